Background: an optimization exercise with open tools, aiming at small area, a short achievable clock period and few clock cycles. Do not read the settings as production practice. RTL that was checked went through simulation tests only; none was proved equivalent to the original. Runs are listed by start time; runs that overlapped did not see each other's results, and the first one shown may already differ from the original design. Not every run is shown, and edits may drop behaviour that the tests do not exercise. Function not checked in run 3: the RTL went through the layout flow alone. Power and IR drop assume default switching activity.

[flow/design.v]
`default_nettype none
package dw_quant_pkg;
    typedef logic signed [7:0]  data_t;    
    typedef logic signed [31:0] acc_t;
    typedef logic signed [15:0] mul_t;
    typedef logic        [5:0]  shift_t;
    typedef logic [71:0] kernel_t;    
    typedef struct packed {
        acc_t   bias;
        mul_t   mul;
        shift_t shift;
        data_t  relu_min;
        data_t  relu_max;
    } quant_t;
    typedef struct packed {
        logic  valid;
        logic  last;     
        data_t data;
    } tap_t;
    typedef struct packed {
        logic  valid;
        data_t data;
    } res_t;
endpackage
`default_nettype wire
`default_nettype none
package conv_geom_pkg;
    typedef logic        [15:0] dim_t;
    typedef logic signed [16:0] coord_t;   
    typedef logic        [31:0] addr_t;
    typedef struct packed {
        dim_t                in_img_h;
        dim_t                in_img_w;
        coord_t              tile_in_row;
        coord_t              tile_in_col;
        dim_t                tile_out_h;
        dim_t                tile_out_w;
        dim_t                channels;
        dim_t                stride;
        logic signed [7:0]    pad_value;
        addr_t               in_base;
        addr_t               buf_base;
    } tile_cfg_t;
    typedef struct packed {
        logic  en;
        addr_t addr;
    } mem_rd_req_t;
    typedef struct packed {
        logic                en;
        addr_t               addr;
        logic signed [7:0]   data;
    } buf_wr_t;
endpackage
`default_nettype wire
`timescale 1ns/1ps
`default_nettype none
module dw_tile_seq (
    input  wire                       clk,
    input  wire                       rst_n,
    input  wire                       start_i,
    input  wire  conv_geom_pkg::dim_t channels_i,
    input  wire                       ch_done_i,
    output logic                      busy_o,
    output logic                      done_o,
    output logic                      cfg_load_o,
    output logic                      ch_start_o,
    output conv_geom_pkg::dim_t       ch_idx_o
);
    typedef enum logic [1:0] {
        S_IDLE,
        S_CH_SETUP,
        S_CH_RUN,
        S_DONE
    } state_t;
    state_t state;
    conv_geom_pkg::dim_t   last_ch;
    assign last_ch = channels_i - 1'b1;
    assign cfg_load_o = start_i && ((state == S_IDLE) || (state == S_DONE));
    assign busy_o     = (state == S_CH_SETUP) || (state == S_CH_RUN);
    assign done_o     = (state == S_DONE);
    always_ff @(posedge clk or negedge rst_n) begin
        if (!rst_n) begin
            state      <= S_IDLE;
            ch_start_o <= 1'b0;
            ch_idx_o   <= '0;
        end else begin
            ch_start_o <= 1'b0;
            case (state)
                S_IDLE, S_DONE: begin
                    state <= S_IDLE;
                    if (start_i) begin
                        ch_idx_o <= '0;
                        state    <= S_CH_SETUP;
                    end
                end
                S_CH_SETUP: begin
                    ch_start_o <= 1'b1;
                    state      <= S_CH_RUN;
                end
                S_CH_RUN: begin
                    if (ch_done_i) begin
                        if (ch_idx_o == last_ch) begin
                            state <= S_DONE;
                        end else begin
                            ch_idx_o <= ch_idx_o + 1'b1;
                            state    <= S_CH_SETUP;
                        end
                    end
                end
                default: state <= S_IDLE;
            endcase
        end
    end
endmodule
`default_nettype wire
`timescale 1ns/1ps
`default_nettype none
module dw_tap_fetch (
    input  wire                             clk,
    input  wire                             rst_n,
    input  wire                             ch_start_i,
    input  wire  conv_geom_pkg::dim_t       ch_idx_i,
    input  wire  conv_geom_pkg::tile_cfg_t  cfg_i,
    output conv_geom_pkg::mem_rd_req_t      in_rd_o,
    input  wire  dw_quant_pkg::data_t       in_rd_data_i,
    output dw_quant_pkg::tap_t              tap_o
);
    logic       active;
    conv_geom_pkg::dim_t       oy;
    conv_geom_pkg::dim_t       ox;
    logic [1:0] ky;
    logic [1:0] kx;
    conv_geom_pkg::coord_t     row_base;    
    conv_geom_pkg::coord_t     col_base;
    conv_geom_pkg::coord_t     step;
    conv_geom_pkg::coord_t     row;
    conv_geom_pkg::coord_t     col;
    conv_geom_pkg::addr_t      plane_base;
    logic       pad;
    logic       tap_end;
    logic       side_valid;
    logic       side_last;
    logic       side_pad;
    dw_quant_pkg::data_t      side_pad_val;
    assign step    = conv_geom_pkg::coord_t'(cfg_i.stride);
    assign row     = row_base + conv_geom_pkg::coord_t'(ky);
    assign col     = col_base + conv_geom_pkg::coord_t'(kx);
    assign tap_end = (ky == 2'd2) && (kx == 2'd2);
    assign pad = row[16] || col[16] || (row[15:0] >= cfg_i.in_img_h) ||
                 (col[15:0] >= cfg_i.in_img_w);
    always_comb begin
        in_rd_o.en   = active && !pad;    
        in_rd_o.addr = plane_base + conv_geom_pkg::addr_t'(row[15:0]) * conv_geom_pkg::addr_t'(cfg_i.in_img_w) +
                       conv_geom_pkg::addr_t'(col[15:0]);
    end
    always_ff @(posedge clk or negedge rst_n) begin
        if (!rst_n) begin
            active     <= 1'b0;
            oy         <= '0;
            ox         <= '0;
            ky         <= '0;
            kx         <= '0;
            row_base   <= '0;
            col_base   <= '0;
            plane_base <= '0;
        end else if (ch_start_i) begin
            active     <= 1'b1;
            oy         <= '0;
            ox         <= '0;
            ky         <= '0;
            kx         <= '0;
            row_base   <= cfg_i.tile_in_row;
            col_base   <= cfg_i.tile_in_col;
            plane_base <= cfg_i.in_base +
                          conv_geom_pkg::addr_t'(ch_idx_i) * conv_geom_pkg::addr_t'(cfg_i.in_img_h) * conv_geom_pkg::addr_t'(cfg_i.in_img_w);
        end else if (active) begin
            if (kx != 2'd2) begin
                kx <= kx + 2'd1;
            end else begin
                kx <= '0;
                if (ky != 2'd2) begin
                    ky <= ky + 2'd1;
                end else begin
                    ky <= '0;
                    if (ox != cfg_i.tile_out_w - 1'b1) begin
                        ox       <= ox + 1'b1;
                        col_base <= col_base + step;
                    end else begin
                        ox       <= '0;
                        col_base <= cfg_i.tile_in_col;
                        if (oy != cfg_i.tile_out_h - 1'b1) begin
                            oy       <= oy + 1'b1;
                            row_base <= row_base + step;
                        end else begin
                            active <= 1'b0;
                        end
                    end
                end
            end
        end
    end
    always_ff @(posedge clk or negedge rst_n) begin
        if (!rst_n) begin
            side_valid   <= 1'b0;
            side_last    <= 1'b0;
            side_pad     <= 1'b0;
            side_pad_val <= '0;
        end else begin
            side_valid   <= active;
            side_last    <= active && tap_end;
            side_pad     <= pad;
            side_pad_val <= cfg_i.pad_value;
        end
    end
    always_comb begin
        tap_o.valid = side_valid;
        tap_o.last  = side_last;
        tap_o.data  = side_pad ? side_pad_val : in_rd_data_i;
    end
endmodule
`default_nettype wire
`timescale 1ns/1ps
`default_nettype none
module dw_mac_requant (
    input  wire                         clk,
    input  wire                         rst_n,
    input  wire  dw_quant_pkg::tap_t    tap_i,
    input  wire  dw_quant_pkg::kernel_t kernel_i,
    input  wire  dw_quant_pkg::quant_t  quant_i,
    output dw_quant_pkg::res_t          res_o
);
    logic [3:0]         tap_cnt;
    dw_quant_pkg::data_t              weight;
    logic signed [15:0] prod;
    dw_quant_pkg::acc_t               acc;
    dw_quant_pkg::acc_t               acc_next;
    logic               sum_valid;   
    logic signed [47:0] scaled;
    logic signed [47:0] shifted;
    dw_quant_pkg::data_t              clamped;
    assign weight   = kernel_i[8*tap_cnt +: 8];
    assign prod     = $signed(tap_i.data) * weight;
    assign acc_next = ((tap_cnt == 4'd0) ? quant_i.bias : acc) + dw_quant_pkg::acc_t'(prod);
    always_ff @(posedge clk or negedge rst_n) begin
        if (!rst_n) begin
            tap_cnt   <= '0;
            sum_valid <= 1'b0;
        end else begin
            sum_valid <= tap_i.valid && tap_i.last;
            if (tap_i.valid) begin
                tap_cnt <= tap_i.last ? 4'd0 : tap_cnt + 4'd1;
            end
        end
    end
    always_ff @(posedge clk) begin
        if (tap_i.valid) begin
            acc <= acc_next;
        end
    end
    assign scaled  = acc * $signed(quant_i.mul);
    assign shifted = scaled >>> quant_i.shift;    
    always_comb begin
        if (shifted > $signed(quant_i.relu_max)) begin
            clamped = quant_i.relu_max;
        end else if (shifted < $signed(quant_i.relu_min)) begin
            clamped = quant_i.relu_min;
        end else begin
            clamped = shifted[7:0];
        end
    end
    always_ff @(posedge clk or negedge rst_n) begin
        if (!rst_n) begin
            res_o <= '0;
        end else begin
            res_o.valid <= sum_valid;
            res_o.data  <= clamped;
        end
    end
endmodule
`default_nettype wire
`timescale 1ns/1ps
`default_nettype none
module dw_buf_writer (
    input  wire                            clk,
    input  wire                            rst_n,
    input  wire                            ch_start_i,
    input  wire  conv_geom_pkg::dim_t      ch_idx_i,
    input  wire  conv_geom_pkg::tile_cfg_t cfg_i,
    input  wire  dw_quant_pkg::res_t       res_i,
    output conv_geom_pkg::buf_wr_t         buf_wr_o,
    output logic                           ch_done_o
);
    conv_geom_pkg::addr_t ch_base;
    conv_geom_pkg::addr_t pix_cnt;
    conv_geom_pkg::addr_t pix_total;
    assign pix_total = conv_geom_pkg::addr_t'(cfg_i.tile_out_h) * conv_geom_pkg::addr_t'(cfg_i.tile_out_w);
    always_ff @(posedge clk or negedge rst_n) begin
        if (!rst_n) begin
            ch_base   <= '0;
            pix_cnt   <= '0;
            buf_wr_o  <= '0;
            ch_done_o <= 1'b0;
        end else begin
            buf_wr_o.en <= 1'b0;
            ch_done_o   <= 1'b0;
            if (ch_start_i) begin
                ch_base <= cfg_i.buf_base + conv_geom_pkg::addr_t'(ch_idx_i) * pix_total;
                pix_cnt <= '0;
            end else if (res_i.valid) begin
                buf_wr_o.en   <= 1'b1;
                buf_wr_o.addr <= ch_base + pix_cnt;   
                buf_wr_o.data <= res_i.data;
                pix_cnt       <= pix_cnt + 1'b1;
                ch_done_o     <= (pix_cnt == pix_total - 1'b1);
            end
        end
    end
endmodule
`default_nettype wire
`timescale 1ns/1ps
`default_nettype none
module dw_tile_runner (
    input  wire                            clk,
    input  wire                            rst_n,
    input  wire                            start_i,
    output logic                           busy_o,
    output logic                           done_o,
    input  wire  conv_geom_pkg::tile_cfg_t cfg_i,
    output conv_geom_pkg::mem_rd_req_t     in_rd_o,
    input  wire  dw_quant_pkg::data_t      in_rd_data_i,
    output conv_geom_pkg::buf_wr_t         buf_wr_o,
    input  wire  dw_quant_pkg::kernel_t    kernel_i,
    input  wire  dw_quant_pkg::quant_t     quant_i,
    output conv_geom_pkg::dim_t            ch_idx_o
);
    conv_geom_pkg::tile_cfg_t cfg_q;        
    logic      cfg_load;
    logic      ch_start;
    logic      ch_done;
    dw_quant_pkg::tap_t      tap;
    dw_quant_pkg::res_t      res;
    always_ff @(posedge clk) begin
        if (cfg_load) begin
            cfg_q <= cfg_i;
        end
    end
    dw_tile_seq u_seq (
        .clk        (clk),
        .rst_n      (rst_n),
        .start_i    (start_i),
        .channels_i (cfg_q.channels),
        .ch_done_i  (ch_done),
        .busy_o     (busy_o),
        .done_o     (done_o),
        .cfg_load_o (cfg_load),
        .ch_start_o (ch_start),
        .ch_idx_o   (ch_idx_o)
    );
    dw_tap_fetch u_fetch (
        .clk          (clk),
        .rst_n        (rst_n),
        .ch_start_i   (ch_start),
        .ch_idx_i     (ch_idx_o),
        .cfg_i        (cfg_q),
        .in_rd_o      (in_rd_o),
        .in_rd_data_i (in_rd_data_i),
        .tap_o        (tap)
    );
    dw_mac_requant u_mac (
        .clk      (clk),
        .rst_n    (rst_n),
        .tap_i    (tap),
        .kernel_i (kernel_i),
        .quant_i  (quant_i),
        .res_o    (res)
    );
    dw_buf_writer u_writer (
        .clk        (clk),
        .rst_n      (rst_n),
        .ch_start_i (ch_start),
        .ch_idx_i   (ch_idx_o),
        .cfg_i      (cfg_q),
        .res_i      (res),
        .buf_wr_o   (buf_wr_o),
        .ch_done_o  (ch_done)
    );
endmodule
`default_nettype wire
`timescale 1ns/1ps
`default_nettype none
module dw_tile_top (
    input  wire         clk,
    input  wire         rst_n,
    input  wire         start_i,
    output logic        busy_o,
    output logic        done_o,
    input  wire  [15:0] cfg_in_img_h_i,
    input  wire  [15:0] cfg_in_img_w_i,
    input  wire  [16:0] cfg_tile_in_row_i,
    input  wire  [16:0] cfg_tile_in_col_i,
    input  wire  [15:0] cfg_tile_out_h_i,
    input  wire  [15:0] cfg_tile_out_w_i,
    input  wire  [15:0] cfg_channels_i,
    input  wire  [15:0] cfg_stride_i,
    input  wire  [7:0]  cfg_pad_value_i,
    input  wire  [31:0] cfg_in_base_i,
    input  wire  [31:0] cfg_buf_base_i,
    output logic        in_rd_en_o,
    output logic [31:0] in_rd_addr_o,
    input  wire  [7:0]  in_rd_data_i,
    output logic        buf_wr_en_o,
    output logic [31:0] buf_wr_addr_o,
    output logic [7:0]  buf_wr_data_o,
    input  wire  [71:0] kernel_i,
    input  wire  [31:0] q_bias_i,
    input  wire  [15:0] q_mul_i,
    input  wire  [5:0]  q_shift_i,
    input  wire  [7:0]  q_relu_min_i,
    input  wire  [7:0]  q_relu_max_i,
    output logic [15:0] ch_idx_o
);
    conv_geom_pkg::tile_cfg_t   cfg;
    conv_geom_pkg::mem_rd_req_t in_rd;
    conv_geom_pkg::buf_wr_t     buf_wr;
    dw_quant_pkg::kernel_t      kernel;
    dw_quant_pkg::quant_t       quant;
    always_comb begin
        cfg.in_img_h    = cfg_in_img_h_i;
        cfg.in_img_w    = cfg_in_img_w_i;
        cfg.tile_in_row = cfg_tile_in_row_i;
        cfg.tile_in_col = cfg_tile_in_col_i;
        cfg.tile_out_h  = cfg_tile_out_h_i;
        cfg.tile_out_w  = cfg_tile_out_w_i;
        cfg.channels    = cfg_channels_i;
        cfg.stride      = cfg_stride_i;
        cfg.pad_value   = cfg_pad_value_i;
        cfg.in_base     = cfg_in_base_i;
        cfg.buf_base    = cfg_buf_base_i;
        kernel          = kernel_i;
        quant.bias      = q_bias_i;
        quant.mul       = q_mul_i;
        quant.shift     = q_shift_i;
        quant.relu_min  = q_relu_min_i;
        quant.relu_max  = q_relu_max_i;
    end
    assign in_rd_en_o    = in_rd.en;
    assign in_rd_addr_o  = in_rd.addr;
    assign buf_wr_en_o   = buf_wr.en;
    assign buf_wr_addr_o = buf_wr.addr;
    assign buf_wr_data_o = buf_wr.data;
    dw_tile_runner u_runner (
        .clk          (clk),
        .rst_n        (rst_n),
        .start_i      (start_i),
        .busy_o       (busy_o),
        .done_o       (done_o),
        .cfg_i        (cfg),
        .in_rd_o      (in_rd),
        .in_rd_data_i (in_rd_data_i),
        .buf_wr_o     (buf_wr),
        .kernel_i     (kernel),
        .quant_i      (quant),
        .ch_idx_o     (ch_idx_o)
    );
endmodule
`default_nettype wire
[flow/config.mk]
export PLATFORM = sky130hd
export DESIGN_NAME = dw_tile_top
export DESIGN_NICKNAME = dw_tile_top
export VERILOG_FILES = /design/flow/design.v
export SDC_FILE = /design/flow/constraint.sdc
export NUM_CORES = 4
export LEC_CHECK = 0
export CAP_MARGIN = 20
export CORE_MARGIN = 2
export CORE_UTILIZATION = 40
export SLEW_MARGIN = 20
[flow/run.sh]
#!/bin/bash
# synth_recipe.tcl (not shown) runs the flow's synth.tcl, then flattens the netlist and writes it again
# the make line also repeats each setting of config.mk as NAME=value (left out here)
make -C /OpenROAD-flow-scripts/flow DESIGN_CONFIG=/design/flow/config.mk WORK_HOME=/design/flow/orfs CLKGATE_MAP_FILE= SYNTH_SCRIPT=/design/flow/synth_recipe.tcl finish
[flow/constraint.sdc]
create_clock -name core_clock -period 14.0 [get_ports {clk}]
set_input_delay 2.8000 -clock core_clock [delete_from_list [all_inputs] [get_ports {clk}]]
set_output_delay 2.8000 -clock core_clock [all_outputs]
set_load 0.01 [all_outputs]
==> flow_summary.yaml, run 1 <==
cells_and_area:
  n_fill_cell: 24900
  area_growth_pct: 11.7
  final_cells: 15300
  multi_input_area_um2: 80600
  final_common_cell: "inv_1"
  final_nets: 14900
  final_cell_mix: "inv_1 (2,381), fa_1 (1,924), nand2_1 (1,328)"
  regArea_um2: 13400
  drive_above_1_share_pct: 5.52
yosys:
  synth_area_leaders: "fa_1 (37%), ha_1 (9.9%), inv_1 (8.5%), edfxtp_1 (6.7%), dfrtp_1 (6.0%)"
  synth_top_cell_by_area: "fa_1"
  synth-edff-count: 234
  synth_compound_area_share_pct: 6.96
  synth_area_um2: 105000
  syn_nets: 14600
  synth-xor-area-share_pct: 4.21
  syn_inst: 11400
  synthMuxAreaShare_pct: 2.71
  async_reset_ff_share_pct: 52.0
  yosysWarningCount: 6
  synth-main-ff-cell: "dfrtp_1"
  synth.top_cell.area_share_pct: 36.8
  synth_cell_type_count: 113
  ys_seq_area_share_pct: 12.8
  synth_comb_area_leader: "adder cells"
  synth-seq-cells: 487
  avgSynthCellArea_um2: 9.15
  synthAdderAreaFrac_pct: 46.7
  synth-simple-area-share_pct: 16.2
critical_path:
  cp_max_fo: 18
  crit_top_cell: "fa_1"
  cp.arrival_ns: 14.09
  criticalPathCategory: "reg -> reg"
  required_ns: 14.67
  critPathLaunchType: "flip-flop"
  crit_slowest_cell: "dfrtp_2"
  endpoint_kind: "flip-flop"
  cp_top_family: "adder cells"
  cp_slowest_stage_delay_ns: 0.59
  worst-path-buf-inv: 8
cts:
  h-tree-depth: 3
  clk_path_buf_depth: 3
  clk_pin_slew_ns: 0.07
  numCtsBuffers: 69
  tritoncts: "built"
  clock_sinks: 487
  clk-insertion-delay-late_ns: 0.76
  clockRootBuffer: "clkbuf_16"
route:
  drc: 0
  drt_first_pass_iters: 6
  drt-total-wl_um: 310000
  dr.first_iter.drc_count: 4928
  vias_per_cell: 5.18
  wl_per_cell_um: 20.2
  num_vias: 79500
  antenna_left: 0
die:
  die_h_um: 516
  fp.coreArea_um2: 260000
  die_w_um: 516
  die_area_um2: 266000
  io_pins: 447
  num_rows: 187
  start_util_pct: 40.3
timing:
  finalMaxSlewViolations: 0
  worst_pin_slew_ns: 1.08
  period_share_pct: 95.9
  final_hold_viol_count: 0
  whs_ns: 0.332
  setup_viol: 0
  post-route-min-period_ns: 13.42
  skew_ns: 0.0625
  max_freq_mhz: 74.5
  slew_headroom_pct: 27.5
hold_path:
  hold_path.class: "reg -> reg"
placed_design:
  io_buffers: 446
  dp.cells: 15200
  hpwl_um: 249000
  place_congestion: 0.920
global_routing:
  grt_max_degree: 73
  grt_pass1_vias: 86600
  grt_pass1_wl_um: 494000
  overflow: 0
  grt.total_usage_pct: 23.8
  antenna_found_initial: 17
run:
  cap_violations: 0
outcome:
  status: "complete, no violations"
[area by class of cell]
type	instances	area share [%]
Sequential cell	487	11.4
Tap cell	3496	3.74
Multi-Input combinational cell	8063	69.0
Inverter	2385	7.66
Antenna cell	8	0.0171
Clock buffer	91	1.64
Clock inverter	37	0.402
Timing Repair Buffer	773	6.15
[repair_timing]
item                       CTS  global route
pin swaps                    1             2
hold buffers                 0             0
setup buffers                3            50
hold endpoints to repair     0             0
resized for setup            1            13
setup endpoints to repair    1            10
[cells in the mapped netlist, drive strengths merged (163+ instances only)]
cell / instances
nor2: 460
clkbuf: 472
and2: 990
o21ai: 323
edfxtp: 234
xnor2: 320
xor2: 163
nand2: 1329
a21oi: 318
dfrtp: 253
ha: 832
inv: 2382
fa: 1924
[flip-flops by register name, indices dropped and copies added, names as in the netlist, 2 cells and up]
| register | count |
|---|---|
| u_runner.cfg_q | 202 |
| u_runner.u_fetch.col_base | 17 |
| u_runner.u_fetch.kx | 2 |
| u_runner.u_fetch.ky | 2 |
| u_runner.u_fetch.ox | 16 |
| u_runner.u_fetch.oy | 16 |
| u_runner.u_fetch.plane_base | 32 |
| u_runner.u_fetch.row_base | 17 |
| u_runner.u_fetch.side_pad_val | 8 |
| u_runner.u_mac.acc | 32 |
| u_runner.u_mac.res_o | 9 |
| u_runner.u_mac.tap_cnt | 4 |
| u_runner.u_seq.ch_idx_o | 16 |
| u_runner.u_seq.state | 2 |
| u_runner.u_writer.buf_wr_o | 41 |
| u_runner.u_writer.ch_base | 32 |
| u_runner.u_writer.pix_cnt | 32 |
[worst reg2reg max path, delay by kind of cell, from the launching register on]
kind                     cells  cell delay, ns
AND/OR/NAND/NOR              3            0.56
buffers and inverters        8            0.43
XOR/XNOR                    12            2.73
AO/OA/AOI/OAI               11            2.67
adder cells (fa/ha/maj)     13            6.38
flip-flops                   1            0.59
[kinds of logic after synthesis]
group | after synthesis
mux | 231
compound gates | 1141
flops | 487
fa+ha+maj | 2756
buf+inv | 2899
simple gates | 3446
xor+xnor | 489
[routing by layer]
layer	vias to the layer above	share of wire [%]	track usage, %
li1	35900	-	-
met1	40700	42	31.1
met2	2387	48	40.4
met3	485	6.0	3.45
met4	8	3.6	8.04
met5	-	0.018	0
[metrics by stage]
step | utilization, % | setup TNS [ns] | instance area, um2 | setup WS, ns
final | 45.0 | 0 | 117000 | 0.581
after global routing | 45.0 | -0.0676 | 117000 | -0.0676
after detailed placement | 43.8 | -0.283 | 114000 | -0.283
after CTS | 44.7 | 0 | 116000 | 0.188
after floorplan | - | 0 | 105000 | 1.06
after global placement | 43.8 | -0.109 | 114000 | -0.0402
[final timing paths]
check / start / to / slack (ns) / depth (start not counted)
max: u_runner.u_seq.ch_idx_o[8]$_DFFE_PN0P_ / u_runner.u_fetch.plane_base[31]$_DFFE_PN0P_ / 0.58 / 47
min: u_runner.cfg_q[64]$_DFFE_PP_ / u_runner.u_fetch.side_pad_val[0]$_DFF_PN0_ / 0.33 / 0
max reg2reg: u_runner.u_seq.ch_idx_o[8]$_DFFE_PN0P_ / u_runner.u_fetch.plane_base[31]$_DFFE_PN0P_ / 0.58 / 47
min reg2reg: u_runner.cfg_q[64]$_DFFE_PP_ / u_runner.u_fetch.side_pad_val[0]$_DFF_PN0_ / 0.33 / 0
max in group asynchronous: rst_n / u_runner.u_mac.tap_cnt[0]$_DFFE_PN0P_ / 9.58 / 3
min in group asynchronous: rst_n / u_runner.u_fetch.plane_base[27]$_DFFE_PN0P_ / 2.02 / 1
Testbench counts, summed over its fixed seeds: cycles 190,863.
Power of run 1 is left out: the tool's default activity adds up to more than one toggle a clock period on the data nets, which glitch-free logic cannot reach.
==> run 2, diff against run 1 <==
==> flow/design.v (replaced) <==
`default_nettype none
package dw_quant_pkg;
    typedef logic signed [7:0]  data_t;    
    typedef logic signed [31:0] acc_t;
    typedef logic signed [15:0] mul_t;
    typedef logic        [5:0]  shift_t;
    typedef logic [71:0] kernel_t;    
    typedef struct packed {
        acc_t   bias;
        mul_t   mul;
        shift_t shift;
        data_t  relu_min;
        data_t  relu_max;
    } quant_t;
    typedef struct packed {
        logic  valid;
        logic  last;     
        data_t data;
    } tap_t;
    typedef struct packed {
        logic  valid;
        data_t data;
    } res_t;
endpackage
`default_nettype wire
`default_nettype none
package conv_geom_pkg;
    typedef logic        [15:0] dim_t;
    typedef logic signed [16:0] coord_t;   
    typedef logic        [31:0] addr_t;
    typedef struct packed {
        dim_t                in_img_h;
        dim_t                in_img_w;
        coord_t              tile_in_row;
        coord_t              tile_in_col;
        dim_t                tile_out_h;
        dim_t                tile_out_w;
        dim_t                channels;
        dim_t                stride;
        logic signed [7:0]    pad_value;
        addr_t               in_base;
        addr_t               buf_base;
    } tile_cfg_t;
    typedef struct packed {
        logic  en;
        addr_t addr;
    } mem_rd_req_t;
    typedef struct packed {
        logic                en;
        addr_t               addr;
        logic signed [7:0]   data;
    } buf_wr_t;
endpackage
`default_nettype wire
`timescale 1ns/1ps
`default_nettype none
module dw_tile_top (
    input  wire         clk,
    input  wire         rst_n,
    input  wire         start_i,
    output logic        busy_o,
    output logic        done_o,
    input  wire  [15:0] cfg_in_img_h_i,
    input  wire  [15:0] cfg_in_img_w_i,
    input  wire  [16:0] cfg_tile_in_row_i,
    input  wire  [16:0] cfg_tile_in_col_i,
    input  wire  [15:0] cfg_tile_out_h_i,
    input  wire  [15:0] cfg_tile_out_w_i,
    input  wire  [15:0] cfg_channels_i,
    input  wire  [15:0] cfg_stride_i,
    input  wire  [7:0]  cfg_pad_value_i,
    input  wire  [31:0] cfg_in_base_i,
    input  wire  [31:0] cfg_buf_base_i,
    output logic        in_rd_en_o,
    output logic [31:0] in_rd_addr_o,
    input  wire  [7:0]  in_rd_data_i,
    output logic        buf_wr_en_o,
    output logic [31:0] buf_wr_addr_o,
    output logic [7:0]  buf_wr_data_o,
    input  wire  [71:0] kernel_i,
    input  wire  [31:0] q_bias_i,
    input  wire  [15:0] q_mul_i,
    input  wire  [5:0]  q_shift_i,
    input  wire  [7:0]  q_relu_min_i,
    input  wire  [7:0]  q_relu_max_i,
    output logic [15:0] ch_idx_o
);
    logic start_acc;
    assign start_acc = start_i && !busy_o;
    logic [15:0] h_q, w_q, oh_q, ow_q, cm1_q, cs_q;
    logic [16:0] r0_q, x0_q, s2_q;
    logic [1:0]  sm_q;           
    logic [7:0]  pad_q;
    always_ff @(posedge clk) begin
        if (start_acc) begin
            h_q   <= cfg_in_img_h_i;
            w_q   <= cfg_in_img_w_i;
            oh_q  <= cfg_tile_out_h_i;
            ow_q  <= cfg_tile_out_w_i;
            cm1_q <= cfg_channels_i - 16'd1;
            cs_q  <= (cfg_stride_i >= 16'd3) ? cfg_stride_i - 16'd2 : 16'd1;
            sm_q  <= (cfg_stride_i >= 16'd3) ? 2'd3 : cfg_stride_i[1:0];
            r0_q  <= cfg_tile_in_row_i;
            x0_q  <= cfg_tile_in_col_i;
            s2_q  <= {cfg_stride_i, 1'b0};
            pad_q <= cfg_pad_value_i;
        end
    end
    logic        init_q;         
    logic        run_q;          
    logic        wdone_q;        
    logic        w_t_q;          
    logic        q_t_q;          
    logic        ch_inc_q;       
    logic        ch_chg_q;       
    logic        cool_q;         
    logic [1:0]  mop_q;          
    logic [1:0]  mcnt_q;
    logic [31:0] chan_q;         
    logic [31:0] band_q;         
    logic [31:0] rdp_q;          
    logic [31:0] jw_q;           
    logic [31:0] hw_q;           
    logic [15:0] m_a;
    logic [3:0]  m_d;
    logic [19:0] m_p;
    logic [31:0] m_t, m_dst, m_sum;
    logic        jw_ok, hw_ok;
    always_comb begin
        case (mop_q)
            2'd0:    m_a = r0_q[15:0];
            2'd1:    m_a = cs_q;
            default: m_a = h_q;
        endcase
        m_d = m_a[4*mcnt_q +: 4];
        m_p = w_q * m_d;
        m_t = {12'd0, m_p} << {mcnt_q, 2'b00};
        case (mop_q)
            2'd0:    m_dst = chan_q;
            2'd1:    m_dst = jw_q;
            default: m_dst = hw_q;
        endcase
        m_sum = m_dst + m_t;
    end
    assign jw_ok = mop_q[1];
    assign hw_ok = (mop_q == 2'd3);
    logic [16:0] top_q;          
    logic [16:0] rc_q;           
    logic [16:0] xc_q;           
    logic [16:0] rem_q;          
    logic [15:0] rrem_q;         
    logic [2:0]  step_q;         
    logic [2:0]  fstep_q;        
    logic        dir_q;          
    logic        bempty_q;       
    logic [1:0]  kx_q;           
    logic        oxg1_q, oxg2_q;
    logic        colf_q;         
    logic        has2, lastband, colin, rcneg, rcin, jdn, jup, rcdn_in;
    logic [2:0]  last_step;
    logic [16:0] rc_dn, rc_up;
    logic [31:0] p_dn, p_up;
    logic        seek, rd, cont, colend, lastcol, kwrap;
    logic        sv0, sv1, sv2, cpl, stall, adv;
    logic [1:0]  sc;
    logic [31:0] nb_sum;
    always_comb begin
        has2      = |rrem_q[15:1];
        lastband  = (rrem_q <= 16'd2);
        last_step = has2 ? ({1'b0, sm_q} + 3'd2) : 3'd2;
        colin     = !xc_q[16] && (xc_q[15:0] < w_q);
        rcneg     = rc_q[16];
        rcin      = !rc_q[16] && (rc_q[15:0] < h_q);
        jdn       = (sm_q == 2'd3) && (step_q == 3'd2);
        jup       = (sm_q == 2'd3) && (step_q == 3'd3);
        rc_dn     = rc_q + (jdn ? {1'b0, cs_q} : 17'd1);
        rc_up     = rc_q - (jup ? {1'b0, cs_q} : 17'd1);
        p_dn      = rdp_q + (jdn ? jw_q : {16'd0, w_q});
        p_up      = rdp_q - (jup ? jw_q : {16'd0, w_q});
        rcdn_in   = !rc_dn[16] && (rc_dn[15:0] < h_q);
        seek   = colin && !bempty_q && rcneg;
        rd     = colin && !bempty_q && rcin;
        cont   = dir_q ? (step_q > fstep_q) : ((step_q < last_step) && rcdn_in);
        colend = !seek && !(rd && cont);
        sv0 = !rem_q[16];
        sv1 = oxg1_q && ($signed(rem_q) >= -17'sd1);
        sv2 = oxg2_q && ($signed(rem_q) >= -17'sd2);
        kwrap = ({1'b0, kx_q} + 3'd1 == {1'b0, sm_q});
        case (sm_q)
            2'd1: begin
                lastcol = (rem_q == 17'h1FFFE);
                cpl     = sv2;
                sc      = 2'd2;
            end
            2'd2: begin
                lastcol = (rem_q == 17'h1FFFF) && (kx_q == 2'd0);
                cpl     = sv1 && (kx_q == 2'd0);
                sc      = 2'd1;
            end
            default: begin
                lastcol = (rem_q == 17'd0) && (kx_q == 2'd2);
                cpl     = sv0 && (kx_q == 2'd2);
                sc      = 2'd0;
            end
        endcase
        stall = colend && ((cpl && (cool_q || (q_t_q != w_t_q))) ||
                           (lastcol && (!jw_ok || (lastband && !hw_ok))));
        adv   = run_q && !wdone_q && !stall;
        nb_sum = lastband ? (chan_q + hw_q) : (band_q + {jw_q[30:0], 1'b0} + {w_q, 2'b00});
    end
    assign in_rd_en_o   = adv && rd;
    assign in_rd_addr_o = rdp_q;
    logic        c1_v, c1_rd, c1_sh, c1_cpl, c1_h2, c1_be;
    logic [2:0]  c1_step, c1_sv;
    logic [1:0]  c1_kx, c1_sc;
    logic        c2_v, c2_sh, c2_cpl, c2_h2, c2_be;
    logic [1:0]  c2_sc;
    logic signed [8:0] dq;
    logic [5:0][7:0]   w2;
    logic [5:0][19:0]  acc_q;
    logic        h_v0, h_v1, h_be, h_p2;
    logic [19:0] h_s0, h_s1;
    logic        r0_v, r0_row1, r0_be, r0_p2;
    logic [31:0] r0_a;
    logic        r1_v, r1_row1, r1_be, r1_p2;
    logic [47:0] r1_p;
    logic [31:0] wp_q;           
    logic [31:0] q_init;
    logic [15:0] q_mul;
    logic [5:0]  q_shift;
    logic [7:0]  q_rmin, q_rmax;
    logic signed [11:0] sw_q;
    logic pipe_empty, qload, last_out;
    assign pipe_empty = !(c1_v && c1_cpl) && !(c2_v && c2_cpl) && !h_v0 && !h_v1 && !r0_v && !r1_v;
    assign qload      = busy_o && (q_t_q != w_t_q) && !ch_inc_q && !ch_chg_q && pipe_empty;
    assign last_out   = wdone_q && r1_v && !r0_v && !h_v0 && !h_v1 &&
                        !(c1_v && c1_cpl) && !(c2_v && c2_cpl);
    always_ff @(posedge clk or negedge rst_n) begin
        if (!rst_n) begin
            busy_o   <= 1'b0;
            done_o   <= 1'b0;
            init_q   <= 1'b0;
            run_q    <= 1'b0;
            wdone_q  <= 1'b0;
            w_t_q    <= 1'b0;
            q_t_q    <= 1'b0;
            ch_inc_q <= 1'b0;
            ch_chg_q <= 1'b0;
            cool_q   <= 1'b0;
            mop_q    <= 2'd3;
            mcnt_q   <= 2'd0;
            ch_idx_o <= 16'd0;
            c1_v     <= 1'b0;
            c2_v     <= 1'b0;
            h_v0     <= 1'b0;
            h_v1     <= 1'b0;
            r0_v     <= 1'b0;
            r1_v     <= 1'b0;
            buf_wr_en_o <= 1'b0;
        end else begin
            done_o   <= 1'b0;
            ch_inc_q <= 1'b0;
            ch_chg_q <= ch_inc_q;
            if (ch_inc_q) ch_idx_o <= ch_idx_o + 16'd1;
            cool_q   <= 1'b0;
            c1_v     <= adv;
            c2_v     <= c1_v;
            r1_v     <= r0_v;
            buf_wr_en_o <= r1_v;
            if (qload) q_t_q <= w_t_q;
            r0_v <= h_v0 || h_v1;
            if (h_v1) h_v1 <= 1'b0;
            else if (h_v0) h_v0 <= 1'b0;
            if (c2_v && c2_cpl) begin
                h_v0 <= 1'b1;
                h_v1 <= c2_h2;
            end
            if (start_acc) begin
                busy_o   <= 1'b1;
                init_q   <= 1'b1;
                run_q    <= 1'b0;
                wdone_q  <= 1'b0;
                w_t_q    <= ~w_t_q;
                ch_idx_o <= 16'd0;
                ch_chg_q <= 1'b1;
                mop_q    <= 2'd0;
                mcnt_q   <= 2'd0;
            end else begin
                if (last_out) begin
                    busy_o <= 1'b0;
                    done_o <= 1'b1;
                    run_q  <= 1'b0;
                end
                if (mop_q != 2'd3) begin
                    mcnt_q <= mcnt_q + 2'd1;
                    if (mcnt_q == 2'd3) begin
                        case (mop_q)
                            2'd0: begin
                                mop_q  <= (sm_q == 2'd3) ? 2'd1 : 2'd2;
                                init_q <= 1'b0;
                                run_q  <= 1'b1;
                            end
                            2'd1:    mop_q <= 2'd2;
                            default: mop_q <= 2'd3;
                        endcase
                    end
                end
                if (adv) begin
                    if (colend && cpl && has2) cool_q <= 1'b1;
                    if (colend && lastcol && lastband) begin
                        if (ch_idx_o == cm1_q) begin
                            wdone_q <= 1'b1;
                        end else begin
                            w_t_q    <= ~w_t_q;
                            ch_inc_q <= 1'b1;
                        end
                    end
                end
            end
        end
    end
    always_ff @(posedge clk) begin
        if (start_acc) begin
            chan_q   <= cfg_in_base_i + {{15{cfg_tile_in_col_i[16]}}, cfg_tile_in_col_i} -
                        (cfg_tile_in_row_i[16] ? {cfg_in_img_w_i, 16'd0} : 32'd0);
            jw_q     <= (cfg_stride_i == 16'd1) ? -{16'd0, cfg_in_img_w_i} : 32'd0;
            hw_q     <= 32'd0;
            top_q    <= cfg_tile_in_row_i;
            rc_q     <= cfg_tile_in_row_i;
            xc_q     <= cfg_tile_in_col_i;
            rem_q    <= {1'b0, cfg_tile_out_w_i} - 17'd1;
            rrem_q   <= cfg_tile_out_h_i;
            step_q   <= 3'd0;
            fstep_q  <= 3'd0;
            dir_q    <= 1'b0;
            bempty_q <= 1'b0;
            kx_q     <= 2'd0;
            oxg1_q   <= 1'b0;
            oxg2_q   <= 1'b0;
            colf_q   <= 1'b1;
        end else begin
            if (mop_q != 2'd3) begin
                case (mop_q)
                    2'd0:    chan_q <= m_sum;
                    2'd1:    jw_q   <= m_sum;
                    default: hw_q   <= m_sum;
                endcase
                if (mop_q == 2'd0 && mcnt_q == 2'd3) begin
                    band_q <= m_sum;
                    rdp_q  <= m_sum;
                end
            end
            if (adv) begin
                colf_q <= 1'b0;
                if (seek) begin
                    if (step_q < last_step) begin
                        step_q  <= step_q + 3'd1;
                        fstep_q <= step_q + 3'd1;
                        rc_q    <= rc_dn;
                        rdp_q   <= p_dn;
                    end else begin
                        bempty_q <= 1'b1;
                    end
                end else if (rd && cont) begin
                    step_q <= dir_q ? step_q - 3'd1 : step_q + 3'd1;
                    rc_q   <= dir_q ? rc_up : rc_dn;
                    rdp_q  <= dir_q ? p_up : p_dn;
                end else begin
                    colf_q <= 1'b1;
                    if (rd) dir_q <= ~dir_q;
                    if (lastcol) begin
                        xc_q     <= x0_q;
                        kx_q     <= 2'd0;
                        rem_q    <= {1'b0, ow_q} - 17'd1;
                        oxg1_q   <= 1'b0;
                        oxg2_q   <= 1'b0;
                        step_q   <= 3'd0;
                        fstep_q  <= 3'd0;
                        dir_q    <= 1'b0;
                        bempty_q <= 1'b0;
                        band_q   <= nb_sum;
                        rdp_q    <= nb_sum;
                        if (lastband) begin
                            chan_q <= nb_sum;
                            rrem_q <= oh_q;
                            top_q  <= r0_q;
                            rc_q   <= r0_q;
                        end else begin
                            rrem_q <= rrem_q - 16'd2;
                            top_q  <= top_q + s2_q;
                            rc_q   <= top_q + s2_q;
                        end
                    end else if (!kwrap) begin
                        kx_q  <= kx_q + 2'd1;
                        xc_q  <= xc_q + 17'd1;
                        rdp_q <= rdp_q + 32'd1;
                    end else begin
                        kx_q   <= 2'd0;
                        xc_q   <= xc_q + {1'b0, cs_q};
                        rdp_q  <= rdp_q + {16'd0, cs_q};
                        rem_q  <= rem_q - 17'd1;
                        oxg1_q <= 1'b1;
                        oxg2_q <= oxg1_q;
                    end
                end
            end
        end
    end
    always_ff @(posedge clk) begin
        c1_rd   <= rd;
        c1_sh   <= colf_q && (kx_q == 2'd0);
        c1_cpl  <= colend && cpl;
        c1_h2   <= has2;
        c1_be   <= lastcol;
        c1_step <= step_q;
        c1_sv   <= {sv2, sv1, sv0};
        c1_kx   <= kx_q;
        c1_sc   <= sc;
    end
    logic [5:0]       l_en;
    logic [5:0][3:0]  l_idx;
    logic [2:0][3:0]  kxs;
    logic [2:0]       ky1;
    always_comb begin
        ky1 = c1_step - {1'b0, sm_q};
        for (int s = 0; s < 3; s++) begin
            kxs[s]     = {2'd0, c1_kx} + 4'(s) * {2'd0, sm_q};
            l_en[s]    = c1_rd && c1_sv[s] && (kxs[s] <= 4'd2) && (c1_step <= 3'd2);
            l_idx[s]   = {1'b0, c1_step} * 4'd3 + kxs[s];
            l_en[3+s]  = c1_rd && c1_sv[s] && (kxs[s] <= 4'd2) && c1_h2 && (c1_step >= {1'b0, sm_q});
            l_idx[3+s] = {1'b0, ky1} * 4'd3 + kxs[s];
        end
    end
    always_ff @(posedge clk) begin
        c2_sh  <= c1_sh;
        c2_cpl <= c1_cpl;
        c2_h2  <= c1_h2;
        c2_be  <= c1_be;
        c2_sc  <= c1_sc;
        dq     <= $signed({in_rd_data_i[7], in_rd_data_i}) - $signed({pad_q[7], pad_q});
        for (int l = 0; l < 6; l++) begin
            w2[l] <= l_en[l] ? kernel_i[8*l_idx[l] +: 8] : 8'd0;
        end
    end
    logic [5:0][19:0] acc_n;
    logic [5:0][19:0] mbase;
    logic [5:0][16:0] mprod;
    always_comb begin
        for (int l = 0; l < 6; l++) begin
            if (!c2_sh)                mbase[l] = acc_q[l];
            else if (l == 0 || l == 3) mbase[l] = 20'd0;
            else                       mbase[l] = acc_q[l-1];
            mprod[l] = 17'(dq * $signed(w2[l]));
            acc_n[l] = mbase[l] + {{3{mprod[l][16]}}, mprod[l]};
        end
    end
    always_ff @(posedge clk) begin
        if (c2_v) acc_q <= acc_n;
        if (c2_v && c2_cpl) begin
            h_s0 <= acc_n[c2_sc];
            h_s1 <= acc_n[3 + c2_sc];
            h_be <= c2_be;
            h_p2 <= c2_h2;
        end
    end
    logic signed [19:0] psw;
    assign psw = $signed(pad_q) * sw_q;
    always_ff @(posedge clk) begin
        sw_q <= $signed(kernel_i[7:0])   + $signed(kernel_i[15:8])  + $signed(kernel_i[23:16]) +
                $signed(kernel_i[31:24]) + $signed(kernel_i[39:32]) + $signed(kernel_i[47:40]) +
                $signed(kernel_i[55:48]) + $signed(kernel_i[63:56]) + $signed(kernel_i[71:64]);
        if (qload) begin
            q_init  <= q_bias_i + {{12{psw[19]}}, psw};
            q_mul   <= q_mul_i;
            q_shift <= q_shift_i;
            q_rmin  <= q_relu_min_i;
            q_rmax  <= q_relu_max_i;
        end
    end
    logic [19:0]        hsel;
    logic signed [47:0] m48;
    assign hsel = h_v1 ? h_s1 : h_s0;
    assign m48  = $signed(r0_a) * $signed(q_mul);
    always_ff @(posedge clk) begin
        r0_row1 <= h_v1;
        r0_be   <= !h_v1 && h_be;
        r0_p2   <= h_p2;
        r0_a    <= {{12{hsel[19]}}, hsel} + q_init;
        r1_row1 <= r0_row1;
        r1_be   <= r0_be;
        r1_p2   <= r0_p2;
        r1_p    <= m48;
    end
    logic signed [47:0] sh;
    logic               fits, gt, lt;
    logic [7:0]         res;
    logic [31:0]        wp_b, wp_sum;
    always_comb begin
        sh   = $signed(r1_p) >>> q_shift;
        fits = (sh[47:7] == {41{sh[47]}});
        gt   = fits ? ($signed(sh[7:0]) > $signed(q_rmax)) : !sh[47];
        lt   = fits ? ($signed(sh[7:0]) < $signed(q_rmin)) : sh[47];
        res  = gt ? q_rmax : (lt ? q_rmin : sh[7:0]);
        wp_b = r1_row1 ? {16'd0, ow_q} :
               ((r1_be && r1_p2) ? {16'd0, ow_q} + 32'd1 : 32'd1);
        wp_sum = wp_q + wp_b;
    end
    always_ff @(posedge clk) begin
        if (start_acc) begin
            wp_q <= cfg_buf_base_i;
        end else if (r1_v && !r1_row1) begin
            wp_q <= wp_sum;
        end
        buf_wr_data_o <= res;
        buf_wr_addr_o <= r1_row1 ? wp_sum : wp_q;
    end
endmodule
`default_nettype wire
==> run 2 against run 1 <==
  * Die area increased by 6.3%
  * Flip-flop and latch count increased by 442
  * Cell area increased by 6.0%
  * Synthesized cell count increased by 5.4%
  * Non-clock buffer count decreased by 202
  * Cell count increased by 5.2%
  * Maximum frequency increased by 23%
  * Setup slack improved by 2.5 ns
  * Via count increased by 11%
  * Critical path depth decreased by 23
  * Count of clock-buffer cells in the layout increased by 71
  * Sequential share of layout area increased by 8.6 points
  * Critical endpoint is now in_rd_en_o
  * Largest cell class unchanged
==> flow_summary.yaml, run 2 <==
cells_and_area:
  final_nets: 14700
  final_cell_mix: "inv_1 (1,539), nand2_1 (1,253), fa_1 (1,079)"
  postLayoutCoreUtil_pct: 44.8
  n_fill_cell: 27100
  final_common_cell: "inv_1"
  drive_above_1_share_pct: 5.68
  area_growth_pct: 11.2
  largest_reg_flops: 120
  top_register: "acc_q"
  stdcell_area_um2: 124000
  top_regs: "acc_q: 120 flops, r1_p: 48 flops, w2: 48 flops"
cts:
  clk-insertion-delay-late_ns: 0.93
  clk_pin_slew_ns: 0.06
  h-tree-depth: 3
  clk_path_buf_depth: 4
  ctsResizeCount: 0
  numCtsBuffers: 118
  cts_setup_buffers: 0
  clockRootBuffer: "clkbuf_16"
  tritoncts: "built"
  postCtsHoldBufs: 0
  clock_sinks: 929
die:
  num_rows: 193
  fp.coreArea_um2: 277000
  die_area_um2: 283000
  die_h_um: 532
  die_w_um: 532
  start_util_pct: 40.3
  io_pins: 447
route:
  drt-total-wl_um: 348000
  num_vias: 87800
  wl_per_cell_um: 21.5
  dr.first_iter.drc_count: 6849
  drc: 0
  drt_first_pass_iters: 6
  antenna_left: 0
  vias_per_cell: 5.44
timing:
  worst_pin_slew_ns: 1.17
  tns_ns: 0
  slew_headroom_pct: 20.3
  skew_ns: 0.132
  rsz0062_at_grt: "no"
  final_hold_viol_count: 0
  finalMaxSlewViolations: 0
  post-route-min-period_ns: 10.89
  max_freq_mhz: 91.8
  period_share_pct: 77.8
  setup_viol: 0
critical_path:
  cp_max_fo: 20
  cp_slowest_stage_delay_ns: 0.95
  crit_top_cell: "ha_1"
  endpoint_kind: "primary output"
  criticalPathCategory: "reg -> out"
  crit_chain: "ha_1 > nand2_1 > nor2_4 > and2_1 > ha_1 > a21o_1 > a21oi_1 > nor2b_1 > o21ai_0 > a211oi_1 > or3_1 > a41o_1 > a41oi_1 > xnor2_1 > ha_1 > nand2_1 > nor2_1 > a211oi_1 > and3_1 > nand3_1 > o31ai_4 > o31ai_2 > nor2_1 > clkdlybuf4s50_1"
  rr_startpoint: "mop_q[0]$_DFFE_PN1P_"
  cp.arrival_ns: 8.09
  r2r-end: "rdp_q[30]$_DFFE_PN_"
  r2r_setup_slack_ns: 4.65
  crit_slowest_cell: "o31ai_4"
  required_ns: 11.20
  r2r_cells: 31
  critPathLaunchType: "flip-flop"
hold_path:
  hold_path.class: "reg -> reg"
  min-delay-start: "r0_row1$_DFF_P_"
  holdPathStages: 0
  min_to: "r1_row1$_DFF_P_"
yosys:
  synth-main-ff-cell: "edfxtp_1"
  syn_inst: 12100
  ys_seq_area_share_pct: 22.2
  synth_cell_type_count: 99
  synth-edff-count: 600
  yosysWarningCount: 1
  syn_nets: 14500
  avgSynthCellArea_um2: 9.24
  synth_area_leaders: "fa_1 (19%), edfxtp_1 (16%), ha_1 (11%), dfxtp_1 (5.3%), inv_1 (5.2%)"
  async_reset_ff_share_pct: 3.88
  synth_area_um2: 111000
  synth_top_cell_by_area: "fa_1"
  synth-seq-cells: 929
  synth.top_cell.area_share_pct: 19.4
  yosysMostFrequentCell: "inv_1"
  synthTopCellsByCount: "inv_1 (1,541), nand2_1 (1,256), fa_1 (1,079)"
global_routing:
  grt.total_usage_pct: 24.2
  antenna_found_initial: 44
  overflow: 0
  grt_pass1_wl_um: 534000
  grt_max_degree: 123
  grt_pass1_vias: 88000
run:
  cap_violations: 0
placed_design:
  hpwl_um: 272000
  place_congestion: 0.940
  io_buffers: 446
  placed_area_um2: 120000
outcome:
  status: "complete, no violations"
## run 2: how the worst max path moves through the flow
stage / endpoint / depth (start not counted) / from / slack, ns
global route: in_rd_en_o / 24 / sm_q[1]$_SDFFCE_PP1P_ / 2.72
global placement: in_rd_en_o / 24 / sm_q[1]$_SDFFCE_PP1P_ / 4.28
floorplan: jw_q[0]$_DFFE_PP_ / 7 / start_i / 5.01
CTS: in_rd_en_o / 24 / sm_q[1]$_SDFFCE_PP1P_ / 3.16
detailed placement: in_rd_en_o / 24 / sm_q[1]$_SDFFCE_PP1P_ / 4.21
finish: in_rd_en_o / 24 / sm_q[1]$_SDFFCE_PP1P_ / 3.11
## run 2: layer usage
layer	part of all wire (%)	global-route usage (%)
met1	44	32.9
met2	46	39.0
met3	6.5	4.21
met4	3.4	7.55
met5	0.11	0
## run 2: final cells by class
cell class | count | area (um2) | share of cell area [%]
diodes | 13 | 32.5 | 0.0263
clock buffers | 162 | 3440 | 2.78
clock inverters | 56 | 498 | 0.402
inverters | 1544 | 5800 | 4.68
multi-input cells | 9160 | 79200 | 64.0
flip-flops and latches | 929 | 24800 | 20.0
well taps | 3705 | 4640 | 3.74
repair buffers | 571 | 5440 | 4.39
## run 2: kinds of logic (layout without fill, tap and decap cells)
| logic type | Yosys count | in the layout | synth area share (%) |
|---|---|---|---|
| compound gates | 2320 | 2320 | 13.2 |
| other cells | 0 | 13 | 0 |
| flops | 929 | 929 | 22.2 |
| fa+ha+maj | 2055 | 2055 | 30.3 |
| buf+inv | 1976 | 2333 | 6.74 |
| xor+xnor | 758 | 758 | 6.01 |
| simple gates | 3509 | 3509 | 15.1 |
| mux | 518 | 518 | 6.41 |
## run 2: per-stage QoR
| step | std cells | hold slack (ns) | setup WS (ns) |
|---|---|---|---|
| finish | 16100 | 0.321 | 3.11 |
| global route | 16100 | 0.340 | 2.72 |
| CTS | 16100 | 0.324 | 3.16 |
| detailed placement | 15900 | 0.315 | 4.21 |
| global placement | 15900 | 0.310 | 4.28 |
| floorplan | 12100 | 0.310 | 5.01 |
## run 2: critical path, delay by kind of cell (launching register included)
kind	cells	cell delay, ns
and+or+nand+nor	10	2.15
AOI/OAI and AO/OA	9	2.69
xor gates and xnor gates	1	0.18
DFF	1	0.62
buffers and inverters	1	0.63
adders and majority gates	3	0.88
Testbench counts for the RTL of run 2, summed over its fixed seeds: cycles 63,136.
Power of run 2 is left out for the same reason.
==> run 3, diff against run 2 <==
==> flow/design.v (replaced) <==
`default_nettype none
package dw_quant_pkg;
    typedef logic signed [7:0]  data_t;    
    typedef logic signed [31:0] acc_t;
    typedef logic signed [15:0] mul_t;
    typedef logic        [5:0]  shift_t;
    typedef logic [71:0] kernel_t;    
    typedef struct packed {
        acc_t   bias;
        mul_t   mul;
        shift_t shift;
        data_t  relu_min;
        data_t  relu_max;
    } quant_t;
    typedef struct packed {
        logic  valid;
        logic  last;     
        data_t data;
    } tap_t;
    typedef struct packed {
        logic  valid;
        data_t data;
    } res_t;
endpackage
`default_nettype wire
`default_nettype none
package conv_geom_pkg;
    typedef logic        [15:0] dim_t;
    typedef logic signed [16:0] coord_t;   
    typedef logic        [31:0] addr_t;
    typedef struct packed {
        dim_t                in_img_h;
        dim_t                in_img_w;
        coord_t              tile_in_row;
        coord_t              tile_in_col;
        dim_t                tile_out_h;
        dim_t                tile_out_w;
        dim_t                channels;
        dim_t                stride;
        logic signed [7:0]    pad_value;
        addr_t               in_base;
        addr_t               buf_base;
    } tile_cfg_t;
    typedef struct packed {
        logic  en;
        addr_t addr;
    } mem_rd_req_t;
    typedef struct packed {
        logic                en;
        addr_t               addr;
        logic signed [7:0]   data;
    } buf_wr_t;
endpackage
`default_nettype wire
`timescale 1ns/1ps
`default_nettype none
module dw_tile_top (
    input  wire         clk,
    input  wire         rst_n,
    input  wire         start_i,
    output logic        busy_o,
    output logic        done_o,
    input  wire  [15:0] cfg_in_img_h_i,
    input  wire  [15:0] cfg_in_img_w_i,
    input  wire  [16:0] cfg_tile_in_row_i,
    input  wire  [16:0] cfg_tile_in_col_i,
    input  wire  [15:0] cfg_tile_out_h_i,
    input  wire  [15:0] cfg_tile_out_w_i,
    input  wire  [15:0] cfg_channels_i,
    input  wire  [15:0] cfg_stride_i,
    input  wire  [7:0]  cfg_pad_value_i,
    input  wire  [31:0] cfg_in_base_i,
    input  wire  [31:0] cfg_buf_base_i,
    output logic        in_rd_en_o,
    output logic [31:0] in_rd_addr_o,
    input  wire  [7:0]  in_rd_data_i,
    output logic        buf_wr_en_o,
    output logic [31:0] buf_wr_addr_o,
    output logic [7:0]  buf_wr_data_o,
    input  wire  [71:0] kernel_i,
    input  wire  [31:0] q_bias_i,
    input  wire  [15:0] q_mul_i,
    input  wire  [5:0]  q_shift_i,
    input  wire  [7:0]  q_relu_min_i,
    input  wire  [7:0]  q_relu_max_i,
    output logic [15:0] ch_idx_o
);
    logic start_acc;
    assign start_acc = start_i && !busy_o;
    logic [15:0] h_q, hm1_q, w_q, oh_q, ow_q, cm1_q, cs_q;
    logic [16:0] h2_q;           
    logic [16:0] r0_q, x0_q, bst_q;
    logic [1:0]  sm_q;           
    logic [7:0]  pad_q;
    logic        x0in_q, r0in_q, r0dn_q, hm1nz_q;
    logic        ohh2_q, ohlb_q;     
    logic        cf_s3;
    logic [15:0] cf_hm1;
    assign cf_s3  = (cfg_stride_i >= 16'd3);
    assign cf_hm1 = cfg_in_img_h_i - 16'd1;
    always_ff @(posedge clk) begin
        if (start_acc) begin
            h_q     <= cfg_in_img_h_i;
            hm1_q   <= cf_hm1;
            h2_q    <= {1'b0, cfg_in_img_h_i} - 17'd2;
            hm1nz_q <= (cf_hm1 != 16'd0);
            w_q     <= cfg_in_img_w_i;
            oh_q    <= cfg_tile_out_h_i;
            ow_q    <= cfg_tile_out_w_i;
            cm1_q   <= cfg_channels_i - 16'd1;
            cs_q    <= cf_s3 ? cfg_stride_i - 16'd2 : 16'd1;
            sm_q    <= cf_s3 ? 2'd3 : cfg_stride_i[1:0];
            bst_q   <= cf_s3 ? {1'b0, cfg_stride_i} : {cfg_stride_i, 1'b0};
            r0_q    <= cfg_tile_in_row_i;
            x0_q    <= cfg_tile_in_col_i;
            pad_q   <= cfg_pad_value_i;
            x0in_q  <= !cfg_tile_in_col_i[16] && (cfg_tile_in_col_i[15:0] < cfg_in_img_w_i);
            r0in_q  <= !cfg_tile_in_row_i[16] && (cfg_tile_in_row_i[15:0] <= cf_hm1);
            r0dn_q  <= (cfg_tile_in_row_i[15:0] < cf_hm1);
            ohh2_q  <= !cf_s3 && (cfg_tile_out_h_i >= 16'd2);
            ohlb_q  <= (cfg_tile_out_h_i <= ((!cf_s3 && (cfg_tile_out_h_i >= 16'd2)) ? 16'd2 : 16'd1));
        end
    end
    logic        run_q;          
    logic        wdone_q;        
    logic        w_t_q;          
    logic        q_t_q;          
    logic        ch_inc_q;       
    logic [1:0]  chs_q;          
    logic        cool_q;         
    logic [1:0]  mop_q;          
    logic [2:0]  mcnt_q;         
    logic [3:0]  m_dq;           
    logic [31:0] macc_q;
    logic [31:0] chan_q;         
    logic [31:0] band_q;         
    logic [31:0] rdp_q;          
    logic [31:0] bs_q;           
    logic [31:0] hw_q;           
    logic        bs_ok, hw_ok, m_fin0;
    logic [15:0] m_a_n;
    logic [1:0]  mop_n;
    logic [2:0]  mcnt_n;
    always_comb begin
        mop_n  = mop_q;
        mcnt_n = mcnt_q;
        if (mop_q != 2'd3) begin
            mcnt_n = mcnt_q + 3'd1;
            if (mcnt_q == 3'd4) begin
                mcnt_n = 3'd0;
                case (mop_q)
                    2'd0:    mop_n = (sm_q == 2'd3) ? 2'd1 : 2'd2;
                    2'd1:    mop_n = 2'd2;
                    default: mop_n = 2'd3;
                endcase
            end
        end
        case (mop_n)
            2'd0:    m_a_n = r0_q[15:0];
            2'd1:    m_a_n = bst_q[15:0];
            default: m_a_n = h_q;
        endcase
    end
    assign bs_ok  = mop_q[1];
    assign hw_ok  = (mop_q == 2'd3);
    assign m_fin0 = (mop_q == 2'd0) && (mcnt_q == 3'd4);
    logic [16:0] top_q;          
    logic [16:0] rc_q;           
    logic [16:0] xc_q;           
    logic [16:0] rem_q;          
    logic [15:0] rrem_q;         
    logic [2:0]  step_q;         
    logic [2:0]  fstep_q;        
    logic [2:0]  lstep_q;        
    logic        dir_q;          
    logic        bempty_q;       
    logic [1:0]  kx_q;           
    logic        oxg1_q, oxg2_q;
    logic        colf_q;         
    logic        colin_q, rcin_q, rcdn_q;
    logic        kwrap_q, lastcol_q, cpl_q, has2_q, lastband_q;
    logic [2:0]  sv_q;
    logic [1:0]  sc_q;           
    logic        rowok, seek, rd, cont, colend, stall, adv;
    logic [15:0] rdec;
    logic [31:0] row_sum, oth_a, oth_b, oth_sum;
    logic [16:0] rc_pm, xc_sum, top_sum;
    logic [15:0] rr_sub;
    always_comb begin
        rowok  = colin_q && !bempty_q;
        seek   = rowok && rc_q[16];
        rd     = rowok && rcin_q;
        cont   = dir_q ? (step_q != fstep_q) : ((step_q != lstep_q) && rcdn_q);
        colend = !seek && !(rd && cont);
        stall = colend && ((cpl_q && (cool_q || (q_t_q != w_t_q))) ||
                           (lastcol_q && (!bs_ok || (lastband_q && !hw_ok))));
        adv   = run_q && !wdone_q && !stall;
        row_sum = rdp_q + ({16'd0, w_q} ^ {32{dir_q}}) + {31'd0, dir_q};
        if (m_fin0) begin
            oth_a = chan_q;
            oth_b = macc_q;
        end else if (lastcol_q) begin
            oth_a = lastband_q ? chan_q : band_q;
            oth_b = lastband_q ? hw_q : bs_q;
        end else begin
            oth_a = rdp_q;
            oth_b = kwrap_q ? {16'd0, cs_q} : 32'd1;
        end
        oth_sum = oth_a + oth_b;
        rc_pm   = dir_q ? rc_q - 17'd1 : rc_q + 17'd1;
        xc_sum  = xc_q + (kwrap_q ? {1'b0, cs_q} : 17'd1);
        top_sum = top_q + bst_q;
        rdec    = has2_q ? 16'd2 : 16'd1;
        rr_sub  = rrem_q - rdec;
    end
    assign in_rd_en_o   = run_q && !wdone_q && rd;
    assign in_rd_addr_o = rdp_q;
    logic        k_wrap_n, k_last_n, k_cpl_n;
    logic [2:0]  k_sv_n;
    logic [1:0]  kx_n;
    logic        oxg1_n, oxg2_n;
    logic        r_ge0, r_gem1, r_gem2, r_eqdl;    
    logic [16:0] mdl;                              
    always_comb begin
        case (sm_q)
            2'd1:    mdl = 17'h1FFFE;
            2'd2:    mdl = 17'h1FFFF;
            default: mdl = 17'h00000;
        endcase
        if (!kwrap_q) begin
            kx_n   = kx_q + 2'd1;
            oxg1_n = oxg1_q;
            oxg2_n = oxg2_q;
            r_ge0  = !rem_q[16];
            r_gem1 = !rem_q[16] || (rem_q == 17'h1FFFF);
            r_gem2 = !rem_q[16] || (rem_q == 17'h1FFFF) || (rem_q == 17'h1FFFE);
            r_eqdl = (rem_q == mdl);
        end else begin
            kx_n   = 2'd0;
            oxg1_n = 1'b1;
            oxg2_n = oxg1_q;
            r_ge0  = !rem_q[16] && (rem_q != 17'd0);
            r_gem1 = !rem_q[16];
            r_gem2 = !rem_q[16] || (rem_q == 17'h1FFFF);
            r_eqdl = (rem_q == mdl + 17'd1);
        end
        k_sv_n   = {oxg2_n && r_gem2, oxg1_n && r_gem1, r_ge0};
        k_wrap_n = ({1'b0, kx_n} + 3'd1 == {1'b0, sm_q});
        k_last_n = r_eqdl && (kx_n == ((sm_q == 2'd3) ? 2'd2 : 2'd0));
        case (sm_q)
            2'd1:    k_cpl_n = k_sv_n[2];
            2'd2:    k_cpl_n = k_sv_n[1] && (kx_n == 2'd0);
            default: k_cpl_n = k_sv_n[0] && (kx_n == 2'd2);
        endcase
    end
    logic b_has2_n, b_last_n;
    always_comb begin
        b_has2_n = (sm_q != 2'd3) && (rr_sub >= 16'd2);
        b_last_n = (rr_sub <= (b_has2_n ? 16'd2 : 16'd1));
    end
    logic        c1_rd, c1_sh, c1_cpl, c1_h2, c1_be;
    logic [2:0]  c1_step, c1_sv;
    logic [1:0]  c1_kx;
    logic        c2_sh, c2_cpl, c2_h2, c2_be;
    logic signed [8:0] dq;
    logic [5:0][7:0]   w2;
    logic [5:0][19:0]  acc_q;
    logic        c3_cpl, c3_h2, c3_be;
    logic        h_v0, h_be, h_p2;
    logic [19:0] h_s0;
    logic        r0_v, r0_row1, r0_be, r0_p2;
    logic [31:0] r0_a;
    logic        r1_v, r1_row1, r1_be, r1_p2;
    logic [31:0] r1_a;
    logic [39:0] r1_lo;
    logic        r2_v, r2_row1, r2_be, r2_p2;
    logic [47:0] r2_p;
    logic        r3_v, r3_row1, r3_be, r3_p2;
    logic [7:0]  r3_lo8;
    logic        r3_fits, r3_neg;
    logic [31:0] wp_q;           
    logic [31:0] q_init;
    logic [15:0] q_mul;
    logic [5:0]  q_shift;
    logic [7:0]  q_rmin, q_rmax;
    logic signed [9:0]  sw1_q [3];
    logic signed [11:0] sw_q;
    logic signed [19:0] psw_q;
    logic pipe_empty, qload, last_out;
    assign pipe_empty = !c1_cpl && !c2_cpl && !c3_cpl && !h_v0 && !r0_v && !r1_v && !r2_v && !r3_v;
    assign qload      = busy_o && (q_t_q != w_t_q) && !ch_inc_q && (chs_q == 2'd3) && pipe_empty;
    assign last_out   = wdone_q && r3_v && !r2_v && !r1_v && !r0_v && !h_v0 &&
                        !c1_cpl && !c2_cpl && !c3_cpl;
    always_ff @(posedge clk or negedge rst_n) begin
        if (!rst_n) begin
            busy_o    <= 1'b0;
            done_o    <= 1'b0;
            run_q     <= 1'b0;
            wdone_q   <= 1'b0;
            w_t_q     <= 1'b0;
            q_t_q     <= 1'b0;
            ch_inc_q  <= 1'b0;
            chs_q     <= 2'd0;
            cool_q    <= 1'b0;
            mop_q     <= 2'd3;
            mcnt_q    <= 3'd0;
            ch_idx_o  <= 16'd0;
            c1_rd     <= 1'b0;
            c1_cpl    <= 1'b0;
            c1_sh     <= 1'b0;
            c2_cpl    <= 1'b0;
            c2_sh     <= 1'b0;
            c3_cpl    <= 1'b0;
            h_v0      <= 1'b0;
            r0_v      <= 1'b0;
            r1_v      <= 1'b0;
            r2_v      <= 1'b0;
            r3_v      <= 1'b0;
            buf_wr_en_o <= 1'b0;
        end else begin
            done_o    <= 1'b0;
            ch_inc_q  <= 1'b0;
            if (chs_q != 2'd3) chs_q <= chs_q + 2'd1;
            if (ch_inc_q) begin
                ch_idx_o <= ch_idx_o + 16'd1;
                chs_q    <= 2'd0;
            end
            cool_q    <= 1'b0;
            c1_rd     <= adv && rd;
            c1_cpl    <= adv && colend && cpl_q;
            c1_sh     <= adv && colf_q && (kx_q == 2'd0);
            c2_cpl    <= c1_cpl;
            c2_sh     <= c1_sh;
            c3_cpl    <= c2_cpl;
            r1_v      <= r0_v;
            r2_v      <= r1_v;
            r3_v      <= r2_v;
            buf_wr_en_o <= r3_v;
            if (qload) q_t_q <= w_t_q;
            r0_v <= c3_cpl || h_v0;
            if (c3_cpl) h_v0 <= c3_h2;
            else        h_v0 <= 1'b0;
            mop_q  <= mop_n;
            mcnt_q <= mcnt_n;
            if (m_fin0) run_q <= 1'b1;
            if (start_acc) begin
                busy_o   <= 1'b1;
                run_q    <= 1'b0;
                wdone_q  <= 1'b0;
                w_t_q    <= ~w_t_q;
                ch_idx_o <= 16'd0;
                chs_q    <= 2'd0;
                mop_q    <= 2'd0;
                mcnt_q   <= 3'd0;
            end else begin
                if (last_out) begin
                    busy_o <= 1'b0;
                    done_o <= 1'b1;
                    run_q  <= 1'b0;
                end
                if (adv) begin
                    if (colend && cpl_q && has2_q) cool_q <= 1'b1;
                    if (colend && lastcol_q && lastband_q) begin
                        if (ch_idx_o == cm1_q) begin
                            wdone_q <= 1'b1;
                        end else begin
                            w_t_q    <= ~w_t_q;
                            ch_inc_q <= 1'b1;
                        end
                    end
                end
            end
        end
    end
    always_ff @(posedge clk) begin
        m_dq <= start_acc ? cfg_tile_in_row_i[15:12] : m_a_n[4*(3 - mcnt_n[1:0]) +: 4];
        if (mcnt_q != 3'd4) begin
            macc_q <= ((mcnt_q == 3'd0) ? 32'd0 : {macc_q[27:0], 4'd0}) + w_q * m_dq;
        end
        if (start_acc) begin
            chan_q   <= cfg_in_base_i + {{15{cfg_tile_in_col_i[16]}}, cfg_tile_in_col_i} -
                        (cfg_tile_in_row_i[16] ? {cfg_in_img_w_i, 16'd0} : 32'd0);
            bs_q     <= (cfg_stride_i == 16'd1) ? {15'd0, cfg_in_img_w_i, 1'b0} :
                        (cfg_stride_i == 16'd2) ? {14'd0, cfg_in_img_w_i, 2'b0} : 32'd0;
            top_q    <= cfg_tile_in_row_i;
            rc_q     <= cfg_tile_in_row_i;
            xc_q     <= cfg_tile_in_col_i;
            rem_q    <= {1'b0, cfg_tile_out_w_i} - 17'd1;
            rrem_q   <= cfg_tile_out_h_i;
            step_q   <= 3'd0;
            fstep_q  <= 3'd0;
            dir_q    <= 1'b0;
            bempty_q <= 1'b0;
            kx_q     <= 2'd0;
            oxg1_q   <= 1'b0;
            oxg2_q   <= 1'b0;
            colf_q   <= 1'b1;
            colin_q  <= !cfg_tile_in_col_i[16] && (cfg_tile_in_col_i[15:0] < cfg_in_img_w_i);
            rcin_q   <= !cfg_tile_in_row_i[16] && (cfg_tile_in_row_i[15:0] <= cf_hm1);
            rcdn_q   <= (cfg_tile_in_row_i[15:0] < cf_hm1);
            kwrap_q  <= (cfg_stride_i == 16'd1);
            lastcol_q <= 1'b0;
            cpl_q    <= 1'b0;
            sv_q     <= 3'b001;
            sc_q     <= cf_s3 ? 2'd0 : (cfg_stride_i == 16'd2) ? 2'd1 : 2'd2;
            has2_q   <= !cf_s3 && (cfg_tile_out_h_i >= 16'd2);
            lastband_q <= (cfg_tile_out_h_i <= ((!cf_s3 && (cfg_tile_out_h_i >= 16'd2)) ? 16'd2 : 16'd1));
            lstep_q  <= (!cf_s3 && (cfg_tile_out_h_i >= 16'd2)) ? {1'b0, cfg_stride_i[1:0]} + 3'd2 : 3'd2;
        end else begin
            if (mcnt_q == 3'd4) begin
                case (mop_q)
                    2'd1:    bs_q <= macc_q;
                    2'd2:    hw_q <= macc_q;
                    default: ;
                endcase
            end
            if (m_fin0) begin
                chan_q <= oth_sum;
                band_q <= oth_sum;
                rdp_q  <= oth_sum;
            end
            if (adv) begin
                colf_q <= 1'b0;
                if (seek) begin
                    if (step_q != lstep_q) begin
                        step_q  <= step_q + 3'd1;
                        fstep_q <= step_q + 3'd1;
                        rc_q    <= rc_pm;
                        rdp_q   <= row_sum;
                        rcin_q  <= (rc_q == 17'h1FFFF);
                        rcdn_q  <= hm1nz_q;
                    end else begin
                        bempty_q <= 1'b1;
                    end
                end else if (rd && cont) begin
                    step_q <= dir_q ? step_q - 3'd1 : step_q + 3'd1;
                    rc_q   <= rc_pm;
                    rdp_q  <= row_sum;
                    rcin_q <= dir_q ? 1'b1 : rcdn_q;
                    rcdn_q <= dir_q ? 1'b1 : ($signed({1'b0, rc_q[15:0]}) < $signed(h2_q));
                end else begin
                    colf_q <= 1'b1;
                    rdp_q  <= oth_sum;
                    if (rd) dir_q <= ~dir_q;
                    if (lastcol_q) begin
                        xc_q      <= x0_q;
                        colin_q   <= x0in_q;
                        kx_q      <= 2'd0;
                        rem_q     <= {1'b0, ow_q} - 17'd1;
                        oxg1_q    <= 1'b0;
                        oxg2_q    <= 1'b0;
                        kwrap_q   <= (sm_q == 2'd1);
                        lastcol_q <= 1'b0;
                        cpl_q     <= 1'b0;
                        sv_q      <= 3'b001;
                        step_q    <= 3'd0;
                        fstep_q   <= 3'd0;
                        dir_q     <= 1'b0;
                        bempty_q  <= 1'b0;
                        band_q    <= oth_sum;
                        if (lastband_q) begin
                            chan_q     <= oth_sum;
                            rrem_q     <= oh_q;
                            has2_q     <= ohh2_q;
                            lastband_q <= ohlb_q;
                            lstep_q    <= ohh2_q ? {1'b0, sm_q} + 3'd2 : 3'd2;
                            top_q      <= r0_q;
                            rc_q       <= r0_q;
                            rcin_q     <= r0in_q;
                            rcdn_q     <= r0dn_q;
                        end else begin
                            rrem_q     <= rr_sub;
                            has2_q     <= b_has2_n;
                            lastband_q <= b_last_n;
                            lstep_q    <= b_has2_n ? {1'b0, sm_q} + 3'd2 : 3'd2;
                            top_q      <= top_sum;
                            rc_q       <= top_sum;
                            rcin_q     <= !top_sum[16] && (top_sum[15:0] <= hm1_q);
                            rcdn_q     <= (top_sum[15:0] < hm1_q);
                        end
                    end else begin
                        xc_q      <= xc_sum;
                        colin_q   <= !xc_sum[16] && (xc_sum[15:0] < w_q);
                        kx_q      <= kx_n;
                        oxg1_q    <= oxg1_n;
                        oxg2_q    <= oxg2_n;
                        if (kwrap_q) rem_q <= rem_q - 17'd1;
                        kwrap_q   <= k_wrap_n;
                        lastcol_q <= k_last_n;
                        cpl_q     <= k_cpl_n;
                        sv_q      <= k_sv_n;
                    end
                end
            end
        end
    end
    always_ff @(posedge clk) begin
        c1_h2   <= has2_q;
        c1_be   <= lastcol_q;
        c1_step <= step_q;
        c1_sv   <= sv_q;
        c1_kx   <= kx_q;
    end
    logic [5:0]       l_en;
    logic [5:0][3:0]  l_idx;
    logic [2:0][3:0]  kxs;
    logic [2:0]       ky1;
    always_comb begin
        ky1 = c1_step - {1'b0, sm_q};
        for (int s = 0; s < 3; s++) begin
            kxs[s]     = {2'd0, c1_kx} + 4'(s) * {2'd0, sm_q};
            l_en[s]    = c1_rd && c1_sv[s] && (kxs[s] <= 4'd2) && (c1_step <= 3'd2);
            l_idx[s]   = {1'b0, c1_step} * 4'd3 + kxs[s];
            l_en[3+s]  = c1_rd && c1_sv[s] && (kxs[s] <= 4'd2) && c1_h2 && (c1_step >= {1'b0, sm_q});
            l_idx[3+s] = {1'b0, ky1} * 4'd3 + kxs[s];
        end
    end
    always_ff @(posedge clk) begin
        c2_h2  <= c1_h2;
        c2_be  <= c1_be;
        c3_h2  <= c2_h2;
        c3_be  <= c2_be;
        dq     <= $signed({in_rd_data_i[7], in_rd_data_i}) - $signed({pad_q[7], pad_q});
        for (int l = 0; l < 6; l++) begin
            w2[l] <= l_en[l] ? kernel_i[8*l_idx[l] +: 8] : 8'd0;
        end
    end
    logic [5:0][19:0] mbase;
    always_comb begin
        for (int l = 0; l < 6; l++) begin
            if (!c2_sh)                mbase[l] = acc_q[l];
            else if (l == 0 || l == 3) mbase[l] = 20'd0;
            else                       mbase[l] = acc_q[l-1];
        end
    end
    always_ff @(posedge clk) begin
        for (int l = 0; l < 6; l++) begin
            acc_q[l] <= $signed(mbase[l]) + dq * $signed(w2[l]);
        end
    end
    always_ff @(posedge clk) begin
        for (int g = 0; g < 3; g++) begin
            sw1_q[g] <= $signed(kernel_i[24*g +: 8]) + $signed(kernel_i[24*g+8 +: 8]) +
                        $signed(kernel_i[24*g+16 +: 8]);
        end
        sw_q  <= sw1_q[0] + sw1_q[1] + sw1_q[2];
        psw_q <= $signed(pad_q) * sw_q;
        if (qload) begin
            q_init  <= q_bias_i + {{12{psw_q[19]}}, psw_q};
            q_mul   <= q_mul_i;
            q_shift <= q_shift_i;
            q_rmin  <= q_relu_min_i;
            q_rmax  <= q_relu_max_i;
        end
    end
    logic [19:0]        s_in;
    logic signed [39:0] m_lo;
    logic signed [47:0] m_hi;
    always_comb begin
        if (c3_cpl) s_in = c3_h2 ? acc_q[3 + sc_q] : acc_q[sc_q];
        else        s_in = h_s0;
        m_lo = $signed(r0_a) * $signed({1'b0, q_mul[7:0]});
        m_hi = $signed({r1_a, 8'd0}) * $signed(q_mul[15:8]) + $signed(r1_lo);
    end
    always_ff @(posedge clk) begin
        if (c3_cpl) begin
            h_s0 <= acc_q[sc_q];
            h_be <= c3_be;
            h_p2 <= c3_h2;
        end
        r0_row1 <= c3_cpl && c3_h2;
        r0_be   <= c3_cpl ? (!c3_h2 && c3_be) : h_be;
        r0_p2   <= c3_cpl ? c3_h2 : h_p2;
        r0_a    <= {{12{s_in[19]}}, s_in} + q_init;
        r1_row1 <= r0_row1;
        r1_be   <= r0_be;
        r1_p2   <= r0_p2;
        r1_a    <= r0_a;
        r1_lo   <= m_lo;
        r2_row1 <= r1_row1;
        r2_be   <= r1_be;
        r2_p2   <= r1_p2;
        r2_p    <= m_hi;
    end
    logic signed [47:0] sh;
    logic [47:0]        zb, mask;
    logic [6:0]         fpos;
    logic               gt, lt;
    logic [7:0]         res;
    logic [31:0]        wp_b, wp_sum;
    always_comb begin
        sh   = $signed(r2_p) >>> q_shift;
        zb   = r2_p ^ {48{r2_p[47]}};
        fpos = {1'b0, q_shift} + 7'd7;
        mask = ~48'd0 << fpos;
        gt   = r3_fits ? ($signed(r3_lo8) > $signed(q_rmax)) : !r3_neg;
        lt   = r3_fits ? ($signed(r3_lo8) < $signed(q_rmin)) : r3_neg;
        res  = gt ? q_rmax : (lt ? q_rmin : r3_lo8);
        wp_b = r3_row1 ? {16'd0, ow_q} :
               ((r3_be && r3_p2) ? {16'd0, ow_q} + 32'd1 : 32'd1);
        wp_sum = wp_q + wp_b;
    end
    always_ff @(posedge clk) begin
        r3_row1 <= r2_row1;
        r3_be   <= r2_be;
        r3_p2   <= r2_p2;
        r3_lo8  <= sh[7:0];
        r3_fits <= ((zb & mask) == 48'd0);
        r3_neg  <= r2_p[47];
        if (start_acc) begin
            wp_q <= cfg_buf_base_i;
        end else if (r3_v && !r3_row1) begin
            wp_q <= wp_sum;
        end
        buf_wr_data_o <= res;
        buf_wr_addr_o <= r3_row1 ? wp_sum : wp_q;
    end
endmodule
`default_nettype wire
==> run 3 against run 2 <==
  * Cell count shrank 2.7%
  * Non-clock buffer count shrank 25
  * Critical path depth grew 5
  * Count of clock-buffer cells in the layout grew 35
==> flow_summary.yaml, run 3 <==
cells_and_area:
  regArea_um2: 28700
  final_cells: 15700
  multi_input_area_um2: 75000
  top_regs: "acc_q: 120 flops, r2_p: 48 flops, w2: 48 flops"
  postLayoutCoreUtil_pct: 45.2
  final_nets: 14300
  drive_above_1_share_pct: 5.12
  n_fill_cell: 26300
  final_common_cell: "inv_1"
  area_growth_pct: 12.2
  top_register: "acc_q"
  final_cell_mix: "inv_1 (1,655), fa_1 (1,137), nand2_1 (1,050)"
  largest_reg_flops: 120
cts:
  h-tree-depth: 4
  clock_sinks: 1137
  postCtsHoldBufs: 0
  clk-insertion-delay-late_ns: 0.86
  numCtsBuffers: 149
  clk_pin_slew_ns: 0.06
  cts_setup_buffers: 0
  ctsResizeCount: 0
  clk_path_buf_depth: 4
  clockRootBuffer: "clkbuf_16"
  tritoncts: "built"
yosys:
  async_reset_ff_share_pct: 3.78
  ys_seq_area_share_pct: 25.8
  synth-main-ff-cell: "edfxtp_1"
  syn_nets: 14000
  synth_area_leaders: "fa_1 (20%), edfxtp_1 (15%), ha_1 (11%), dfxtp_1 (9.3%), inv_1 (5.6%)"
  synth.top_cell.area_share_pct: 20.4
  yosysWarningCount: 2
  synth_cell_type_count: 101
  synth_area_um2: 111000
  yosysMostFrequentCell: "inv_1"
  syn_inst: 11600
  avgSynthCellArea_um2: 9.64
  synth-edff-count: 574
  synth_top_cell_by_area: "fa_1"
  synthTopCellsByCount: "inv_1 (1,657), fa_1 (1,137), nand2_1 (1,051)"
  synth-seq-cells: 1137
global_routing:
  grt_pass1_vias: 87400
  use_met1_pct: 31.4
  antenna_found_initial: 40
  grt_pass1_wl_um: 521000
  grt.total_usage_pct: 23.6
  grt.busiest_layer: "met2"
  grt_max_degree: 158
  grt_util_met3_pct: 2.92
  overflow: 0
  gr-usage-met2_pct: 39.0
hold_path:
  hold_path.class: "reg -> reg"
timing:
  final_hold_viol_count: 0
  worst_pin_slew_ns: 1.14
  period_share_pct: 59.8
  whs_ns: 0.319
  post-route-min-period_ns: 8.38
  slew_headroom_pct: 24.1
  rsz0062_at_grt: "no"
  tns_ns: 0
  max_freq_mhz: 119
  setup_viol: 0
  skew_ns: 0.0757
  finalMaxSlewViolations: 0
placed_design:
  hpwl_um: 268000
  dp.cells: 15400
  place_congestion: 0.966
  io_buffers: 446
route:
  drt-total-wl_um: 340000
  num_vias: 84900
  vias_per_cell: 5.41
  drt_first_pass_iters: 6
  drc: 0
  wl_per_cell_um: 21.6
  antenna_left: 0
  dr.first_iter.drc_count: 6112
die:
  die_area_um2: 283000
  die_h_um: 532
  start_util_pct: 40.3
  fp.coreArea_um2: 277000
  io_pins: 447
  die_w_um: 532
  num_rows: 193
critical_path:
  r2r-end: "r2_p[47]$_DFF_P_"
  cp_slowest_stage_delay_ns: 0.80
  cp-endpoint: "r2_p[47]$_DFF_P_"
  critPathLaunchType: "flip-flop"
  cp_top_family: "compound AO/OA/AOI/OAI gates"
  worst-path-buf-inv: 4
  cp_max_fo: 27
  r2r_setup_slack_ns: 5.62
  criticalPathCategory: "reg -> reg"
  required_ns: 14.71
  crit_top_cell: "fa_1"
  endpoint_kind: "flip-flop"
  r2r_cells: 29
  rr_startpoint: "q_mul[15]$_DFFE_PP_"
  cp.arrival_ns: 9.08
  crit_slowest_cell: "clkinv_1"
  cp.depth: 29
  crit_path_start: "q_mul[15]$_DFFE_PP_"
outcome:
  status: "complete, no violations"
run:
  cap_violations: 0
[run 3: per-stage QoR]
stage | area (um2) | setup WS [ns]
2_1_floorplan | 111000 | 3.52
3_3_place_gp | 120000 | 5.52
3_5_place_dp | 120000 | 5.53
4_1_cts | 125000 | 5.47
5_1_grt | 125000 | 4.87
6_report | 125000 | 5.62
[run 3: worst min path at each step]
stage / start / endpoint / slack [ns] / cells after the start
floorplan: c1_be$_DFF_P_ / c2_be$_DFF_P_ / 0.31 / 0
global placement: c2_be$_DFF_P_ / c3_be$_DFF_P_ / 0.31 / 0
detailed placement: c2_h2$_DFF_P_ / c3_h2$_DFF_P_ / 0.31 / 0
CTS: c2_be$_DFF_P_ / c3_be$_DFF_P_ / 0.31 / 0
global route: r2_row1$_DFF_P_ / r3_row1$_DFF_P_ / 0.33 / 0
finish: c2_be$_DFF_P_ / c3_be$_DFF_P_ / 0.32 / 0
[run 3: layer usage]
metal	vias up	routed length (um)	share of wire (%)
met5	-	48	0.014
met4	6	15200	4.5
met2	2638	159000	47
met1	42500	146000	43
li1	39200	-	-
met3	586	19600	5.8
[run 3: area by class of cell]
class	count	area share, %
Timing Repair Buffer	546	4.20
Clock inverter	72	0.721
Antenna cell	36	0.0720
Inverter	1662	4.99
Tap cell	3705	3.71
Multi-Input combinational cell	8348	60.0
Clock buffer	197	3.34
Sequential cell	1137	23.0
[run 3: logic make-up after synthesis]
kind of cell / Yosys count / synth area share (%)
simple gates: 3109 / 13.7
fa+ha+maj: 2102 / 31.3
buf+inv: 2074 / 7.00
compound gates: 1969 / 11.2
flops: 1137 / 25.8
xor+xnor: 714 / 5.62
mux: 453 / 5.50
other cells: 1 / 0.00337
Power of run 3 is left out for the same reason.
==> run 4, diff against run 3 <==
--- a/flow/design.v
+++ b/flow/design.v
@@ -90,3 +90,2 @@
     logic [15:0] h_q, hm1_q, w_q, oh_q, ow_q, cm1_q, cs_q;
-    logic [16:0] h2_q;           
     logic [16:0] r0_q, x0_q, bst_q;
@@ -94,3 +93,3 @@
     logic [7:0]  pad_q;
-    logic        x0in_q, r0in_q, r0dn_q, hm1nz_q;
+    logic        x0in_q, r0in_q, r0dn_q;
     logic        ohh2_q, ohlb_q;     
@@ -101,7 +100,5 @@
     always_ff @(posedge clk) begin
-        if (start_acc) begin
+        if (!busy_o) begin
             h_q     <= cfg_in_img_h_i;
             hm1_q   <= cf_hm1;
-            h2_q    <= {1'b0, cfg_in_img_h_i} - 17'd2;
-            hm1nz_q <= (cf_hm1 != 16'd0);
             w_q     <= cfg_in_img_w_i;
@@ -263,3 +260,3 @@
     logic [1:0]  c1_kx;
-    logic        c2_sh, c2_cpl, c2_h2, c2_be;
+    logic        c2_cpl, c2_h2, c2_be;
     logic signed [8:0] dq;
@@ -267,12 +264,11 @@
     logic [5:0][19:0]  acc_q;
-    logic        c3_cpl, c3_h2, c3_be;
+    logic        c3_cpl, c3_h2;
     logic        h_v0, h_be, h_p2;
-    logic [19:0] h_s0;
-    logic        r0_v, r0_row1, r0_be, r0_p2;
-    logic [31:0] r0_a;
-    logic        r1_v, r1_row1, r1_be, r1_p2;
-    logic [31:0] r1_a;
-    logic [39:0] r1_lo;
-    logic        r2_v, r2_row1, r2_be, r2_p2;
-    logic [47:0] r2_p;
+    logic [19:0] h_s0, h_s1;
+    logic        r0_v, r0_row1, r0_be, r0_p2, r0_ihm;
+    logic [20:0] r0_x;           
+    logic [1:0]  r0_c, r0_k;     
+    logic        r1_v, r1_row1, r1_be, r1_p2, r1_ihm;
+    logic [36:0] r1_lo;          
+    logic [27:0] r1_hi;          
     logic        r3_v, r3_row1, r3_be, r3_p2;
@@ -280,4 +276,6 @@
     logic        r3_fits, r3_neg;
-    logic [31:0] wp_q;           
-    logic [31:0] q_init;
+    logic        lb_q;           
+    logic [19:0] q_il;           
+    logic [27:0] q_ihm;          
+    logic        q_ihmax, q_ihmin;
     logic [15:0] q_mul;
@@ -289,5 +287,6 @@
     logic pipe_empty, qload, last_out;
-    assign pipe_empty = !c1_cpl && !c2_cpl && !c3_cpl && !h_v0 && !r0_v && !r1_v && !r2_v && !r3_v;
+    assign pipe_empty = !c1_cpl && !c2_cpl && !c3_cpl && !h_v0 && !r0_v && !r1_v && !r3_v &&
+                        !r0_ihm && !r1_ihm;
     assign qload      = busy_o && (q_t_q != w_t_q) && !ch_inc_q && (chs_q == 2'd3) && pipe_empty;
-    assign last_out   = wdone_q && r3_v && !r2_v && !r1_v && !r0_v && !h_v0 &&
+    assign last_out   = wdone_q && r3_v && !r1_v && !r0_v && !h_v0 &&
                         !c1_cpl && !c2_cpl && !c3_cpl;
@@ -311,3 +310,2 @@
             c2_cpl    <= 1'b0;
-            c2_sh     <= 1'b0;
             c3_cpl    <= 1'b0;
@@ -316,4 +314,5 @@
             r1_v      <= 1'b0;
-            r2_v      <= 1'b0;
             r3_v      <= 1'b0;
+            r0_ihm    <= 1'b0;
+            r1_ihm    <= 1'b0;
             buf_wr_en_o <= 1'b0;
@@ -332,9 +331,9 @@
             c2_cpl    <= c1_cpl;
-            c2_sh     <= c1_sh;
             c3_cpl    <= c2_cpl;
             r1_v      <= r0_v;
-            r2_v      <= r1_v;
-            r3_v      <= r2_v;
+            r3_v      <= r1_v;
             buf_wr_en_o <= r3_v;
-            if (qload) q_t_q <= w_t_q;
+            r0_ihm <= qload;
+            r1_ihm <= r0_ihm;
+            if (r1_ihm) q_t_q <= w_t_q;
             r0_v <= c3_cpl || h_v0;
@@ -375,3 +374,3 @@
     always_ff @(posedge clk) begin
-        m_dq <= start_acc ? cfg_tile_in_row_i[15:12] : m_a_n[4*(3 - mcnt_n[1:0]) +: 4];
+        m_dq <= !busy_o ? cfg_tile_in_row_i[15:12] : m_a_n[4*(3 - mcnt_n[1:0]) +: 4];
         if (mcnt_q != 3'd4) begin
@@ -379,3 +378,3 @@
         end
-        if (start_acc) begin
+        if (!busy_o) begin
             chan_q   <= cfg_in_base_i + {{15{cfg_tile_in_col_i[16]}}, cfg_tile_in_col_i} -
@@ -430,3 +429,3 @@
                         rcin_q  <= (rc_q == 17'h1FFFF);
-                        rcdn_q  <= hm1nz_q;
+                        rcdn_q  <= (rc_pm[15:0] < hm1_q);
                     end else begin
@@ -439,3 +438,3 @@
                     rcin_q <= dir_q ? 1'b1 : rcdn_q;
-                    rcdn_q <= dir_q ? 1'b1 : ($signed({1'b0, rc_q[15:0]}) < $signed(h2_q));
+                    rcdn_q <= dir_q ? 1'b1 : (rc_pm[15:0] < hm1_q);
                 end else begin
@@ -521,3 +520,2 @@
         c3_h2  <= c2_h2;
-        c3_be  <= c2_be;
         dq     <= $signed({in_rd_data_i[7], in_rd_data_i}) - $signed({pad_q[7], pad_q});
@@ -527,8 +525,6 @@
     end
-    logic [5:0][19:0] mbase;
+    logic [5:0][19:0] acc_n;
     always_comb begin
         for (int l = 0; l < 6; l++) begin
-            if (!c2_sh)                mbase[l] = acc_q[l];
-            else if (l == 0 || l == 3) mbase[l] = 20'd0;
-            else                       mbase[l] = acc_q[l-1];
+            acc_n[l] = $signed(acc_q[l]) + dq * $signed(w2[l]);
         end
@@ -537,5 +533,15 @@
         for (int l = 0; l < 6; l++) begin
-            acc_q[l] <= $signed(mbase[l]) + dq * $signed(w2[l]);
+            if (!c1_sh)                acc_q[l] <= acc_n[l];
+            else if (l == 0 || l == 3) acc_q[l] <= 20'd0;
+            else                       acc_q[l] <= acc_n[l-1];
+        end
+        if (c2_cpl) begin
+            h_s0 <= acc_n[sc_q];
+            h_s1 <= acc_n[3 + sc_q];
+            h_be <= c2_be;
+            h_p2 <= c2_h2;
         end
     end
+    logic [31:0] qinit;
+    assign qinit = q_bias_i + {{12{psw_q[19]}}, psw_q};
     always_ff @(posedge clk) begin
@@ -548,3 +554,5 @@
         if (qload) begin
-            q_init  <= q_bias_i + {{12{psw_q[19]}}, psw_q};
+            q_il    <= qinit[19:0];
+            q_ihmax <= (qinit[31:20] == 12'h7FF);
+            q_ihmin <= (qinit[31:20] == 12'h800);
             q_mul   <= q_mul_i;
@@ -556,20 +564,24 @@
     logic [19:0]        s_in;
-    logic signed [39:0] m_lo;
-    logic signed [47:0] m_hi;
+    logic signed [21:0] t_al;
+    logic [1:0]         t_k;
+    logic signed [36:0] m_lo;
+    logic signed [27:0] m_hi;
+    logic [47:0]        p48;
     always_comb begin
-        if (c3_cpl) s_in = c3_h2 ? acc_q[3 + sc_q] : acc_q[sc_q];
-        else        s_in = h_s0;
-        m_lo = $signed(r0_a) * $signed({1'b0, q_mul[7:0]});
-        m_hi = $signed({r1_a, 8'd0}) * $signed(q_mul[15:8]) + $signed(r1_lo);
+        s_in = (c3_cpl && c3_h2) ? h_s1 : h_s0;
+        t_al = $signed({2'b00, q_il}) + $signed({{2{s_in[19]}}, s_in});
+        t_k  = (t_al[21:20] == 2'b01 && q_ihmax) ? 2'b01 :
+               (t_al[21:20] == 2'b11 && q_ihmin) ? 2'b11 : 2'b00;
+        m_lo = $signed(r0_x) * $signed(q_mul);
+        m_hi = $signed(q_ihm) + $signed(r0_c) * $signed(q_mul) -
+               ($signed(r0_k) * $signed(q_mul) <<< 12);
+        p48  = {{11{r1_lo[36]}}, r1_lo} + {r1_hi, 20'd0};
     end
     always_ff @(posedge clk) begin
-        if (c3_cpl) begin
-            h_s0 <= acc_q[sc_q];
-            h_be <= c3_be;
-            h_p2 <= c3_h2;
-        end
         r0_row1 <= c3_cpl && c3_h2;
-        r0_be   <= c3_cpl ? (!c3_h2 && c3_be) : h_be;
-        r0_p2   <= c3_cpl ? c3_h2 : h_p2;
-        r0_a    <= {{12{s_in[19]}}, s_in} + q_init;
+        r0_be   <= (c3_cpl && c3_h2) ? 1'b0 : h_be;
+        r0_p2   <= h_p2;
+        r0_x    <= qload ? {{9{qinit[31]}}, qinit[31:20]} : {1'b0, t_al[19:0]};
+        r0_c    <= t_al[21:20];
+        r0_k    <= t_k;
         r1_row1 <= r0_row1;
@@ -577,8 +589,5 @@
         r1_p2   <= r0_p2;
-        r1_a    <= r0_a;
         r1_lo   <= m_lo;
-        r2_row1 <= r1_row1;
-        r2_be   <= r1_be;
-        r2_p2   <= r1_p2;
-        r2_p    <= m_hi;
+        r1_hi   <= m_hi;
+        if (r1_ihm) q_ihm <= r1_lo[27:0];
     end
@@ -591,4 +600,4 @@
     always_comb begin
-        sh   = $signed(r2_p) >>> q_shift;
-        zb   = r2_p ^ {48{r2_p[47]}};
+        sh   = $signed(p48) >>> q_shift;
+        zb   = p48 ^ {48{p48[47]}};
         fpos = {1'b0, q_shift} + 7'd7;
@@ -598,20 +607,22 @@
         res  = gt ? q_rmax : (lt ? q_rmin : r3_lo8);
-        wp_b = r3_row1 ? {16'd0, ow_q} :
-               ((r3_be && r3_p2) ? {16'd0, ow_q} + 32'd1 : 32'd1);
-        wp_sum = wp_q + wp_b;
+        if (r3_row1)    wp_b = lb_q ? {15'd0, ow_q, 1'b0} : {16'd0, ow_q};
+        else if (r3_p2) wp_b = {16'hFFFF, ~ow_q};
+        else            wp_b = lb_q ? {16'd0, ow_q} : 32'd0;
+        wp_sum = buf_wr_addr_o + wp_b + 32'd1;
     end
     always_ff @(posedge clk) begin
-        r3_row1 <= r2_row1;
-        r3_be   <= r2_be;
-        r3_p2   <= r2_p2;
+        r3_row1 <= r1_row1;
+        r3_be   <= r1_be;
+        r3_p2   <= r1_p2;
         r3_lo8  <= sh[7:0];
         r3_fits <= ((zb & mask) == 48'd0);
-        r3_neg  <= r2_p[47];
-        if (start_acc) begin
-            wp_q <= cfg_buf_base_i;
-        end else if (r3_v && !r3_row1) begin
-            wp_q <= wp_sum;
-        end
+        r3_neg  <= p48[47];
         buf_wr_data_o <= res;
-        buf_wr_addr_o <= r3_row1 ? wp_sum : wp_q;
+        if (!busy_o) begin
+            buf_wr_addr_o <= cfg_buf_base_i - 32'd1;
+            lb_q          <= 1'b0;
+        end else if (r3_v) begin
+            buf_wr_addr_o <= wp_sum;
+            lb_q          <= !r3_row1 && r3_p2 && r3_be;
+        end
     end
==> run 4 against run 3 <==
  * Critical path depth down 9
  * Highest routed layer unchanged
  * Cell area shrank 2.8%
  * Die area decreased by 2.6%
  * Global-route usage rose by 1.1 points
  * Flip-flop and latch count down 75
  * Largest cell class unchanged
==> flow_summary.yaml, run 4 <==
die:
  die_w_um: 525
  die_h_um: 525
  die_area_um2: 275000
  io_pins: 447
  num_rows: 191
  fp.coreArea_um2: 270000
  start_util_pct: 40.2
cts:
  ctsResizeCount: 0
  clock_sinks: 1062
  clk-insertion-delay-late_ns: 0.85
  clk_pin_slew_ns: 0.06
  postCtsHoldBufs: 0
  numCtsBuffers: 144
  tritoncts: "built"
  clockRootBuffer: "clkbuf_16"
  h-tree-depth: 4
  clk_path_buf_depth: 4
  cts_setup_buffers: 0
timing:
  skew_ns: 0.0957
  rsz0062_at_grt: "no"
  final_hold_viol_count: 0
  period_share_pct: 55.2
  slew_headroom_pct: 25.1
  worst_pin_slew_ns: 1.12
  max_freq_mhz: 129
  tns_ns: 0
  post-route-min-period_ns: 7.72
  setup_viol: 0
  finalMaxSlewViolations: 0
yosys:
  ys_seq_area_share_pct: 25.3
  synth_top_cell_by_area: "fa_1"
  synth-main-ff-cell: "edfxtp_1"
  synthTopCellsByCount: "inv_1 (1,663), fa_1 (1,117), nand2_1 (1,076)"
  synth_area_leaders: "fa_1 (21%), edfxtp_1 (16%), ha_1 (11%), dfxtp_1 (7.8%), inv_1 (5.8%)"
  avgSynthCellArea_um2: 9.55
  async_reset_ff_share_pct: 4.05
  synth-seq-cells: 1062
  syn_nets: 13800
  yosysWarningCount: 2
  synth.top_cell.area_share_pct: 20.6
  synth-edff-count: 595
  syn_inst: 11400
  synth_area_um2: 109000
  synth_cell_type_count: 92
  yosysMostFrequentCell: "inv_1"
global_routing:
  grt_pass1_wl_um: 530000
  grt_pass1_vias: 88300
  grt_max_degree: 109
  overflow: 0
  antenna_found_initial: 44
  grt.total_usage_pct: 24.7
critical_path:
  r2r_cells: 20
  crit_slowest_cell: "edfxtp_1"
  r2r_setup_slack_ns: 6.28
  cp_slowest_stage_delay_ns: 1.04
  crit_top_cell: "fa_1"
  cp_max_fo: 25
  r2r-end: "r1_lo[36]$_DFF_P_"
  cp.arrival_ns: 8.34
  cp_top_family: "adder cells"
  critPathLaunchType: "flip-flop"
  rr_startpoint: "q_mul[1]$_DFFE_PP_"
  endpoint_kind: "flip-flop"
  crit_chain: "nand2_1 > fa_1 > inv_1 > fa_1 > fa_1 > inv_1 > fa_1 > inv_1 > fa_1 > fa_1 > ha_1 > a221oi_1 > a211oi_1 > o221ai_1 > o21ai_0 > nor4_1 > o211ai_1 > a31o_2 > a21oi_1 > xnor2_1"
  required_ns: 14.61
  worst-path-buf-inv: 3
  criticalPathCategory: "reg -> reg"
hold_path:
  hold_path.class: "reg -> reg"
  min-delay-start: "c1_be$_DFF_P_"
  holdPathStages: 0
  min_to: "c2_be$_DFF_P_"
route:
  num_vias: 84400
  wl_met3_um: 21700
  antenna_left: 0
  dr.first_iter.drc_count: 6401
  dr.max_layer_used: "met5"
  vias_per_cell: 5.49
  drt-total-wl_um: 344000
  wl_per_cell_um: 22.4
  drc: 0
  drt_first_pass_iters: 6
  wl_met2_um: 163000
  drt-met1-wl_um: 143000
outcome:
  status: "complete, no violations"
placed_design:
  place_congestion: 0.947
  hpwl_um: 269000
  io_buffers: 446
  dp.cells: 15100
cells_and_area:
  final_cell_mix: "inv_1 (1,661), fa_1 (1,117), nand2_1 (1,074)"
  largest_reg_flops: 120
  final_cells: 15400
  final_common_cell: "inv_1"
  drive_above_1_share_pct: 5.21
  final_nets: 14100
  area_growth_pct: 12.1
  top_register: "acc_q"
  top_regs: "acc_q: 120 flops, w2: 48 flops, r1_lo: 37 flops"
run:
  cap_violations: 0
==> run 4: area by class of cell <==
class                           count  area, um2
Clock inverter                     50        474
Timing Repair Buffer              557       5360
Fill cell                       25500     149000
Tap cell                         3570       4470
Sequential cell                  1062      27500
Multi-Input combinational cell   8216      73300
Clock buffer                      203       4180
Antenna cell                       33       82.6
Inverter                         1670       6280
==> run 4: kinds of logic (layout without fill, tap and decap cells) <==
group	after synthesis	in the layout	synth area share, %
AND/OR/NAND/NOR	3021	3021	13.4
buffers and inverters	2086	2480	7.23
adder cells (fa/ha/maj)	2065	2065	31.5
AO/OA/AOI/OAI	2012	2012	11.8
flip-flops	1062	1062	25.3
XOR/XNOR	693	693	5.60
multiplexers	424	424	5.12
other	1	34	0.00346
==> run 4: per-layer routing <==
layer / GRT usage [%] / vias up
met5: 0 / -
met4: 11.0 / 6
met3: 3.56 / 642
met2: 41.2 / 2922
met1: 31.8 / 42100
li1: - / 38700
==> run 4: worst register-to-register path: cells and delay by family (launching register included) <==
kind	cells	cell delay (ns)
flip-flops	1	1.04
adder cells (fa/ha/maj)	7	3.42
AND/OR/NAND/NOR	2	0.85
AO/OA/AOI/OAI	7	2.00
XOR/XNOR	1	0.09
buffers and inverters	3	0.16
==> run 4: metrics by stage <==
| step | setup WS [ns] | hold slack [ns] | area (um2) | util [%] |
|---|---|---|---|---|
| finish | 6.28 | 0.324 | 122000 | 45.0 |
| global route | 5.90 | 0.329 | 122000 | 45.0 |
| CTS | 6.40 | 0.325 | 121000 | 44.9 |
| detailed placement | 6.51 | 0.312 | 117000 | 43.2 |
| global placement | 6.45 | 0.311 | 117000 | 43.2 |
| floorplan | 5.59 | 0.310 | 109000 | - |
==> run 4: worst max path at each step <==
stage                        startpoint                     end  slack, ns  cells past startpoint
floorplan            busy_o$_DFFE_PN0N_  bst_q[0]$_SDFFCE_PN0N_       5.59                      6
detailed placement   q_mul[1]$_DFFE_PP_       r1_lo[36]$_DFF_P_       6.51                     20
global placement     q_mul[1]$_DFFE_PP_       r1_lo[36]$_DFF_P_       6.45                     24
finish               q_mul[1]$_DFFE_PP_       r1_lo[36]$_DFF_P_       6.28                     20
CTS                  q_mul[1]$_DFFE_PP_       r1_lo[36]$_DFF_P_       6.40                     20
global route        q_mul[15]$_DFFE_PP_       r1_lo[35]$_DFF_P_       5.90                     21
Testbench counts for the RTL of run 4, summed over its fixed seeds: cycles 63,728.
Power of run 4 is left out for the same reason.
==> run 5, diff against run 4 <==
--- a/flow/design.v
+++ b/flow/design.v
@@ -92,2 +92,3 @@
     logic [1:0]  sm_q;           
+    logic [1:0]  sc_q;           
     logic [7:0]  pad_q;
@@ -96,5 +97,3 @@
     logic        cf_s3;
-    logic [15:0] cf_hm1;
-    assign cf_s3  = (cfg_stride_i >= 16'd3);
-    assign cf_hm1 = cfg_in_img_h_i - 16'd1;
+    assign cf_s3 = (cfg_stride_i >= 16'd3);
     always_ff @(posedge clk) begin
@@ -102,3 +101,3 @@
             h_q     <= cfg_in_img_h_i;
-            hm1_q   <= cf_hm1;
+            hm1_q   <= cfg_in_img_h_i - 16'd1;
             w_q     <= cfg_in_img_w_i;
@@ -109,2 +108,3 @@
             sm_q    <= cf_s3 ? 2'd3 : cfg_stride_i[1:0];
+            sc_q    <= cf_s3 ? 2'd0 : (cfg_stride_i[1:0] == 2'd2) ? 2'd1 : 2'd2;
             bst_q   <= cf_s3 ? {1'b0, cfg_stride_i} : {cfg_stride_i, 1'b0};
@@ -113,8 +113,8 @@
             pad_q   <= cfg_pad_value_i;
-            x0in_q  <= !cfg_tile_in_col_i[16] && (cfg_tile_in_col_i[15:0] < cfg_in_img_w_i);
-            r0in_q  <= !cfg_tile_in_row_i[16] && (cfg_tile_in_row_i[15:0] <= cf_hm1);
-            r0dn_q  <= (cfg_tile_in_row_i[15:0] < cf_hm1);
-            ohh2_q  <= !cf_s3 && (cfg_tile_out_h_i >= 16'd2);
-            ohlb_q  <= (cfg_tile_out_h_i <= ((!cf_s3 && (cfg_tile_out_h_i >= 16'd2)) ? 16'd2 : 16'd1));
         end
+        x0in_q <= !x0_q[16] && (x0_q[15:0] < w_q);
+        r0in_q <= !r0_q[16] && (r0_q[15:0] <= hm1_q);
+        r0dn_q <= (r0_q[15:0] < hm1_q);
+        ohh2_q <= (sm_q != 2'd3) && (oh_q >= 16'd2);
+        ohlb_q <= (oh_q <= (((sm_q != 2'd3) && (oh_q >= 16'd2)) ? 16'd2 : 16'd1));
     end
@@ -129,4 +129,5 @@
     logic [2:0]  mcnt_q;         
-    logic [3:0]  m_dq;           
+    logic [4:0]  m_dq;           
     logic [31:0] macc_q;
+    logic [21:0] m_pq;           
     logic [31:0] chan_q;         
@@ -136,3 +137,4 @@
     logic [31:0] hw_q;           
-    logic        bs_ok, hw_ok, m_fin0;
+    logic [31:0] nxt_q;          
+    logic        bs_ok_q, hw_ok_q, m_fin0;
     logic [15:0] m_a_n;
@@ -140,2 +142,5 @@
     logic [2:0]  mcnt_n;
+    logic [4:0]  m_d_n;
+    logic signed [21:0] m_prod;
+    logic [31:0] m_next, m_fin;
     always_comb begin
@@ -159,5 +164,9 @@
         endcase
+        if (mop_n == 2'd0 && mcnt_n == 3'd0) m_d_n = r0_q[16:12];
+        else                                 m_d_n = {1'b0, m_a_n[4*(3 - mcnt_n[1:0]) +: 4]};
+        m_prod = $signed({1'b0, w_q}) * $signed(m_dq);
+        m_next = ((mcnt_q == 3'd1) ? 32'd0 : {macc_q[27:0], 4'd0}) +
+                 {{10{m_pq[21]}}, m_pq};
+        m_fin  = chan_q + {macc_q[27:0], 4'd0} + {{10{m_pq[21]}}, m_pq};
     end
-    assign bs_ok  = mop_q[1];
-    assign hw_ok  = (mop_q == 2'd3);
     assign m_fin0 = (mop_q == 2'd0) && (mcnt_q == 3'd4);
@@ -179,6 +188,6 @@
     logic [2:0]  sv_q;
-    logic [1:0]  sc_q;           
     logic        rowok, seek, rd, cont, colend, stall, adv;
+    logic        bend, crst, brst;
     logic [15:0] rdec;
-    logic [31:0] row_sum, oth_a, oth_b, oth_sum;
+    logic [31:0] row_sum, col_sum;
     logic [16:0] rc_pm, xc_sum, top_sum;
@@ -192,16 +201,9 @@
         stall = colend && ((cpl_q && (cool_q || (q_t_q != w_t_q))) ||
-                           (lastcol_q && (!bs_ok || (lastband_q && !hw_ok))));
+                           (lastcol_q && (!bs_ok_q || (lastband_q && !hw_ok_q))));
         adv   = run_q && !wdone_q && !stall;
+        bend  = adv && colend && lastcol_q;
+        crst  = m_fin0 || (bend && lastband_q);     
+        brst  = bend && !lastband_q;                
         row_sum = rdp_q + ({16'd0, w_q} ^ {32{dir_q}}) + {31'd0, dir_q};
-        if (m_fin0) begin
-            oth_a = chan_q;
-            oth_b = macc_q;
-        end else if (lastcol_q) begin
-            oth_a = lastband_q ? chan_q : band_q;
-            oth_b = lastband_q ? hw_q : bs_q;
-        end else begin
-            oth_a = rdp_q;
-            oth_b = kwrap_q ? {16'd0, cs_q} : 32'd1;
-        end
-        oth_sum = oth_a + oth_b;
+        col_sum = rdp_q + (kwrap_q ? {16'd0, cs_q} : 32'd1);
         rc_pm   = dir_q ? rc_q - 17'd1 : rc_q + 17'd1;
@@ -262,3 +264,3 @@
     logic signed [8:0] dq;
-    logic [5:0][7:0]   w2;
+    logic [5:0][3:0]   bneg, bone, btwo;
     logic [5:0][19:0]  acc_q;
@@ -271,3 +273,3 @@
     logic        r1_v, r1_row1, r1_be, r1_p2, r1_ihm;
-    logic [36:0] r1_lo;          
+    logic [29:0] r1_m0, r1_m1;   
     logic [27:0] r1_hi;          
@@ -281,2 +283,3 @@
     logic [15:0] q_mul;
+    logic [7:0]  qb_neg, qb_one, qb_two;     
     logic [5:0]  q_shift;
@@ -287,4 +290,4 @@
     logic pipe_empty, qload, last_out;
-    assign pipe_empty = !c1_cpl && !c2_cpl && !c3_cpl && !h_v0 && !r0_v && !r1_v && !r3_v &&
-                        !r0_ihm && !r1_ihm;
+    assign pipe_empty = !c1_cpl && !c2_cpl && !c3_cpl && !h_v0 && !r0_v && !r1_v &&
+                        !r3_v && !r0_ihm && !r1_ihm;
     assign qload      = busy_o && (q_t_q != w_t_q) && !ch_inc_q && (chs_q == 2'd3) && pipe_empty;
@@ -305,2 +308,4 @@
             mcnt_q    <= 3'd0;
+            bs_ok_q   <= 1'b0;
+            hw_ok_q   <= 1'b0;
             ch_idx_o  <= 16'd0;
@@ -339,6 +344,7 @@
             r0_v <= c3_cpl || h_v0;
-            if (c3_cpl) h_v0 <= c3_h2;
-            else        h_v0 <= 1'b0;
-            mop_q  <= mop_n;
-            mcnt_q <= mcnt_n;
+            h_v0 <= c3_cpl && c3_h2;
+            mop_q   <= mop_n;
+            mcnt_q  <= mcnt_n;
+            bs_ok_q <= mop_q[1];
+            hw_ok_q <= (mop_q == 2'd3);
             if (m_fin0) run_q <= 1'b1;
@@ -353,2 +359,4 @@
                 mcnt_q   <= 3'd0;
+                bs_ok_q  <= 1'b0;
+                hw_ok_q  <= 1'b0;
             end else begin
@@ -361,3 +369,3 @@
                     if (colend && cpl_q && has2_q) cool_q <= 1'b1;
-                    if (colend && lastcol_q && lastband_q) begin
+                    if (bend && lastband_q) begin
                         if (ch_idx_o == cm1_q) begin
@@ -374,120 +382,88 @@
     always_ff @(posedge clk) begin
-        m_dq <= !busy_o ? cfg_tile_in_row_i[15:12] : m_a_n[4*(3 - mcnt_n[1:0]) +: 4];
-        if (mcnt_q != 3'd4) begin
-            macc_q <= ((mcnt_q == 3'd0) ? 32'd0 : {macc_q[27:0], 4'd0}) + w_q * m_dq;
-        end
+        m_dq   <= !busy_o ? cfg_tile_in_row_i[16:12] : m_d_n;
+        m_pq   <= m_prod;
+        macc_q <= m_next;
+        nxt_q  <= lastband_q ? chan_q + hw_q : band_q + bs_q;
         if (!busy_o) begin
-            chan_q   <= cfg_in_base_i + {{15{cfg_tile_in_col_i[16]}}, cfg_tile_in_col_i} -
-                        (cfg_tile_in_row_i[16] ? {cfg_in_img_w_i, 16'd0} : 32'd0);
-            bs_q     <= (cfg_stride_i == 16'd1) ? {15'd0, cfg_in_img_w_i, 1'b0} :
-                        (cfg_stride_i == 16'd2) ? {14'd0, cfg_in_img_w_i, 2'b0} : 32'd0;
-            top_q    <= cfg_tile_in_row_i;
-            rc_q     <= cfg_tile_in_row_i;
-            xc_q     <= cfg_tile_in_col_i;
-            rem_q    <= {1'b0, cfg_tile_out_w_i} - 17'd1;
-            rrem_q   <= cfg_tile_out_h_i;
-            step_q   <= 3'd0;
-            fstep_q  <= 3'd0;
-            dir_q    <= 1'b0;
-            bempty_q <= 1'b0;
-            kx_q     <= 2'd0;
-            oxg1_q   <= 1'b0;
-            oxg2_q   <= 1'b0;
-            colf_q   <= 1'b1;
-            colin_q  <= !cfg_tile_in_col_i[16] && (cfg_tile_in_col_i[15:0] < cfg_in_img_w_i);
-            rcin_q   <= !cfg_tile_in_row_i[16] && (cfg_tile_in_row_i[15:0] <= cf_hm1);
-            rcdn_q   <= (cfg_tile_in_row_i[15:0] < cf_hm1);
-            kwrap_q  <= (cfg_stride_i == 16'd1);
+            chan_q <= cfg_in_base_i + {{15{cfg_tile_in_col_i[16]}}, cfg_tile_in_col_i};
+            bs_q   <= (cfg_stride_i == 16'd1) ? {15'd0, cfg_in_img_w_i, 1'b0} :
+                      (cfg_stride_i == 16'd2) ? {14'd0, cfg_in_img_w_i, 2'b0} : 32'd0;
+        end else if (mcnt_q == 3'd4) begin
+            case (mop_q)
+                2'd1:    bs_q <= m_next;
+                2'd2:    hw_q <= m_next;
+                default: ;
+            endcase
+        end
+        if (crst || brst) begin
+            rdp_q     <= m_fin0 ? m_fin : nxt_q;
+            band_q    <= m_fin0 ? m_fin : nxt_q;
+            xc_q      <= x0_q;
+            colin_q   <= x0in_q;
+            kx_q      <= 2'd0;
+            rem_q     <= {1'b0, ow_q} - 17'd1;
+            oxg1_q    <= 1'b0;
+            oxg2_q    <= 1'b0;
+            kwrap_q   <= (sm_q == 2'd1);
             lastcol_q <= 1'b0;
-            cpl_q    <= 1'b0;
-            sv_q     <= 3'b001;
-            sc_q     <= cf_s3 ? 2'd0 : (cfg_stride_i == 16'd2) ? 2'd1 : 2'd2;
-            has2_q   <= !cf_s3 && (cfg_tile_out_h_i >= 16'd2);
-            lastband_q <= (cfg_tile_out_h_i <= ((!cf_s3 && (cfg_tile_out_h_i >= 16'd2)) ? 16'd2 : 16'd1));
-            lstep_q  <= (!cf_s3 && (cfg_tile_out_h_i >= 16'd2)) ? {1'b0, cfg_stride_i[1:0]} + 3'd2 : 3'd2;
-        end else begin
-            if (mcnt_q == 3'd4) begin
-                case (mop_q)
-                    2'd1:    bs_q <= macc_q;
-                    2'd2:    hw_q <= macc_q;
-                    default: ;
-                endcase
-            end
-            if (m_fin0) begin
-                chan_q <= oth_sum;
-                band_q <= oth_sum;
-                rdp_q  <= oth_sum;
+            cpl_q     <= 1'b0;
+            sv_q      <= 3'b001;
+            step_q    <= 3'd0;
+            fstep_q   <= 3'd0;
+            dir_q     <= 1'b0;
+            bempty_q  <= 1'b0;
+            colf_q    <= 1'b1;
+            if (crst) begin
+                chan_q     <= m_fin0 ? m_fin : nxt_q;
+                rrem_q     <= oh_q;
+                has2_q     <= ohh2_q;
+                lastband_q <= ohlb_q;
+                lstep_q    <= ohh2_q ? {1'b0, sm_q} + 3'd2 : 3'd2;
+                top_q      <= r0_q;
+                rc_q       <= r0_q;
+                rcin_q     <= r0in_q;
+                rcdn_q     <= r0dn_q;
+            end else begin
+                rrem_q     <= rr_sub;
+                has2_q     <= b_has2_n;
+                lastband_q <= b_last_n;
+                lstep_q    <= b_has2_n ? {1'b0, sm_q} + 3'd2 : 3'd2;
+                top_q      <= top_sum;
+                rc_q       <= top_sum;
+                rcin_q     <= !top_sum[16] && (top_sum[15:0] <= hm1_q);
+                rcdn_q     <= (top_sum[15:0] < hm1_q);
             end
-            if (adv) begin
-                colf_q <= 1'b0;
-                if (seek) begin
-                    if (step_q != lstep_q) begin
-                        step_q  <= step_q + 3'd1;
-                        fstep_q <= step_q + 3'd1;
-                        rc_q    <= rc_pm;
-                        rdp_q   <= row_sum;
-                        rcin_q  <= (rc_q == 17'h1FFFF);
-                        rcdn_q  <= (rc_pm[15:0] < hm1_q);
-                    end else begin
-                        bempty_q <= 1'b1;
-                    end
-                end else if (rd && cont) begin
-                    step_q <= dir_q ? step_q - 3'd1 : step_q + 3'd1;
-                    rc_q   <= rc_pm;
-                    rdp_q  <= row_sum;
-                    rcin_q <= dir_q ? 1'b1 : rcdn_q;
-                    rcdn_q <= dir_q ? 1'b1 : (rc_pm[15:0] < hm1_q);
+        end else if (adv) begin
+            colf_q <= 1'b0;
+            if (seek) begin
+                if (step_q != lstep_q) begin
+                    step_q  <= step_q + 3'd1;
+                    fstep_q <= step_q + 3'd1;
+                    rc_q    <= rc_pm;
+                    rdp_q   <= row_sum;
+                    rcin_q  <= (rc_q == 17'h1FFFF);
+                    rcdn_q  <= (rc_pm[15:0] < hm1_q);
                 end else begin
-                    colf_q <= 1'b1;
-                    rdp_q  <= oth_sum;
-                    if (rd) dir_q <= ~dir_q;
-                    if (lastcol_q) begin
-                        xc_q      <= x0_q;
-                        colin_q   <= x0in_q;
-                        kx_q      <= 2'd0;
-                        rem_q     <= {1'b0, ow_q} - 17'd1;
-                        oxg1_q    <= 1'b0;
-                        oxg2_q    <= 1'b0;
-                        kwrap_q   <= (sm_q == 2'd1);
-                        lastcol_q <= 1'b0;
-                        cpl_q     <= 1'b0;
-                        sv_q      <= 3'b001;
-                        step_q    <= 3'd0;
-                        fstep_q   <= 3'd0;
-                        dir_q     <= 1'b0;
-                        bempty_q  <= 1'b0;
-                        band_q    <= oth_sum;
-                        if (lastband_q) begin
-                            chan_q     <= oth_sum;
-                            rrem_q     <= oh_q;
-                            has2_q     <= ohh2_q;
-                            lastband_q <= ohlb_q;
-                            lstep_q    <= ohh2_q ? {1'b0, sm_q} + 3'd2 : 3'd2;
-                            top_q      <= r0_q;
-                            rc_q       <= r0_q;
-                            rcin_q     <= r0in_q;
-                            rcdn_q     <= r0dn_q;
-                        end else begin
-                            rrem_q     <= rr_sub;
-                            has2_q     <= b_has2_n;
-                            lastband_q <= b_last_n;
-                            lstep_q    <= b_has2_n ? {1'b0, sm_q} + 3'd2 : 3'd2;
-                            top_q      <= top_sum;
-                            rc_q       <= top_sum;
-                            rcin_q     <= !top_sum[16] && (top_sum[15:0] <= hm1_q);
-                            rcdn_q     <= (top_sum[15:0] < hm1_q);
-                        end
-                    end else begin
-                        xc_q      <= xc_sum;
-                        colin_q   <= !xc_sum[16] && (xc_sum[15:0] < w_q);
-                        kx_q      <= kx_n;
-                        oxg1_q    <= oxg1_n;
-                        oxg2_q    <= oxg2_n;
-                        if (kwrap_q) rem_q <= rem_q - 17'd1;
-                        kwrap_q   <= k_wrap_n;
-                        lastcol_q <= k_last_n;
-                        cpl_q     <= k_cpl_n;
-                        sv_q      <= k_sv_n;
-                    end
+                    bempty_q <= 1'b1;
                 end
+            end else if (rd && cont) begin
+                step_q <= dir_q ? step_q - 3'd1 : step_q + 3'd1;
+                rc_q   <= rc_pm;
+                rdp_q  <= row_sum;
+                rcin_q <= dir_q ? 1'b1 : rcdn_q;
+                rcdn_q <= dir_q ? 1'b1 : (rc_pm[15:0] < hm1_q);
+            end else begin
+                colf_q    <= 1'b1;
+                rdp_q     <= col_sum;
+                if (rd) dir_q <= ~dir_q;
+                xc_q      <= xc_sum;
+                colin_q   <= !xc_sum[16] && (xc_sum[15:0] < w_q);
+                kx_q      <= kx_n;
+                oxg1_q    <= oxg1_n;
+                oxg2_q    <= oxg2_n;
+                if (kwrap_q) rem_q <= rem_q - 17'd1;
+                kwrap_q   <= k_wrap_n;
+                lastcol_q <= k_last_n;
+                cpl_q     <= k_cpl_n;
+                sv_q      <= k_sv_n;
             end
@@ -504,2 +480,3 @@
     logic [5:0][3:0]  l_idx;
+    logic [5:0][8:0]  l_wb;      
     logic [2:0][3:0]  kxs;
@@ -515,2 +492,5 @@
         end
+        for (int l = 0; l < 6; l++) begin
+            l_wb[l] = l_en[l] ? {kernel_i[8*l_idx[l] +: 8], 1'b0} : 9'd0;
+        end
     end
@@ -522,3 +502,7 @@
         for (int l = 0; l < 6; l++) begin
-            w2[l] <= l_en[l] ? kernel_i[8*l_idx[l] +: 8] : 8'd0;
+            for (int i = 0; i < 4; i++) begin
+                bneg[l][i] <= l_wb[l][2*i+2] && !(l_wb[l][2*i+1] && l_wb[l][2*i]);
+                bone[l][i] <= l_wb[l][2*i+1] ^ l_wb[l][2*i];
+                btwo[l][i] <= (l_wb[l][2*i+2 -: 3] == 3'b011) || (l_wb[l][2*i+2 -: 3] == 3'b100);
+            end
         end
@@ -526,5 +510,15 @@
     logic [5:0][19:0] acc_n;
+    logic [5:0][3:0][19:0] l_row;
+    logic [5:0][19:0] l_negs;
     always_comb begin
         for (int l = 0; l < 6; l++) begin
-            acc_n[l] = $signed(acc_q[l]) + dq * $signed(w2[l]);
+            l_negs[l] = 20'd0;
+            for (int i = 0; i < 4; i++) begin
+                logic [10:0] m;
+                m = bone[l][i] ? {{2{dq[8]}}, dq} : btwo[l][i] ? {dq[8], dq, 1'b0} : 11'd0;
+                m = m ^ {11{bneg[l][i]}};
+                l_row[l][i] = {{9{m[10]}}, m} << (2*i);
+                l_negs[l][2*i] = bneg[l][i];
+            end
+            acc_n[l] = acc_q[l] + l_row[l][0] + l_row[l][1] + l_row[l][2] + l_row[l][3] + l_negs[l];
         end
@@ -545,2 +539,4 @@
     logic [31:0] qinit;
+    logic [16:0] qm_b;
+    assign qm_b = {q_mul_i, 1'b0};
     assign qinit = q_bias_i + {{12{psw_q[19]}}, psw_q};
@@ -555,5 +551,8 @@
             q_il    <= qinit[19:0];
-            q_ihmax <= (qinit[31:20] == 12'h7FF);
-            q_ihmin <= (qinit[31:20] == 12'h800);
             q_mul   <= q_mul_i;
+            for (int i = 0; i < 8; i++) begin
+                qb_neg[i] <= qm_b[2*i+2] && !(qm_b[2*i+1] && qm_b[2*i]);
+                qb_one[i] <= qm_b[2*i+1] ^ qm_b[2*i];
+                qb_two[i] <= (qm_b[2*i+2 -: 3] == 3'b011) || (qm_b[2*i+2 -: 3] == 3'b100);
+            end
             q_shift <= q_shift_i;
@@ -562,2 +561,7 @@
         end
+        if (r0_ihm) begin
+            q_ihmax <= (r0_x[11:0] == 12'h7FF);
+            q_ihmin <= (r0_x[11:0] == 12'h800);
+        end
+        if (r1_ihm) q_ihm <= p48[27:0];
     end
@@ -566,14 +570,29 @@
     logic [1:0]         t_k;
-    logic signed [36:0] m_lo;
-    logic signed [27:0] m_hi;
+    logic [1:0][29:0]   m_h;
+    logic [27:0]        m_hi, hi_t1, hi_t2;
     logic [47:0]        p48;
     always_comb begin
-        s_in = (c3_cpl && c3_h2) ? h_s1 : h_s0;
-        t_al = $signed({2'b00, q_il}) + $signed({{2{s_in[19]}}, s_in});
-        t_k  = (t_al[21:20] == 2'b01 && q_ihmax) ? 2'b01 :
-               (t_al[21:20] == 2'b11 && q_ihmin) ? 2'b11 : 2'b00;
-        m_lo = $signed(r0_x) * $signed(q_mul);
-        m_hi = $signed(q_ihm) + $signed(r0_c) * $signed(q_mul) -
-               ($signed(r0_k) * $signed(q_mul) <<< 12);
-        p48  = {{11{r1_lo[36]}}, r1_lo} + {r1_hi, 20'd0};
+        s_in  = (c3_cpl && c3_h2) ? h_s1 : h_s0;
+        t_al  = $signed({2'b00, q_il}) + $signed({{2{s_in[19]}}, s_in});
+        t_k   = (t_al[21:20] == 2'b01 && q_ihmax) ? 2'b01 :
+                (t_al[21:20] == 2'b11 && q_ihmin) ? 2'b11 : 2'b00;
+        for (int h = 0; h < 2; h++) begin
+            logic [29:0] rows [4];
+            logic [29:0] negs;
+            negs = 30'd0;
+            for (int i = 0; i < 4; i++) begin
+                logic [21:0] m;
+                m = qb_one[4*h+i] ? {r0_x[20], r0_x} : qb_two[4*h+i] ? {r0_x, 1'b0} : 22'd0;
+                m = m ^ {22{qb_neg[4*h+i]}};
+                rows[i] = {{8{m[21]}}, m} << (2*i);
+                negs[2*i] = qb_neg[4*h+i];
+            end
+            m_h[h] = rows[0] + rows[1] + rows[2] + rows[3] + negs;
+        end
+        hi_t1 = (r0_c == 2'b01) ? {{12{q_mul[15]}}, q_mul} :
+                (r0_c == 2'b11) ? ~{{12{q_mul[15]}}, q_mul} : 28'd0;
+        hi_t2 = (r0_k == 2'b11) ? {q_mul, 12'd0} :
+                (r0_k == 2'b01) ? ~{q_mul, 12'd0} : 28'd0;
+        m_hi  = q_ihm + hi_t1 + hi_t2 + {27'd0, r0_c == 2'b11} + {27'd0, r0_k == 2'b01};
+        p48   = {{18{r1_m0[29]}}, r1_m0} + {{10{r1_m1[29]}}, r1_m1, 8'd0} + {r1_hi, 20'd0};
     end
@@ -589,5 +608,5 @@
         r1_p2   <= r0_p2;
-        r1_lo   <= m_lo;
-        r1_hi   <= m_hi;
-        if (r1_ihm) q_ihm <= r1_lo[27:0];
+        r1_m0   <= m_h[0];
+        r1_m1   <= m_h[1];
+        r1_hi   <= r0_ihm ? 28'd0 : m_hi;
     end
==> run 5 against run 4 <==
  * Routed wire length is 1.1% lower
  * Utilization is 0.17 points higher
  * Worst hold slack improved by 0.0026 ns
  * Cell area is 0.59% lower
  * First-iteration DRC count increased by 12%
  * Area after synthesis shrank 0.86%
  * Register-to-register slack better by 1.0 ns
  * Non-clock buffer count unchanged
  * Via count rose by 2.7%
  * Flip-flop and latch count is 122 higher
  * Sequential share of layout area up 2.0 points
  * Global-route usage shrank 0.38 points
  * Critical endpoint is now r3_lo8[2]$_DFF_P_
  * Highest routed layer unchanged
==> flow_summary.yaml, run 5 <==
outcome:
  status: "complete, no violations"
timing:
  finalMaxSlewViolations: 0
  post-route-min-period_ns: 6.67
  rsz0062_at_grt: "no"
  period_share_pct: 47.7
  setup_viol: 0
  final_hold_viol_count: 0
  worst_pin_slew_ns: 1.18
  skew_ns: 0.0792
  slew_headroom_pct: 20.8
  max_freq_mhz: 150
  tns_ns: 0
route:
  drc: 0
  num_vias: 86600
  drt_first_pass_iters: 10
  drt-total-wl_um: 340000
  wl_per_cell_um: 21.7
  vias_per_cell: 5.53
  antenna_left: 0
  dr.first_iter.drc_count: 7150
critical_path:
  endpoint_kind: "flip-flop"
  cp_top_family: "compound AO/OA/AOI/OAI gates"
  cp.depth: 23
  cp_slowest_stage_delay_ns: 0.61
  cp.arrival_ns: 7.30
  crit_chain: "ha_1 > or3_1 > o22ai_1 > o211ai_1 > a211oi_1 > o21ai_0 > a2111oi_0 > nor2_1 > a41o_1 > o21ai_0 > xnor2_1 > ha_1 > and3_1 > and3_1 > a221oi_4 > a21oi_2 > a211o_1 > a21oi_2 > xnor2_1 > xnor2_2 > o21ai_0 > a2111oi_0 > o31ai_1"
  crit_top_cell: "o21ai_0"
  required_ns: 14.63
  critPathLaunchType: "flip-flop"
  crit_slowest_cell: "xnor2_2"
  r2r_cells: 23
  cp_max_fo: 14
  criticalPathCategory: "reg -> reg"
  worst-path-buf-inv: 0
die:
  die_h_um: 523
  start_util_pct: 40.2
  fp.coreArea_um2: 268000
  die_area_um2: 273000
  io_pins: 447
  num_rows: 190
  die_w_um: 523
yosys:
  async_reset_ff_share_pct: 3.80
  syn_inst: 11800
  avgSynthCellArea_um2: 9.15
  ys_seq_area_share_pct: 27.6
  synth_cell_type_count: 106
  synth_top_cell_by_area: "edfxtp_1"
  synthTopCellsByCount: "nand2_1 (1,285), inv_1 (1,138), ha_1 (1,042)"
  synth-main-ff-cell: "edfxtp_1"
  syn_nets: 13800
  synth-seq-cells: 1184
  yosysMostFrequentCell: "nand2_1"
  synth.top_cell.area_share_pct: 16.2
  synth-edff-count: 580
  yosysWarningCount: 4
  synth_area_leaders: "edfxtp_1 (16%), ha_1 (12%), fa_1 (12%), dfxtp_1 (10%), xnor2_1 (6.1%)"
  synth_area_um2: 108000
cts:
  cts_setup_buffers: 0
  clockRootBuffer: "clkbuf_16"
  postCtsHoldBufs: 0
  h-tree-depth: 4
  clk-insertion-delay-late_ns: 0.86
  numCtsBuffers: 155
  ctsResizeCount: 0
  clock_sinks: 1184
  tritoncts: "built"
  clk_pin_slew_ns: 0.06
  clk_path_buf_depth: 4
placed_design:
  io_buffers: 446
  hpwl_um: 267000
  place_congestion: 0.957
  dp.cells: 15400
hold_path:
  hold_path.class: "reg -> reg"
  holdPathStages: 0
global_routing:
  antenna_found_initial: 27
  overflow: 0
  grt_max_degree: 92
  grt_pass1_vias: 85600
  grt_pass1_wl_um: 517000
  grt.total_usage_pct: 24.4
cells_and_area:
  final_nets: 14000
  final_common_cell: "nand2_1"
  regArea_um2: 29800
  largest_reg_flops: 120
  final_cells: 15700
  area_growth_pct: 12.4
  final_cell_mix: "nand2_1 (1,284), inv_1 (1,137), ha_1 (1,039)"
  n_fill_cell: 25500
  multi_input_area_um2: 71800
  drive_above_1_share_pct: 5.77
  top_register: "acc_q"
run:
  cap_violations: 0
run 5: cell types whose count changed after synthesis, sizes merged, moves of 121 or more:
cell	previous run	this run
and2	504	206
dfxtp	424	559
fa	1117	622
inv	1666	1152
nand2	1076	1285
nor2	600	721
o21ai	369	783
xnor2	429	751
xor2	264	482
run 5: layout make-up:
class | count | share of cell area (%)
tap | 3552 | 3.68
clock buffer | 183 | 3.46
multi-input combinational | 8924 | 59.4
clock inverter | 101 | 0.865
sequential | 1184 | 24.6
timing repair buffer | 557 | 4.39
inverter | 1155 | 3.60
antenna | 12 | 0.0248
run 5: logic make-up after synthesis:
logic type	count (synthesis)	synth area share [%]
AOI/OAI and AO/OA	2514	14.6
xor gates and xnor gates	1234	10.1
adders and majority gates	1664	23.7
buffers and inverters	1647	5.76
DFF	1184	27.6
muxes	390	4.92
other	1	0.00349
and+or+nand+nor	3121	13.3
run 5: final timing paths:
path / from / endpoint / slack, ns
max: r1_m0[13]$_DFF_P_ / r3_lo8[2]$_DFF_P_ / 7.33
min: r0_p2$_DFF_P_ / r1_p2$_DFF_P_ / 0.33
max reg2reg: r1_m0[13]$_DFF_P_ / r3_lo8[2]$_DFF_P_ / 7.33
min reg2reg: r0_p2$_DFF_P_ / r1_p2$_DFF_P_ / 0.33
max in group asynchronous: rst_n / busy_o$_DFFE_PN0N_ / 11.37
min in group asynchronous: rst_n / ch_idx_o[11]$_DFFE_PN0P_ / 2.08
run 5: layer usage:
| layer | up-vias | global-route usage (%) | share of wire (%) |
|---|---|---|---|
| li1 | 40900 | - | - |
| met1 | 42000 | 33.6 | 44 |
| met2 | 3101 | 38.4 | 44 |
| met3 | 562 | 4.26 | 7.6 |
| met4 | 26 | 8.29 | 3.7 |
| met5 | - | 0 | 0.047 |
run 5: per-stage QoR:
| step | utilization (%) | instance area (um2) | hold WS [ns] | worst slack (ns) |
|---|---|---|---|---|
| final | 45.2 | 121000 | 0.327 | 7.33 |
| after global routing | 45.2 | 121000 | 0.345 | 6.69 |
| after CTS | 45.1 | 121000 | 0.330 | 7.26 |
| after detailed placement | 43.2 | 116000 | 0.312 | 7.02 |
| after global placement | 43.2 | 116000 | 0.317 | 6.91 |
| after floorplan | - | 108000 | 0.310 | 7.20 |
Testbench counts for the RTL of run 5, summed over its fixed seeds: cycles 63,728.
Power of run 5 is left out for the same reason.
==> run 6, diff against run 5 <==
--- a/flow/config.mk
+++ b/flow/config.mk
@@ -7,5 +7,5 @@
 export LEC_CHECK = 0
-export CAP_MARGIN = 20
+export CAP_MARGIN = 50
 export CORE_MARGIN = 2
 export CORE_UTILIZATION = 40
-export SLEW_MARGIN = 20
+export SLEW_MARGIN = 70
==> run 6 against run 5 <==
  * Still clean
  * Area after synthesis unchanged
  * Setup slack improved by 0.13 ns
  * Clock skew grew 0.027 ns
  * Critical path type unchanged
  * Highest routed layer unchanged
==> flow_summary.yaml, run 6 <==
yosys:
  synth_area_leaders: "edfxtp_1 (16%), ha_1 (12%), fa_1 (12%), dfxtp_1 (10%), xnor2_1 (6.1%)"
  synth_area_um2: 108000
  synth-edff-count: 580
  syn_nets: 13800
  yosysMostFrequentCell: "nand2_1"
  async_reset_ff_share_pct: 3.80
  synth_cell_type_count: 106
  syn_inst: 11800
  ys_seq_area_share_pct: 27.6
  synth-seq-cells: 1184
  synth_top_cell_by_area: "edfxtp_1"
  synth-main-ff-cell: "edfxtp_1"
  avgSynthCellArea_um2: 9.15
  synth.top_cell.area_share_pct: 16.2
  yosysWarningCount: 4
  synthTopCellsByCount: "nand2_1 (1,285), inv_1 (1,138), ha_1 (1,042)"
timing:
  setup_viol: 0
  slew_headroom_pct: 66.6
  finalMaxSlewViolations: 0
  worst_pin_slew_ns: 0.495
  max_freq_mhz: 153
  period_share_pct: 46.8
  final_hold_viol_count: 0
  post-route-min-period_ns: 6.55
  skew_ns: 0.106
  rsz0062_at_grt: "no"
  tns_ns: 0
die:
  die_w_um: 523
  die_area_um2: 273000
  die_h_um: 523
  io_pins: 447
  num_rows: 190
  fp.coreArea_um2: 268000
  start_util_pct: 40.2
global_routing:
  grt_util_met3_pct: 4.06
  grt.total_usage_pct: 24.5
  gr-usage-met2_pct: 38.7
  antenna_found_initial: 28
  use_met1_pct: 33.9
  grt_max_degree: 78
  grt_pass1_vias: 86300
  overflow: 0
  grt_pass1_wl_um: 521000
  grt.busiest_layer: "met2"
run:
  cap_violations: 0
cts:
  clk_path_buf_depth: 4
  h-tree-depth: 4
  cts_setup_buffers: 0
  clockRootBuffer: "clkbuf_16"
  ctsResizeCount: 0
  clk-insertion-delay-late_ns: 0.88
  numCtsBuffers: 155
  clk_pin_slew_ns: 0.06
  clock_sinks: 1184
  tritoncts: "built"
  postCtsHoldBufs: 0
route:
  drt_first_pass_iters: 7
  drc: 0
  drt-total-wl_um: 342000
  num_vias: 87300
  vias_per_cell: 5.53
  antenna_left: 0
  dr.first_iter.drc_count: 7401
  wl_per_cell_um: 21.6
placed_design:
  placed_area_um2: 118000
  dp.cells: 15500
  place_congestion: 0.957
  hpwl_um: 271000
  io_buffers: 446
critical_path:
  endpoint_kind: "flip-flop"
  cp_slowest_stage_delay_ns: 0.42
  cp.arrival_ns: 7.20
  critPathLaunchType: "flip-flop"
  cp_max_fo: 10
  crit_top_cell: "o21ai_0"
  crit_slowest_cell: "a2111oi_1"
  required_ns: 14.66
  criticalPathCategory: "reg -> reg"
cells_and_area:
  final_nets: 14100
  final_cell_mix: "nand2_1 (1,279), inv_1 (1,132), ha_1 (1,037)"
  drive_above_1_share_pct: 9.53
  final_common_cell: "nand2_1"
  largest_reg_flops: 120
  area_growth_pct: 15.5
  top_register: "acc_q"
  final_cells: 15800
  stdcell_area_um2: 124000
hold_path:
  hold_path.class: "reg -> reg"
outcome:
  status: "complete, no violations"
==> run 6: logic make-up after synthesis <==
family                   Yosys count  synth area share, %
AND/OR/NAND/NOR                 3121                 13.3
AO/OA/AOI/OAI                   2514                 14.6
adder cells (fa/ha/maj)         1664                 23.7
buffers and inverters           1647                 5.76
XOR/XNOR                        1234                 10.1
flip-flops                      1184                 27.6
multiplexers                     390                 4.92
other                              1              0.00349
==> run 6: final timing paths <==
path	start	end	slack, ns	cells after the start
min in group asynchronous	rst_n	ch_idx_o[6]$_DFFE_PN0P_	1.89	2
worst min-delay path	c1_be$_DFF_P_	c2_be$_DFF_P_	0.32	0
worst max-delay path	r1_m0[8]$_DFF_P_	r3_lo8[2]$_DFF_P_	7.45	28
worst max register to register	r1_m0[8]$_DFF_P_	r3_lo8[2]$_DFF_P_	7.45	28
max in group asynchronous	rst_n	c1_sh$_DFF_PN0_	11.65	3
worst min register to register	c1_be$_DFF_P_	c2_be$_DFF_P_	0.32	0
==> run 6: per-layer routing <==
layer	part of all wire [%]	up-vias
met5	0.035	-
met4	3.7	18
met3	7.4	544
met2	45	2946
met1	44	42700
li1	-	41200
==> run 6: through the flow <==
stage | util (%) | hold WS [ns] | worst slack (ns)
detailed placement | 44.2 | 0.312 | 7.41
finish | 46.4 | 0.323 | 7.45
global placement | 43.2 | 0.317 | 6.91
floorplan | - | 0.310 | 7.20
CTS | 46.1 | 0.322 | 7.45
global route | 46.4 | 0.336 | 6.99
==> run 6: critical path, delay by kind of cell, from the launching register on <==
family	cells	cell delay (ns)
simple gates	4	0.57
buf+inv	3	0.51
flops	1	0.30
fa+ha+maj	3	0.79
compound gates	16	3.82
xor+xnor	2	0.42
==> run 6: layout make-up <==
cell class	count	area, um2
fill	25200	143000
multi-input combinational	8924	73700
sequential	1184	29900
timing repair buffer	688	6730
tap	3552	4440
inverter	1155	4380
clock buffer	195	4280
clock inverter	88	871
antenna	10	25.0
Power of run 6 is left out for the same reason.
==> run 7, diff against run 6 <==
--- a/flow/design.v
+++ b/flow/design.v
@@ -130,2 +130,6 @@
     logic [4:0]  m_dq;           
+    logic        fdig_q, facc_q;     
+    logic        r0_s1, r0_s2;
+    assign r0_s1 = (cfg_tile_in_row_i[16:3] == 14'd0) || (cfg_tile_in_row_i[16:3] == 14'h3FFF);
+    assign r0_s2 = (cfg_tile_in_row_i[16:7] == 10'd0) || (cfg_tile_in_row_i[16:7] == 10'h3FF);
     logic [31:0] macc_q;
@@ -138,3 +142,4 @@
     logic [31:0] nxt_q;          
-    logic        bs_ok_q, hw_ok_q, m_fin0;
+    logic        bs_ok_q, hw_ok_q, m_fin0, fin_q;
+    logic [31:0] nxt_sum;
     logic [15:0] m_a_n;
@@ -144,3 +149,3 @@
     logic signed [21:0] m_prod;
-    logic [31:0] m_next, m_fin;
+    logic [31:0] m_next;
     always_comb begin
@@ -167,7 +172,7 @@
         m_prod = $signed({1'b0, w_q}) * $signed(m_dq);
-        m_next = ((mcnt_q == 3'd1) ? 32'd0 : {macc_q[27:0], 4'd0}) +
+        m_next = (facc_q ? 32'd0 : {macc_q[27:0], 4'd0}) +
                  {{10{m_pq[21]}}, m_pq};
-        m_fin  = chan_q + {macc_q[27:0], 4'd0} + {{10{m_pq[21]}}, m_pq};
+        nxt_sum = lastband_q ? chan_q + hw_q : band_q + bs_q;
     end
-    assign m_fin0 = (mop_q == 2'd0) && (mcnt_q == 3'd4);
+    assign m_fin0 = fin_q;
     logic [16:0] top_q;          
@@ -265,6 +270,6 @@
     logic [5:0][3:0]   bneg, bone, btwo;
-    logic [5:0][19:0]  acc_q;
+    logic [5:0][19:0]  acc_s, acc_c;
     logic        c3_cpl, c3_h2;
     logic        h_v0, h_be, h_p2;
-    logic [19:0] h_s0, h_s1;
+    logic [19:0] h0s, h0c, h1s, h1c;     
     logic        r0_v, r0_row1, r0_be, r0_p2, r0_ihm;
@@ -275,2 +280,4 @@
     logic [27:0] r1_hi;          
+    logic        r2_v, r2_row1, r2_be, r2_p2, r2_ihm;
+    logic [47:0] r2_p;           
     logic        r3_v, r3_row1, r3_be, r3_p2;
@@ -279,2 +286,3 @@
     logic        lb_q;           
+    logic        fw_q;           
     logic [19:0] q_il;           
@@ -290,6 +298,6 @@
     logic pipe_empty, qload, last_out;
-    assign pipe_empty = !c1_cpl && !c2_cpl && !c3_cpl && !h_v0 && !r0_v && !r1_v &&
-                        !r3_v && !r0_ihm && !r1_ihm;
+    assign pipe_empty = !c1_cpl && !c2_cpl && !c3_cpl && !h_v0 && !r0_v && !r1_v && !r2_v &&
+                        !r3_v && !r0_ihm && !r1_ihm && !r2_ihm;
     assign qload      = busy_o && (q_t_q != w_t_q) && !ch_inc_q && (chs_q == 2'd3) && pipe_empty;
-    assign last_out   = wdone_q && r3_v && !r1_v && !r0_v && !h_v0 &&
+    assign last_out   = wdone_q && r3_v && !r2_v && !r1_v && !r0_v && !h_v0 &&
                         !c1_cpl && !c2_cpl && !c3_cpl;
@@ -310,2 +318,5 @@
             hw_ok_q   <= 1'b0;
+            fin_q     <= 1'b0;
+            fdig_q    <= 1'b0;
+            facc_q    <= 1'b0;
             ch_idx_o  <= 16'd0;
@@ -319,3 +330,5 @@
             r1_v      <= 1'b0;
+            r2_v      <= 1'b0;
             r3_v      <= 1'b0;
+            r2_ihm    <= 1'b0;
             r0_ihm    <= 1'b0;
@@ -338,3 +351,4 @@
             r1_v      <= r0_v;
-            r3_v      <= r1_v;
+            r2_v      <= r1_v;
+            r3_v      <= r2_v;
             buf_wr_en_o <= r3_v;
@@ -342,3 +356,4 @@
             r1_ihm <= r0_ihm;
-            if (r1_ihm) q_t_q <= w_t_q;
+            r2_ihm <= r1_ihm;
+            if (r2_ihm) q_t_q <= w_t_q;
             r0_v <= c3_cpl || h_v0;
@@ -349,2 +364,5 @@
             hw_ok_q <= (mop_q == 2'd3);
+            fin_q   <= (mop_q == 2'd0) && (mcnt_q == 3'd4);
+            fdig_q  <= start_acc || ((mcnt_q == 3'd4) && (mop_n != 2'd3));
+            facc_q  <= fdig_q;
             if (m_fin0) run_q <= 1'b1;
@@ -358,3 +376,3 @@
                 mop_q    <= 2'd0;
-                mcnt_q   <= 3'd0;
+                mcnt_q   <= r0_s1 ? 3'd3 : r0_s2 ? 3'd2 : 3'd0;
                 bs_ok_q  <= 1'b0;
@@ -382,6 +400,11 @@
     always_ff @(posedge clk) begin
-        m_dq   <= !busy_o ? cfg_tile_in_row_i[16:12] : m_d_n;
+        if (!busy_o) begin
+            m_dq <= r0_s1 ? {cfg_tile_in_row_i[3], cfg_tile_in_row_i[3:0]} :
+                    r0_s2 ? {cfg_tile_in_row_i[7], cfg_tile_in_row_i[7:4]} : cfg_tile_in_row_i[16:12];
+        end else begin
+            m_dq <= m_d_n;
+        end
         m_pq   <= m_prod;
         macc_q <= m_next;
-        nxt_q  <= lastband_q ? chan_q + hw_q : band_q + bs_q;
+        nxt_q  <= nxt_sum;
         if (!busy_o) begin
@@ -393,2 +416,3 @@
                 2'd1:    bs_q <= m_next;
+                2'd0,
                 2'd2:    hw_q <= m_next;
@@ -398,4 +422,4 @@
         if (crst || brst) begin
-            rdp_q     <= m_fin0 ? m_fin : nxt_q;
-            band_q    <= m_fin0 ? m_fin : nxt_q;
+            rdp_q     <= m_fin0 ? nxt_sum : nxt_q;
+            band_q    <= m_fin0 ? nxt_sum : nxt_q;
             xc_q      <= x0_q;
@@ -416,3 +440,3 @@
             if (crst) begin
-                chan_q     <= m_fin0 ? m_fin : nxt_q;
+                chan_q     <= m_fin0 ? nxt_sum : nxt_q;
                 rrem_q     <= oh_q;
@@ -435,2 +459,4 @@
             end
+        end else if (!busy_o) begin
+            lastband_q <= 1'b1;
         end else if (adv) begin
@@ -509,8 +535,7 @@
     end
-    logic [5:0][19:0] acc_n;
-    logic [5:0][3:0][19:0] l_row;
-    logic [5:0][19:0] l_negs;
+    logic [5:0][19:0] ns, nc;
     always_comb begin
         for (int l = 0; l < 6; l++) begin
-            l_negs[l] = 20'd0;
+            logic [19:0] r [4];
+            logic [19:0] a1, b1, a2, b2, a3, b3, n3;
             for (int i = 0; i < 4; i++) begin
@@ -519,6 +544,17 @@
                 m = m ^ {11{bneg[l][i]}};
-                l_row[l][i] = {{9{m[10]}}, m} << (2*i);
-                l_negs[l][2*i] = bneg[l][i];
+                r[i] = {{9{m[10]}}, m} << (2*i);
             end
-            acc_n[l] = acc_q[l] + l_row[l][0] + l_row[l][1] + l_row[l][2] + l_row[l][3] + l_negs[l];
+            r[1][0] = bneg[l][0];
+            r[2][2] = bneg[l][1];
+            r[3][4] = bneg[l][2];
+            n3 = {13'd0, bneg[l][3], 6'd0};
+            a1 = acc_s[l] ^ acc_c[l] ^ r[0];
+            b1 = ((acc_s[l] & acc_c[l]) | (acc_s[l] & r[0]) | (acc_c[l] & r[0])) << 1;
+            a2 = r[1] ^ r[2] ^ r[3];
+            b2 = ((r[1] & r[2]) | (r[1] & r[3]) | (r[2] & r[3])) << 1;
+            a3 = a1 ^ b1 ^ a2;
+            b3 = ((a1 & b1) | (a1 & a2) | (b1 & a2)) << 1;
+            ns[l] = a3 ^ b3 ^ b2;
+            nc[l] = (((a3 & b3) | (a3 & b2) | (b3 & b2)) << 1);
+            {ns[l], nc[l]} = {ns[l] ^ nc[l] ^ n3, ((ns[l] & nc[l]) | (ns[l] & n3) | (nc[l] & n3)) << 1};
         end
@@ -527,9 +563,18 @@
         for (int l = 0; l < 6; l++) begin
-            if (!c1_sh)                acc_q[l] <= acc_n[l];
-            else if (l == 0 || l == 3) acc_q[l] <= 20'd0;
-            else                       acc_q[l] <= acc_n[l-1];
+            if (!c1_sh) begin
+                acc_s[l] <= ns[l];
+                acc_c[l] <= nc[l];
+            end else if (l == 0 || l == 3) begin
+                acc_s[l] <= 20'd0;
+                acc_c[l] <= 20'd0;
+            end else begin
+                acc_s[l] <= ns[l-1];
+                acc_c[l] <= nc[l-1];
+            end
         end
+        h1s <= ns[3 + sc_q];
+        h1c <= nc[3 + sc_q];
         if (c2_cpl) begin
-            h_s0 <= acc_n[sc_q];
-            h_s1 <= acc_n[3 + sc_q];
+            h0s  <= ns[sc_q];
+            h0c  <= nc[sc_q];
             h_be <= c2_be;
@@ -565,5 +610,7 @@
         end
-        if (r1_ihm) q_ihm <= p48[27:0];
+        if (r2_ihm) q_ihm <= r2_p[27:0];
     end
-    logic [19:0]        s_in;
+    logic [19:0]        s_in, c_in;
+    logic [20:0]        u_sc;
+    logic [21:0]        w_al;
     logic signed [21:0] t_al;
@@ -574,4 +621,7 @@
     always_comb begin
-        s_in  = (c3_cpl && c3_h2) ? h_s1 : h_s0;
-        t_al  = $signed({2'b00, q_il}) + $signed({{2{s_in[19]}}, s_in});
+        s_in  = (c3_cpl && c3_h2) ? h1s : h0s;
+        c_in  = (c3_cpl && c3_h2) ? h1c : h0c;
+        u_sc  = {1'b0, s_in} + {1'b0, c_in};
+        w_al  = {2'b00, q_il} + {2'b00, s_in} + {2'b00, c_in};
+        t_al  = w_al - {{1'b0, u_sc[20]} + {1'b0, u_sc[19]}, 20'd0};
         t_k   = (t_al[21:20] == 2'b01 && q_ihmax) ? 2'b01 :
@@ -619,4 +669,4 @@
     always_comb begin
-        sh   = $signed(p48) >>> q_shift;
-        zb   = p48 ^ {48{p48[47]}};
+        sh   = $signed(r2_p) >>> q_shift;
+        zb   = r2_p ^ {48{r2_p[47]}};
         fpos = {1'b0, q_shift} + 7'd7;
@@ -629,15 +679,20 @@
         else            wp_b = lb_q ? {16'd0, ow_q} : 32'd0;
-        wp_sum = buf_wr_addr_o + wp_b + 32'd1;
+        wp_sum = buf_wr_addr_o + wp_b + {31'd0, !fw_q};
     end
     always_ff @(posedge clk) begin
-        r3_row1 <= r1_row1;
-        r3_be   <= r1_be;
-        r3_p2   <= r1_p2;
+        r2_row1 <= r1_row1;
+        r2_be   <= r1_be;
+        r2_p2   <= r1_p2;
+        r2_p    <= p48;
+        r3_row1 <= r2_row1;
+        r3_be   <= r2_be;
+        r3_p2   <= r2_p2;
         r3_lo8  <= sh[7:0];
         r3_fits <= ((zb & mask) == 48'd0);
-        r3_neg  <= p48[47];
+        r3_neg  <= r2_p[47];
         buf_wr_data_o <= res;
         if (!busy_o) begin
-            buf_wr_addr_o <= cfg_buf_base_i - 32'd1;
+            buf_wr_addr_o <= cfg_buf_base_i;
             lb_q          <= 1'b0;
+            fw_q          <= 1'b1;
         end else if (r3_v) begin
@@ -645,2 +700,3 @@
             lb_q          <= !r3_row1 && r3_p2 && r3_be;
+            fw_q          <= 1'b0;
         end
--- a/flow/config.mk
+++ b/flow/config.mk
@@ -7,5 +7,5 @@
 export LEC_CHECK = 0
-export CAP_MARGIN = 50
+export CAP_MARGIN = 20
 export CORE_MARGIN = 2
 export CORE_UTILIZATION = 40
-export SLEW_MARGIN = 70
+export SLEW_MARGIN = 20
==> run 7 against run 6 <==
  * Via count fell by 4.1%
  * Flip-flop and latch count grew 193
  * Non-clock buffer count is 138 lower
  * Setup slack better by 0.32 ns
  * Register-to-register slack better by 0.43 ns
  * Largest cell class unchanged
==> flow_summary.yaml, run 7 <==
outcome:
  status: "complete, no violations"
yosys:
  synth-seq-cells: 1377
  syn_nets: 13400
  synth_area_leaders: "edfxtp_1 (16%), dfxtp_1 (14%), fa_1 (12%), ha_1 (11%), xnor2_1 (5.3%)"
  async_reset_ff_share_pct: 3.63
  yosysWarningCount: 10
  syn_inst: 11400
  synth_area_um2: 110000
  synth-main-ff-cell: "dfxtp_1"
  synth-edff-count: 577
  yosysMostFrequentCell: "nand2_1"
  synthTopCellsByCount: "nand2_1 (1,213), inv_1 (1,175), ha_1 (995)"
  avgSynthCellArea_um2: 9.64
  synth_top_cell_by_area: "edfxtp_1"
  synth.top_cell.area_share_pct: 15.8
  synth_cell_type_count: 97
  ys_seq_area_share_pct: 30.6
critical_path:
  endpoint_kind: "flip-flop"
  rr_startpoint: "qb_two[4]$_DFFE_PP_"
  r2r-end: "r1_m1[29]$_DFF_P_"
  crit_chain: "clkdlybuf4s50_1 > ha_1 > and4_1 > nand2_1 > o22ai_1 > a211oi_1 > nor3_1 > a2bb2oi_1 > a311oi_1 > a21oi_1 > a31oi_1 > xnor2_1 > nor2_1 > o211ai_1"
  cp_max_fo: 17
  r2r_setup_slack_ns: 7.88
  crit_slowest_cell: "clkdlybuf4s50_1"
  cp_top_family: "compound AO/OA/AOI/OAI gates"
  cp_slowest_stage_delay_ns: 0.89
  cp.arrival_ns: 7.03
  worst-path-buf-inv: 1
  critPathLaunchType: "input pin"
  required_ns: 14.80
  r2r_cells: 18
  criticalPathCategory: "in -> reg"
hold_path:
  min_to: "r2_p[0]$_DFF_P_"
  hold_path.class: "reg -> reg"
  holdPathStages: 0
  min-delay-start: "r1_m0[0]$_DFF_P_"
cells_and_area:
  final_nets: 13600
  top_regs: "acc_s: 120 flops, acc_c: 102 flops, r2_p: 48 flops"
  postLayoutCoreUtil_pct: 45.4
  largest_reg_flops: 120
  final_cell_mix: "nand2_1 (1,211), inv_1 (1,173), ha_1 (993)"
  top_register: "acc_s"
  drive_above_1_share_pct: 7.40
  area_growth_pct: 12.9
  final_common_cell: "nand2_1"
placed_design:
  hpwl_um: 264000
  io_buffers: 446
  place_congestion: 0.930
  preCtsSetupSlack_ns: 6.88
cts:
  cts_setup_buffers: 0
  tritoncts: "built"
  numCtsBuffers: 174
  clk_path_buf_depth: 4
  ctsResizeCount: 0
  clock_sinks: 1377
  h-tree-depth: 4
  postCtsHoldBufs: 0
  clk_pin_slew_ns: 0.06
  clk-insertion-delay-late_ns: 0.87
  clockRootBuffer: "clkbuf_16"
global_routing:
  grt.total_usage_pct: 23.7
  grt_max_degree: 100
  grt_pass1_vias: 85600
  grt_pass1_wl_um: 513000
  overflow: 0
  antenna_found_initial: 26
timing:
  final_hold_viol_count: 0
  post-route-min-period_ns: 6.23
  max_freq_mhz: 161
  worst_pin_slew_ns: 1.11
  rsz0062_at_grt: "no"
  setup_ws_ns: 7.77
  slew_headroom_pct: 24.9
  skew_ns: 0.0708
  period_share_pct: 44.5
  finalMaxSlewViolations: 0
  tns_ns: 0
  setup_viol: 0
route:
  num_vias: 83800
  drc: 0
  vias_per_cell: 5.45
  wl_per_cell_um: 21.9
  drt_first_pass_iters: 8
  antenna_left: 0
  drt-total-wl_um: 337000
  dr.first_iter.drc_count: 6823
run:
  cap_violations: 0
die:
  die_area_um2: 279000
  die_h_um: 528
  fp.coreArea_um2: 273000
  num_rows: 192
  io_pins: 447
  start_util_pct: 40.2
  die_w_um: 528
## run 7: cell count changes after synthesis, sizes merged, moves of 56 or more
cell / delta
mux2: +149
nor2b: +109
fa: +56
dfxtp: +191
xnor2: -92
nor2: -191
nand2: -72
a21oi: -142
## run 7: how the worst max path moves through the flow
| stage | start | cells past startpoint | end |
|---|---|---|---|
| finish | cfg_tile_in_col_i[16] | 14 | chan_q[31]$_DFF_P_ |
| global route | cfg_tile_in_col_i[0] | 16 | chan_q[30]$_DFF_P_ |
| CTS | cfg_tile_in_col_i[0] | 16 | chan_q[30]$_DFF_P_ |
| detailed placement | cfg_tile_in_col_i[16] | 14 | chan_q[31]$_DFF_P_ |
| global placement | cfg_tile_in_col_i[0] | 16 | chan_q[30]$_DFF_P_ |
| floorplan | busy_o$_DFFE_PN0N_ | 3 | bst_q[0]$_SDFFCE_PN0N_ |
## run 7: metrics by stage
stage	hold slack [ns]	instances	area, um2
floorplan	0.310	11400	110000
global placement	0.313	15000	118000
detailed placement	0.312	15000	118000
CTS	0.323	15400	124000
global route	0.326	15400	124000
finish	0.321	15400	124000
## run 7: layout make-up
type                       instances  area [um2]
antenna                           14        35.0
clock buffer                     225        4910
clock inverter                    97        1220
fill                           25600      149000
inverter                        1179        4440
multi-input combinational       8336       70100
sequential                      1377       33600
tap                             3589        4490
timing repair buffer             550        5260
## run 7: logic make-up after synthesis
logic type | Yosys count | synth area share (%)
AO/OA/AOI/OAI | 2209 | 12.6
adder cells (fa/ha/maj) | 1675 | 23.7
multiplexers | 584 | 6.96
AND/OR/NAND/NOR | 2758 | 11.5
other | 1 | 0.00341
XOR/XNOR | 1109 | 8.84
flip-flops | 1377 | 30.6
buffers and inverters | 1689 | 5.78
## run 7: layer usage
layer  vias up  wire length, um  track usage [%]
met3       641            20800             3.65
li1      39400                -                -
met5         -              117                0
met4        18            15000             10.1
met1     41100           140000             30.3
met2      2575           161000             39.9
Testbench counts for the RTL of run 7, summed over its fixed seeds: cycles 64,126.
Power of run 7 is not shown: the default activity estimate is doubtful for this run.
==> run 8, diff against run 7 <==
--- a/flow/design.v
+++ b/flow/design.v
@@ -125,3 +125,3 @@
     logic        ch_inc_q;       
-    logic [1:0]  chs_q;          
+    logic [2:0]  chs_q;          
     logic        cool_q;         
@@ -142,3 +142,3 @@
     logic [31:0] nxt_q;          
-    logic        bs_ok_q, hw_ok_q, m_fin0, fin_q;
+    logic        bs_ok_q, hw_ok_q, m_fin0, fin_q, fin2_q, i1_q, i2_q;
     logic [31:0] nxt_sum;
@@ -176,3 +176,3 @@
     end
-    assign m_fin0 = fin_q;
+    assign m_fin0 = fin2_q;
     logic [16:0] top_q;          
@@ -278,3 +278,3 @@
     logic        r1_v, r1_row1, r1_be, r1_p2, r1_ihm;
-    logic [29:0] r1_m0, r1_m1;   
+    logic [29:0] r1_m0s, r1_m0c, r1_m1s, r1_m1c;
     logic [27:0] r1_hi;          
@@ -296,3 +296,5 @@
     logic signed [11:0] sw_q;
-    logic signed [19:0] psw_q;
+    logic signed [14:0] pswa_q;      
+    logic signed [13:0] pswb_q;      
+    logic signed [19:0] psw_q;       
     logic pipe_empty, qload, last_out;
@@ -300,3 +302,3 @@
                         !r3_v && !r0_ihm && !r1_ihm && !r2_ihm;
-    assign qload      = busy_o && (q_t_q != w_t_q) && !ch_inc_q && (chs_q == 2'd3) && pipe_empty;
+    assign qload      = busy_o && (q_t_q != w_t_q) && !ch_inc_q && (chs_q == 3'd4) && pipe_empty;
     assign last_out   = wdone_q && r3_v && !r2_v && !r1_v && !r0_v && !h_v0 &&
@@ -312,3 +314,3 @@
             ch_inc_q  <= 1'b0;
-            chs_q     <= 2'd0;
+            chs_q     <= 3'd0;
             cool_q    <= 1'b0;
@@ -319,2 +321,5 @@
             fin_q     <= 1'b0;
+            fin2_q    <= 1'b0;
+            i1_q      <= 1'b0;
+            i2_q      <= 1'b0;
             fdig_q    <= 1'b0;
@@ -339,6 +344,6 @@
             ch_inc_q  <= 1'b0;
-            if (chs_q != 2'd3) chs_q <= chs_q + 2'd1;
+            if (chs_q != 3'd4) chs_q <= chs_q + 3'd1;
             if (ch_inc_q) begin
                 ch_idx_o <= ch_idx_o + 16'd1;
-                chs_q    <= 2'd0;
+                chs_q    <= 3'd0;
             end
@@ -365,2 +370,5 @@
             fin_q   <= (mop_q == 2'd0) && (mcnt_q == 3'd4);
+            fin2_q  <= fin_q;
+            i1_q    <= start_acc;
+            i2_q    <= i1_q;
             fdig_q  <= start_acc || ((mcnt_q == 3'd4) && (mop_n != 2'd3));
@@ -374,3 +382,3 @@
                 ch_idx_o <= 16'd0;
-                chs_q    <= 2'd0;
+                chs_q    <= 3'd0;
                 mop_q    <= 2'd0;
@@ -410,6 +418,9 @@
         if (!busy_o) begin
-            chan_q <= cfg_in_base_i + {{15{cfg_tile_in_col_i[16]}}, cfg_tile_in_col_i};
+            chan_q <= cfg_in_base_i;
+            hw_q   <= {{15{cfg_tile_in_col_i[16]}}, cfg_tile_in_col_i};
             bs_q   <= (cfg_stride_i == 16'd1) ? {15'd0, cfg_in_img_w_i, 1'b0} :
                       (cfg_stride_i == 16'd2) ? {14'd0, cfg_in_img_w_i, 2'b0} : 32'd0;
-        end else if (mcnt_q == 3'd4) begin
+        end else begin
+            if (i2_q) chan_q <= nxt_q;
+            if (mcnt_q == 3'd4) begin
             case (mop_q)
@@ -420,6 +431,7 @@
             endcase
+            end
         end
         if (crst || brst) begin
-            rdp_q     <= m_fin0 ? nxt_sum : nxt_q;
-            band_q    <= m_fin0 ? nxt_sum : nxt_q;
+            rdp_q     <= nxt_q;
+            band_q    <= nxt_q;
             xc_q      <= x0_q;
@@ -440,3 +452,3 @@
             if (crst) begin
-                chan_q     <= m_fin0 ? nxt_sum : nxt_q;
+                chan_q     <= nxt_q;
                 rrem_q     <= oh_q;
@@ -593,3 +605,5 @@
         sw_q  <= sw1_q[0] + sw1_q[1] + sw1_q[2];
-        psw_q <= $signed(pad_q) * sw_q;
+        pswa_q <= $signed(pad_q) * $signed({1'b0, sw_q[5:0]});
+        pswb_q <= $signed(pad_q) * $signed(sw_q[11:6]);
+        psw_q  <= $signed(pswa_q) + ($signed(pswb_q) <<< 6);
         if (qload) begin
@@ -617,3 +631,3 @@
     logic [1:0]         t_k;
-    logic [1:0][29:0]   m_h;
+    logic [1:0][29:0]   m_hs, m_hc;
     logic [27:0]        m_hi, hi_t1, hi_t2;
@@ -630,4 +644,3 @@
             logic [29:0] rows [4];
-            logic [29:0] negs;
-            negs = 30'd0;
+            logic [29:0] n3, a1, b1, a2, b2;
             for (int i = 0; i < 4; i++) begin
@@ -636,6 +649,14 @@
                 m = m ^ {22{qb_neg[4*h+i]}};
-                rows[i] = {{8{m[21]}}, m} << (2*i);
-                negs[2*i] = qb_neg[4*h+i];
+                rows[i] = {8'd0, ~m[21], m[20:0]} << (2*i);    
             end
-            m_h[h] = rows[0] + rows[1] + rows[2] + rows[3] + negs;
+            rows[1][0] = qb_neg[4*h];
+            rows[2][2] = qb_neg[4*h+1];
+            rows[3][4] = qb_neg[4*h+2];
+            n3 = {23'd0, qb_neg[4*h+3], 6'd0};
+            a1 = rows[0] ^ rows[1] ^ rows[2];
+            b1 = ((rows[0] & rows[1]) | (rows[0] & rows[2]) | (rows[1] & rows[2])) << 1;
+            a2 = a1 ^ b1 ^ rows[3];
+            b2 = ((a1 & b1) | (a1 & rows[3]) | (b1 & rows[3])) << 1;
+            m_hs[h] = a2 ^ b2 ^ n3;
+            m_hc[h] = ((a2 & b2) | (a2 & n3) | (b2 & n3)) << 1;
         end
@@ -645,4 +666,18 @@
                 (r0_k == 2'b01) ? ~{q_mul, 12'd0} : 28'd0;
-        m_hi  = q_ihm + hi_t1 + hi_t2 + {27'd0, r0_c == 2'b11} + {27'd0, r0_k == 2'b01};
-        p48   = {{18{r1_m0[29]}}, r1_m0} + {{10{r1_m1[29]}}, r1_m1, 8'd0} + {r1_hi, 20'd0};
+        m_hi  = q_ihm + hi_t1 + hi_t2 + {27'd0, r0_c == 2'b11} + {27'd0, r0_k == 2'b01} - 28'd43690;
+        begin
+            logic [47:0] t0, t1, t2, t3, t4, a1, b1, a2, b2, a3, b3;
+            t0 = {18'd0, r1_m0s};
+            t1 = {18'd0, r1_m0c};
+            t2 = {10'd0, r1_m1s, 8'd0};
+            t3 = {10'd0, r1_m1c, 8'd0};
+            t4 = {r1_hi, 20'd0};
+            a1 = t0 ^ t1 ^ t2;
+            b1 = ((t0 & t1) | (t0 & t2) | (t1 & t2)) << 1;
+            a2 = a1 ^ b1 ^ t3;
+            b2 = ((a1 & b1) | (a1 & t3) | (b1 & t3)) << 1;
+            a3 = a2 ^ b2 ^ t4;
+            b3 = ((a2 & b2) | (a2 & t4) | (b2 & t4)) << 1;
+            p48 = a3 + b3;
+        end
     end
@@ -658,5 +693,7 @@
         r1_p2   <= r0_p2;
-        r1_m0   <= m_h[0];
-        r1_m1   <= m_h[1];
-        r1_hi   <= r0_ihm ? 28'd0 : m_hi;
+        r1_m0s  <= m_hs[0];
+        r1_m0c  <= m_hc[0];
+        r1_m1s  <= m_hs[1];
+        r1_m1c  <= m_hc[1];
+        r1_hi   <= r0_ihm ? -28'd43690 : m_hi;
     end
==> run 8 against run 7 <==
  * Global-route usage grew 0.070 points
  * Synthesized cell count is 4.1% lower
  * Maximum frequency rose by 2.3%
  * Non-clock buffer count up 10
  * Via count fell by 2.4%
  * Setup slack better by 0.14 ns
  * Critical path type unchanged
  * Critical endpoint is now r0_x[10]$_DFF_P_
  * Largest cell class unchanged
==> flow_summary.yaml, run 8 <==
yosys:
  synth.top_cell.area_share_pct: 15.9
  synthTopCellsByCount: "inv_1 (1,136), nand2_1 (987), ha_1 (981)"
  syn_inst: 10900
  synth-main-ff-cell: "dfxtp_1"
  syn_nets: 13000
  synth_area_leaders: "edfxtp_1 (16%), dfxtp_1 (15%), fa_1 (13%), ha_1 (11%), xnor2_1 (4.8%)"
  synthAdderAreaFrac_pct: 24.2
  synth-seq-cells: 1454
  ys_seq_area_share_pct: 32.2
  synth-edff-count: 577
  yosysWarningCount: 10
  synthMuxAreaShare_pct: 6.99
  synth_compound_area_share_pct: 11.8
  synth_cell_type_count: 92
  yosysMostFrequentCell: "inv_1"
  async_reset_ff_share_pct: 3.71
  synth_comb_area_leader: "adder cells"
  synth-xor-area-share_pct: 8.35
  synth-simple-area-share_pct: 10.8
  avgSynthCellArea_um2: 9.98
  synth_area_um2: 109000
  synth_top_cell_by_area: "edfxtp_1"
timing:
  worst_pin_slew_ns: 1.16
  finalMaxSlewViolations: 0
  setup_ws_ns: 7.92
  period_share_pct: 43.5
  slew_headroom_pct: 22.5
  rsz0062_at_grt: "no"
  max_freq_mhz: 164
  post-route-min-period_ns: 6.08
  tns_ns: 0
  setup_viol: 0
  final_hold_viol_count: 0
  skew_ns: 0.0933
critical_path:
  required_ns: 14.70
  cp_max_fo: 3
  criticalPathCategory: "in -> reg"
  rr_startpoint: "sm_q[1]$_SDFFCE_PP1N_"
  r2r-end: "btwo[23]$_DFF_P_"
  r2r_cells: 12
  critPathLaunchType: "input pin"
  r2r_setup_slack_ns: 8.36
  cp.arrival_ns: 6.78
  endpoint_kind: "flip-flop"
global_routing:
  overflow: 0
  grt.total_usage_pct: 23.8
  grt_pass1_wl_um: 509000
  grt_max_degree: 78
  antenna_found_initial: 20
  grt_pass1_vias: 83800
pwr:
  power.density_nw_per_um2: 106
  ir_worst_vdd_mv: 0.145
  p_leak_uw: 0.0529
placed_design:
  io_buffers: 446
  place_congestion: 0.937
  placed_area_um2: 117000
  hpwl_um: 263000
  preCtsSetupSlack_ns: 7.13
die:
  die_area_um2: 277000
  die_w_um: 526
  num_rows: 191
  start_util_pct: 40.3
  die_h_um: 526
  fp.coreArea_um2: 271000
  io_pins: 447
cts:
  clk_pin_slew_ns: 0.05
  h-tree-depth: 4
  tritoncts: "built"
  numCtsBuffers: 180
  clockRootBuffer: "clkbuf_16"
  cts_setup_buffers: 0
  clk-insertion-delay-late_ns: 0.90
  postCtsHoldBufs: 0
  clk_path_buf_depth: 4
  ctsResizeCount: 0
  clock_sinks: 1454
cells_and_area:
  top_register: "acc_s"
  final_nets: 13200
  final_common_cell: "inv_1"
  drive_above_1_share_pct: 7.69
  top_regs: "acc_s: 120 flops, acc_c: 102 flops, r2_p: 48 flops"
  final_cell_mix: "inv_1 (1,134), nand2_1 (986), ha_1 (979)"
  area_growth_pct: 13.2
  largest_reg_flops: 120
  stdcell_area_um2: 124000
  n_fill_cell: 25300
route:
  wl_met2_um: 157000
  dr.first_iter.drc_count: 6133
  dr.max_layer_used: "met5"
  drt-met1-wl_um: 141000
  drt-total-wl_um: 337000
  num_vias: 81800
  antenna_left: 0
  vias_per_cell: 5.48
  wl_per_cell_um: 22.5
  wl_met3_um: 21500
  drt_first_pass_iters: 6
  drc: 0
hold_path:
  hold_path.class: "reg -> reg"
  holdPathStages: 0
  min_to: "r2_p[1]$_DFF_P_"
  min-delay-start: "r1_m0s[1]$_DFF_P_"
outcome:
  status: "complete, no violations"
run:
  cap_violations: 0
## run 8: changes by cell type after synthesis, moves of 30 or more
cell / before / now
o22ai_1: 14 / 44
o21ai_0: 727 / 640
dfxtp_1: 750 / 823
nand2_1: 1213 / 987
a21o_1: 221 / 184
inv_1: 1175 / 1136
xnor2_1: 659 / 593
a22oi_1: 133 / 208
nor2_1: 530 / 437
or3_1: 32 / 76
## run 8: logic make-up (layout without fill, tap and decap cells)
logic type               after synthesis  count (layout)
multiplexers                         573             573
adder cells (fa/ha/maj)             1687            1687
flip-flops                          1454            1454
AND/OR/NAND/NOR                     2475            2475
buffers and inverters               1651            2035
XOR/XNOR                            1041            1041
AO/OA/AOI/OAI                       2057            2057
other                                  1              39
## run 8: how the worst max path moves through the flow
| stage | from | end | slack (ns) | cells past startpoint |
|---|---|---|---|---|
| 6_report | q_bias_i[0] | r0_x[10]$_DFF_P_ | 7.92 | 15 |
| 5_1_grt | q_bias_i[0] | r0_x[10]$_DFF_P_ | 7.65 | 15 |
| 4_1_cts | q_bias_i[0] | r0_x[10]$_DFF_P_ | 8.03 | 15 |
| 3_5_place_dp | q_bias_i[0] | r0_x[10]$_DFF_P_ | 7.13 | 15 |
| 3_3_place_gp | q_bias_i[0] | r0_x[10]$_DFF_P_ | 6.99 | 15 |
| 2_1_floorplan | busy_o$_DFFE_PN0N_ | r0_x[12]$_DFF_P_ | 4.97 | 6 |
## run 8: per-stage QoR
| stage | hold WS (ns) | power, uW | util, % | std cells |
|---|---|---|---|---|
| after floorplan | 0.310 | 7280 | - | 10900 |
| after global placement | 0.313 | 8180 | 43.2 | 14600 |
| after detailed placement | 0.312 | 8250 | 43.2 | 14600 |
| after CTS | 0.327 | 13200 | 45.5 | 14900 |
| after global routing | 0.330 | 13800 | 45.6 | 14900 |
| final | 0.325 | 13100 | 45.6 | 14900 |
## run 8: area by class of cell
class | instances | area [um2] | share of cell area [%]
inverters | 1144 | 4310 | 3.49
clock buffers | 246 | 5100 | 4.13
diodes | 38 | 95.1 | 0.0770
clock inverters | 85 | 1110 | 0.899
flip-flops and latches | 1454 | 35200 | 28.5
multi-input cells | 7834 | 67900 | 55.0
well taps | 3570 | 4470 | 3.62
repair buffers | 560 | 5340 | 4.32
## run 8: per-layer routing
metal	up-vias	track usage, %
li1	38000	-
met1	40500	30.4
met2	2737	39.2
met3	610	3.87
met4	6	11.3
met5	-	0
## run 8: critical path, stage by stage
cell and delay (ns):
clkdlybuf4s50_1 0.46, ha_1 0.19, inv_1 0.07, fa_1 0.40, nor2b_1 0.16, o31ai_1 0.13, a221oi_1 0.50, o21ai_0 0.39
nor4_1 0.47, o21bai_1 0.29, a21oi_1 0.27, o21ai_0 0.18, o21ai_0 0.26, xnor2_1 0.14, o21ai_0 0.08
## run 8: power by group
| group | internal, uW | total (uW) | switching, uW |
|---|---|---|---|
| registers | 4640 | 4750 | 118 |
| logic | 1540 | 3450 | 1900 |
| clock network | 2950 | 4920 | 1970 |
Testbench counts for the RTL of run 8, summed over its fixed seeds: cycles 64,318.
==> run 9, diff against run 8 <==
--- a/flow/design.v
+++ b/flow/design.v
@@ -135,3 +135,4 @@
     logic [31:0] macc_q;
-    logic [21:0] m_pq;           
+    logic [18:0] m_pq0;          
+    logic [19:0] m_pq1;          
     logic [31:0] chan_q;         
@@ -148,3 +149,4 @@
     logic [4:0]  m_d_n;
-    logic signed [21:0] m_prod;
+    logic signed [18:0] m_prod0;
+    logic signed [19:0] m_prod1;
     logic [31:0] m_next;
@@ -171,5 +173,6 @@
         else                                 m_d_n = {1'b0, m_a_n[4*(3 - mcnt_n[1:0]) +: 4]};
-        m_prod = $signed({1'b0, w_q}) * $signed(m_dq);
+        m_prod0 = $signed({1'b0, w_q}) * $signed({1'b0, m_dq[1:0]});
+        m_prod1 = $signed({1'b0, w_q}) * $signed(m_dq[4:2]);
         m_next = (facc_q ? 32'd0 : {macc_q[27:0], 4'd0}) +
-                 {{10{m_pq[21]}}, m_pq};
+                 {{13{m_pq0[18]}}, m_pq0} + {{10{m_pq1[19]}}, m_pq1, 2'b00};
         nxt_sum = lastband_q ? chan_q + hw_q : band_q + bs_q;
@@ -288,2 +291,5 @@
     logic [19:0] q_il;           
+    logic [19:0] q_ilr;          
+    logic [11:0] q_ih;           
+    logic        qld_q;          
     logic [27:0] q_ihm;          
@@ -301,3 +307,3 @@
     assign pipe_empty = !c1_cpl && !c2_cpl && !c3_cpl && !h_v0 && !r0_v && !r1_v && !r2_v &&
-                        !r3_v && !r0_ihm && !r1_ihm && !r2_ihm;
+                        !r3_v && !qld_q && !r0_ihm && !r1_ihm && !r2_ihm;
     assign qload      = busy_o && (q_t_q != w_t_q) && !ch_inc_q && (chs_q == 3'd4) && pipe_empty;
@@ -338,2 +344,3 @@
             r2_ihm    <= 1'b0;
+            qld_q     <= 1'b0;
             r0_ihm    <= 1'b0;
@@ -359,3 +366,4 @@
             buf_wr_en_o <= r3_v;
-            r0_ihm <= qload;
+            qld_q  <= qload;
+            r0_ihm <= qld_q;
             r1_ihm <= r0_ihm;
@@ -414,3 +422,4 @@
         end
-        m_pq   <= m_prod;
+        m_pq0  <= m_prod0;
+        m_pq1  <= m_prod1;
         macc_q <= m_next;
@@ -595,6 +604,6 @@
     end
-    logic [31:0] qinit;
+    logic [20:0] qinit;          
     logic [16:0] qm_b;
     assign qm_b = {q_mul_i, 1'b0};
-    assign qinit = q_bias_i + {{12{psw_q[19]}}, psw_q};
+    assign qinit = {1'b0, q_ilr} + {1'b0, psw_q};
     always_ff @(posedge clk) begin
@@ -609,3 +618,4 @@
         if (qload) begin
-            q_il    <= qinit[19:0];
+            q_ilr   <= q_bias_i[19:0];
+            q_ih    <= q_bias_i[31:20];
             q_mul   <= q_mul_i;
@@ -624,4 +634,6 @@
         end
+        if (qld_q)  q_il  <= qinit[19:0];
         if (r2_ihm) q_ihm <= r2_p[27:0];
     end
+    logic [11:0]        ihv;
     logic [19:0]        s_in, c_in;
@@ -635,2 +647,3 @@
     always_comb begin
+        ihv   = q_ih + {11'd0, qinit[20]} - {11'd0, psw_q[19]};
         s_in  = (c3_cpl && c3_h2) ? h1s : h0s;
@@ -687,3 +700,3 @@
         r0_p2   <= h_p2;
-        r0_x    <= qload ? {{9{qinit[31]}}, qinit[31:20]} : {1'b0, t_al[19:0]};
+        r0_x    <= qld_q ? {{9{ihv[11]}}, ihv} : {1'b0, t_al[19:0]};
         r0_c    <= t_al[21:20];
--- a/flow/config.mk
+++ b/flow/config.mk
@@ -9,3 +9,3 @@
 export CORE_MARGIN = 2
-export CORE_UTILIZATION = 40
+export CORE_UTILIZATION = 60
 export SLEW_MARGIN = 20
==> run 9 against run 8 <==
  * Still clean on timing, DRC and antenna
  * Clock skew fell by 0.060 ns
  * Maximum frequency rose by 5.5%
  * Worst hold slack improved by 0.0033 ns
  * Sequential share of layout area grew 1.1 points
  * Global-route usage increased by 10 points
  * Routed wire length down 4.2%
  * Cell area shrank 0.16%
  * Utilization increased by 22 points
  * Largest cell class unchanged
==> flow_summary.yaml, run 9 <==
outcome:
  status: "complete, no violations"
route:
  dr.first_iter.drc_count: 6508
  wl_per_cell_um: 23.2
  num_vias: 83200
  vias_per_cell: 5.98
  drt-total-wl_um: 323000
  drt_first_pass_iters: 7
  antenna_left: 0
  drc: 0
cts:
  h-tree-depth: 4
  ctsResizeCount: 0
  clk_pin_slew_ns: 0.06
  numCtsBuffers: 169
  postCtsHoldBufs: 0
  cts_setup_buffers: 0
  clk-insertion-delay-late_ns: 0.83
  clockRootBuffer: "clkbuf_16"
  clk_path_buf_depth: 3
  clock_sinks: 1503
  tritoncts: "built"
yosys:
  syn_inst: 11100
  ys_seq_area_share_pct: 32.9
  synthMuxAreaShare_pct: 6.86
  synth_area_um2: 111000
  synth_compound_area_share_pct: 12.0
  yosysWarningCount: 10
  synth_cell_type_count: 99
  synth.top_cell.area_share_pct: 16.5
  async_reset_ff_share_pct: 3.66
  avgSynthCellArea_um2: 10.0
  synth_comb_area_leader: "adder cells"
  synthTopCellsByCount: "inv_1 (1,107), nand2_1 (1,057), ha_1 (1,002)"
  synthAdderAreaFrac_pct: 23.8
  syn_nets: 13100
  synth-xor-area-share_pct: 8.23
  synth-seq-cells: 1503
  synth_top_cell_by_area: "edfxtp_1"
  synth-simple-area-share_pct: 10.5
  yosysMostFrequentCell: "inv_1"
  synth_area_leaders: "edfxtp_1 (17%), dfxtp_1 (15%), fa_1 (13%), ha_1 (11%), xnor2_1 (4.5%)"
  synth-main-ff-cell: "dfxtp_1"
  synth-edff-count: 609
placed_design:
  preCtsSetupSlack_ns: 8.10
  hpwl_um: 251000
  io_buffers: 446
  place_congestion: 0.971
timing:
  rsz0062_at_grt: "no"
  skew_ns: 0.0329
  final_hold_viol_count: 0
  setup_viol: 0
  post-route-min-period_ns: 5.77
  finalMaxSlewViolations: 0
  tns_ns: 0
  period_share_pct: 41.2
  max_freq_mhz: 173
  slew_headroom_pct: 22.6
  worst_pin_slew_ns: 1.16
  setup_ws_ns: 8.23
cells_and_area:
  regArea_um2: 36500
  area_growth_pct: 11.3
  n_fill_cell: 14400
  drive_above_1_share_pct: 7.53
  top_register: "acc_s"
  largest_reg_flops: 120
  final_nets: 13300
  final_common_cell: "inv_1"
  multi_input_area_um2: 68300
  final_cell_mix: "inv_1 (1,107), nand2_1 (1,057), ha_1 (1,002)"
  postLayoutCoreUtil_pct: 67.3
  top_regs: "acc_s: 120 flops, acc_c: 102 flops, r2_p: 48 flops"
die:
  die_h_um: 434
  die_area_um2: 188000
  die_w_um: 434
  fp.coreArea_um2: 183000
  io_pins: 447
  num_rows: 157
  start_util_pct: 60.5
pwr:
  ir_worst_vdd_mv: 0.335
  power.density_nw_per_um2: 105
  clkPwrFrac_pct: 35.9
  intPower_uw: 9010
  comb_power_share_pct: 26.0
  power_uw: 13000
  swShare_pct: 30.5
  p_sw_uw: 3950
  p_leak_uw: 0.0534
  p_seq_share_pct: 38.1
critical_path:
  criticalPathCategory: "reg -> reg"
  cp.arrival_ns: 6.52
  critPathLaunchType: "flip-flop"
  r2r_cells: 26
  r2r-end: "r0_x[12]$_DFF_P_"
  r2r_setup_slack_ns: 8.23
  rr_startpoint: "q_ilr[0]$_DFFE_PP_"
  cp_max_fo: 10
  required_ns: 14.75
  endpoint_kind: "flip-flop"
run:
  cap_violations: 0
global_routing:
  grt_pass1_vias: 83400
  grt_pass1_wl_um: 491000
  antenna_found_initial: 37
  grt_max_degree: 88
  overflow: 0
  grt.total_usage_pct: 34.0
hold_path:
  hold_path.class: "reg -> reg"
  min-delay-start: "c1_be$_DFF_P_"
  holdPathStages: 0
  min_to: "c2_be$_DFF_P_"
[run 9: cell types whose count changed after synthesis, sizes merged, moves of 21 or more]
cell,change
nand2,+71
edfxtp,+32
inv,-29
xnor2,-29
xor2,+29
a21o,+23
ha,+21
[run 9: how the worst max path moves through the flow]
stage	startpoint	depth (start not counted)	to	slack (ns)
6_report	q_ilr[0]$_DFFE_PP_	26	r0_x[12]$_DFF_P_	8.23
5_1_grt	q_ilr[0]$_DFFE_PP_	26	r0_x[12]$_DFF_P_	7.68
4_1_cts	q_ilr[0]$_DFFE_PP_	26	r0_x[12]$_DFF_P_	8.26
3_5_place_dp	kernel_i[64]	14	sw1_q[2][9]$_DFF_P_	8.10
3_3_place_gp	kernel_i[64]	14	sw1_q[2][9]$_DFF_P_	8.09
2_1_floorplan	busy_o$_DFFE_PN0N_	3	bst_q[0]$_SDFFCE_PN0N_	7.61
[run 9: area by class of cell]
class                           count  share of cell area [%]
Clock inverter                     91                   0.769
Antenna cell                       25                  0.0507
Multi-Input combinational cell   7921                    55.4
Clock buffer                      226                    3.94
Timing Repair Buffer              568                    4.38
Sequential cell                  1503                    29.6
Inverter                         1112                    3.39
Tap cell                         2464                    2.50
[run 9: cells by family after synthesis]
kind of cell | Yosys count
AO/OA/AOI/OAI | 2115
buffers and inverters | 1636
multiplexers | 579
flip-flops | 1503
XOR/XNOR | 1041
AND/OR/NAND/NOR | 2489
adder cells (fa/ha/maj) | 1696
other | 1
[run 9: metrics by stage]
| stage | std cells | hold WS, ns | area, um2 |
|---|---|---|---|
| 4_1_cts | 13900 | 0.319 | 123000 |
| 5_1_grt | 13900 | 0.333 | 123000 |
| 2_1_floorplan | 11100 | 0.310 | 111000 |
| 3_5_place_dp | 13600 | 0.314 | 117000 |
| 6_report | 13900 | 0.328 | 123000 |
| 3_3_place_gp | 13600 | 0.311 | 117000 |
[run 9: metal layers]
metal	routed length, um	GRT usage, %
met4	15600	15.4
met3	25600	6.52
met5	233	0
met1	134000	45.6
met2	147000	53.5
[run 9: critical path, cell delays in order (launching register included)]
cell	delay [ns]
edfxtp_1	0.37
ha_1	0.22
inv_1	0.07
fa_1	0.21
nor2b_1	0.06
o21a_1	0.18
o21ai_0	0.25
a21oi_1	0.13
o2111ai_1	0.28
a31oi_1	0.18
o21ai_0	0.24
a31oi_1	0.15
a21o_1	0.21
a21oi_1	0.20
ha_1	0.23
inv_1	0.06
ha_1	0.27
a21o_1	0.19
a21oi_1	0.21
o21ai_0	0.12
a21oi_1	0.23
nor2b_1	0.07
o21ai_0	0.21
a21oi_1	0.12
o41ai_1	0.36
mux2i_1	0.69
o21bai_1	0.20
[run 9: power groups by stage]
stage	Clock, uW	Sequential (uW)	Combinational, uW
after floorplan	0	4950	2340
after global placement	0	5030	3280
after detailed placement	0	5030	3360
after CTS	4710	4930	3400
after global routing	4880	4950	3760
final	4650	4930	3380
Testbench counts for the RTL of run 9, summed over its fixed seeds: cycles 64,836.
==> run 10, diff against run 9 <==
--- a/flow/design.v
+++ b/flow/design.v
@@ -275,2 +275,3 @@
     logic        c3_cpl, c3_h2;
+    logic        c3_p1;          
     logic        h_v0, h_be, h_p2;
@@ -547,2 +548,3 @@
         c3_h2  <= c2_h2;
+        c3_p1  <= c2_cpl && c2_h2;
         dq     <= $signed({in_rd_data_i[7], in_rd_data_i}) - $signed({pad_q[7], pad_q});
@@ -647,5 +649,5 @@
     always_comb begin
-        ihv   = q_ih + {11'd0, qinit[20]} - {11'd0, psw_q[19]};
-        s_in  = (c3_cpl && c3_h2) ? h1s : h0s;
-        c_in  = (c3_cpl && c3_h2) ? h1c : h0c;
+        ihv   = (qinit[20] == psw_q[19]) ? q_ih : qinit[20] ? q_ih + 12'd1 : q_ih - 12'd1;
+        s_in  = c3_p1 ? h1s : h0s;
+        c_in  = c3_p1 ? h1c : h0c;
         u_sc  = {1'b0, s_in} + {1'b0, c_in};
@@ -697,4 +699,4 @@
     always_ff @(posedge clk) begin
-        r0_row1 <= c3_cpl && c3_h2;
-        r0_be   <= (c3_cpl && c3_h2) ? 1'b0 : h_be;
+        r0_row1 <= c3_p1;
+        r0_be   <= c3_p1 ? 1'b0 : h_be;
         r0_p2   <= h_p2;
==> run 10 against run 9 <==
  * Maximum frequency is 6.9% lower
  * Still clean
  * Flip-flop and latch count is 1 higher
  * Cell count is 0.16% lower
  * Sequential power hardly changed
  * Area after synthesis hardly changed
  * Synthesized cell count hardly changed
  * Clock skew is 0.0087 ns higher
  * Critical path depth is 2 lower
  * Critical endpoint is now r0_x[18]$_DFF_P_
  * Count of clock-buffer cells in the layout stayed put
==> flow_summary.yaml, run 10 <==
pwr:
  clkPwrFrac_pct: 35.0
  ir_worst_vdd_mv: 0.181
  p_leak_uw: 0.0532
  swShare_pct: 30.5
  intPower_uw: 8920
  power.density_nw_per_um2: 104
  p_seq_share_pct: 38.3
  comb_power_share_pct: 26.7
  p_sw_uw: 3920
  power_uw: 12800
cts:
  clk-insertion-delay-late_ns: 0.83
  clockRootBuffer: "clkbuf_16"
  tritoncts: "built"
  numCtsBuffers: 169
  ctsResizeCount: 0
  clk_path_buf_depth: 3
  clk_pin_slew_ns: 0.06
  cts_setup_buffers: 0
  clock_sinks: 1504
  postCtsHoldBufs: 0
  h-tree-depth: 4
die:
  die_w_um: 434
  num_rows: 157
  fp.coreArea_um2: 183000
  die_area_um2: 188000
  die_h_um: 434
  io_pins: 447
  start_util_pct: 60.5
timing:
  post-route-min-period_ns: 6.19
  max_freq_mhz: 162
  worst_pin_slew_ns: 1.16
  whs_ns: 0.326
  finalMaxSlewViolations: 0
  tns_ns: 0
  setup_viol: 0
  final_hold_viol_count: 0
  slew_headroom_pct: 22.8
  period_share_pct: 44.2
  rsz0062_at_grt: "no"
  skew_ns: 0.0417
cells_and_area:
  drive_above_1_share_pct: 7.23
  final_common_cell: "inv_1"
  postLayoutCoreUtil_pct: 67.1
  top_regs: "acc_s: 120 flops, acc_c: 102 flops, r2_p: 48 flops"
  largest_reg_flops: 120
  area_growth_pct: 11.0
  final_nets: 13300
  final_cell_mix: "inv_1 (1,098), nand2_1 (1,012), ha_1 (998)"
  stdcell_area_um2: 123000
  top_register: "acc_s"
yosys:
  synth_top_cell_by_area: "edfxtp_1"
  synth-edff-count: 609
  synth.top_cell.area_share_pct: 16.5
  yosysWarningCount: 10
  synthMuxAreaShare_pct: 6.77
  synth_area_leaders: "edfxtp_1 (16%), dfxtp_1 (15%), fa_1 (13%), ha_1 (11%), xnor2_1 (4.7%)"
  syn_inst: 11100
  synthAdderAreaFrac_pct: 23.8
  synth_cell_type_count: 96
  ys_seq_area_share_pct: 32.9
  synth_area_um2: 111000
  synth_compound_area_share_pct: 11.9
  synth-simple-area-share_pct: 10.7
  synth-seq-cells: 1504
  async_reset_ff_share_pct: 3.66
  synth_comb_area_leader: "adder cells"
  syn_nets: 13100
  yosysMostFrequentCell: "inv_1"
  avgSynthCellArea_um2: 10.0
  synth-main-ff-cell: "dfxtp_1"
  synth-xor-area-share_pct: 8.34
  synthTopCellsByCount: "inv_1 (1,099), nand2_1 (1,012), ha_1 (1,000)"
route:
  vias_per_cell: 5.96
  dr.first_iter.drc_count: 6933
  drc: 0
  drt_first_pass_iters: 9
  num_vias: 82800
  wl_per_cell_um: 23.1
  drt-total-wl_um: 320000
  antenna_left: 0
critical_path:
  criticalPathCategory: "reg -> reg"
  crit_chain: "ha_1 > inv_1 > fa_1 > nor2b_1 > o21a_1 > o21a_1 > o41a_1 > o211ai_2 > a31oi_1 > o211a_1 > o21a_1 > nor2_1 > ha_1 > a21o_1 > a21o_1 > nand2_1 > nand2_1 > a21o_1 > a21oi_1 > o21ai_0 > o41ai_1 > a211oi_1 > o21ai_1 > o211ai_1"
  endpoint_kind: "flip-flop"
  rr_startpoint: "q_ilr[0]$_DFFE_PP_"
  worst-path-buf-inv: 1
  crit_slowest_cell: "nor2_1"
  cp_top_family: "compound AO/OA/AOI/OAI gates"
  cp_slowest_stage_delay_ns: 0.67
  r2r-end: "r0_x[18]$_DFF_P_"
  required_ns: 14.65
  r2r_cells: 24
  crit_path_start: "q_ilr[0]$_DFFE_PP_"
  cp.depth: 24
  critPathLaunchType: "flip-flop"
  cp-endpoint: "r0_x[18]$_DFF_P_"
  cp_max_fo: 11
  cp.arrival_ns: 6.85
  r2r_setup_slack_ns: 7.81
global_routing:
  gr-usage-met2_pct: 53.6
  grt.busiest_layer: "met2"
  antenna_found_initial: 33
  use_met1_pct: 45.4
  grt_pass1_wl_um: 487000
  overflow: 0
  grt_util_met3_pct: 6.43
  grt_pass1_vias: 83000
  grt.total_usage_pct: 33.9
  grt_max_degree: 147
placed_design:
  hpwl_um: 249000
  placed_area_um2: 117000
  place_congestion: 0.986
  io_buffers: 446
hold_path:
  hold_path.class: "reg -> reg"
outcome:
  status: "complete, no violations"
run:
  cap_violations: 0
==> run 10: cell types whose count changed in the layout (fill, tap and decap cells not counted), sizes merged, moves of 13 or more <==
cell | previous run | this run
nand2 | 1058 | 1012
xnor2 | 564 | 597
o21ai | 652 | 629
a21o | 207 | 187
nor3 | 105 | 124
xor2 | 477 | 458
nor2 | 433 | 451
nand3 | 140 | 125
inv | 1126 | 1112
o211ai | 31 | 45
a21oi | 465 | 478
==> run 10: cells by family after synthesis <==
| kind of cell | count (synthesis) |
|---|---|
| AO/OA/AOI/OAI | 2097 |
| XOR/XNOR | 1055 |
| adder cells (fa/ha/maj) | 1696 |
| buffers and inverters | 1635 |
| flip-flops | 1504 |
| multiplexers | 575 |
| other | 1 |
| AND/OR/NAND/NOR | 2501 |
==> run 10: cell type report <==
type / count / area [um2]
fill: 14600 / 60200
inverter: 1106 / 4160
clock buffer: 226 / 4770
timing repair buffer: 556 / 5340
antenna: 18 / 45.0
sequential: 1504 / 36500
clock inverter: 89 / 832
multi-input combinational: 7925 / 68300
tap: 2464 / 3080
==> run 10: per-layer routing <==
| metal | part of all wire [%] | vias up |
|---|---|---|
| li1 | - | 38400 |
| met1 | 42 | 40600 |
| met2 | 46 | 3199 |
| met3 | 7.9 | 701 |
| met4 | 4.4 | 8 |
| met5 | 0.015 | - |
==> run 10: how the worst min path moves through the flow <==
stage | startpoint | endpoint | depth (start not counted)
after CTS | pswa_q[4]$_DFF_P_ | psw_q[4]$_DFF_P_ | 0
after global routing | pswa_q[4]$_DFF_P_ | psw_q[4]$_DFF_P_ | 0
after detailed placement | r1_m0s[0]$_DFF_P_ | r2_p[0]$_DFF_P_ | 0
final | pswa_q[4]$_DFF_P_ | psw_q[4]$_DFF_P_ | 0
after floorplan | c1_be$_DFF_P_ | c2_be$_DFF_P_ | 0
after global placement | r1_m0s[0]$_DFF_P_ | r2_p[0]$_DFF_P_ | 0
==> run 10: per-stage QoR <==
step / instances / setup slack (ns)
after floorplan: 11100 / 7.67
after global placement: 13600 / 7.33
after detailed placement: 13600 / 7.19
after CTS: 13900 / 7.89
after global routing: 13900 / 7.34
final: 13900 / 7.81
==> run 10: power groups by stage <==
stage	logic [uW]	clock network, uW	registers, uW
finish	3430	4490	4910
detailed placement	3420	0	5000
floorplan	2410	0	4950
global placement	3320	0	5000
CTS	3450	4550	4910
global route	3830	4730	4930
Testbench counts for the RTL of run 10, summed over its fixed seeds: cycles 64,836.
==> run 11, diff against run 10 <==
--- a/flow/design.v
+++ b/flow/design.v
@@ -143,3 +143,3 @@
     logic [31:0] nxt_q;          
-    logic        bs_ok_q, hw_ok_q, m_fin0, fin_q, fin2_q, i1_q, i2_q;
+    logic        bs_ok_q, hw_ok_q, m_fin0, fin_q, fin2_q, i1_q, i2_q, bsw_q;
     logic [31:0] nxt_sum;
@@ -222,3 +222,25 @@
     end
-    assign in_rd_en_o   = run_q && !wdone_q && rd;
+    logic colin_n, rcin_n, bempty_n, run_n, wdone_n;
+    always_comb begin
+        colin_n  = colin_q;
+        rcin_n   = rcin_q;
+        bempty_n = bempty_q;
+        if (crst || brst) begin
+            colin_n  = x0in_q;
+            bempty_n = 1'b0;
+            rcin_n   = crst ? r0in_q : (!top_sum[16] && (top_sum[15:0] <= hm1_q));
+        end else if (busy_o && adv) begin
+            if (seek) begin
+                if (step_q != lstep_q) rcin_n   = (rc_q == 17'h1FFFF);
+                else                   bempty_n = 1'b1;
+            end else if (rd && cont) begin
+                rcin_n = dir_q ? 1'b1 : rcdn_q;
+            end else begin
+                colin_n = !xc_sum[16] && (xc_sum[15:0] < w_q);
+            end
+        end
+        run_n   = start_acc ? 1'b0 : last_out ? 1'b0 : m_fin0 ? 1'b1 : run_q;
+        wdone_n = start_acc ? 1'b0 :
+                  (adv && bend && lastband_q && (ch_idx_o == cm1_q)) ? 1'b1 : wdone_q;
+    end
     assign in_rd_addr_o = rdp_q;
@@ -278,2 +300,4 @@
     logic [19:0] h0s, h0c, h1s, h1c;     
+    logic        rs_v, rs_row1, rs_be, rs_p2;
+    logic [19:0] rs_q;           
     logic        r0_v, r0_row1, r0_be, r0_p2, r0_ihm;
@@ -292,3 +316,5 @@
     logic [19:0] q_il;           
-    logic [19:0] q_ilr;          
+    logic [9:0]  q_lo10;         
+    logic        q_c10;          
+    logic [9:0]  q_bhi;          
     logic [11:0] q_ih;           
@@ -307,6 +333,6 @@
     logic pipe_empty, qload, last_out;
-    assign pipe_empty = !c1_cpl && !c2_cpl && !c3_cpl && !h_v0 && !r0_v && !r1_v && !r2_v &&
+    assign pipe_empty = !c1_cpl && !c2_cpl && !c3_cpl && !h_v0 && !rs_v && !r0_v && !r1_v && !r2_v &&
                         !r3_v && !qld_q && !r0_ihm && !r1_ihm && !r2_ihm;
     assign qload      = busy_o && (q_t_q != w_t_q) && !ch_inc_q && (chs_q == 3'd4) && pipe_empty;
-    assign last_out   = wdone_q && r3_v && !r2_v && !r1_v && !r0_v && !h_v0 &&
+    assign last_out   = wdone_q && r3_v && !r2_v && !r1_v && !r0_v && !rs_v && !h_v0 &&
                         !c1_cpl && !c2_cpl && !c3_cpl;
@@ -328,2 +354,3 @@
             fin_q     <= 1'b0;
+            bsw_q     <= 1'b0;
             fin2_q    <= 1'b0;
@@ -340,2 +367,3 @@
             h_v0      <= 1'b0;
+            rs_v      <= 1'b0;
             r0_v      <= 1'b0;
@@ -349,3 +377,5 @@
             buf_wr_en_o <= 1'b0;
+            in_rd_en_o  <= 1'b0;
         end else begin
+            in_rd_en_o <= run_n && !wdone_n && colin_n && !bempty_n && rcin_n;
             done_o    <= 1'b0;
@@ -372,3 +402,4 @@
             if (r2_ihm) q_t_q <= w_t_q;
-            r0_v <= c3_cpl || h_v0;
+            rs_v <= c3_cpl || h_v0;
+            r0_v <= rs_v;
             h_v0 <= c3_cpl && c3_h2;
@@ -376,3 +407,4 @@
             mcnt_q  <= mcnt_n;
-            bs_ok_q <= mop_q[1];
+            bs_ok_q <= mop_q[1] && !(mop_q == 2'd2 && mcnt_q == 3'd0);
+            bsw_q   <= (mop_q == 2'd1) && (mcnt_q == 3'd4);
             hw_ok_q <= (mop_q == 2'd3);
@@ -434,5 +466,5 @@
             if (i2_q) chan_q <= nxt_q;
+            if (bsw_q) bs_q <= macc_q;
             if (mcnt_q == 3'd4) begin
             case (mop_q)
-                2'd1:    bs_q <= m_next;
                 2'd0,
@@ -609,3 +641,7 @@
     assign qm_b = {q_mul_i, 1'b0};
-    assign qinit = {1'b0, q_ilr} + {1'b0, psw_q};
+    logic [10:0] qlo10;
+    assign qlo10 = {1'b0, q_bias_i[9:0]} + {1'b0, psw_q[9:0]};
+    logic [10:0] qhi11;
+    assign qhi11 = {1'b0, q_bhi} + {1'b0, psw_q[19:10]} + {10'd0, q_c10};
+    assign qinit = {qhi11, q_lo10};
     always_ff @(posedge clk) begin
@@ -620,3 +656,5 @@
         if (qload) begin
-            q_ilr   <= q_bias_i[19:0];
+            q_lo10  <= qlo10[9:0];
+            q_c10   <= qlo10[10];
+            q_bhi   <= q_bias_i[19:10];
             q_ih    <= q_bias_i[31:20];
@@ -642,3 +680,2 @@
     logic [20:0]        u_sc;
-    logic [21:0]        w_al;
     logic signed [21:0] t_al;
@@ -653,4 +690,3 @@
         u_sc  = {1'b0, s_in} + {1'b0, c_in};
-        w_al  = {2'b00, q_il} + {2'b00, s_in} + {2'b00, c_in};
-        t_al  = w_al - {{1'b0, u_sc[20]} + {1'b0, u_sc[19]}, 20'd0};
+        t_al  = $signed({2'b00, q_il}) + $signed({{2{rs_q[19]}}, rs_q});
         t_k   = (t_al[21:20] == 2'b01 && q_ihmax) ? 2'b01 :
@@ -699,5 +735,9 @@
     always_ff @(posedge clk) begin
-        r0_row1 <= c3_p1;
-        r0_be   <= c3_p1 ? 1'b0 : h_be;
-        r0_p2   <= h_p2;
+        rs_q    <= u_sc[19:0];
+        rs_row1 <= c3_p1;
+        rs_be   <= c3_p1 ? 1'b0 : h_be;
+        rs_p2   <= h_p2;
+        r0_row1 <= rs_row1;
+        r0_be   <= rs_be;
+        r0_p2   <= rs_p2;
         r0_x    <= qld_q ? {{9{ihv[11]}}, ihv} : {1'b0, t_al[19:0]};
==> run 11 against run 10 <==
  * Critical path depth shrank 16
  * First-iteration DRC count increased by 3.6%
  * Worst hold slack hardly changed
  * Die area up 0.44%
  * Setup slack improved by 0.42 ns
  * Maximum frequency is 7.2% higher
  * Critical path type is now in -> reg
==> flow_summary.yaml, run 11 <==
outcome:
  status: "complete, no violations"
cells_and_area:
  postLayoutCoreUtil_pct: 67.1
  final_common_cell: "inv_1"
  largest_reg_flops: 120
  area_growth_pct: 11.4
  n_fill_cell: 14600
  top_register: "acc_s"
  drive_above_1_share_pct: 7.80
  regArea_um2: 37200
  multi_input_area_um2: 68300
  final_cell_mix: "inv_1 (1,073), nand2_1 (1,049), ha_1 (967)"
  stdcell_area_um2: 124000
  final_nets: 13300
  top_regs: "acc_s: 120 flops, acc_c: 102 flops, r2_p: 48 flops"
pwr:
  power_uw: 13500
  p_leak_uw: 0.0535
  p_seq_share_pct: 37.1
  swShare_pct: 31.4
  intPower_uw: 9260
  p_sw_uw: 4240
  ir_worst_vdd_mv: 0.189
  clkPwrFrac_pct: 35.8
  power.density_nw_per_um2: 109
  comb_power_share_pct: 27.2
global_routing:
  overflow: 0
  grt_pass1_vias: 83000
  grt.total_usage_pct: 33.1
  antenna_found_initial: 34
  grt_pass1_wl_um: 486000
  grt_max_degree: 160
cts:
  clk_pin_slew_ns: 0.06
  numCtsBuffers: 175
  ctsResizeCount: 0
  clk-insertion-delay-late_ns: 0.84
  clk_path_buf_depth: 3
  clock_sinks: 1535
  cts_setup_buffers: 0
  postCtsHoldBufs: 0
  clockRootBuffer: "clkbuf_16"
  h-tree-depth: 4
  tritoncts: "built"
route:
  drc: 0
  dr.first_iter.drc_count: 7183
  antenna_left: 0
  drt-total-wl_um: 316000
  vias_per_cell: 5.93
  drt_first_pass_iters: 8
  wl_per_cell_um: 22.7
  num_vias: 82900
critical_path:
  worst-path-buf-inv: 1
  r2r_setup_slack_ns: 8.51
  rr_startpoint: "q_c10$_DFFE_PP_"
  required_ns: 14.67
  crit_slowest_cell: "and2_1"
  crit_chain: "clkdlybuf4s50_1 > or4_1 > nor4_1 > nand3_1 > a21oi_2 > and2_1 > a22oi_1 > o21ai_0"
  cp_slowest_stage_delay_ns: 0.80
  critPathLaunchType: "input pin"
  cp_top_family: "simple AND/OR/NAND/NOR gates"
  endpoint_kind: "flip-flop"
  criticalPathCategory: "in -> reg"
  cp_max_fo: 17
  cp.arrival_ns: 6.44
  crit_path_start: "cfg_stride_i[9]"
die:
  start_util_pct: 60.2
  io_pins: 447
  die_w_um: 435
  num_rows: 158
  die_area_um2: 189000
  fp.coreArea_um2: 185000
  die_h_um: 435
yosys:
  synth_cell_type_count: 109
  synth-edff-count: 610
  avgSynthCellArea_um2: 10.0
  synth_area_leaders: "edfxtp_1 (16%), dfxtp_1 (16%), fa_1 (12%), ha_1 (11%), xnor2_1 (4.6%)"
  synth.top_cell.area_share_pct: 16.5
  syn_nets: 13100
  synth_area_um2: 111000
  syn_inst: 11100
  async_reset_ff_share_pct: 3.78
  synth-seq-cells: 1535
  yosysMostFrequentCell: "inv_1"
  synthTopCellsByCount: "inv_1 (1,075), nand2_1 (1,050), ha_1 (969)"
  yosysWarningCount: 10
  ys_seq_area_share_pct: 33.3
  synth_top_cell_by_area: "edfxtp_1"
  synth-main-ff-cell: "dfxtp_1"
timing:
  final_hold_viol_count: 0
  post-route-min-period_ns: 5.78
  max_freq_mhz: 173
  period_share_pct: 41.3
  setup_ws_ns: 8.22
  setup_viol: 0
  slew_headroom_pct: 20.0
  rsz0062_at_grt: "no"
  tns_ns: 0
  worst_pin_slew_ns: 1.20
  skew_ns: 0.0426
  finalMaxSlewViolations: 0
hold_path:
  hold_path.class: "reg -> reg"
  min-delay-start: "pswa_q[5]$_DFF_P_"
placed_design:
  place_congestion: 0.952
  placed_area_um2: 118000
  hpwl_um: 242000
  preCtsSetupSlack_ns: 7.47
  io_buffers: 446
run:
  cap_violations: 0
run 11: metrics by stage:
stage	instances	hold WS, ns
after floorplan	11100	0.310
after global placement	13600	0.310
after detailed placement	13600	0.312
after CTS	13900	0.326
after global routing	14000	0.331
final	14000	0.326
run 11: layer usage:
metal | track usage (%) | vias to the layer above | share of wire [%]
li1 | - | 38600 | -
met1 | 45.3 | 40600 | 43
met2 | 51.9 | 3056 | 46
met3 | 6.26 | 560 | 7.7
met4 | 13.2 | 12 | 4.2
met5 | 0 | - | 0.021
run 11: power groups by stage:
| stage | combinational [uW] | sequential, uW | clock (uW) |
|---|---|---|---|
| floorplan | 2400 | 5040 | 0 |
| global placement | 3450 | 5090 | 0 |
| detailed placement | 3540 | 5100 | 0 |
| CTS | 3590 | 5000 | 4890 |
| global route | 4100 | 5020 | 5070 |
| finish | 3670 | 5000 | 4830 |
run 11: path summary, 6_finish.rpt:
kind / endpoint / depth (start not counted)
hold / removal: psw_q[5]$_DFF_P_ / 0
min in group asynchronous: mcnt_q[0]$_DFF_PN0_ / 1
max in group asynchronous: busy_o$_DFFE_PN0P_ / 1
hold reg to reg: psw_q[5]$_DFF_P_ / 0
setup / recovery: bs_q[6]$_DFFE_PP_ / 8
setup reg to reg: r0_x[17]$_DFF_P_ / 23
run 11: cell type report:
| class | count | area share, % |
|---|---|---|
| clock buffer | 232 | 4.04 |
| multi-input combinational | 7958 | 55.0 |
| inverter | 1080 | 3.28 |
| sequential | 1535 | 29.9 |
| clock inverter | 98 | 0.852 |
| timing repair buffer | 551 | 4.30 |
| antenna | 26 | 0.0524 |
| tap | 2480 | 2.50 |
run 11: worst reg2reg max path: stages, from the launching register on:
cell	delay, ns
edfxtp_1	0.37
inv_1	0.09
fa_1	0.17
inv_1	0.06
fa_1	0.39
a21o_1	0.17
a21oi_1	0.22
o21ai_0	0.11
a21oi_1	0.24
o21bai_1	0.09
a21oi_1	0.24
o21a_1	0.52
ha_1	0.34
a21o_1	0.18
a21oi_1	0.21
o21ai_0	0.11
a21o_1	0.21
a21oi_1	0.18
o21ai_0	0.16
o41ai_1	0.35
nor3_1	0.10
or3_1	0.33
nand3_1	0.29
o21ai_0	0.19
run 11: cells by family after synthesis:
| logic type | Yosys count | synth area share [%] |
|---|---|---|
| buffers and inverters | 1604 | 5.44 |
| other | 1 | 0.00337 |
| AOI/OAI and AO/OA | 2140 | 12.0 |
| DFF | 1535 | 33.3 |
| and+or+nand+nor | 2518 | 10.6 |
| muxes | 607 | 7.25 |
| xor gates and xnor gates | 1043 | 8.20 |
| adders and majority gates | 1649 | 23.1 |
Testbench counts for the RTL of run 11, summed over its fixed seeds: cycles 65,550.
==> run 12, diff against run 11 <==
--- a/flow/config.mk
+++ b/flow/config.mk
@@ -9,3 +9,3 @@
 export CORE_MARGIN = 2
-export CORE_UTILIZATION = 60
+export CORE_UTILIZATION = 70
 export SLEW_MARGIN = 20
==> run 12 against run 11 <==
  * Still clean on timing, DRC and antenna
  * Clock skew is 0.0024 ns lower
  * Register-to-register slack hardly changed
  * Synthesized cell count stayed put
  * Via count is 2.9% higher
  * Area after synthesis stayed put
  * Die area is 14% lower
  * Worst hold slack hardly changed
  * First-iteration DRC count is 17% higher
  * Sequential power hardly changed
  * Cell area is 0.82% lower
  * Flip-flop and latch count stayed put
  * Combinational power is 2% lower
  * Critical endpoint is now r0_x[13]$_DFF_P_
  * Largest cell class unchanged
  * Highest routed layer unchanged
==> flow_summary.yaml, run 12 <==
cts:
  numCtsBuffers: 168
  ctsResizeCount: 0
  clk-insertion-delay-late_ns: 0.85
  cts_setup_buffers: 0
  clk_path_buf_depth: 3
  clockRootBuffer: "clkbuf_16"
  postCtsHoldBufs: 0
  clock_sinks: 1535
  clk_pin_slew_ns: 0.06
  h-tree-depth: 4
  tritoncts: "built"
pwr:
  p_sw_uw: 4200
  clkPwrFrac_pct: 34.9
  p_leak_uw: 0.0532
  swShare_pct: 31.7
  intPower_uw: 9060
  ir_worst_vdd_mv: 0.219
  comb_power_share_pct: 27.3
  power.density_nw_per_um2: 108
  p_seq_share_pct: 37.8
die:
  num_rows: 146
  die_w_um: 403
  start_util_pct: 70.4
  die_h_um: 403
  die_area_um2: 162000
  fp.coreArea_um2: 158000
  io_pins: 447
timing:
  post-route-min-period_ns: 5.50
  setup_viol: 0
  rsz0062_at_grt: "no"
  worst_pin_slew_ns: 1.17
  finalMaxSlewViolations: 0
  whs_ns: 0.326
  period_share_pct: 39.3
  tns_ns: 0
  final_hold_viol_count: 0
  skew_ns: 0.0402
  slew_headroom_pct: 22.0
  max_freq_mhz: 182
critical_path:
  cp_slowest_stage_delay_ns: 0.51
  crit_chain: "inv_1 > fa_1 > inv_1 > fa_1 > a21o_1 > a21oi_1 > o21ai_0 > a21oi_1 > o21bai_1 > a21oi_1 > o21a_1 > ha_1 > a21o_1 > a21oi_1 > o21ai_0 > a21o_1 > a21oi_1 > o21ai_0 > o41ai_1 > nor3_1 > or3_1 > nand3_1 > o21ai_0"
  critPathLaunchType: "flip-flop"
  cp.arrival_ns: 6.19
  criticalPathCategory: "reg -> reg"
  required_ns: 14.68
  cp_top_family: "compound AO/OA/AOI/OAI gates"
  endpoint_kind: "flip-flop"
  crit_slowest_cell: "o21a_1"
  crit_top_cell: "a21oi_1"
  cp_max_fo: 14
  worst-path-buf-inv: 2
global_routing:
  grt_pass1_wl_um: 486000
  antenna_found_initial: 29
  overflow: 0
  grt_max_degree: 145
  grt_pass1_vias: 86400
  grt.total_usage_pct: 38.4
yosys:
  synth_top_cell_by_area: "edfxtp_1"
  synth_cell_type_count: 109
  yosysMostFrequentCell: "inv_1"
  syn_nets: 13100
  yosysWarningCount: 10
  synth-seq-cells: 1535
  avgSynthCellArea_um2: 10.0
  syn_inst: 11100
  synth-main-ff-cell: "dfxtp_1"
  synth-edff-count: 610
  synth_area_um2: 111000
  synth.top_cell.area_share_pct: 16.5
  synthTopCellsByCount: "inv_1 (1,075), nand2_1 (1,050), ha_1 (969)"
  async_reset_ff_share_pct: 3.78
  ys_seq_area_share_pct: 33.3
  synth_area_leaders: "edfxtp_1 (16%), dfxtp_1 (16%), fa_1 (12%), ha_1 (11%), xnor2_1 (4.6%)"
cells_and_area:
  regArea_um2: 37100
  top_register: "acc_s"
  largest_reg_flops: 120
  top_regs: "acc_s: 120 flops, acc_c: 102 flops, r2_p: 48 flops"
  final_cell_mix: "inv_1 (1,074), nand2_1 (1,049), ha_1 (965)"
  n_fill_cell: 10500
  multi_input_area_um2: 68200
  final_nets: 13300
  final_common_cell: "inv_1"
  area_growth_pct: 10.5
  postLayoutCoreUtil_pct: 77.8
  drive_above_1_share_pct: 7.58
route:
  antenna_left: 0
  drt_first_pass_iters: 9
  wl_per_cell_um: 23.3
  drt-total-wl_um: 314000
  num_vias: 85200
  dr.first_iter.drc_count: 8402
  vias_per_cell: 6.31
  drc: 0
outcome:
  status: "complete, no violations"
run:
  cap_violations: 0
placed_design:
  hpwl_um: 238000
  place_congestion: 0.990
  io_buffers: 446
hold_path:
  hold_path.class: "reg -> reg"
-- run 12: power groups by stage --
stage	registers, uW	clock network [uW]	logic, uW
final	5010	4630	3610
after global routing	5020	4830	3990
after CTS	5010	4650	3560
after detailed placement	5100	0	3510
after global placement	5100	0	3320
after floorplan	5040	0	2400
-- run 12: path summary, 6_finish.rpt --
kind / startpoint / end / slack (ns) / cells after the start
worst max-delay path: q_bhi[0]$_DFFE_PP_ / r0_x[13]$_DFF_P_ / 8.50 / 23
worst min-delay path: pswa_q[3]$_DFF_P_ / psw_q[3]$_DFF_P_ / 0.33 / 0
worst max register to register: q_bhi[0]$_DFFE_PP_ / r0_x[13]$_DFF_P_ / 8.50 / 23
worst min register to register: pswa_q[3]$_DFF_P_ / psw_q[3]$_DFF_P_ / 0.33 / 0
max in group asynchronous: rst_n / busy_o$_DFFE_PN0P_ / 11.17 / 1
min in group asynchronous: rst_n / facc_q$_DFF_PN0_ / 2.12 / 1
-- run 12: cell families after synthesis --
family	Yosys count	share of synthesized area, %
and+or+nand+nor	2518	10.6
AOI/OAI and AO/OA	2140	12.0
adders and majority gates	1649	23.1
buffers and inverters	1604	5.44
DFF	1535	33.3
xor gates and xnor gates	1043	8.20
muxes	607	7.25
other	1	0.00337
-- run 12: layout make-up --
cell class | instances | share of cell area, %
flip-flops and latches | 1535 | 30.2
well taps | 2072 | 2.11
diodes | 7 | 0.0142
repair buffers | 544 | 4.23
inverters | 1080 | 3.30
clock inverters | 74 | 0.648
multi-input cells | 7958 | 55.5
clock buffers | 242 | 4.04
-- run 12: metrics by stage --
stage | power [uW] | std cells | setup WS, ns | area (um2)
CTS | 13200 | 13500 | 8.60 | 123000
finish | 13300 | 13500 | 8.50 | 123000
global route | 13800 | 13500 | 8.11 | 123000
detailed placement | 8610 | 13200 | 7.97 | 117000
floorplan | 7440 | 11100 | 7.37 | 111000
global placement | 8420 | 13200 | 8.04 | 117000
-- run 12: metal layers --
metal / GRT usage [%] / share of wire (%)
met4: 17.2 / 5.0
met3: 8.52 / 9.9
met2: 61.5 / 46
met5: 0 / 0.053
met1: 50.3 / 39

re-timing with driven ports:
How much do the figures lean on ideal ports? The routed layouts below were timed once more, with nothing changed but the port constraints.
Step 1 (the two cells are an assumption about what drives the block):
set clk [get_ports {clk}]
set_driving_cell -lib_cell sky130_fd_sc_hd__clkbuf_16 $clk
set_driving_cell -lib_cell sky130_fd_sc_hd__buf_2 [delete_from_list [all_inputs] $clk]
Step 2 also shifts input and output timing later by t, the mid clock arrival at the registers, as if the neighbouring blocks saw the same clock.
Slacks: ideal / step 1 / step 2; pairs: ideal / step 1.
run	t, ns	setup slack, ns	hold slack, ns	clock arrival spread, ns
run 1	0.829	0.581 / 0.581 / -0.051	0.332 / 0.332 / 0.332	0.068 / 0.068
run 2	0.970	3.111 / 3.009 / 3.979	0.321 / 0.321 / 0.321	0.134 / 0.134
run 3	0.921	5.623 / 5.623 / 5.623	0.319 / 0.319 / 0.319	0.093 / 0.093
run 4	0.909	6.277 / 6.277 / 6.277	0.324 / 0.324 / 0.324	0.114 / 0.114
run 5	0.935	7.327 / 7.327 / 6.937	0.327 / 0.327 / 0.327	0.093 / 0.094
run 6	0.940	7.455 / 7.455 / 7.418	0.323 / 0.323 / 0.323	0.107 / 0.107
run 7	0.942	7.774 / 7.852 / 6.910	0.321 / 0.321 / 0.321	0.080 / 0.079
run 8	0.958	7.915 / 7.989 / 7.031	0.325 / 0.325 / 0.325	0.094 / 0.094
run 9	0.907	8.234 / 8.234 / 8.044	0.328 / 0.328 / 0.328	0.036 / 0.037
run 10	0.905	7.808 / 7.808 / 7.479	0.326 / 0.326 / 0.326	0.043 / 0.043
run 11	0.905	8.225 / 8.280 / 7.375	0.326 / 0.326 / 0.326	0.045 / 0.046
run 12	0.918	8.497 / 8.497 / 7.861	0.326 / 0.326 / 0.326	0.042 / 0.041
With both steps, setup timing fails in run 1, where it was met with ideal ports. The setup slack of run 8, which loses most, moves by +0.074 ns with the drivers and by -0.884 ns with both steps.
